What follows belongs to an exercise in optimizing a design on an open flow for small area, a short achievable clock period and few clock cycles per item; a production flow would make more cautious choices. The RTL was checked by simulation tests, not by an equivalence proof against the original design. Order is by start time. A run may have started before the one above it ended, and the first run may already hold edits. The series may have gaps, and a smaller design here may also do less where the tests do not look.

### flow/config.mk
export PLATFORM = sky130hd
export DESIGN_NAME = mdu_param
export DESIGN_NICKNAME = mdu_param
export VERILOG_FILES = /design/flow/design.v
export SDC_FILE = /design/flow/constraint.sdc
export NUM_CORES = 4
export LEC_CHECK = 0
export CAP_MARGIN = 20
export CORE_MARGIN = 2
export CORE_UTILIZATION = 40
export SLEW_MARGIN = 20
### flow/constraint.sdc
create_clock -name core_clock -period 90.0 [get_ports {clk}]
set_input_delay 18.0000 -clock core_clock [delete_from_list [all_inputs] [get_ports {clk}]]
set_output_delay 18.0000 -clock core_clock [all_outputs]
set_load 0.01 [all_outputs]
### flow/design.v
module mdu_param #(
    parameter int WIDTH       = 32,
    parameter int MULT_CYCLES = 5,
    parameter int DIV_CYCLES  = 10
) (
    input  logic             clk,
    input  logic             reset,
    input  logic             req,
    input  logic [WIDTH-1:0] in_a,
    input  logic [WIDTH-1:0] in_b,
    input  logic [3:0]       MDUOp,
    input  logic             start,
    output logic [WIDTH-1:0] data_hi,
    output logic [WIDTH-1:0] data_lo,
    output logic             busy
);
    localparam int MAX_CYCLES = (MULT_CYCLES > DIV_CYCLES) ? MULT_CYCLES : DIV_CYCLES;
    localparam int CNT_W      = $clog2(MAX_CYCLES + 1);
    localparam int W2         = 2 * WIDTH;
    localparam logic [CNT_W-1:0] MULT_LOAD = CNT_W'(MULT_CYCLES);
    localparam logic [CNT_W-1:0] DIV_LOAD  = CNT_W'(DIV_CYCLES);
    localparam logic [CNT_W-1:0] CNT_LAST  = CNT_W'(1);
    localparam logic [3:0] OP_NONE  = 4'd0;
    localparam logic [3:0] OP_MULT  = 4'd1;
    localparam logic [3:0] OP_MULTU = 4'd2;
    localparam logic [3:0] OP_DIV   = 4'd3;
    localparam logic [3:0] OP_DIVU  = 4'd4;
    localparam logic [3:0] OP_MTHI  = 4'd7;
    localparam logic [3:0] OP_MTLO  = 4'd8;
    localparam logic [3:0] OP_MADD  = 4'd9;
    localparam logic [3:0] OP_MADDU = 4'd10;
    localparam logic [3:0] OP_MSUB  = 4'd11;
    localparam logic [3:0] OP_MSUBU = 4'd12;
    function automatic logic is_long_op(input logic [3:0] op);
        case (op)
            OP_MULT, OP_MULTU, OP_DIV, OP_DIVU,
            OP_MADD, OP_MADDU, OP_MSUB, OP_MSUBU: is_long_op = 1'b1;
            default:                              is_long_op = 1'b0;
        endcase
    endfunction
    function automatic logic is_div_op(input logic [3:0] op);
        case (op)
            OP_DIV, OP_DIVU: is_div_op = 1'b1;
            default:         is_div_op = 1'b0;
        endcase
    endfunction
    function automatic logic is_signed_op(input logic [3:0] op);
        case (op)
            OP_MULT, OP_MADD, OP_MSUB, OP_DIV: is_signed_op = 1'b1;
            default:                           is_signed_op = 1'b0;
        endcase
    endfunction
    logic [WIDTH-1:0] hi_q, hi_d;
    logic [WIDTH-1:0] lo_q, lo_d;
    logic [WIDTH-1:0] a_q, a_d;
    logic [WIDTH-1:0] b_q, b_d;
    logic [3:0]       op_q, op_d;
    logic [CNT_W-1:0] cnt_q, cnt_d;
    logic             busy_q, busy_d;
    logic             op_signed_s;
    logic             neg_a_s;
    logic             neg_b_s;
    logic [W2-1:0]    ext_a_s;
    logic [W2-1:0]    ext_b_s;
    logic [W2-1:0]    prod_s;
    logic [W2-1:0]    hilo_s;
    logic [W2-1:0]    result_s;
    logic [WIDTH-1:0] mag_a_s;
    logic [WIDTH-1:0] mag_b_s;
    logic [WIDTH-1:0] quot_mag_s;
    logic [WIDTH-1:0] rem_mag_s;
    logic [WIDTH-1:0] quot_s;
    logic [WIDTH-1:0] rem_s;
    logic             accept_s;
    assign data_hi = hi_q;
    assign data_lo = lo_q;
    assign busy    = busy_q;
    always_comb begin
        op_signed_s = is_signed_op(op_q);
        if (op_signed_s) begin
            ext_a_s = {{WIDTH{a_q[WIDTH-1]}}, a_q};
            ext_b_s = {{WIDTH{b_q[WIDTH-1]}}, b_q};
        end else begin
            ext_a_s = {{WIDTH{1'b0}}, a_q};
            ext_b_s = {{WIDTH{1'b0}}, b_q};
        end
        prod_s = ext_a_s * ext_b_s;
        neg_a_s = op_signed_s & a_q[WIDTH-1];
        neg_b_s = op_signed_s & b_q[WIDTH-1];
        if (neg_a_s) begin
            mag_a_s = {WIDTH{1'b0}} - a_q;
        end else begin
            mag_a_s = a_q;
        end
        if (neg_b_s) begin
            mag_b_s = {WIDTH{1'b0}} - b_q;
        end else begin
            mag_b_s = b_q;
        end
        if (mag_b_s != {WIDTH{1'b0}}) begin
            quot_mag_s = mag_a_s / mag_b_s;
            rem_mag_s  = mag_a_s % mag_b_s;
        end else begin
            quot_mag_s = {WIDTH{1'b0}};
            rem_mag_s  = {WIDTH{1'b0}};
        end
        if (neg_a_s ^ neg_b_s) begin
            quot_s = {WIDTH{1'b0}} - quot_mag_s;
        end else begin
            quot_s = quot_mag_s;
        end
        if (neg_a_s) begin
            rem_s = {WIDTH{1'b0}} - rem_mag_s;
        end else begin
            rem_s = rem_mag_s;
        end
        hilo_s = {hi_q, lo_q};
        case (op_q)
            OP_MULT, OP_MULTU: result_s = prod_s;
            OP_MADD, OP_MADDU: result_s = hilo_s + prod_s;
            OP_MSUB, OP_MSUBU: result_s = hilo_s - prod_s;
            OP_DIV, OP_DIVU: begin
                if (b_q != {WIDTH{1'b0}}) begin
                    result_s = {rem_s, quot_s};
                end else begin
                    result_s = hilo_s;
                end
            end
            default: result_s = hilo_s;
        endcase
    end
    always_comb begin
        hi_d     = hi_q;
        lo_d     = lo_q;
        a_d      = a_q;
        b_d      = b_q;
        op_d     = op_q;
        cnt_d    = cnt_q;
        accept_s = start & is_long_op(MDUOp) & ~busy_q & ~req;
        if (busy_q) begin
            if (cnt_q == CNT_LAST) begin
                hi_d  = result_s[W2-1:WIDTH];
                lo_d  = result_s[WIDTH-1:0];
                cnt_d = {CNT_W{1'b0}};
                op_d  = OP_NONE;
            end else begin
                cnt_d = cnt_q - CNT_LAST;
            end
        end else if (accept_s) begin
            a_d  = in_a;
            b_d  = in_b;
            op_d = MDUOp;
            if (is_div_op(MDUOp)) begin
                cnt_d = DIV_LOAD;
            end else begin
                cnt_d = MULT_LOAD;
            end
        end else if (!req && MDUOp == OP_MTHI) begin
            hi_d = in_a;
        end else if (!req && MDUOp == OP_MTLO) begin
            lo_d = in_a;
        end else begin
            cnt_d = cnt_q;
        end
        busy_d = (cnt_d != {CNT_W{1'b0}});
    end
    always_ff @(posedge clk) begin
        if (reset) begin
            hi_q   <= {WIDTH{1'b0}};
            lo_q   <= {WIDTH{1'b0}};
            a_q    <= {WIDTH{1'b0}};
            b_q    <= {WIDTH{1'b0}};
            op_q   <= OP_NONE;
            cnt_q  <= {CNT_W{1'b0}};
            busy_q <= 1'b0;
        end else begin
            hi_q   <= hi_d;
            lo_q   <= lo_d;
            a_q    <= a_d;
            b_q    <= b_d;
            op_q   <= op_d;
            cnt_q  <= cnt_d;
            busy_q <= busy_d;
        end
    end
endmodule
### flow/run.sh
#!/bin/bash
# synth_recipe.tcl (not shown) runs the flow's synth.tcl, then flattens the netlist and writes it again
# the make line also repeats each setting of config.mk as NAME=value (left out here)
make -C /OpenROAD-flow-scripts/flow DESIGN_CONFIG=/design/flow/config.mk WORK_HOME=/design/flow/orfs CLKGATE_MAP_FILE= SYNTH_SCRIPT=/design/flow/synth_recipe.tcl finish
==> impl_metrics.ini, run 1 <==
[critical_path]
reg2reg_slack_ns = 3.53
cp_max_fo = 43
reg2reg_depth = 354
cp.arrival_ns = 86.84
crit_slowest_cell = and3b_2
reg2reg_to = hi_q[31]
slowest_delay_ns = 0.73
r2r_start = b_q[31]
critPathRequiredTime_ns = 90.37
cpMostUsedCell = buf_4
crit_path_start_kind = flip-flop
worst_setup_path_end_kind = flip-flop
critPathKind = flip-flop to flip-flop

[global_routing]
grt_max_degree = 82
use_met1_pct = 50.4
grt_util_met3_pct = 6.26
grt_overflow_total = 0
grtUsageTotal_pct = 38.6
antenna_found_initial = 29
grt_pass1_wl_um = 671000
first_global_vias = 96960
busiest_layer = met2
grtUsageMet2_pct = 58.7

[layout]
seq_area_um2 = 2800
multi_input_area_um2 = 83100
drive_above_1_share_pct = 13.7
areaGrowthSynthToFinish_pct = 15.8
fin_nets = 15314
fill_cells = 23227

[synth]
syn_avg_cell_area_um2 = 7.83
synth.top_cell.area_share_pct = 30.9
synth_nets = 14335
synth_area_leaders = fa_1, ha_1, inv_1
synth_seq_cells = 137
synth_edf_count = 0
ys_seq_area_share_pct = 2.94
yosysWarningCount = 1
synth.distinct_cells = 118
netlist_area_um2 = 93300
ys_async_sr_fraction_pct = 0
ys.flop_type = dfxtp_1
yosysTopAreaCell = fa_1
synthCells = 11924
synth_commonest_cells = inv_1, nand2_1, fa_1

[clocking]
clockRootBuffer = clkbuf_16
clk_pin_slew_ns = 0.08
clock_latency_ns = 0.52
clk_path_buf_depth = 2
cts_hold_buf = 0
htree_levels = 4
cts_buffers = 17
tritoncts = built
cts_sinks = 137

[floorplanning]
die_h_um = 487
die_area_um2 = 237000
initial_utilization_pct = 40.2
dieWidth_um = 487
io_pins = 137
core_um2 = 232000
std_cell_rows = 177

[detailed_routing]
final_antenna_net_count = 0
vias = 96058
drc = 0
first_pass_iters = 8
routed_wl_um = 462000
wl_per_cell_um = 29.0
routed_via_density = 6.01
drtIter0Drc = 10631

[sta]
setup_viol = 0
finalHoldViolations = 0
period_share_pct = 96.1
fin_crit_ns = 86.47
skew_ns = 0.0233
tns_ns = 0
tightest_slew_ns = 1.17
relSlewSlack_pct = 21.7
max_freq_mhz = 11.6
slew_viol_final = 0
setup_slack_ns = 3.53
whs_ns = 0.459

[outcome]
status = no timing/DRC/antenna violations

[place]
hpwl_um = 383000
io_buffers = 136
post-place-ws_ns = -0.818
gp_congestion = 1.07

[hold_path]
holdPathStages = 2
whs_endpoint = a_q[29]
hp-start = a_q[29]
hp-class = flip-flop to flip-flop

[run]
cap_viol_max_count = 0
## stage by stage
step / instance area, um^2 / std cells / utilization, %
after floorplan: 93300 / 11924 / -
after global placement: 107000 / 15908 / 46.1
after detailed placement: 107000 / 15910 / 46.1
after CTS: 108000 / 15942 / 46.3
after global routing: 108000 / 15960 / 46.5
final: 108000 / 15971 / 46.5
## cell usage in the layout, fill, tap and decap left out, types with 29 or more instances in the layout
master	n
nand4_1	100
and2_1	388
and3_1	71
or2_2	70
a21o_1	227
fa_1	1442
xor2_1	244
nand3b_1	29
ha_1	896
nand3_1	222
nand2b_1	84
buf_4	1356
nor2_1	801
a21oi_1	762
o21ai_0	422
a221oi_1	35
inv_1	1596
a31oi_1	100
a22oi_1	34
dfxtp_1	94
nand2_1	1596
mux2i_1	38
xnor2_1	441
o221ai_1	31
o21a_1	135
o31ai_1	76
o211ai_1	89
clkdlybuf4s50_1	135
mux2_2	39
dfxtp_2	42
o22ai_1	40
a211oi_1	90
nor2b_1	75
nor4_1	63
or3_1	71
nor3_1	235
o21bai_1	70
## kinds of logic after synthesis
group / synth area share [%]
flops: 2.94
mux: 0.921
fa+ha+maj: 43.0
compound gates: 17.9
buf+inv: 8.70
simple gates: 20.0
xor+xnor: 6.57
## registers in the layout, summed over array words and instances (netlist names)
signal / cells
cnt_q: 4
lo_q: 32
hi_q: 32
busy_q: 1
op_q: 4
a_q: 32
b_q: 32
## cell type report
type | count | area share, %
clock buffers | 17 | 0.394
clock inverters | 15 | 0.125
repair buffers | 1503 | 10.9
diodes | 12 | 0.0278
inverters | 1602 | 5.56
multi-input cells | 9642 | 76.9
well taps | 3043 | 3.52
flip-flops and latches | 137 | 2.59
## worst max path at each step
stage / from / endpoint / slack [ns] / depth (start not counted)
after floorplan: b_q[0] / hi_q[26] / 10.27 / 355
after global placement: b_q[1] / hi_q[27] / -1.70 / 346
after detailed placement: b_q[1] / hi_q[27] / -0.82 / 353
after CTS: b_q[1] / hi_q[27] / 0.04 / 351
after global routing: b_q[1] / hi_q[30] / -0.02 / 363
final: b_q[31] / hi_q[31] / 3.53 / 354
## worst max-delay path, delay by kind of cell (launching register included)
family,cells,cell delay (ns)
xor+xnor,1,0.11
buf+inv,44,8.18
flops,1,0.48
mux,3,0.96
simple gates,122,27.65
fa+ha+maj,31,9.54
compound gates,153,38.97
## metal layers
metal,vias up,part of all wire (%)
li1,41809,-
met1,48121,40
met2,5009,43
met3,1109,8.6
met4,10,8.4
met5,-,0.014
## timing repair
item / CTS / global route
pin swaps: 0 / 9
setup buffers: 0 / 17
gates resized for setup: 9 / 68
endpoints found under the setup margin: 41 / 64
Testbench counts, summed over its fixed seeds: cycles 166,650, items 24,000.
Power of run 1 is left out: the tool's default activity adds up to more than one toggle a clock period on the data nets, which glitch-free logic cannot reach.
==> run 2, diff against run 1 <==
==> flow/design.v (replaced) <==
module mdu_param #(
    parameter int WIDTH       = 32,
    parameter int MULT_CYCLES = 5,
    parameter int DIV_CYCLES  = 10
) (
    input  logic             clk,
    input  logic             reset,
    input  logic             req,
    input  logic [WIDTH-1:0] in_a,
    input  logic [WIDTH-1:0] in_b,
    input  logic [3:0]       MDUOp,
    input  logic             start,
    output logic [WIDTH-1:0] data_hi,
    output logic [WIDTH-1:0] data_lo,
    output logic             busy
);
    localparam int MR  = 9;                     
    localparam int MNC = (17 + MR - 1) / MR;    
    localparam int WW  = 2 * MR + 36;           
    localparam int RB  = 2 * MR * (MNC - 1);    
    localparam int HOF = 32 - RB;               
    localparam int DK  = 2;                     
    localparam int DW  = 32 + DK - 1;           
    localparam int XW  = (DW > 33) ? DW : 33;
    localparam logic [3:0] OP_MULT  = 4'd1;
    localparam logic [3:0] OP_MULTU = 4'd2;
    localparam logic [3:0] OP_DIV   = 4'd3;
    localparam logic [3:0] OP_DIVU  = 4'd4;
    localparam logic [3:0] OP_MTHI  = 4'd7;
    localparam logic [3:0] OP_MTLO  = 4'd8;
    localparam logic [3:0] OP_MADD  = 4'd9;
    localparam logic [3:0] OP_MADDU = 4'd10;
    localparam logic [3:0] OP_MSUB  = 4'd11;
    localparam logic [3:0] OP_MSUBU = 4'd12;
    function automatic logic is_long_op(input logic [3:0] op);
        case (op)
            OP_MULT, OP_MULTU, OP_DIV, OP_DIVU,
            OP_MADD, OP_MADDU, OP_MSUB, OP_MSUBU: is_long_op = 1'b1;
            default:                              is_long_op = 1'b0;
        endcase
    endfunction
    function automatic logic is_div_op(input logic [3:0] op);
        is_div_op = (op == OP_DIV) || (op == OP_DIVU);
    endfunction
    function automatic logic is_signed_op(input logic [3:0] op);
        case (op)
            OP_MULT, OP_MADD, OP_MSUB, OP_DIV: is_signed_op = 1'b1;
            default:                           is_signed_op = 1'b0;
        endcase
    endfunction
    function automatic logic [5:0] lzc32(input logic [31:0] v);
        lzc32 = 6'd32;
        for (int i = 0; i < 32; i++) begin
            if (v[i]) lzc32 = 6'(31 - i);
        end
    endfunction
    logic [31:0]   hi_q, lo_q;
    logic          busy_q;
    logic          div_q;       
    logic          prep_q;      
    logic [4:0]    cnt_q;       
    logic          sgn_q;       
    logic          sub_q;       
    logic          acc_q;       
    logic          negq_q;      
    logic          negr_q;      
    logic [XW-1:0] x_q;         
    logic [31:0]   y_q;         
    logic [35:0]   u_q;         
    logic          yprev_q;     
    logic          aext_q;      
    assign data_hi = hi_q;
    assign data_lo = lo_q;
    assign busy    = busy_q;
    logic accept_s;
    assign accept_s = start & is_long_op(MDUOp) & ~busy_q & ~req;
    logic [2*MR:0]  mbits_s;    
    logic [WW-1:0]  msum_s;
    logic           mlast_s;
    assign mlast_s = (cnt_q == 5'd1);
    always_comb begin
        logic [34:0]   mext;
        logic          y2, y1, y0, one, two, neg;
        logic [34:0]   sel, p;
        logic [WW-1:0] acc;
        logic [WW-1:0] konst;
        int            c;
        mbits_s[0] = yprev_q;
        for (int i = 0; i < 2 * MR; i++) begin
            mbits_s[i+1] = y_q[(i < 32) ? i : 31];
            for (int cc = 0; cc < MNC; cc++) begin
                if ((cnt_q == 5'(MNC - cc)) && (i > 31 - 2 * MR * cc)) mbits_s[i+1] = aext_q;
            end
        end
        mext  = {x_q[32], x_q[32], x_q[32:0]};
        acc   = '0;
        konst = '0;
        acc   = acc + WW'({~u_q[35], u_q[34:0]});
        konst = konst - (WW'(1) << 35);
        for (int j = 0; j < MR; j++) begin
            y2  = mbits_s[2*j+2];
            y1  = mbits_s[2*j+1];
            y0  = mbits_s[2*j];
            one = y1 ^ y0;
            two = (y2 & ~y1 & ~y0) | (~y2 & y1 & y0);
            neg = y2 ^ sub_q;
            for (int i = 0; i < 35; i++) begin
                sel[i] = (one & mext[i]) | (two & ((i > 0) ? mext[(i > 0) ? i-1 : 0] : 1'b0));
            end
            p     = sel ^ {35{neg}};
            acc   = acc + (WW'({~p[34], p[33:0]}) << (2*j)) + (WW'(neg) << (2*j));
            konst = konst - (WW'(1) << (34 + 2*j));
        end
        if (acc_q && mlast_s) acc = acc + (WW'(hi_q) << HOF);
        msum_s = acc + konst;
    end
    logic          sa_s, sb_s;
    logic [31:0]   ma_s, mb_s;
    logic [5:0]    la_s, lb_s;
    logic          bz_s, qz_s;
    logic [5:0]    dlt_s;
    logic [XW-1:0] dal_s;
    logic [4:0]    dcnt_s;
    always_comb begin
        sa_s   = sgn_q & y_q[31];
        sb_s   = sgn_q & x_q[31];
        ma_s   = sa_s ? (32'd0 - y_q) : y_q;
        mb_s   = sb_s ? (32'd0 - x_q[31:0]) : x_q[31:0];
        bz_s   = (x_q[31:0] == 32'd0);
        la_s   = lzc32(ma_s);
        lb_s   = lzc32(mb_s);
        qz_s   = (lb_s < la_s);
        dlt_s  = lb_s - la_s;
        dcnt_s = 5'(dlt_s / DK + 1);
        dal_s  = XW'({XW'(mb_s) << (DK - 1)} << (DK * (dlt_s / DK)));
    end
    logic [31:0]   rem_s, quo_s, remf_s, quof_s;
    logic [DW-1:0] dnx_s;
    always_comb begin
        logic [31:0]   r;
        logic [31:0]   q;
        logic [DW-1:0] d;
        logic [DW:0]   t;
        r = u_q[31:0];
        q = y_q;
        d = x_q[DW-1:0];
        for (int s = 0; s < DK; s++) begin
            t = {(DW-32+1)'(0), r} - {1'b0, d};
            if (!t[DW]) r = t[31:0];
            q = {q[30:0], ~t[DW]};
            d = d >> 1;
        end
        rem_s  = r;
        quo_s  = q;
        dnx_s  = d;
        remf_s = negr_q ? (32'd0 - r) : r;
        quof_s = negq_q ? (32'd0 - q) : q;
    end
    always_ff @(posedge clk) begin
        if (reset) begin
            hi_q   <= '0;
            lo_q   <= '0;
            busy_q <= 1'b0;
            prep_q <= 1'b0;
            cnt_q  <= '0;
        end else if (!busy_q) begin
            if (accept_s) begin
                busy_q  <= 1'b1;
                div_q   <= is_div_op(MDUOp);
                prep_q  <= is_div_op(MDUOp);
                cnt_q   <= 5'(MNC);
                sgn_q   <= is_signed_op(MDUOp);
                sub_q   <= (MDUOp == OP_MSUB) || (MDUOp == OP_MSUBU);
                acc_q   <= (MDUOp == OP_MADD) || (MDUOp == OP_MADDU) ||
                           (MDUOp == OP_MSUB) || (MDUOp == OP_MSUBU);
                x_q     <= XW'({is_signed_op(MDUOp) & in_b[31], in_b});
                y_q     <= in_a;
                yprev_q <= 1'b0;
                aext_q  <= is_signed_op(MDUOp) & in_a[31];
                if ((MDUOp == OP_MADD) || (MDUOp == OP_MADDU) ||
                    (MDUOp == OP_MSUB) || (MDUOp == OP_MSUBU)) begin
                    u_q <= {4'd0, lo_q};
                end else begin
                    u_q <= '0;
                end
            end else if (!req && MDUOp == OP_MTHI) begin
                hi_q <= in_a;
            end else if (!req && MDUOp == OP_MTLO) begin
                lo_q <= in_a;
            end
        end else if (!div_q) begin
            if (mlast_s) begin
                {hi_q, lo_q} <= 64'({msum_s, y_q} >> (32 - RB));
                busy_q       <= 1'b0;
            end else begin
                u_q     <= msum_s[WW-1:2*MR];
                y_q     <= 32'({msum_s[2*MR-1:0], y_q} >> (2*MR));
                yprev_q <= mbits_s[2*MR];
                cnt_q   <= cnt_q - 5'd1;
            end
        end else if (prep_q) begin
            prep_q <= 1'b0;
            negq_q <= sa_s ^ sb_s;
            negr_q <= sa_s;
            if (bz_s) begin
                busy_q <= 1'b0;
            end else if (qz_s) begin
                hi_q   <= y_q;
                lo_q   <= '0;
                busy_q <= 1'b0;
            end else begin
                u_q   <= {4'd0, ma_s};
                x_q   <= dal_s;
                y_q   <= '0;
                cnt_q <= dcnt_s;
            end
        end else begin
            if (cnt_q == 5'd1) begin
                hi_q   <= remf_s;
                lo_q   <= quof_s;
                busy_q <= 1'b0;
            end else begin
                u_q   <= {4'd0, rem_s};
                x_q   <= XW'(dnx_s);
                y_q   <= quo_s;
                cnt_q <= cnt_q - 5'd1;
            end
        end
    end
endmodule
==> impl_metrics.ini, run 2 <==
[outcome]
status = no timing/DRC/antenna violations

[critical_path]
path_delay_family = buffers and inverters
reg2reg_depth = 34
crit_slowest_cell = buf_4
reg2reg_to = u_q[31]
crit_path_start_kind = input pin
r2r_start = y_q[9]
path_buf_inv = 2
critPathKind = input pin to flip-flop
crit_chain = clkdlybuf4s50_1 > nor2_1 > xnor2_1 > and3_1 > o21ai_1 > a31o_2 > nor2_4 > buf_4
critPathRequiredTime_ns = 90.13
slowest_delay_ns = 0.81
worst_setup_path_end_kind = flip-flop
cp_max_fo = 68
critical_path_cell_count = 8
cp-startpoint = MDUOp[0]
reg2reg_slack_ns = 77.46
cp.arrival_ns = 20.95
worstSetupEndpoint = y_q[31]

[sta]
setup_viol = 0
relSlewSlack_pct = 9.13
rsz0062_at_grt = no
fin_crit_ns = 20.82
finalHoldViolations = 0
period_share_pct = 23.1
max_freq_mhz = 48.0
slew_viol_final = 0
tns_ns = 0
skew_ns = 0.0298
tightest_slew_ns = 1.35

[synth]
ys_seq_area_share_pct = 12.5
synth.distinct_cells = 97
yosysWarningCount = 1
synth.top_cell.area_share_pct = 14.0
syn_avg_cell_area_um2 = 7.88
synthCells = 4767
synth_edf_count = 109
netlist_area_um2 = 37600
synth.most_common_cell = a21oi_1
ys.flop_type = edfxtp_1
yosysTopAreaCell = fa_1
ys_async_sr_fraction_pct = 0
synth_nets = 5362
synth_seq_cells = 180
synth_area_leaders = fa_1, edfxtp_1, ha_1
synth_commonest_cells = a21oi_1, nor2_1, inv_1

[place]
hpwl_um = 126000
gp_congestion = 1.04
io_buffers = 136

[global_routing]
grt_overflow_total = 0
grtUsageMet2_pct = 48.2
grt_pass1_wl_um = 245000
grtUsageTotal_pct = 34.3
use_met1_pct = 48.3
first_global_vias = 36028
grt_max_degree = 77
busiest_layer = met1
antenna_found_initial = 2
grt_util_met3_pct = 7.21

[clocking]
clock_latency_ns = 0.53
cts_buffers = 17
cts_sinks = 180
post_cts_resize_count = 0
clk_pin_slew_ns = 0.07
tritoncts = built
clockRootBuffer = clkbuf_16
post_cts.repair.setup_buffers = 0
clk_path_buf_depth = 2
htree_levels = 4
cts_hold_buf = 0

[hold_path]
hp-start = hi_q[9]
holdPathStages = 2
hp-class = flip-flop to flip-flop

[floorplanning]
initial_utilization_pct = 40.3
core_um2 = 93200
die_area_um2 = 96400
io_pins = 137
std_cell_rows = 112
die_h_um = 310
dieWidth_um = 310

[detailed_routing]
routed_wl_um = 167000
drc = 0
first_pass_iters = 9
routed_via_density = 6.47
final_antenna_net_count = 0
wl_per_cell_um = 28.2
vias = 38235
drtIter0Drc = 5362

[layout]
regMostFlops = u_q
final_cell_mix = a21oi_1, nor2_1, nand2_1, inv_1, xnor2_1
drive_above_1_share_pct = 5.17
areaGrowthSynthToFinish_pct = 8.29
num_antenna_cells = 0
fill_cells = 9487
largest_reg_flops = 36
fin_nets = 5240
reg.largest.list = u_q x36, x_q x33
layout_commonest_cell = a21oi_1

[run]
cap_viol_max_count = 0
-- run 2: cell count changes after synthesis, moves of 354 or more --
cell / previous run / this run
fa_1: 1443 / 262
nor2_1: 812 / 350
inv_1: 1600 / 336
and2_1: 392 / 38
a21oi_1: 769 / 371
ha_1: 896 / 261
nand2_1: 1600 / 335
-- run 2: worst reg2reg max path, delay by kind of cell (launching register included) --
kind	cells	cell delay, ns
flops	1	0.81
xor+xnor	4	1.41
simple gates	1	0.09
mux	1	0.31
fa+ha+maj	8	4.52
compound gates	16	4.77
buf+inv	4	0.38
-- run 2: area by class of cell --
| class | instances | area (um^2) | area share (%) |
|---|---|---|---|
| clock buffers | 20 | 447 | 1.10 |
| clock inverters | 12 | 160 | 0.394 |
| repair buffers | 231 | 2100 | 5.16 |
| flip-flops and latches | 180 | 4700 | 11.6 |
| well taps | 1254 | 1570 | 3.86 |
| inverters | 341 | 1280 | 3.15 |
| multi-input cells | 3874 | 30400 | 74.8 |
-- run 2: metal layers --
metal,up-vias,wire (um)
met5,-,14
li1,16833,-
met1,18463,68900
met4,2,10700
met3,427,19800
met2,2510,67100
-- run 2: worst min-delay path by stage --
stage,end,slack [ns]
final,hi_q[9],0.55
after global routing,hi_q[9],0.56
after CTS,hi_q[9],0.53
after detailed placement,cnt_q[1],0.52
after global placement,cnt_q[1],0.52
after floorplan,cnt_q[1],0.48
-- run 2: metrics by stage --
step	hold slack (ns)	cell area [um^2]	util [%]	worst slack [ns]	std cells
floorplan	0.479	37600	-	67.69	4767
detailed placement	0.519	40100	43.0	68.78	5880
CTS	0.533	40700	43.6	69.31	5912
global placement	0.522	40000	42.9	68.83	5878
global route	0.557	40700	43.7	69.08	5912
finish	0.549	40700	43.7	69.18	5912
-- run 2: cell families after synthesis --
| family | after synthesis | synth area share [%] |
|---|---|---|
| xor gates and xnor gates | 559 | 13.1 |
| adders and majority gates | 523 | 22.7 |
| muxes | 106 | 2.95 |
| and+or+nand+nor | 1183 | 15.0 |
| buffers and inverters | 713 | 7.20 |
| DFF | 180 | 12.5 |
| AOI/OAI and AO/OA | 1503 | 26.6 |
Testbench counts for the RTL of run 2, summed over its fixed seeds: cycles 81,244, items 24,000.
Power of run 2 is left out for the same reason.
==> run 3, diff against run 2 <==
==> flow/design.v (replaced) <==
module mdu_param #(
    parameter int WIDTH       = 32,
    parameter int MULT_CYCLES = 5,
    parameter int DIV_CYCLES  = 10
) (
    input  logic             clk,
    input  logic             reset,
    input  logic             req,
    input  logic [WIDTH-1:0] in_a,
    input  logic [WIDTH-1:0] in_b,
    input  logic [3:0]       MDUOp,
    input  logic             start,
    output logic [WIDTH-1:0] data_hi,
    output logic [WIDTH-1:0] data_lo,
    output logic             busy
);
    localparam int MR  = 9;                     
    localparam int MNC = (17 + MR - 1) / MR;    
    localparam int WW  = 2 * MR + 36;           
    localparam int RB  = 2 * MR * (MNC - 1);    
    localparam int HOF = 32 - RB;               
    localparam int XW  = 34;                    
    localparam logic [3:0] OP_MULT  = 4'd1;
    localparam logic [3:0] OP_MULTU = 4'd2;
    localparam logic [3:0] OP_DIV   = 4'd3;
    localparam logic [3:0] OP_DIVU  = 4'd4;
    localparam logic [3:0] OP_MTHI  = 4'd7;
    localparam logic [3:0] OP_MTLO  = 4'd8;
    localparam logic [3:0] OP_MADD  = 4'd9;
    localparam logic [3:0] OP_MADDU = 4'd10;
    localparam logic [3:0] OP_MSUB  = 4'd11;
    localparam logic [3:0] OP_MSUBU = 4'd12;
    function automatic logic is_long_op(input logic [3:0] op);
        case (op)
            OP_MULT, OP_MULTU, OP_DIV, OP_DIVU,
            OP_MADD, OP_MADDU, OP_MSUB, OP_MSUBU: is_long_op = 1'b1;
            default:                              is_long_op = 1'b0;
        endcase
    endfunction
    function automatic logic is_div_op(input logic [3:0] op);
        is_div_op = (op == OP_DIV) || (op == OP_DIVU);
    endfunction
    function automatic logic is_signed_op(input logic [3:0] op);
        case (op)
            OP_MULT, OP_MADD, OP_MSUB, OP_DIV: is_signed_op = 1'b1;
            default:                           is_signed_op = 1'b0;
        endcase
    endfunction
    function automatic logic [5:0] lzc32(input logic [31:0] v);
        lzc32 = 6'd32;
        for (int i = 0; i < 32; i++) begin
            if (v[i]) lzc32 = 6'(31 - i);
        end
    endfunction
    logic [31:0]   hi_q, lo_q;
    logic          busy_q;
    logic          div_q;       
    logic          prep_q;      
    logic [4:0]    cnt_q;       
    logic          sgn_q;       
    logic          sub_q;       
    logic          acc_q;       
    logic          negq_q;      
    logic          negr_q;      
    logic [XW-1:0] x_q;         
    logic [31:0]   y_q;         
    logic [35:0]   u_q;         
    logic          yprev_q;     
    logic          aext_q;      
    assign data_hi = hi_q;
    assign data_lo = lo_q;
    assign busy    = busy_q;
    logic accept_s;
    assign accept_s = start & is_long_op(MDUOp) & ~busy_q & ~req;
    task automatic csa(input logic [WW-1:0] a, input logic [WW-1:0] b, input logic [WW-1:0] c,
                       output logic [WW-1:0] s, output logic [WW-1:0] cy);
        s  = a ^ b ^ c;
        cy = ((a & b) | (a & c) | (b & c)) << 1;
    endtask
    function automatic logic [WW-1:0] bk_add(input logic [WW-1:0] a, input logic [WW-1:0] b);
        logic [WW-1:0] g, p, pp;
        g  = a & b;
        p  = a ^ b;
        pp = p;
        for (int l = 0; (1 << l) < WW; l++) begin
            for (int i = (2 << l) - 1; i < WW; i += (2 << l)) begin
                g[i]  = g[i] | (pp[i] & g[i - (1 << l)]);
                pp[i] = pp[i] & pp[i - (1 << l)];
            end
        end
        for (int l = $clog2(WW) - 2; l >= 0; l--) begin
            for (int i = 3 * (1 << l) - 1; i < WW; i += (2 << l)) begin
                g[i]  = g[i] | (pp[i] & g[i - (1 << l)]);
                pp[i] = pp[i] & pp[i - (1 << l)];
            end
        end
        bk_add = p ^ {g[WW-2:0], 1'b0};
    endfunction
    logic [2*MR:0]  mbits_s;    
    logic [WW-1:0]  msum_s;
    logic           mlast_s;
    assign mlast_s = (cnt_q == 5'd1);
    always_comb begin
        logic [34:0]   mext;
        logic          y2, y1, y0, one, two, neg;
        logic [34:0]   sel, p;
        logic [WW-1:0] ops [0:MR+2];
        logic [WW-1:0] l1 [0:7];
        logic [WW-1:0] l2 [0:3];
        logic [WW-1:0] l3 [0:3];
        logic [WW-1:0] l4 [0:1];
        logic [WW-1:0] l5 [0:1];
        logic [WW-1:0] nk;
        logic [WW-1:0] konst;
        mbits_s[0] = yprev_q;
        for (int i = 0; i < 2 * MR; i++) begin
            mbits_s[i+1] = y_q[(i < 32) ? i : 31];
            for (int cc = 0; cc < MNC; cc++) begin
                if ((cnt_q == 5'(MNC - cc)) && (i > 31 - 2 * MR * cc)) mbits_s[i+1] = aext_q;
            end
        end
        mext  = {x_q[32], x_q[32], x_q[32:0]};
        ops[0] = WW'({~u_q[35], u_q[34:0]});
        nk     = '0;
        konst  = -(WW'(1) << 35);
        for (int j = 0; j < MR; j++) begin
            y2  = mbits_s[2*j+2];
            y1  = mbits_s[2*j+1];
            y0  = mbits_s[2*j];
            one = y1 ^ y0;
            two = (y2 & ~y1 & ~y0) | (~y2 & y1 & y0);
            neg = y2 ^ sub_q;
            for (int i = 0; i < 35; i++) begin
                sel[i] = (one & mext[i]) | (two & ((i > 0) ? mext[(i > 0) ? i-1 : 0] : 1'b0));
            end
            p        = sel ^ {35{neg}};
            ops[j+1] = WW'({~p[34], p[33:0]}) << (2*j);
            nk[2*j]  = neg;
            konst    = konst - (WW'(1) << (34 + 2*j));
        end
        ops[MR+1] = nk | konst;
        ops[MR+2] = (acc_q && mlast_s) ? (WW'(hi_q) << HOF) : '0;
        csa(ops[0], ops[1], ops[2], l1[0], l1[1]);
        csa(ops[3], ops[4], ops[5], l1[2], l1[3]);
        csa(ops[6], ops[7], ops[8], l1[4], l1[5]);
        csa(ops[9], ops[10], ops[11], l1[6], l1[7]);
        csa(l1[0], l1[1], l1[2], l2[0], l2[1]);
        csa(l1[3], l1[4], l1[5], l2[2], l2[3]);
        csa(l2[0], l2[1], l2[2], l3[0], l3[1]);
        csa(l2[3], l1[6], l1[7], l3[2], l3[3]);
        csa(l3[0], l3[1], l3[2], l4[0], l4[1]);
        csa(l4[0], l4[1], l3[3], l5[0], l5[1]);
        msum_s = bk_add(l5[0], l5[1]);
    end
    logic          sa_s, sb_s, bz_s;
    logic [5:0]    la_s, lb_s;
    logic signed [7:0] dlt_s;
    logic [4:0]    dsh_s;       
    logic [4:0]    dcnt_s;
    logic [33:0]   dal_s;
    logic          sa_c, sub_c, negq_c;
    logic [29:0]   qh_s;
    logic [32:0]   rem_s;
    logic [33:0]   dnx_s;
    logic [1:0]    ql_s;
    logic [31:0]   quo_s, quof_s;
    always_comb begin
        sa_s   = sgn_q & y_q[31];
        sb_s   = sgn_q & x_q[31];
        bz_s   = (x_q[31:0] == 32'd0);
        la_s   = lzc32(y_q ^ {32{sa_s}});
        lb_s   = lzc32(x_q[31:0] ^ {32{sb_s}});
        dlt_s  = 8'(lb_s) - 8'(la_s) + 8'(sa_s);
        dsh_s  = dlt_s[7] ? 5'd0 : 5'((dlt_s + 8'sd1) >>> 1);
        dcnt_s = dsh_s + 5'd1;
        dal_s  = {x_q[32], x_q[32:0]} << {dsh_s, 1'b0};
        sa_c   = prep_q ? sa_s : negr_q;
        sub_c  = prep_q ? (sa_s == sb_s) : sub_q;
        negq_c = prep_q ? (sa_s ^ sb_s) : negq_q;
        qh_s   = prep_q ? 30'd0 : y_q[29:0];
    end
    function automatic logic [33:0] div_step(input logic [32:0] r, input logic [33:0] d,
                                             input logic sub, input logic neg);
        logic [34:0] t;
        logic        ok;
        t  = {{2{r[32]}}, r} + {d[33], d} + 35'(sub);
        ok = neg ? (t[34] | (t == 35'd0)) : ~t[34];
        div_step = {ok, ok ? t[32:0] : r};
    endfunction
    always_comb begin
        logic [33:0] s1, s2;
        logic [32:0] r2;
        logic [33:0] d2;
        s1 = div_step(u_q[32:0], x_q[33:0], sub_q, negr_q);
        r2 = prep_q ? {y_q[31] & sgn_q, y_q} : s1[32:0];
        d2 = prep_q ? (dal_s ^ {34{sa_s == sb_s}}) : {x_q[33], x_q[33:1]};
        s2 = div_step(r2, d2, sub_c, sa_c);
        ql_s  = {s1[33] & ~prep_q, s2[33]};
        rem_s = s2[32:0];
        dnx_s = {d2[33], d2[33:1]};
        quo_s = {qh_s, ql_s};
        if (!negq_c) begin
            quof_s = quo_s;
        end else if (ql_s == 2'd0) begin
            quof_s = {30'd0 - qh_s, 2'd0};
        end else begin
            quof_s = {~qh_s, 2'd0 - ql_s};
        end
    end
    always_ff @(posedge clk) begin
        if (reset) begin
            hi_q   <= '0;
            lo_q   <= '0;
            busy_q <= 1'b0;
        end else if (!busy_q) begin
            if (accept_s) begin
                busy_q <= 1'b1;
            end else if (!req && MDUOp == OP_MTHI) begin
                hi_q <= in_a;
            end else if (!req && MDUOp == OP_MTLO) begin
                lo_q <= in_a;
            end
        end else if (!div_q) begin
            if (mlast_s) begin
                {hi_q, lo_q} <= 64'({msum_s, y_q} >> (32 - RB));
                busy_q       <= 1'b0;
            end
        end else if (prep_q && bz_s) begin
            busy_q <= 1'b0;
        end else if (prep_q ? (dcnt_s == 5'd1) : (cnt_q == 5'd1)) begin
            hi_q   <= rem_s[31:0];
            lo_q   <= quof_s;
            busy_q <= 1'b0;
        end
    end
    always_ff @(posedge clk) begin
        if (!busy_q) begin
            x_q     <= XW'({is_signed_op(MDUOp) & in_b[31], in_b});
            y_q     <= in_a;
            yprev_q <= 1'b0;
            div_q   <= is_div_op(MDUOp);
            prep_q  <= is_div_op(MDUOp);
            cnt_q   <= 5'(MNC);
            sgn_q   <= is_signed_op(MDUOp);
            sub_q   <= (MDUOp == OP_MSUB) || (MDUOp == OP_MSUBU);
            acc_q   <= (MDUOp == OP_MADD) || (MDUOp == OP_MADDU) ||
                       (MDUOp == OP_MSUB) || (MDUOp == OP_MSUBU);
            aext_q  <= is_signed_op(MDUOp) & in_a[31];
            if ((MDUOp == OP_MADD) || (MDUOp == OP_MADDU) ||
                (MDUOp == OP_MSUB) || (MDUOp == OP_MSUBU)) begin
                u_q <= {4'd0, lo_q};
            end else begin
                u_q <= '0;
            end
        end else if (!div_q) begin
            u_q     <= msum_s[WW-1:2*MR];
            y_q     <= 32'({msum_s[2*MR-1:0], y_q} >> (2*MR));
            yprev_q <= mbits_s[2*MR];
            cnt_q   <= cnt_q - 5'd1;
        end else begin
            prep_q <= 1'b0;
            negq_q <= negq_c;
            negr_q <= sa_c;
            sub_q  <= sub_c;
            u_q    <= {3'd0, rem_s};
            x_q    <= XW'(dnx_s);
            y_q    <= quo_s;
            cnt_q  <= (prep_q ? dcnt_s : cnt_q) - 5'd1;
        end
    end
endmodule
==> flow/flow/run.sh (new file) <==
#!/bin/bash
# The standard layout, with plain buf_2 cells as the port buffers instead of
# the delay cells buffer_ports picks by default. Every port still gets a buffer.
set -euo pipefail
cd "$(dirname "$0")/.."
bash standard.sh "BUFFER_PORTS_ARGS=-buffer_cell sky130_fd_sc_hd__buf_2" finish > standard_flow.log 2>&1
==> flow/standard.sh (new file) <==
#!/bin/bash
# synth_recipe.tcl (not shown) runs the flow's synth.tcl, then flattens the netlist and writes it again
# the make line also repeats each setting of config.mk as NAME=value (left out here)
make -C /OpenROAD-flow-scripts/flow DESIGN_CONFIG=/design/flow/config.mk WORK_HOME=/design/flow/orfs CLKGATE_MAP_FILE= SYNTH_SCRIPT=/design/flow/synth_recipe.tcl "${@:-finish}"
removed: flow/run.sh
==> impl_metrics.ini, run 3 <==
[global_routing]
grtUsageTotal_pct = 36.2
grt_pass1_wl_um = 241000
grt_max_degree = 101
grt_overflow_total = 0
antenna_found_initial = 15
first_global_vias = 33254

[layout]
fin_area_um2 = 38100
largest_reg_flops = 35
seq_area_um2 = 4020
multi_input_area_um2 = 28600
areaGrowthSynthToFinish_pct = 6.72
final_cell_mix = inv_1, fa_1, a22oi_1
drive_above_1_share_pct = 9.67
regMostFlops = u_q
layout_commonest_cell = inv_1
fill_cells = 8994
reg.largest.list = u_q x35, x_q x34
fin_nets = 4975

[synth]
synth_seq_cells = 180
synthCells = 4473
netlist_area_um2 = 35700
synth.most_common_cell = inv_1
synth_area_leaders = fa_1, dfxtp_1, ha_1
yosysTopAreaCell = fa_1
syn_avg_cell_area_um2 = 7.97
ys_seq_area_share_pct = 11.3
ys_async_sr_fraction_pct = 0
ys.flop_type = dfxtp_1
synth.distinct_cells = 102
synth_edf_count = 41
yosysWarningCount = 7
synth_commonest_cells = inv_1, clkbuf_1, fa_1
synth.top_cell.area_share_pct = 18.0
synth_nets = 5087

[detailed_routing]
final_antenna_net_count = 0
routed_wl_um = 168000
vias = 35722
wl_per_cell_um = 30.3
first_pass_iters = 8
drc = 0
routed_via_density = 6.44
drtIter0Drc = 4911

[clocking]
cts_sinks = 180
post_cts_resize_count = 0
post_cts.repair.setup_buffers = 0
cts_buffers = 17
clk_pin_slew_ns = 0.08
tritoncts = built
clock_latency_ns = 0.52
clk_path_buf_depth = 2
htree_levels = 4
cts_hold_buf = 0
clockRootBuffer = clkbuf_16

[sta]
relSlewSlack_pct = 10.3
fin_crit_ns = 20.65
rsz0062_at_grt = no
tns_ns = 0
finalHoldViolations = 0
whs_ns = 0.533
period_share_pct = 22.9
slew_viol_final = 0
setup_viol = 0
tightest_slew_ns = 1.34
skew_ns = 0.0342
max_freq_mhz = 48.4

[floorplanning]
core_um2 = 88400
die_h_um = 303
std_cell_rows = 109
io_pins = 137
dieWidth_um = 303
initial_utilization_pct = 40.4
die_area_um2 = 91600

[place]
hpwl_um = 127000
gp_congestion = 1.03
placed_cell_area_um2 = 37400
io_buffers = 136

[critical_path]
worst_setup_path_end_kind = flip-flop
crit_path_start_kind = input pin
critPathKind = input pin to flip-flop
cp_max_fo = 36
critPathRequiredTime_ns = 90.40
cp.arrival_ns = 21.05

[outcome]
status = no timing/DRC/antenna violations

[run]
cap_viol_max_count = 0

[hold_path]
hp-class = flip-flop to flip-flop
-- run 3: changes by cell type after synthesis, moves of 45 or more --
cell      delta
nand2_1     -49
nor2_1      -45
fa_1        +58
dfxtp_1     +68
xnor2_1     -78
inv_1      +138
edfxtp_1    -68
o21ai_0     -95
a21oi_1    -102
-- run 3: worst paths after layout --
| path | from | end | slack [ns] | depth (start not counted) |
|---|---|---|---|---|
| setup / recovery | MDUOp[0] | hi_q[6] | 69.35 | 10 |
| hold / removal | lo_q[4] | u_q[4] | 0.53 | 2 |
| setup reg to reg | sgn_q | lo_q[31] | 73.46 | 53 |
| hold reg to reg | lo_q[4] | u_q[4] | 0.53 | 2 |
-- run 3: cell families after synthesis --
group / after synthesis / synth area share, %
multiplexers: 169 / 5.32
adder cells (fa/ha/maj): 543 / 25.8
flip-flops: 180 / 11.3
AND/OR/NAND/NOR: 1032 / 13.7
buffers and inverters: 853 / 9.12
XOR/XNOR: 461 / 11.3
AO/OA/AOI/OAI: 1235 / 23.5
-- run 3: cell type report --
class	count	share of cell area, %
multi-input combinational	3440	75.3
sequential	180	10.6
inverter	483	4.76
timing repair buffer	239	3.85
tap	1165	3.83
clock buffer	17	1.12
clock inverter	15	0.542
antenna	12	0.0789
-- run 3: worst max-delay path: stages --
cell and delay (ns):
buf_2 0.11, nor2_1 0.19, xnor2_1 0.12, a32oi_1 0.35, o21ai_0 0.37, a21oi_4 0.89, and2_1 0.44, o21ai_0 0.14
o21a_1 0.21, a311oi_1 0.22
-- run 3: metrics by stage --
| stage | setup WS [ns] | util [%] | std cells |
|---|---|---|---|
| floorplan | 69.96 | - | 4473 |
| global route | 69.15 | 43.0 | 5539 |
| global placement | 68.98 | 42.3 | 5507 |
| finish | 69.35 | 43.1 | 5551 |
| CTS | 69.44 | 43.0 | 5539 |
| detailed placement | 68.93 | 42.3 | 5507 |
-- run 3: layer usage --
metal	wire length, um	up-vias	track usage (%)
met5	250	-	1.04
met3	19700	454	7.81
li1	-	15341	-
met4	10100	18	18.6
met1	66900	17504	49.2
met2	71300	2405	53.8
Testbench counts for the RTL of run 3, summed over its fixed seeds: cycles 78,972, items 24,000.
Power of run 3 is left out for the same reason.
==> run 4, diff against run 3 <==
--- a/flow/design.v
+++ b/flow/design.v
@@ -48,7 +48,11 @@
     endfunction
     function automatic logic [5:0] lzc32(input logic [31:0] v);
+        logic [3:0] nib;
+        logic [1:0] nl;
         lzc32 = 6'd32;
-        for (int i = 0; i < 32; i++) begin
-            if (v[i]) lzc32 = 6'(31 - i);
+        for (int n = 0; n < 8; n++) begin
+            nib = v[4*n +: 4];
+            nl  = nib[3] ? 2'd0 : nib[2] ? 2'd1 : nib[1] ? 2'd2 : 2'd3;
+            if (nib != 4'd0) lzc32 = {3'(7 - n), nl};
         end
     endfunction
@@ -172,7 +176,7 @@
         lb_s   = lzc32(x_q[31:0] ^ {32{sb_s}});
         dlt_s  = 8'(lb_s) - 8'(la_s) + 8'(sa_s);
-        dsh_s  = dlt_s[7] ? 5'd0 : 5'((dlt_s + 8'sd1) >>> 1);
+        dsh_s  = dlt_s[7] ? 5'd0 : 5'(dlt_s[6:1]);
         dcnt_s = dsh_s + 5'd1;
-        dal_s  = {x_q[32], x_q[32:0]} << {dsh_s, 1'b0};
+        dal_s  = ({x_q[32], x_q[32:0]} << 1) << {dsh_s, 1'b0};
         sa_c   = prep_q ? sa_s : negr_q;
         sub_c  = prep_q ? (sa_s == sb_s) : sub_q;
@@ -180,9 +184,30 @@
         qh_s   = prep_q ? 30'd0 : y_q[29:0];
     end
+    function automatic logic [34:0] bk_add35(input logic [34:0] a, input logic [34:0] b,
+                                             input logic ci);
+        logic [34:0] g, p, pp;
+        g    = a & b;
+        p    = a ^ b;
+        pp   = p;
+        g[0] = g[0] | (p[0] & ci);
+        for (int l = 0; (1 << l) < 35; l++) begin
+            for (int i = (2 << l) - 1; i < 35; i += (2 << l)) begin
+                g[i]  = g[i] | (pp[i] & g[i - (1 << l)]);
+                pp[i] = pp[i] & pp[i - (1 << l)];
+            end
+        end
+        for (int l = $clog2(35) - 2; l >= 0; l--) begin
+            for (int i = 3 * (1 << l) - 1; i < 35; i += (2 << l)) begin
+                g[i]  = g[i] | (pp[i] & g[i - (1 << l)]);
+                pp[i] = pp[i] & pp[i - (1 << l)];
+            end
+        end
+        bk_add35 = p ^ {g[33:0], ci};
+    endfunction
     function automatic logic [33:0] div_step(input logic [32:0] r, input logic [33:0] d,
                                              input logic sub, input logic neg);
         logic [34:0] t;
         logic        ok;
-        t  = {{2{r[32]}}, r} + {d[33], d} + 35'(sub);
+        t  = bk_add35({{2{r[32]}}, r}, {d[33], d}, sub);
         ok = neg ? (t[34] | (t == 35'd0)) : ~t[34];
         div_step = {ok, ok ? t[32:0] : r};
@@ -190,11 +215,12 @@
     always_comb begin
         logic [33:0] s1, s2;
-        logic [32:0] r2;
-        logic [33:0] d2;
-        s1 = div_step(u_q[32:0], x_q[33:0], sub_q, negr_q);
-        r2 = prep_q ? {y_q[31] & sgn_q, y_q} : s1[32:0];
-        d2 = prep_q ? (dal_s ^ {34{sa_s == sb_s}}) : {x_q[33], x_q[33:1]};
-        s2 = div_step(r2, d2, sub_c, sa_c);
-        ql_s  = {s1[33] & ~prep_q, s2[33]};
+        logic [32:0] r1;
+        logic [33:0] d1, d2;
+        r1 = prep_q ? {y_q[31] & sgn_q, y_q} : u_q[32:0];
+        d1 = prep_q ? (dal_s ^ {34{sa_s == sb_s}}) : x_q[33:0];
+        s1 = div_step(r1, d1, sub_c, sa_c);
+        d2 = {d1[33], d1[33:1]};
+        s2 = div_step(s1[32:0], d2, sub_c, sa_c);
+        ql_s  = {s1[33], s2[33]};
         rem_s = s2[32:0];
         dnx_s = {d2[33], d2[33:1]};
@@ -208,27 +234,46 @@
         end
     end
+    logic        done_s;        
+    logic        res_we_s;      
+    logic [63:0] res_s;
+    logic        mthi_s, mtlo_s;
+    always_comb begin
+        if (!div_q) begin
+            done_s   = mlast_s;
+            res_we_s = mlast_s;
+            res_s    = 64'({msum_s, y_q} >> (32 - RB));
+        end else begin
+            done_s   = (prep_q && bz_s) || (prep_q ? (dcnt_s == 5'd1) : (cnt_q == 5'd1));
+            res_we_s = done_s && !(prep_q && bz_s);
+            res_s    = {rem_s[31:0], quof_s};
+        end
+        res_we_s = res_we_s & busy_q;
+    end
+    assign mthi_s = ~busy_q & ~req & (MDUOp == OP_MTHI);
+    assign mtlo_s = ~busy_q & ~req & (MDUOp == OP_MTLO);
     always_ff @(posedge clk) begin
         if (reset) begin
-            hi_q   <= '0;
-            lo_q   <= '0;
+            hi_q <= '0;
+        end else if (mthi_s) begin
+            hi_q <= in_a;
+        end else if (res_we_s) begin
+            hi_q <= res_s[63:32];
+        end
+    end
+    always_ff @(posedge clk) begin
+        if (reset) begin
+            lo_q <= '0;
+        end else if (mtlo_s) begin
+            lo_q <= in_a;
+        end else if (res_we_s) begin
+            lo_q <= res_s[31:0];
+        end
+    end
+    always_ff @(posedge clk) begin
+        if (reset) begin
             busy_q <= 1'b0;
         end else if (!busy_q) begin
-            if (accept_s) begin
-                busy_q <= 1'b1;
-            end else if (!req && MDUOp == OP_MTHI) begin
-                hi_q <= in_a;
-            end else if (!req && MDUOp == OP_MTLO) begin
-                lo_q <= in_a;
-            end
-        end else if (!div_q) begin
-            if (mlast_s) begin
-                {hi_q, lo_q} <= 64'({msum_s, y_q} >> (32 - RB));
-                busy_q       <= 1'b0;
-            end
-        end else if (prep_q && bz_s) begin
-            busy_q <= 1'b0;
-        end else if (prep_q ? (dcnt_s == 5'd1) : (cnt_q == 5'd1)) begin
-            hi_q   <= rem_s[31:0];
-            lo_q   <= quof_s;
+            busy_q <= accept_s;
+        end else if (done_s) begin
             busy_q <= 1'b0;
         end
==> impl_metrics.ini, run 4 <==
[synth]
synth.most_common_cell = inv_1
synth.top_cell.area_share_pct = 20.5
ys_seq_area_share_pct = 11.7
syn_avg_cell_area_um2 = 8.15
synth.distinct_cells = 107
yosysWarningCount = 7
synth_edf_count = 41
ys_async_sr_fraction_pct = 0
yosysTopAreaCell = fa_1
synth_seq_cells = 180
synth_area_leaders = fa_1, dfxtp_1, ha_1
netlist_area_um2 = 34400
ys.flop_type = dfxtp_1
synth_nets = 4863
synth_commonest_cells = inv_1, fa_1, clkbuf_1
synthCells = 4224

[clocking]
cts_buffers = 17
clock_latency_ns = 0.51
cts_sinks = 180
clockRootBuffer = clkbuf_16
htree_levels = 4
tritoncts = built
cts_hold_buf = 0
post_cts.repair.setup_buffers = 0
clk_pin_slew_ns = 0.10
post_cts_resize_count = 0
clk_path_buf_depth = 2

[sta]
tightest_slew_ns = 1.12
fin_crit_ns = 19.52
slew_viol_final = 0
max_freq_mhz = 51.2
tns_ns = 0
finalHoldViolations = 0
skew_ns = 0.0190
rsz0062_at_grt = no
setup_viol = 0
relSlewSlack_pct = 25.2
period_share_pct = 21.7

[floorplanning]
initial_utilization_pct = 40.4
dieWidth_um = 297
die_area_um2 = 88400
std_cell_rows = 107
core_um2 = 85100
die_h_um = 297
io_pins = 137

[global_routing]
first_global_vias = 32050
grtUsageTotal_pct = 34.0
grt_max_degree = 76
grt_pass1_wl_um = 222000
grt_overflow_total = 0
antenna_found_initial = 7

[layout]
largest_reg_flops = 35
drive_above_1_share_pct = 9.44
regMostFlops = u_q
final_cell_mix = inv_1, fa_1, a22oi_1
areaGrowthSynthToFinish_pct = 6.88
reg.largest.list = u_q x35, x_q x34
fin_nets = 4769
layout_commonest_cell = inv_1
fill_cells = 8659

[detailed_routing]
routed_wl_um = 153000
vias = 33399
drc = 0
wl_per_cell_um = 28.9
first_pass_iters = 6
drtIter0Drc = 4663
final_antenna_net_count = 0
routed_via_density = 6.31

[critical_path]
worst_setup_path_end_kind = output pin
slowest_delay_ns = 0.76
critPathRequiredTime_ns = 72.00
path_delay_family = flip-flops
crit_slowest_cell = dfxtp_4
path_buf_inv = 1
cp_max_fo = 44
cp.arrival_ns = 1.52
critPathKind = flip-flop to output pin
crit_path_start_kind = flip-flop
crit_chain = buf_2

[place]
gp_congestion = 1.06
io_buffers = 136
hpwl_um = 114000

[outcome]
status = no timing/DRC/antenna violations

[run]
cap_viol_max_count = 0

[hold_path]
hp-class = flip-flop to flip-flop
[run 4: worst register-to-register path: cells and delay by family (launching register included)]
family          cells  cell delay, ns
mux                 2            0.38
xor+xnor            2            0.94
buf+inv             5            0.96
fa+ha+maj           7            2.34
flops               1            0.58
compound gates     36           10.27
simple gates       17            4.01
[run 4: stage by stage]
stage	util, %	setup slack (ns)	instance area, um^2	hold slack (ns)	instances
final	43.2	70.48	36800	0.540	5291
after CTS	43.2	70.51	36800	0.536	5287
after floorplan	-	70.37	34400	0.462	4224
after global placement	42.4	70.02	36100	0.521	5255
after detailed placement	42.4	70.07	36100	0.524	5255
after global routing	43.2	69.42	36800	0.557	5287
[run 4: path summary, 6_finish.rpt]
path	startpoint	end	slack, ns	cells after the start
worst max-delay path	busy_q	busy	70.48	1
worst min-delay path	lo_q[25]	lo_q[25]	0.54	2
worst max register to register	sgn_q	lo_q[30]	70.48	69
worst min register to register	lo_q[25]	lo_q[25]	0.54	2
[run 4: kinds of logic after synthesis]
logic type | count (synthesis) | synth area share (%)
xor gates and xnor gates | 433 | 11.1
AOI/OAI and AO/OA | 1083 | 22.0
and+or+nand+nor | 969 | 13.4
buffers and inverters | 869 | 9.68
adders and majority gates | 567 | 28.3
muxes | 123 | 3.80
DFF | 180 | 11.7
[run 4: area by class of cell]
cell class / count / area, um^2 / area share, %
clock buffers: 17 / 425 / 1.16
clock inverters: 15 / 204 / 0.555
inverters: 510 / 1920 / 5.21
diodes: 4 / 10.0 / 0.0272
multi-input cells: 3175 / 27300 / 74.1
well taps: 1144 / 1430 / 3.89
repair buffers: 246 / 1510 / 4.10
flip-flops and latches: 180 / 4020 / 10.9
[run 4: routing by layer]
layer  up-vias  GRT usage, %  wire (um)  part of all wire [%]
met4         8          18.7      10100                   6.6
met2      2475          48.3      61800                    40
met1     16151          46.5      60400                    40
met3       458          9.31      20300                    13
met5         -             0         53                 0.035
li1      14307             -          -                     -
Testbench counts for the RTL of run 4, summed over its fixed seeds: cycles 77,154, items 24,000.
Power of run 4 is left out for the same reason.
==> run 5, diff against run 4 <==
--- a/flow/design.v
+++ b/flow/design.v
@@ -15,6 +15,6 @@
     output logic             busy
 );
-    localparam int MR  = 9;                     
-    localparam int MNC = (17 + MR - 1) / MR;    
+    localparam int MR  = 8;                     
+    localparam int MNC = 2;                     
     localparam int WW  = 2 * MR + 36;           
     localparam int RB  = 2 * MR * (MNC - 1);    
@@ -71,5 +71,5 @@
     logic [35:0]   u_q;         
     logic          yprev_q;     
-    logic          aext_q;      
+    logic          acor_q;      
     assign data_hi = hi_q;
     assign data_lo = lo_q;
@@ -109,5 +109,5 @@
         logic          y2, y1, y0, one, two, neg;
         logic [34:0]   sel, p;
-        logic [WW-1:0] ops [0:MR+2];
+        logic [WW-1:0] ops [0:MR+3];
         logic [WW-1:0] l1 [0:7];
         logic [WW-1:0] l2 [0:3];
@@ -117,11 +117,5 @@
         logic [WW-1:0] nk;
         logic [WW-1:0] konst;
-        mbits_s[0] = yprev_q;
-        for (int i = 0; i < 2 * MR; i++) begin
-            mbits_s[i+1] = y_q[(i < 32) ? i : 31];
-            for (int cc = 0; cc < MNC; cc++) begin
-                if ((cnt_q == 5'(MNC - cc)) && (i > 31 - 2 * MR * cc)) mbits_s[i+1] = aext_q;
-            end
-        end
+        mbits_s = {y_q[2*MR-1:0], yprev_q};
         mext  = {x_q[32], x_q[32], x_q[32:0]};
         ops[0] = WW'({~u_q[35], u_q[34:0]});
@@ -145,4 +139,6 @@
         ops[MR+1] = nk | konst;
         ops[MR+2] = (acc_q && mlast_s) ? (WW'(hi_q) << HOF) : '0;
+        ops[MR+3] = (acor_q && mlast_s) ? (WW'(x_q[31:0] ^ {32{sub_q}}) << HOF) : '0;
+        ops[MR+1][HOF] = acor_q & mlast_s & sub_q;
         csa(ops[0], ops[1], ops[2], l1[0], l1[1]);
         csa(ops[3], ops[4], ops[5], l1[2], l1[3]);
@@ -291,5 +287,5 @@
             acc_q   <= (MDUOp == OP_MADD) || (MDUOp == OP_MADDU) ||
                        (MDUOp == OP_MSUB) || (MDUOp == OP_MSUBU);
-            aext_q  <= is_signed_op(MDUOp) & in_a[31];
+            acor_q  <= ~is_signed_op(MDUOp) & in_a[31];
             if ((MDUOp == OP_MADD) || (MDUOp == OP_MADDU) ||
                 (MDUOp == OP_MSUB) || (MDUOp == OP_MSUBU)) begin
==> flow/flow/run.sh (replaced) <==
#!/bin/bash
set -euo pipefail
cd "$(dirname "$0")/.."
bash standard.sh \
  "BUFFER_PORTS_ARGS=-buffer_cell sky130_fd_sc_hd__buf_2" \
  ABC_AREA=1 SETUP_SLACK_MARGIN=71 TNS_END_PERCENT=0 \
  finish > standard_flow.log 2>&1
==> impl_metrics.ini, run 5 <==
[clocking]
tritoncts = built
cts_sinks = 181
clk_pin_slew_ns = 0.08
cts_hold_buf = 0
clockRootBuffer = clkbuf_16
htree_levels = 4
cts_buffers = 17
clock_latency_ns = 0.53
clk_path_buf_depth = 2

[detailed_routing]
drc = 0
drtIter0Drc = 4450
routed_via_density = 5.86
vias = 34303
wl_met3_um = 17800
routed_wl_um = 149000
met2_wirelength_um = 64400
wl_per_cell_um = 25.5
first_pass_iters = 9
final_antenna_net_count = 0
top_layer_used = met5
wl_met1_um = 56100

[synth]
ys_seq_area_share_pct = 12.1
netlist_area_um2 = 33400
synth.top_cell.area_share_pct = 21.0
synth_edf_count = 41
ys.flop_type = dfxtp_1
synth.most_common_cell = nand2_1
ys_async_sr_fraction_pct = 0
yosysWarningCount = 7
synth_seq_cells = 181
synth.distinct_cells = 60
synth_commonest_cells = nand2_1, inv_1, fa_1
synthCells = 4787
synth_nets = 5425
syn_avg_cell_area_um2 = 6.98
synth_area_leaders = fa_1, nand2_1, inv_1
yosysTopAreaCell = fa_1

[sta]
period_share_pct = 21.2
skew_ns = 0.0166
setup_viol = 0
tightest_slew_ns = 1.14
max_freq_mhz = 52.4
slew_viol_final = 0
tns_ns = 0
fin_crit_ns = 19.08
relSlewSlack_pct = 22.9
finalHoldViolations = 0
rsz0062_at_grt = yes

[hold_path]
holdPathStages = 2
hp-start = x_q[33]
hp-class = flip-flop to flip-flop
whs_endpoint = x_q[33]

[global_routing]
antenna_found_initial = 8
grtUsageTotal_pct = 34.4
grt_overflow_total = 0
grt_max_degree = 111
first_global_vias = 32227
grt_pass1_wl_um = 217000

[critical_path]
path_buf_inv = 1
crit_slowest_cell = dfxtp_2
worst_setup_path_end_kind = output pin
path_delay_family = flip-flops
slowest_delay_ns = 0.40
reg2reg_slack_ns = 72.07
critPathRequiredTime_ns = 72.00
cp.arrival_ns = 1.08
crit_path_start_kind = flip-flop
reg2reg_depth = 83
cp_max_fo = 3
r2r_start = sgn_q
crit_chain = buf_2
critPathKind = flip-flop to output pin
reg2reg_to = lo_q[23]

[layout]
reg.largest.list = u_q x36, x_q x34
seq_area_um2 = 4150
areaGrowthSynthToFinish_pct = 7.69
drive_above_1_share_pct = 8.55
multi_input_area_um2 = 25400
largest_reg_flops = 36
layout_commonest_cell = nand2_1
regMostFlops = u_q
final_cell_mix = nand2_1, inv_1, fa_1
fin_nets = 5399
fill_cells = 8673
fin_util_pct = 43.3

[place]
gp_congestion = 1.07
hpwl_um = 115000
io_buffers = 136

[outcome]
status = no timing/DRC/antenna violations

[floorplanning]
dieWidth_um = 293
std_cell_rows = 106
initial_utilization_pct = 40.2
io_pins = 137
core_um2 = 83200
die_h_um = 293
die_area_um2 = 85900

[run]
cap_viol_max_count = 0
## run 5: cell types whose count changed after synthesis, moves of 85 or more
cell / before / now
nand2_1: 260 / 1004
a22oi_1: 297 / 6
o21ai_0: 128 / 219
o22ai_1: 27 / 261
clkbuf_1: 298 / 213
nand3_1: 63 / 270
inv_1: 501 / 802
xor2_1: 203 / 320
xnor2_1: 227 / 31
## run 5: timing repair
| item | 4_1_cts | 5_1_grt |
|---|---|---|
| pin swaps | 2 | 1 |
| cloned | 1 | 1 |
| endpoints found under the setup margin | 139 | 139 |
| setup buffers | 13 | 1 |
| gates resized for setup | 75 | 9 |
## run 5: layer usage
layer | track usage [%] | vias up
li1 | - | 15337
met1 | 43.8 | 16245
met2 | 52.4 | 2238
met3 | 8.56 | 475
met4 | 21.0 | 8
met5 | 0 | -
## run 5: logic make-up after synthesis
| group | after synthesis | synth area share [%] |
|---|---|---|
| adder cells (fa/ha/maj) | 566 | 29.1 |
| buffers and inverters | 1101 | 12.6 |
| flip-flops | 181 | 12.1 |
| AO/OA/AOI/OAI | 843 | 15.1 |
| XOR/XNOR | 351 | 9.19 |
| multiplexers | 1 | 0.0299 |
| AND/OR/NAND/NOR | 1744 | 22.0 |
## run 5: worst max path at each step
stage / startpoint / end / slack (ns) / cells after the start
after floorplan: req / hi_q[23] / 70.75 / 8
after global placement: MDUOp[3] / lo_q[1] / 69.62 / 9
after detailed placement: MDUOp[3] / lo_q[29] / 69.61 / 9
after CTS: hi_q[22] / data_hi[22] / 70.92 / 1
after global routing: hi_q[22] / data_hi[22] / 70.91 / 1
final: lo_q[27] / data_lo[27] / 70.92 / 1
## run 5: area by class of cell
class / instances / share of cell area (%)
diodes: 3 / 0.0208
clock buffers: 17 / 1.18
clock inverters: 15 / 0.490
inverters: 828 / 8.65
multi-input cells: 3506 / 70.4
flip-flops and latches: 181 / 11.5
well taps: 1080 / 3.75
repair buffers: 227 / 3.97
## run 5: tightest hold or removal path, delay by kind of cell (launching register included)
family | cells | cell delay [ns]
DFF | 1 | 0.31
and+or+nand+nor | 2 | 0.10
## run 5: metrics by stage
step	hold slack (ns)	std cells	setup WS, ns	instance area [um^2]
floorplan	0.419	4787	70.75	33500
global placement	0.433	5806	69.62	35100
detailed placement	0.441	5806	69.61	35100
CTS	0.458	5852	70.92	35900
global route	0.464	5854	70.91	36000
finish	0.453	5857	70.92	36000
Testbench counts for the RTL of run 5, summed over its fixed seeds: cycles 77,154, items 24,000.
Power of run 5 is left out for the same reason.
==> run 6, diff against run 5 <==
==> flow/flow/run.sh (replaced) <==
#!/bin/bash
set -euo pipefail
cd "$(dirname "$0")/.."
bash standard.sh \
  "BUFFER_PORTS_ARGS=-buffer_cell sky130_fd_sc_hd__buf_2" \
  SETUP_SLACK_MARGIN=70.85 \
  finish > standard_flow.log 2>&1
--- a/flow/config.mk
+++ b/flow/config.mk
@@ -6,6 +6,8 @@
 export NUM_CORES = 4
 export LEC_CHECK = 0
+export ABC_AREA = 1
 export CAP_MARGIN = 20
 export CORE_MARGIN = 2
 export CORE_UTILIZATION = 40
 export SLEW_MARGIN = 20
+export TNS_END_PERCENT = 0
==> impl_metrics.ini, run 6 <==
[outcome]
status = no timing/DRC/antenna violations

[sta]
max_freq_mhz = 51.9
finalHoldViolations = 0
relSlewSlack_pct = 19.4
tightest_slew_ns = 1.20
period_share_pct = 21.4
slew_viol_final = 0
rsz0062_at_grt = yes
setup_viol = 0
skew_ns = 0.0194
tns_ns = 0
setup_slack_ns = 70.74
fin_crit_ns = 19.26

[detailed_routing]
first_pass_iters = 8
final_antenna_net_count = 0
routed_via_density = 5.81
drtIter0Drc = 4203
vias = 33966
wl_per_cell_um = 25.4
drc = 0
routed_wl_um = 148000

[layout]
fin_nets = 5388
reg.largest.list = u_q x36, x_q x34
largest_reg_flops = 36
fill_cells = 8695
layout_commonest_cell = nand2_1
areaGrowthSynthToFinish_pct = 7.00
drive_above_1_share_pct = 7.39
regMostFlops = u_q
final_cell_mix = nand2_1, inv_1, fa_1

[global_routing]
grtUsageTotal_pct = 34.3
first_global_vias = 32103
antenna_found_initial = 8
grt_overflow_total = 0
grt_pass1_wl_um = 216000
grt_max_degree = 111

[critical_path]
cp-startpoint = lo_q[21]
worst_setup_path_end_kind = output pin
crit_path_start_kind = flip-flop
crit_chain = buf_2
critPathRequiredTime_ns = 72.00
slowest_delay_ns = 0.54
critPathKind = flip-flop to output pin
path_delay_family = flip-flops
r2r_start = sgn_q
critical_path_cell_count = 1
cp.arrival_ns = 1.26
worstSetupEndpoint = data_lo[21]
path_buf_inv = 1
reg2reg_to = lo_q[31]
crit_slowest_cell = dfxtp_1
reg2reg_slack_ns = 71.84
cp_max_fo = 3
reg2reg_depth = 85

[clocking]
clock_latency_ns = 0.53
cts_buffers = 17
cts_hold_buf = 0
clk_pin_slew_ns = 0.08
htree_levels = 4
clk_path_buf_depth = 2
cts_sinks = 181
clockRootBuffer = clkbuf_16
tritoncts = built

[synth]
synth_area_leaders = fa_1, nand2_1, inv_1
yosysTopAreaCell = fa_1
ys_async_sr_fraction_pct = 0
synth_nets = 5425
synth.most_common_cell = nand2_1
ys.flop_type = dfxtp_1
synth.top_cell.area_share_pct = 21.0
ys_seq_area_share_pct = 12.1
synth_edf_count = 41
synth_seq_cells = 181
synth.distinct_cells = 60
synthCells = 4787
synth_commonest_cells = nand2_1, inv_1, fa_1
netlist_area_um2 = 33400
yosysWarningCount = 7
syn_avg_cell_area_um2 = 6.98

[place]
hpwl_um = 115000
gp_congestion = 1.07
io_buffers = 136
post-place-ws_ns = 69.61

[floorplanning]
core_um2 = 83200
std_cell_rows = 106
io_pins = 137
die_area_um2 = 85900
dieWidth_um = 293
initial_utilization_pct = 40.2
die_h_um = 293

[run]
cap_viol_max_count = 0

[hold_path]
hp-class = flip-flop to flip-flop
==> run 6: cell type report <==
type / instances / area [um^2] / area share (%)
repair buffers: 216 / 1310 / 3.67
multi-input cells: 3506 / 25400 / 70.9
diodes: 2 / 5.00 / 0.0140
flip-flops and latches: 181 / 4040 / 11.3
clock inverters: 15 / 176 / 0.493
well taps: 1080 / 1350 / 3.78
clock buffers: 17 / 425 / 1.19
inverters: 828 / 3110 / 8.70
==> run 6: per-stage QoR <==
step           hold slack, ns  instance area [um^2]  utilization, %  std cells
6_report                0.454                 35800            43.0       5845
5_1_grt                 0.464                 35800            43.0       5843
4_1_cts                 0.458                 35800            43.0       5843
3_5_place_dp            0.441                 35100            42.2       5806
3_3_place_gp            0.433                 35100            42.2       5806
2_1_floorplan           0.419                 33500               -       4787
==> run 6: metal layers <==
metal  up-vias  track usage [%]  share of wire (%)
met2      2155             52.2                 43
met1     16034             43.8                 38
met4        10             20.9                7.3
met3       466             8.50                 12
li1      15301                -                  -
met5         -                0              0.062
==> run 6: logic make-up after synthesis <==
group,after synthesis,synth area share (%)
and+or+nand+nor,1744,22.0
buffers and inverters,1101,12.6
AOI/OAI and AO/OA,843,15.1
adders and majority gates,566,29.1
xor gates and xnor gates,351,9.19
DFF,181,12.1
muxes,1,0.0299
==> run 6: worst min path at each step <==
stage            start      end  cells after the start
2_1_floorplan  x_q[33]  x_q[33]                      2
3_3_place_gp   x_q[33]  x_q[33]                      2
3_5_place_dp   x_q[33]  x_q[33]                      2
4_1_cts        x_q[33]  x_q[33]                      2
5_1_grt        x_q[33]  x_q[33]                      2
6_report       x_q[33]  x_q[33]                      2
==> run 6: timing repair <==
action / 4_1_cts / 5_1_grt
gates cloned: 1 / 0
setup buffers: 4 / 0
resized for setup: 7 / 5
pin swaps: 2 / 0
setup endpoints to repair: 66 / 89
Power of run 6 is left out for the same reason.
==> run 7, diff against run 6 <==
--- a/flow/design.v
+++ b/flow/design.v
@@ -20,5 +20,5 @@
     localparam int RB  = 2 * MR * (MNC - 1);    
     localparam int HOF = 32 - RB;               
-    localparam int XW  = 34;                    
+    localparam int XW  = 35;                    
     localparam logic [3:0] OP_MULT  = 4'd1;
     localparam logic [3:0] OP_MULTU = 4'd2;
@@ -156,13 +156,19 @@
     logic [5:0]    la_s, lb_s;
     logic signed [7:0] dlt_s;
-    logic [4:0]    dsh_s;       
+    logic [3:0]    dsh_s;       
     logic [4:0]    dcnt_s;
-    logic [33:0]   dal_s;
+    logic [34:0]   dal_s;
     logic          sa_c, sub_c, negq_c;
-    logic [29:0]   qh_s;
+    logic [28:0]   qh_s;
     logic [32:0]   rem_s;
-    logic [33:0]   dnx_s;
-    logic [1:0]    ql_s;
+    logic [34:0]   dnx_s;
+    logic [2:0]    ql_s;
     logic [31:0]   quo_s, quof_s;
+    function automatic logic [3:0] div3(input logic [5:0] v);
+        div3 = 4'd0;
+        for (int k = 1; k < 12; k++) begin
+            if (v >= 6'(3 * k)) div3 = 4'(k);
+        end
+    endfunction
     always_comb begin
         sa_s   = sgn_q & y_q[31];
@@ -172,60 +178,61 @@
         lb_s   = lzc32(x_q[31:0] ^ {32{sb_s}});
         dlt_s  = 8'(lb_s) - 8'(la_s) + 8'(sa_s);
-        dsh_s  = dlt_s[7] ? 5'd0 : 5'(dlt_s[6:1]);
-        dcnt_s = dsh_s + 5'd1;
-        dal_s  = ({x_q[32], x_q[32:0]} << 1) << {dsh_s, 1'b0};
+        dsh_s  = dlt_s[7] ? 4'd0 : div3(6'(dlt_s + 8'sd1));
+        dcnt_s = 5'(dsh_s) + 5'd1;
+        dal_s  = ({{2{x_q[32]}}, x_q[32:0]} << 1) << (6'(dsh_s) * 6'd3);
         sa_c   = prep_q ? sa_s : negr_q;
         sub_c  = prep_q ? (sa_s == sb_s) : sub_q;
         negq_c = prep_q ? (sa_s ^ sb_s) : negq_q;
-        qh_s   = prep_q ? 30'd0 : y_q[29:0];
+        qh_s   = prep_q ? 29'd0 : y_q[28:0];
     end
-    function automatic logic [34:0] bk_add35(input logic [34:0] a, input logic [34:0] b,
+    function automatic logic [35:0] bk_add36(input logic [35:0] a, input logic [35:0] b,
                                              input logic ci);
-        logic [34:0] g, p, pp;
+        logic [35:0] g, p, pp;
         g    = a & b;
         p    = a ^ b;
         pp   = p;
         g[0] = g[0] | (p[0] & ci);
-        for (int l = 0; (1 << l) < 35; l++) begin
-            for (int i = (2 << l) - 1; i < 35; i += (2 << l)) begin
+        for (int l = 0; (1 << l) < 36; l++) begin
+            for (int i = (2 << l) - 1; i < 36; i += (2 << l)) begin
                 g[i]  = g[i] | (pp[i] & g[i - (1 << l)]);
                 pp[i] = pp[i] & pp[i - (1 << l)];
             end
         end
-        for (int l = $clog2(35) - 2; l >= 0; l--) begin
-            for (int i = 3 * (1 << l) - 1; i < 35; i += (2 << l)) begin
+        for (int l = $clog2(36) - 2; l >= 0; l--) begin
+            for (int i = 3 * (1 << l) - 1; i < 36; i += (2 << l)) begin
                 g[i]  = g[i] | (pp[i] & g[i - (1 << l)]);
                 pp[i] = pp[i] & pp[i - (1 << l)];
             end
         end
-        bk_add35 = p ^ {g[33:0], ci};
+        bk_add36 = p ^ {g[34:0], ci};
     endfunction
-    function automatic logic [33:0] div_step(input logic [32:0] r, input logic [33:0] d,
+    function automatic logic [33:0] div_step(input logic [32:0] r, input logic [34:0] d,
                                              input logic sub, input logic neg);
-        logic [34:0] t;
+        logic [35:0] t;
         logic        ok;
-        t  = bk_add35({{2{r[32]}}, r}, {d[33], d}, sub);
-        ok = neg ? (t[34] | (t == 35'd0)) : ~t[34];
+        t  = bk_add36({{3{r[32]}}, r}, {d[34], d}, sub);
+        ok = neg ? (t[35] | (t == 36'd0)) : ~t[35];
         div_step = {ok, ok ? t[32:0] : r};
     endfunction
     always_comb begin
-        logic [33:0] s1, s2;
-        logic [32:0] r1;
-        logic [33:0] d1, d2;
-        r1 = prep_q ? {y_q[31] & sgn_q, y_q} : u_q[32:0];
-        d1 = prep_q ? (dal_s ^ {34{sa_s == sb_s}}) : x_q[33:0];
-        s1 = div_step(r1, d1, sub_c, sa_c);
-        d2 = {d1[33], d1[33:1]};
-        s2 = div_step(s1[32:0], d2, sub_c, sa_c);
-        ql_s  = {s1[33], s2[33]};
-        rem_s = s2[32:0];
-        dnx_s = {d2[33], d2[33:1]};
+        logic [33:0] s1, s2, s3;
+        logic [32:0] r2;
+        logic [34:0] d2, d3;
+        s1 = div_step(u_q[32:0], x_q[34:0], sub_q, negr_q);
+        r2 = prep_q ? {y_q[31] & sgn_q, y_q} : s1[32:0];
+        d2 = prep_q ? (dal_s ^ {35{sa_s == sb_s}}) : {x_q[34], x_q[34:1]};
+        s2 = div_step(r2, d2, sub_c, sa_c);
+        d3 = {d2[34], d2[34:1]};
+        s3 = div_step(s2[32:0], d3, sub_c, sa_c);
+        ql_s  = {s1[33] & ~prep_q, s2[33], s3[33]};
+        rem_s = s3[32:0];
+        dnx_s = {d3[34], d3[34:1]};
         quo_s = {qh_s, ql_s};
         if (!negq_c) begin
             quof_s = quo_s;
-        end else if (ql_s == 2'd0) begin
-            quof_s = {30'd0 - qh_s, 2'd0};
+        end else if (ql_s == 3'd0) begin
+            quof_s = {29'd0 - qh_s, 3'd0};
         end else begin
-            quof_s = {~qh_s, 2'd0 - ql_s};
+            quof_s = {~qh_s, 3'd0 - ql_s};
         end
     end
==> impl_metrics.ini, run 7 <==
[clocking]
cts_buffers = 17
htree_levels = 4
clk_pin_slew_ns = 0.07
cts_sinks = 181
tritoncts = built
cts_hold_buf = 0
clock_latency_ns = 0.52
clockRootBuffer = clkbuf_16
clk_path_buf_depth = 2

[layout]
reg.largest.list = u_q x36, x_q x34
final_cell_mix = inv_1, nand2_1, fa_1
regMostFlops = u_q
layout_commonest_cell = inv_1
areaGrowthSynthToFinish_pct = 9.05
drive_above_1_share_pct = 9.45
largest_reg_flops = 36
fin_nets = 5574

[sta]
fin_crit_ns = 19.25
period_share_pct = 21.4
setup_viol = 0
setup_slack_ns = 70.75
slew_viol_final = 0
finalHoldViolations = 0
tightest_slew_ns = 1.22
skew_ns = 0.0210
rsz0062_at_grt = yes
max_freq_mhz = 52.0
relSlewSlack_pct = 17.8
tns_ns = 0

[synth]
synth_seq_cells = 181
syn_avg_cell_area_um2 = 7.25
synth.top_cell.area_share_pct = 21.1
synth.distinct_cells = 70
yosysTopAreaCell = fa_1
synth_nets = 5583
yosysWarningCount = 7
synth_commonest_cells = inv_1, nand2_1, fa_1
ys_async_sr_fraction_pct = 0
netlist_area_um2 = 35400
ys_seq_area_share_pct = 11.4
synth_edf_count = 41
ys.flop_type = dfxtp_1
synthCells = 4878
synth_area_leaders = fa_1, ha_1, inv_1
synth.most_common_cell = inv_1

[hold_path]
hp-class = flip-flop to flip-flop
whs_endpoint = cnt_q[0]
holdPathStages = 1
hp-start = cnt_q[0]

[critical_path]
worst_setup_path_end_kind = output pin
cp.arrival_ns = 1.25
path_buf_inv = 1
critPathKind = flip-flop to output pin
path_delay_family = flip-flops
crit_path_start_kind = flip-flop
critPathRequiredTime_ns = 72.00
cp_max_fo = 3
slowest_delay_ns = 0.55
reg2reg_depth = 102
crit_slowest_cell = dfxtp_1
r2r_start = x_q[5]
crit_chain = buf_2
reg2reg_to = lo_q[26]
reg2reg_slack_ns = 71.99

[global_routing]
antenna_found_initial = 12
grtUsageTotal_pct = 37.4
grt_overflow_total = 0
first_global_vias = 34494
grt_pass1_wl_um = 245000
grt_max_degree = 83

[floorplanning]
dieWidth_um = 301
die_area_um2 = 90800
die_h_um = 301
core_um2 = 88000
io_pins = 137
initial_utilization_pct = 40.2
std_cell_rows = 109

[detailed_routing]
drc = 0
first_pass_iters = 8
routed_wl_um = 172000
drtIter0Drc = 4734
routed_via_density = 6.09
final_antenna_net_count = 0
vias = 36825
wl_per_cell_um = 28.5

[outcome]
status = no timing/DRC/antenna violations

[place]
io_buffers = 136
post-place-ws_ns = 68.10
hpwl_um = 131000
gp_congestion = 1.05

[run]
cap_viol_max_count = 0
[run 7: cell types whose count changed in the layout (fill, tap and decap cells not counted), sizes merged, moves of 15 or more]
| cell | delta |
|---|---|
| a21oi | +81 |
| buf | +46 |
| clkinv | -15 |
| fa | +22 |
| ha | +45 |
| nand2 | -292 |
| nand3 | +59 |
| o21ai | +95 |
| or2 | -19 |
[run 7: logic make-up (layout without fill, tap and decap cells)]
logic type      after synthesis  after routing  synth area share (%)
compound gates             1077           1077                  18.2
xor+xnor                    373            373                  9.24
fa+ha+maj                   633            633                  30.3
buf+inv                    1123           1122                  12.2
flops                       181            181                  11.4
mux                          23             23                 0.697
other cells                   0              4                     0
simple gates               1468           1471                  18.0
[run 7: layout make-up]
cell class | instances | area (um^2)
diodes | 4 | 10.0
repair inverters | 4 | 25.0
clock inverters | 9 | 118
clock buffers | 21 | 460
well taps | 1165 | 1460
repair buffers | 266 | 1820
inverters | 822 | 3160
flip-flops and latches | 181 | 4050
fillers | 9122 | 49400
multi-input cells | 3577 | 27500
[run 7: repair_timing]
item	CTS	global route
resized for setup	47	76
setup buffers	2	23
pin swaps	2	14
cloned	4	6
setup endpoints to repair	122	119
[run 7: worst max-delay path by stage]
| stage | from | end | slack [ns] | depth (start not counted) |
|---|---|---|---|---|
| 3_5_place_dp | y_q[31] | lo_q[30] | 68.10 | 102 |
| 3_3_place_gp | y_q[31] | lo_q[30] | 68.36 | 102 |
| 4_1_cts | lo_q[23] | data_lo[23] | 70.74 | 1 |
| 2_1_floorplan | MDUOp[3] | lo_q[10] | 70.83 | 7 |
| 5_1_grt | x_q[31] | lo_q[26] | 70.55 | 110 |
| 6_report | hi_q[9] | data_hi[9] | 70.75 | 1 |
[run 7: per-stage QoR]
step | hold slack, ns | instances | utilization [%] | instance area (um^2)
CTS | 0.508 | 6016 | 43.2 | 38000
finish | 0.509 | 6049 | 43.8 | 38600
global placement | 0.485 | 5980 | 42.2 | 37100
detailed placement | 0.490 | 5980 | 42.2 | 37100
global route | 0.522 | 6046 | 43.8 | 38500
floorplan | 0.450 | 4878 | - | 35400
[run 7: per-layer routing]
layer  vias up  part of all wire [%]  track usage [%]
met5         -                 0.050                0
met4        12                   7.9             24.8
met3       592                    12             8.76
met2      2527                    42             54.7
met1     17615                    38             49.0
li1      16079                     -                -
Testbench counts for the RTL of run 7, summed over its fixed seeds: cycles 71,426, items 24,000.
Power of run 7 is left out for the same reason.
==> run 8, diff against run 7 <==
--- a/flow/design.v
+++ b/flow/design.v
@@ -20,5 +20,5 @@
     localparam int RB  = 2 * MR * (MNC - 1);    
     localparam int HOF = 32 - RB;               
-    localparam int XW  = 35;                    
+    localparam int XW  = 34;                    
     localparam logic [3:0] OP_MULT  = 4'd1;
     localparam logic [3:0] OP_MULTU = 4'd2;
@@ -156,19 +156,13 @@
     logic [5:0]    la_s, lb_s;
     logic signed [7:0] dlt_s;
-    logic [3:0]    dsh_s;       
+    logic [4:0]    dsh_s;       
     logic [4:0]    dcnt_s;
-    logic [34:0]   dal_s;
+    logic [33:0]   dal_s;
     logic          sa_c, sub_c, negq_c;
-    logic [28:0]   qh_s;
+    logic [29:0]   qh_s;
     logic [32:0]   rem_s;
-    logic [34:0]   dnx_s;
-    logic [2:0]    ql_s;
+    logic [33:0]   dnx_s;
+    logic [1:0]    ql_s;
     logic [31:0]   quo_s, quof_s;
-    function automatic logic [3:0] div3(input logic [5:0] v);
-        div3 = 4'd0;
-        for (int k = 1; k < 12; k++) begin
-            if (v >= 6'(3 * k)) div3 = 4'(k);
-        end
-    endfunction
     always_comb begin
         sa_s   = sgn_q & y_q[31];
@@ -178,61 +172,60 @@
         lb_s   = lzc32(x_q[31:0] ^ {32{sb_s}});
         dlt_s  = 8'(lb_s) - 8'(la_s) + 8'(sa_s);
-        dsh_s  = dlt_s[7] ? 4'd0 : div3(6'(dlt_s + 8'sd1));
-        dcnt_s = 5'(dsh_s) + 5'd1;
-        dal_s  = ({{2{x_q[32]}}, x_q[32:0]} << 1) << (6'(dsh_s) * 6'd3);
+        dsh_s  = dlt_s[7] ? 5'd0 : 5'(dlt_s[6:1]);
+        dcnt_s = dsh_s + 5'd1;
+        dal_s  = ({x_q[32], x_q[32:0]} << 1) << {dsh_s, 1'b0};
         sa_c   = prep_q ? sa_s : negr_q;
         sub_c  = prep_q ? (sa_s == sb_s) : sub_q;
         negq_c = prep_q ? (sa_s ^ sb_s) : negq_q;
-        qh_s   = prep_q ? 29'd0 : y_q[28:0];
+        qh_s   = prep_q ? 30'd0 : y_q[29:0];
     end
-    function automatic logic [35:0] bk_add36(input logic [35:0] a, input logic [35:0] b,
+    function automatic logic [34:0] bk_add35(input logic [34:0] a, input logic [34:0] b,
                                              input logic ci);
-        logic [35:0] g, p, pp;
+        logic [34:0] g, p, pp;
         g    = a & b;
         p    = a ^ b;
         pp   = p;
         g[0] = g[0] | (p[0] & ci);
-        for (int l = 0; (1 << l) < 36; l++) begin
-            for (int i = (2 << l) - 1; i < 36; i += (2 << l)) begin
+        for (int l = 0; (1 << l) < 35; l++) begin
+            for (int i = (2 << l) - 1; i < 35; i += (2 << l)) begin
                 g[i]  = g[i] | (pp[i] & g[i - (1 << l)]);
                 pp[i] = pp[i] & pp[i - (1 << l)];
             end
         end
-        for (int l = $clog2(36) - 2; l >= 0; l--) begin
-            for (int i = 3 * (1 << l) - 1; i < 36; i += (2 << l)) begin
+        for (int l = $clog2(35) - 2; l >= 0; l--) begin
+            for (int i = 3 * (1 << l) - 1; i < 35; i += (2 << l)) begin
                 g[i]  = g[i] | (pp[i] & g[i - (1 << l)]);
                 pp[i] = pp[i] & pp[i - (1 << l)];
             end
         end
-        bk_add36 = p ^ {g[34:0], ci};
+        bk_add35 = p ^ {g[33:0], ci};
     endfunction
-    function automatic logic [33:0] div_step(input logic [32:0] r, input logic [34:0] d,
+    function automatic logic [33:0] div_step(input logic [32:0] r, input logic [33:0] d,
                                              input logic sub, input logic neg);
-        logic [35:0] t;
+        logic [34:0] t;
         logic        ok;
-        t  = bk_add36({{3{r[32]}}, r}, {d[34], d}, sub);
-        ok = neg ? (t[35] | (t == 36'd0)) : ~t[35];
+        t  = bk_add35({{2{r[32]}}, r}, {d[33], d}, sub);
+        ok = neg ? (t[34] | (t == 35'd0)) : ~t[34];
         div_step = {ok, ok ? t[32:0] : r};
     endfunction
     always_comb begin
-        logic [33:0] s1, s2, s3;
-        logic [32:0] r2;
-        logic [34:0] d2, d3;
-        s1 = div_step(u_q[32:0], x_q[34:0], sub_q, negr_q);
-        r2 = prep_q ? {y_q[31] & sgn_q, y_q} : s1[32:0];
-        d2 = prep_q ? (dal_s ^ {35{sa_s == sb_s}}) : {x_q[34], x_q[34:1]};
-        s2 = div_step(r2, d2, sub_c, sa_c);
-        d3 = {d2[34], d2[34:1]};
-        s3 = div_step(s2[32:0], d3, sub_c, sa_c);
-        ql_s  = {s1[33] & ~prep_q, s2[33], s3[33]};
-        rem_s = s3[32:0];
-        dnx_s = {d3[34], d3[34:1]};
+        logic [33:0] s1, s2;
+        logic [32:0] r1;
+        logic [33:0] d1, d2;
+        r1 = u_q[32:0];
+        d1 = prep_q ? (dal_s ^ {34{sa_s == sb_s}}) : x_q[33:0];
+        s1 = div_step(r1, d1, sub_c, sa_c);
+        d2 = {d1[33], d1[33:1]};
+        s2 = div_step(s1[32:0], d2, sub_c, sa_c);
+        ql_s  = {s1[33], s2[33]};
+        rem_s = s2[32:0];
+        dnx_s = {d2[33], d2[33:1]};
         quo_s = {qh_s, ql_s};
         if (!negq_c) begin
             quof_s = quo_s;
-        end else if (ql_s == 3'd0) begin
-            quof_s = {29'd0 - qh_s, 3'd0};
+        end else if (ql_s == 2'd0) begin
+            quof_s = {30'd0 - qh_s, 2'd0};
         end else begin
-            quof_s = {~qh_s, 3'd0 - ql_s};
+            quof_s = {~qh_s, 2'd0 - ql_s};
         end
     end
@@ -298,4 +291,6 @@
                 (MDUOp == OP_MSUB) || (MDUOp == OP_MSUBU)) begin
                 u_q <= {4'd0, lo_q};
+            end else if (is_div_op(MDUOp)) begin
+                u_q <= {{4{is_signed_op(MDUOp) & in_a[31]}}, in_a};
             end else begin
                 u_q <= '0;
==> flow/flow/run.sh (replaced) <==
#!/bin/bash
set -euo pipefail
cd "$(dirname "$0")/.."
bash standard.sh \
  "BUFFER_PORTS_ARGS=-buffer_cell sky130_fd_sc_hd__buf_2" \
  SETUP_SLACK_MARGIN=71 \
  finish > standard_flow.log 2>&1
==> impl_metrics.ini, run 8 <==
[critical_path]
crit_slowest_cell = dfxtp_2
path_delay_family = flip-flops
path_buf_inv = 1
critPathRequiredTime_ns = 72.00
cp_max_fo = 3
slowest_delay_ns = 0.40
cp.arrival_ns = 1.05
crit_path_start_kind = flip-flop
worst_setup_path_end_kind = output pin
critPathKind = flip-flop to output pin
crit_chain = buf_2

[sta]
slew_viol_final = 0
finalHoldViolations = 0
relSlewSlack_pct = 23.2
setup_viol = 0
rsz0062_at_grt = yes
skew_ns = 0.0130
tightest_slew_ns = 1.14
tns_ns = 0
fin_crit_ns = 19.05
max_freq_mhz = 52.5
period_share_pct = 21.2

[layout]
layout_commonest_cell = nand2_1
areaGrowthSynthToFinish_pct = 8.67
reg.largest.list = u_q x36, x_q x34
largest_reg_flops = 36
seq_area_um2 = 4220
multi_input_area_um2 = 25000
drive_above_1_share_pct = 8.86
final_cell_mix = nand2_1, inv_1, fa_1
num_antenna_cells = 0
regMostFlops = u_q
fin_area_um2 = 35800
fill_cells = 8579
fin_nets = 5277

[synth]
ys_async_sr_fraction_pct = 0
synthSimpleGateAreaFrac_pct = 19.4
synth_comb_area_leader = adder cells
synth_nets = 5284
synth_seq_cells = 181
synth_xor_area_share_pct = 9.60
yosysWarningCount = 7
syn_avg_cell_area_um2 = 7.09
synth.top_cell.area_share_pct = 21.3
synth.most_common_cell = nand2_1
synth_compound_area_share_pct = 16.7
ys_seq_area_share_pct = 12.3
synth.distinct_cells = 52
yosysTopAreaCell = fa_1
netlist_area_um2 = 32900
synthCells = 4646
synthAdderAreaFrac_pct = 29.5
synth_edf_count = 41
synth_area_leaders = fa_1, nand2_1, inv_1
synth_commonest_cells = nand2_1, inv_1, fa_1
muxShareOfSynthArea_pct = 0
ys.flop_type = dfxtp_1

[clocking]
cts_hold_buf = 0
htree_levels = 4
cts_sinks = 181
clk_pin_slew_ns = 0.08
tritoncts = built
cts_buffers = 17
clk_path_buf_depth = 2
clockRootBuffer = clkbuf_16
clock_latency_ns = 0.50

[detailed_routing]
final_antenna_net_count = 0
vias = 33751
routed_via_density = 5.90
drtIter0Drc = 4463
routed_wl_um = 157000
wl_per_cell_um = 27.5
drc = 0
first_pass_iters = 9

[hold_path]
hp-class = flip-flop to flip-flop

[floorplanning]
die_area_um2 = 84600
io_pins = 137
initial_utilization_pct = 40.2
core_um2 = 81800
std_cell_rows = 105
die_h_um = 291
dieWidth_um = 291

[place]
io_buffers = 136
gp_congestion = 1.03
placed_cell_area_um2 = 34600
hpwl_um = 118000

[global_routing]
antenna_found_initial = 1
grtUsageTotal_pct = 36.4
grt_max_degree = 77
grt_pass1_wl_um = 224000
first_global_vias = 32139
grt_overflow_total = 0

[outcome]
status = no timing/DRC/antenna violations

[run]
cap_viol_max_count = 0
## run 8: cell count changes in the layout (fill, tap and decap cells not counted), moves of 42 or more
cell,previous run,this run
dfxtp_4,1,43
nand2_1,701,799
ha_1,257,215
dfxtp_1,132,75
nor2_1,275,335
a21oi_1,246,202
nand3_1,321,230
## run 8: cell families (layout without fill, tap and decap cells)
family | count (synthesis) | after routing
and+or+nand+nor | 1525 | 1530
buffers and inverters | 1077 | 1077
AOI/OAI and AO/OA | 936 | 936
adders and majority gates | 566 | 566
xor gates and xnor gates | 361 | 361
DFF | 181 | 181
## run 8: routing by layer
layer / GRT usage, % / up-vias / share of wire [%]
met2: 54.0 / 2303 / 42
met1: 47.0 / 15952 / 38
met3: 8.51 / 469 / 12
met4: 24.7 / 2 / 8.4
li1: - / 15025 / -
met5: 0 / - / 0.0076
## run 8: cell type report
cell class	count	area share, %
Timing Repair Buffer	240	4.42
Multi-Input combinational cell	3393	69.9
Clock inverter	12	0.378
Tap cell	1070	3.74
Timing Repair inverter	1	0.0140
Clock buffer	19	1.27
Sequential cell	181	11.8
Inverter	805	8.49
## run 8: through the flow
step,hold WS (ns),setup WS (ns),utilization [%],std cells
after floorplan,0.419,70.73,-,4646
after global placement,0.436,69.50,42.2,5661
after detailed placement,0.450,69.42,42.2,5661
after CTS,0.461,70.87,43.1,5695
after global routing,0.508,70.94,43.7,5721
final,0.456,70.95,43.7,5721
## run 8: worst paths after layout
check / startpoint / slack [ns] / cells after the start / to
setup reg to reg: sgn_q / 72.17 / 78 / hi_q[23]
setup / recovery: hi_q[0] / 70.95 / 1 / data_hi[0]
hold / removal: x_q[33] / 0.46 / 2 / x_q[33]
hold reg to reg: x_q[33] / 0.46 / 2 / x_q[33]
## run 8: repair_timing
item / in CTS / in global routing
pin swaps: 3 / 2
gates resized for setup: 62 / 79
hold endpoints to repair: 0 / 0
cloned: 2 / 5
setup endpoints to repair: 133 / 165
setup buffers: 1 / 19
Testbench counts for the RTL of run 8, summed over its fixed seeds: cycles 77,154, items 24,000.
Power of run 8 is left out for the same reason.
==> run 9, diff against run 8 <==
--- a/flow/design.v
+++ b/flow/design.v
@@ -20,5 +20,5 @@
     localparam int RB  = 2 * MR * (MNC - 1);    
     localparam int HOF = 32 - RB;               
-    localparam int XW  = 34;                    
+    localparam int XW  = 35;                    
     localparam logic [3:0] OP_MULT  = 4'd1;
     localparam logic [3:0] OP_MULTU = 4'd2;
@@ -156,13 +156,19 @@
     logic [5:0]    la_s, lb_s;
     logic signed [7:0] dlt_s;
-    logic [4:0]    dsh_s;       
+    logic [3:0]    dsh_s;       
     logic [4:0]    dcnt_s;
-    logic [33:0]   dal_s;
+    logic [34:0]   dal_s;
     logic          sa_c, sub_c, negq_c;
-    logic [29:0]   qh_s;
+    logic [28:0]   qh_s;
     logic [32:0]   rem_s;
-    logic [33:0]   dnx_s;
-    logic [1:0]    ql_s;
+    logic [34:0]   dnx_s;
+    logic [2:0]    ql_s;
     logic [31:0]   quo_s, quof_s;
+    function automatic logic [3:0] div3(input logic [5:0] v);
+        div3 = 4'd0;
+        for (int k = 1; k < 12; k++) begin
+            if (v >= 6'(3 * k)) div3 = 4'(k);
+        end
+    endfunction
     always_comb begin
         sa_s   = sgn_q & y_q[31];
@@ -172,60 +178,61 @@
         lb_s   = lzc32(x_q[31:0] ^ {32{sb_s}});
         dlt_s  = 8'(lb_s) - 8'(la_s) + 8'(sa_s);
-        dsh_s  = dlt_s[7] ? 5'd0 : 5'(dlt_s[6:1]);
-        dcnt_s = dsh_s + 5'd1;
-        dal_s  = ({x_q[32], x_q[32:0]} << 1) << {dsh_s, 1'b0};
+        dsh_s  = dlt_s[7] ? 4'd0 : div3(6'(dlt_s + 8'sd1));
+        dcnt_s = 5'(dsh_s) + 5'd1;
+        dal_s  = ({{2{x_q[32]}}, x_q[32:0]} << 1) << (6'(dsh_s) * 6'd3);
         sa_c   = prep_q ? sa_s : negr_q;
         sub_c  = prep_q ? (sa_s == sb_s) : sub_q;
         negq_c = prep_q ? (sa_s ^ sb_s) : negq_q;
-        qh_s   = prep_q ? 30'd0 : y_q[29:0];
+        qh_s   = prep_q ? 29'd0 : y_q[28:0];
     end
-    function automatic logic [34:0] bk_add35(input logic [34:0] a, input logic [34:0] b,
+    function automatic logic [35:0] bk_add36(input logic [35:0] a, input logic [35:0] b,
                                              input logic ci);
-        logic [34:0] g, p, pp;
+        logic [35:0] g, p, pp;
         g    = a & b;
         p    = a ^ b;
         pp   = p;
         g[0] = g[0] | (p[0] & ci);
-        for (int l = 0; (1 << l) < 35; l++) begin
-            for (int i = (2 << l) - 1; i < 35; i += (2 << l)) begin
+        for (int l = 0; (1 << l) < 36; l++) begin
+            for (int i = (2 << l) - 1; i < 36; i += (2 << l)) begin
                 g[i]  = g[i] | (pp[i] & g[i - (1 << l)]);
                 pp[i] = pp[i] & pp[i - (1 << l)];
             end
         end
-        for (int l = $clog2(35) - 2; l >= 0; l--) begin
-            for (int i = 3 * (1 << l) - 1; i < 35; i += (2 << l)) begin
+        for (int l = $clog2(36) - 2; l >= 0; l--) begin
+            for (int i = 3 * (1 << l) - 1; i < 36; i += (2 << l)) begin
                 g[i]  = g[i] | (pp[i] & g[i - (1 << l)]);
                 pp[i] = pp[i] & pp[i - (1 << l)];
             end
         end
-        bk_add35 = p ^ {g[33:0], ci};
+        bk_add36 = p ^ {g[34:0], ci};
     endfunction
-    function automatic logic [33:0] div_step(input logic [32:0] r, input logic [33:0] d,
+    function automatic logic [33:0] div_step(input logic [32:0] r, input logic [34:0] d,
                                              input logic sub, input logic neg);
-        logic [34:0] t;
+        logic [35:0] t;
         logic        ok;
-        t  = bk_add35({{2{r[32]}}, r}, {d[33], d}, sub);
-        ok = neg ? (t[34] | (t == 35'd0)) : ~t[34];
+        t  = bk_add36({{3{r[32]}}, r}, {d[34], d}, sub);
+        ok = neg ? (t[35] | (t == 36'd0)) : ~t[35];
         div_step = {ok, ok ? t[32:0] : r};
     endfunction
     always_comb begin
-        logic [33:0] s1, s2;
-        logic [32:0] r1;
-        logic [33:0] d1, d2;
-        r1 = u_q[32:0];
-        d1 = prep_q ? (dal_s ^ {34{sa_s == sb_s}}) : x_q[33:0];
-        s1 = div_step(r1, d1, sub_c, sa_c);
-        d2 = {d1[33], d1[33:1]};
-        s2 = div_step(s1[32:0], d2, sub_c, sa_c);
-        ql_s  = {s1[33], s2[33]};
-        rem_s = s2[32:0];
-        dnx_s = {d2[33], d2[33:1]};
+        logic [33:0] s1, s2, s3;
+        logic [32:0] r2;
+        logic [34:0] d2, d3;
+        s1 = div_step(u_q[32:0], x_q[34:0], sub_q, negr_q);
+        r2 = prep_q ? u_q[32:0] : s1[32:0];
+        d2 = prep_q ? (dal_s ^ {35{sa_s == sb_s}}) : {x_q[34], x_q[34:1]};
+        s2 = div_step(r2, d2, sub_c, sa_c);
+        d3 = {d2[34], d2[34:1]};
+        s3 = div_step(s2[32:0], d3, sub_c, sa_c);
+        ql_s  = {s1[33] & ~prep_q, s2[33], s3[33]};
+        rem_s = s3[32:0];
+        dnx_s = {d3[34], d3[34:1]};
         quo_s = {qh_s, ql_s};
         if (!negq_c) begin
             quof_s = quo_s;
-        end else if (ql_s == 2'd0) begin
-            quof_s = {30'd0 - qh_s, 2'd0};
+        end else if (ql_s == 3'd0) begin
+            quof_s = {29'd0 - qh_s, 3'd0};
         end else begin
-            quof_s = {~qh_s, 2'd0 - ql_s};
+            quof_s = {~qh_s, 3'd0 - ql_s};
         end
     end
==> impl_metrics.ini, run 9 <==
[clocking]
clk_path_buf_depth = 2
clk_pin_slew_ns = 0.08
clockRootBuffer = clkbuf_16
cts_sinks = 181
cts_hold_buf = 0
cts_buffers = 17
htree_levels = 4
tritoncts = built
clock_latency_ns = 0.53

[detailed_routing]
routed_wl_um = 172000
vias = 36465
drc = 0
drtIter0Drc = 4957
final_antenna_net_count = 0
wl_per_cell_um = 28.6
first_pass_iters = 9
routed_via_density = 6.06

[sta]
fin_crit_ns = 19.14
finalHoldViolations = 0
relSlewSlack_pct = 26.5
tightest_slew_ns = 1.10
slew_viol_final = 0
period_share_pct = 21.3
setup_viol = 0
max_freq_mhz = 52.2
skew_ns = 0.0221
tns_ns = 0
whs_ns = 0.482
rsz0062_at_grt = yes

[synth]
ys_async_sr_fraction_pct = 0
synth.top_cell.area_share_pct = 21.3
synthCells = 4839
netlist_area_um2 = 35000
syn_avg_cell_area_um2 = 7.24
synth_commonest_cells = nand2_1, inv_1, fa_1
synth.most_common_cell = nand2_1
synth_edf_count = 41
ys_seq_area_share_pct = 11.5
synth_nets = 5544
synth.distinct_cells = 62
yosysTopAreaCell = fa_1
synth_seq_cells = 181
yosysWarningCount = 7
synth_area_leaders = fa_1, ha_1, nand2_1
ys.flop_type = dfxtp_1

[critical_path]
crit_path_start_kind = input pin
cp.arrival_ns = 19.53
critPathRequiredTime_ns = 90.39
worst_setup_path_end_kind = flip-flop
critPathKind = input pin to flip-flop
worstSetupEndpoint = hi_q[11]
cp-startpoint = req
reg2reg_to = hi_q[4]
reg2reg_depth = 97
cp_max_fo = 24
reg2reg_slack_ns = 72.00
r2r_start = x_q[7]

[run]
cap_viol_max_count = 0

[floorplanning]
io_pins = 137
core_um2 = 86800
initial_utilization_pct = 40.4
std_cell_rows = 108
dieWidth_um = 300
die_h_um = 300
die_area_um2 = 89900

[layout]
regMostFlops = u_q
largest_reg_flops = 36
reg.largest.list = u_q x36, x_q x34
areaGrowthSynthToFinish_pct = 10.2
fin_nets = 5550
final_cell_mix = nand2_1, inv_1, fa_1
drive_above_1_share_pct = 10.6
layout_commonest_cell = nand2_1
fill_cells = 9054

[global_routing]
first_global_vias = 34539
grt_max_degree = 65
antenna_found_initial = 6
grt_overflow_total = 0
grtUsageTotal_pct = 37.2
grt_pass1_wl_um = 242000

[outcome]
status = no timing/DRC/antenna violations

[place]
io_buffers = 136
gp_congestion = 1.04
hpwl_um = 131000

[hold_path]
hp-class = flip-flop to flip-flop
[run 9: changes by cell type after synthesis, moves of 16 or more]
cell | before | now
ha_1 | 215 | 260
clkbuf_1 | 202 | 233
o21ai_0 | 256 | 272
nand3_1 | 232 | 293
nand4_1 | 76 | 53
o221ai_1 | 11 | 64
mux2i_1 | 0 | 18
fa_1 | 351 | 373
o21bai_1 | 39 | 5
a21oi_1 | 203 | 238
nor2_1 | 339 | 255
o21ai_1 | 23 | 48
[run 9: how the worst min path moves through the flow]
stage | cells past startpoint | slack [ns] | from | end
finish | 2 | 0.48 | lo_q[9] | lo_q[9]
global route | 2 | 0.50 | lo_q[9] | lo_q[9]
CTS | 2 | 0.48 | lo_q[9] | lo_q[9]
detailed placement | 2 | 0.47 | lo_q[9] | lo_q[9]
global placement | 2 | 0.47 | lo_q[9] | lo_q[9]
floorplan | 2 | 0.45 | yprev_q | yprev_q
[run 9: metrics by stage]
step	util, %	area (um^2)	worst slack [ns]	instances
4_1_cts	43.6	37900	70.91	5982
3_3_place_gp	42.4	36800	67.95	5935
3_5_place_dp	42.4	36800	67.64	5935
6_report	44.5	38600	70.86	6017
5_1_grt	44.5	38600	70.88	6015
2_1_floorplan	-	35100	70.96	4839
[run 9: worst max-delay path: stages]
cell and delay [ns]:
buf_2 0.10, nor2_2 0.20, nand4_1 0.21, clkbuf_16 0.29, a21oi_1 0.56, a21oi_1 0.13
[run 9: cell families (layout without fill, tap and decap cells)]
| logic type | count (synthesis) | in the layout | synth area share [%] |
|---|---|---|---|
| flip-flops | 181 | 181 | 11.5 |
| XOR/XNOR | 371 | 371 | 9.32 |
| multiplexers | 18 | 18 | 0.515 |
| other | 0 | 4 | 0 |
| AND/OR/NAND/NOR | 1485 | 1489 | 18.0 |
| AO/OA/AOI/OAI | 1050 | 1050 | 17.9 |
| buffers and inverters | 1101 | 1116 | 12.0 |
| adder cells (fa/ha/maj) | 633 | 633 | 30.6 |
[run 9: cell type report]
class / instances / area [um^2] / share of cell area (%)
Tap cell: 1155 / 1450 / 3.75
Clock inverter: 15 / 221 / 0.574
Sequential cell: 181 / 4120 / 10.7
Clock buffer: 17 / 425 / 1.10
Timing Repair inverter: 2 / 13.8 / 0.0357
Antenna cell: 4 / 10.0 / 0.0259
Multi-Input combinational cell: 3561 / 27300 / 70.7
Timing Repair Buffer: 276 / 1950 / 5.05
Inverter: 806 / 3110 / 8.06
[run 9: routing by layer]
metal	track usage, %	wire length (um)	share of wire [%]
met5	0	26	0.015
met3	8.14	18500	11
met4	27.4	15800	9.2
met1	47.4	65400	38
met2	55.4	72300	42
[run 9: timing repair]
item	in CTS	in global routing
gates resized for setup	101	114
setup endpoints to repair	166	166
gates cloned	3	7
setup buffers	12	23
pin swaps	5	16
Testbench counts for the RTL of run 9, summed over its fixed seeds: cycles 71,426, items 24,000.
Power of run 9 is left out for the same reason.
==> run 10, diff against run 9 <==
==> flow/design.v: back to that of run 8 <==
==> flow/run.sh (new file) <==
#!/bin/bash
# synth_recipe.tcl (not shown) runs the flow's synth.tcl, then flattens the netlist and writes it again
# the make line also repeats each setting of config.mk as NAME=value (left out here)
make -C /OpenROAD-flow-scripts/flow DESIGN_CONFIG=/design/flow/config.mk WORK_HOME=/design/flow/orfs CLKGATE_MAP_FILE= SYNTH_SCRIPT=/design/flow/synth_recipe.tcl finish
--- a/flow/config.mk
+++ b/flow/config.mk
@@ -11,3 +11,2 @@
 export CORE_UTILIZATION = 40
 export SLEW_MARGIN = 20
-export TNS_END_PERCENT = 0
removed: flow/flow/run.sh
removed: flow/standard.sh
==> impl_metrics.ini, run 10 <==
[synth]
yosysWarningCount = 7
muxShareOfSynthArea_pct = 0
ys_seq_area_share_pct = 12.3
netlist_area_um2 = 32900
synth.top_cell.area_share_pct = 21.3
ys.flop_type = dfxtp_1
synthAdderAreaFrac_pct = 29.5
synthCells = 4646
syn_avg_cell_area_um2 = 7.09
synth_commonest_cells = nand2_1, inv_1, fa_1
synth.most_common_cell = nand2_1
yosysTopAreaCell = fa_1
synth_nets = 5284
synth_seq_cells = 181
synth_edf_count = 41
synthSimpleGateAreaFrac_pct = 19.4
synth_xor_area_share_pct = 9.60
ys_async_sr_fraction_pct = 0
synth_area_leaders = fa_1, nand2_1, inv_1
synth.distinct_cells = 52
synth_comb_area_leader = adder cells
synth_compound_area_share_pct = 16.7

[layout]
regMostFlops = u_q
reg.largest.list = u_q x36, x_q x34
layout_commonest_cell = nand2_1
areaGrowthSynthToFinish_pct = 9.20
largest_reg_flops = 36
final_cell_mix = nand2_1, inv_1, fa_1
fin_area_um2 = 36000
fin_nets = 5256
drive_above_1_share_pct = 3.93

[floorplanning]
core_um2 = 81800
die_area_um2 = 84600
dieWidth_um = 291
die_h_um = 291
io_pins = 137
std_cell_rows = 105
initial_utilization_pct = 40.2

[global_routing]
grtUsageTotal_pct = 35.3
grt_pass1_wl_um = 220000
grt_max_degree = 76
antenna_found_initial = 4
first_global_vias = 32264
grt_overflow_total = 0

[clocking]
clockRootBuffer = clkbuf_16
cts_sinks = 181
post_cts_resize_count = 0
clock_latency_ns = 0.49
clk_pin_slew_ns = 0.08
htree_levels = 4
clk_path_buf_depth = 2
cts_hold_buf = 0
post_cts.repair.setup_buffers = 0
cts_buffers = 17
tritoncts = built

[sta]
fin_crit_ns = 20.17
tightest_slew_ns = 1.10
skew_ns = 0.0210
relSlewSlack_pct = 26.7
rsz0062_at_grt = no
period_share_pct = 22.4
slew_viol_final = 0
tns_ns = 0
finalHoldViolations = 0
max_freq_mhz = 49.6
setup_viol = 0

[detailed_routing]
wl_per_cell_um = 26.6
routed_wl_um = 152000
final_antenna_net_count = 0
vias = 33863
drtIter0Drc = 4122
first_pass_iters = 6
routed_via_density = 5.94
drc = 0

[critical_path]
r2r_start = sgn_q
cp.arrival_ns = 20.52
crit_slowest_cell = nand3_2
reg2reg_slack_ns = 71.40
critPathRequiredTime_ns = 90.36
slowest_delay_ns = 0.74
path_buf_inv = 4
critPathKind = input pin to flip-flop
cpMostUsedCell = buf_4
cp_max_fo = 38
crit_path_start_kind = input pin
reg2reg_depth = 92
reg2reg_to = lo_q[30]
worst_setup_path_end_kind = flip-flop
crit_chain = clkdlybuf4s50_1 > nor4_1 > buf_4 > inv_1 > buf_4 > nand3_2 > o21bai_1 > nor2_1
path_delay_family = buffers and inverters

[hold_path]
hp-start = x_q[33]
whs_endpoint = x_q[33]
hp-class = flip-flop to flip-flop
holdPathStages = 2

[run]
cap_viol_max_count = 0

[outcome]
status = no timing/DRC/antenna violations

[place]
gp_congestion = 1.07
hpwl_um = 116000
placed_cell_area_um2 = 35300
io_buffers = 136
==> run 10: cell count changes in the layout (fill, tap and decap cells not counted), moves of 43 or more <==
cell             delta
nor2_1             +85
buf_2             -130
o221ai_1           -52
nand3_1            -59
ha_1               -43
clkdlybuf4s50_1   +136
dfxtp_1            +44
==> run 10: stage by stage <==
stage / setup WS (ns) / utilization [%] / cells / hold WS [ns]
6_report: 69.83 / 43.9 / 5703 / 0.456
5_1_grt: 69.65 / 43.9 / 5701 / 0.472
4_1_cts: 69.47 / 43.9 / 5701 / 0.456
3_5_place_dp: 68.96 / 43.1 / 5669 / 0.442
3_3_place_gp: 69.04 / 43.1 / 5669 / 0.437
2_1_floorplan: 70.43 / - / 4646 / 0.419
==> run 10: routing by layer <==
metal	vias to the layer above	track usage [%]	part of all wire (%)
met5	-	0	0
met4	0	25.6	8.7
met3	482	7.30	11
met2	2198	52.9	42
met1	16205	45.1	38
li1	14978	-	-
==> run 10: worst max path at each step <==
| stage | cells past startpoint | endpoint | startpoint |
|---|---|---|---|
| after floorplan | 9 | hi_q[10] | req |
| after global placement | 8 | lo_q[21] | MDUOp[3] |
| after detailed placement | 8 | lo_q[30] | MDUOp[3] |
| after CTS | 8 | lo_q[11] | MDUOp[3] |
| after global routing | 8 | lo_q[28] | MDUOp[3] |
| final | 8 | hi_q[29] | MDUOp[3] |
==> run 10: worst min-delay path: stages (launching register included) <==
cell	delay, ns
dfxtp_1	0.32
nand2_1	0.06
nand2_1	0.04
==> run 10: layout make-up <==
type,count,area (um^2)
flip-flops and latches,181,4040
inverters,805,3020
multi-input cells,3388,24900
clock inverters,9,124
fillers,8462,45900
diodes,2,5.00
well taps,1070,1340
clock buffers,23,520
repair buffers,225,2030
==> run 10: cell families after synthesis <==
logic type | Yosys count
AOI/OAI and AO/OA | 936
xor gates and xnor gates | 361
adders and majority gates | 566
buffers and inverters | 1077
DFF | 181
and+or+nand+nor | 1525
Testbench counts for the RTL of run 10, summed over its fixed seeds: cycles 77,154, items 24,000.
Power of run 10 is left out for the same reason.
==> run 11, diff against run 10 <==
--- a/flow/design.v
+++ b/flow/design.v
@@ -77,9 +77,4 @@
     logic accept_s;
     assign accept_s = start & is_long_op(MDUOp) & ~busy_q & ~req;
-    task automatic csa(input logic [WW-1:0] a, input logic [WW-1:0] b, input logic [WW-1:0] c,
-                       output logic [WW-1:0] s, output logic [WW-1:0] cy);
-        s  = a ^ b ^ c;
-        cy = ((a & b) | (a & c) | (b & c)) << 1;
-    endtask
     function automatic logic [WW-1:0] bk_add(input logic [WW-1:0] a, input logic [WW-1:0] b);
         logic [WW-1:0] g, p, pp;
@@ -104,4 +99,5 @@
     logic [WW-1:0]  msum_s;
     logic           mlast_s;
+    logic [MR+3:0][WW-1:0] mops_s;    
     assign mlast_s = (cnt_q == 5'd1);
     always_comb begin
@@ -109,17 +105,9 @@
         logic          y2, y1, y0, one, two, neg;
         logic [34:0]   sel, p;
-        logic [WW-1:0] ops [0:MR+3];
-        logic [WW-1:0] l1 [0:7];
-        logic [WW-1:0] l2 [0:3];
-        logic [WW-1:0] l3 [0:3];
-        logic [WW-1:0] l4 [0:1];
-        logic [WW-1:0] l5 [0:1];
         logic [WW-1:0] nk;
-        logic [WW-1:0] konst;
         mbits_s = {y_q[2*MR-1:0], yprev_q};
         mext  = {x_q[32], x_q[32], x_q[32:0]};
-        ops[0] = WW'({~u_q[35], u_q[34:0]});
-        nk     = '0;
-        konst  = -(WW'(1) << 35);
+        mops_s[0] = WW'({~u_q[35], u_q[34:0]});
+        nk        = '0;
         for (int j = 0; j < MR; j++) begin
             y2  = mbits_s[2*j+2];
@@ -133,24 +121,761 @@
             end
             p        = sel ^ {35{neg}};
-            ops[j+1] = WW'({~p[34], p[33:0]}) << (2*j);
-            nk[2*j]  = neg;
-            konst    = konst - (WW'(1) << (34 + 2*j));
+            mops_s[j+1] = WW'({~p[34], p[33:0]}) << (2*j);
+            nk[2*j]     = neg;
         end
-        ops[MR+1] = nk | konst;
-        ops[MR+2] = (acc_q && mlast_s) ? (WW'(hi_q) << HOF) : '0;
-        ops[MR+3] = (acor_q && mlast_s) ? (WW'(x_q[31:0] ^ {32{sub_q}}) << HOF) : '0;
-        ops[MR+1][HOF] = acor_q & mlast_s & sub_q;
-        csa(ops[0], ops[1], ops[2], l1[0], l1[1]);
-        csa(ops[3], ops[4], ops[5], l1[2], l1[3]);
-        csa(ops[6], ops[7], ops[8], l1[4], l1[5]);
-        csa(ops[9], ops[10], ops[11], l1[6], l1[7]);
-        csa(l1[0], l1[1], l1[2], l2[0], l2[1]);
-        csa(l1[3], l1[4], l1[5], l2[2], l2[3]);
-        csa(l2[0], l2[1], l2[2], l3[0], l3[1]);
-        csa(l2[3], l1[6], l1[7], l3[2], l3[3]);
-        csa(l3[0], l3[1], l3[2], l4[0], l4[1]);
-        csa(l4[0], l4[1], l3[3], l5[0], l5[1]);
-        msum_s = bk_add(l5[0], l5[1]);
+        nk[HOF]        = acor_q & mlast_s & sub_q;
+        mops_s[MR+1]   = nk;
+        mops_s[MR+2]   = (acc_q && mlast_s) ? (WW'(hi_q) << HOF) : '0;
+        mops_s[MR+3]   = (acor_q && mlast_s) ? (WW'(x_q[31:0] ^ {32{sub_q}}) << HOF) : '0;
     end
+    logic [639:0] dt;
+    logic [WW-1:0] dd_s, dd_c;
+    always_comb begin
+        dt[0] = mops_s[0][14] ^ mops_s[1][14];
+        dt[1] = mops_s[0][14] & mops_s[1][14];
+        dt[2] = mops_s[0][15] ^ mops_s[1][15];
+        dt[3] = mops_s[0][15] & mops_s[1][15];
+        dt[4] = mops_s[0][16] ^ mops_s[1][16] ^ mops_s[2][16];
+        dt[5] = (mops_s[0][16] & mops_s[1][16]) | (mops_s[0][16] & mops_s[2][16]) | (mops_s[1][16] & mops_s[2][16]);
+        dt[6] = mops_s[3][16] ^ mops_s[4][16] ^ mops_s[5][16];
+        dt[7] = (mops_s[3][16] & mops_s[4][16]) | (mops_s[3][16] & mops_s[5][16]) | (mops_s[4][16] & mops_s[5][16]);
+        dt[8] = mops_s[0][17] ^ mops_s[1][17] ^ mops_s[2][17];
+        dt[9] = (mops_s[0][17] & mops_s[1][17]) | (mops_s[0][17] & mops_s[2][17]) | (mops_s[1][17] & mops_s[2][17]);
+        dt[10] = mops_s[3][17] ^ mops_s[4][17] ^ mops_s[5][17];
+        dt[11] = (mops_s[3][17] & mops_s[4][17]) | (mops_s[3][17] & mops_s[5][17]) | (mops_s[4][17] & mops_s[5][17]);
+        dt[12] = mops_s[0][18] ^ mops_s[1][18] ^ mops_s[2][18];
+        dt[13] = (mops_s[0][18] & mops_s[1][18]) | (mops_s[0][18] & mops_s[2][18]) | (mops_s[1][18] & mops_s[2][18]);
+        dt[14] = mops_s[3][18] ^ mops_s[4][18] ^ mops_s[5][18];
+        dt[15] = (mops_s[3][18] & mops_s[4][18]) | (mops_s[3][18] & mops_s[5][18]) | (mops_s[4][18] & mops_s[5][18]);
+        dt[16] = mops_s[0][19] ^ mops_s[1][19] ^ mops_s[2][19];
+        dt[17] = (mops_s[0][19] & mops_s[1][19]) | (mops_s[0][19] & mops_s[2][19]) | (mops_s[1][19] & mops_s[2][19]);
+        dt[18] = mops_s[3][19] ^ mops_s[4][19] ^ mops_s[5][19];
+        dt[19] = (mops_s[3][19] & mops_s[4][19]) | (mops_s[3][19] & mops_s[5][19]) | (mops_s[4][19] & mops_s[5][19]);
+        dt[20] = mops_s[0][20] ^ mops_s[1][20] ^ mops_s[2][20];
+        dt[21] = (mops_s[0][20] & mops_s[1][20]) | (mops_s[0][20] & mops_s[2][20]) | (mops_s[1][20] & mops_s[2][20]);
+        dt[22] = mops_s[3][20] ^ mops_s[4][20] ^ mops_s[5][20];
+        dt[23] = (mops_s[3][20] & mops_s[4][20]) | (mops_s[3][20] & mops_s[5][20]) | (mops_s[4][20] & mops_s[5][20]);
+        dt[24] = mops_s[0][21] ^ mops_s[1][21] ^ mops_s[2][21];
+        dt[25] = (mops_s[0][21] & mops_s[1][21]) | (mops_s[0][21] & mops_s[2][21]) | (mops_s[1][21] & mops_s[2][21]);
+        dt[26] = mops_s[3][21] ^ mops_s[4][21] ^ mops_s[5][21];
+        dt[27] = (mops_s[3][21] & mops_s[4][21]) | (mops_s[3][21] & mops_s[5][21]) | (mops_s[4][21] & mops_s[5][21]);
+        dt[28] = mops_s[0][22] ^ mops_s[1][22] ^ mops_s[2][22];
+        dt[29] = (mops_s[0][22] & mops_s[1][22]) | (mops_s[0][22] & mops_s[2][22]) | (mops_s[1][22] & mops_s[2][22]);
+        dt[30] = mops_s[3][22] ^ mops_s[4][22] ^ mops_s[5][22];
+        dt[31] = (mops_s[3][22] & mops_s[4][22]) | (mops_s[3][22] & mops_s[5][22]) | (mops_s[4][22] & mops_s[5][22]);
+        dt[32] = mops_s[0][23] ^ mops_s[1][23] ^ mops_s[2][23];
+        dt[33] = (mops_s[0][23] & mops_s[1][23]) | (mops_s[0][23] & mops_s[2][23]) | (mops_s[1][23] & mops_s[2][23]);
+        dt[34] = mops_s[3][23] ^ mops_s[4][23] ^ mops_s[5][23];
+        dt[35] = (mops_s[3][23] & mops_s[4][23]) | (mops_s[3][23] & mops_s[5][23]) | (mops_s[4][23] & mops_s[5][23]);
+        dt[36] = mops_s[0][24] ^ mops_s[1][24] ^ mops_s[2][24];
+        dt[37] = (mops_s[0][24] & mops_s[1][24]) | (mops_s[0][24] & mops_s[2][24]) | (mops_s[1][24] & mops_s[2][24]);
+        dt[38] = mops_s[3][24] ^ mops_s[4][24] ^ mops_s[5][24];
+        dt[39] = (mops_s[3][24] & mops_s[4][24]) | (mops_s[3][24] & mops_s[5][24]) | (mops_s[4][24] & mops_s[5][24]);
+        dt[40] = mops_s[0][25] ^ mops_s[1][25] ^ mops_s[2][25];
+        dt[41] = (mops_s[0][25] & mops_s[1][25]) | (mops_s[0][25] & mops_s[2][25]) | (mops_s[1][25] & mops_s[2][25]);
+        dt[42] = mops_s[3][25] ^ mops_s[4][25] ^ mops_s[5][25];
+        dt[43] = (mops_s[3][25] & mops_s[4][25]) | (mops_s[3][25] & mops_s[5][25]) | (mops_s[4][25] & mops_s[5][25]);
+        dt[44] = mops_s[0][26] ^ mops_s[1][26] ^ mops_s[2][26];
+        dt[45] = (mops_s[0][26] & mops_s[1][26]) | (mops_s[0][26] & mops_s[2][26]) | (mops_s[1][26] & mops_s[2][26]);
+        dt[46] = mops_s[3][26] ^ mops_s[4][26] ^ mops_s[5][26];
+        dt[47] = (mops_s[3][26] & mops_s[4][26]) | (mops_s[3][26] & mops_s[5][26]) | (mops_s[4][26] & mops_s[5][26]);
+        dt[48] = mops_s[0][27] ^ mops_s[1][27] ^ mops_s[2][27];
+        dt[49] = (mops_s[0][27] & mops_s[1][27]) | (mops_s[0][27] & mops_s[2][27]) | (mops_s[1][27] & mops_s[2][27]);
+        dt[50] = mops_s[3][27] ^ mops_s[4][27] ^ mops_s[5][27];
+        dt[51] = (mops_s[3][27] & mops_s[4][27]) | (mops_s[3][27] & mops_s[5][27]) | (mops_s[4][27] & mops_s[5][27]);
+        dt[52] = mops_s[0][28] ^ mops_s[1][28] ^ mops_s[2][28];
+        dt[53] = (mops_s[0][28] & mops_s[1][28]) | (mops_s[0][28] & mops_s[2][28]) | (mops_s[1][28] & mops_s[2][28]);
+        dt[54] = mops_s[3][28] ^ mops_s[4][28] ^ mops_s[5][28];
+        dt[55] = (mops_s[3][28] & mops_s[4][28]) | (mops_s[3][28] & mops_s[5][28]) | (mops_s[4][28] & mops_s[5][28]);
+        dt[56] = mops_s[0][29] ^ mops_s[1][29] ^ mops_s[2][29];
+        dt[57] = (mops_s[0][29] & mops_s[1][29]) | (mops_s[0][29] & mops_s[2][29]) | (mops_s[1][29] & mops_s[2][29]);
+        dt[58] = mops_s[3][29] ^ mops_s[4][29] ^ mops_s[5][29];
+        dt[59] = (mops_s[3][29] & mops_s[4][29]) | (mops_s[3][29] & mops_s[5][29]) | (mops_s[4][29] & mops_s[5][29]);
+        dt[60] = mops_s[0][30] ^ mops_s[1][30] ^ mops_s[2][30];
+        dt[61] = (mops_s[0][30] & mops_s[1][30]) | (mops_s[0][30] & mops_s[2][30]) | (mops_s[1][30] & mops_s[2][30]);
+        dt[62] = mops_s[3][30] ^ mops_s[4][30] ^ mops_s[5][30];
+        dt[63] = (mops_s[3][30] & mops_s[4][30]) | (mops_s[3][30] & mops_s[5][30]) | (mops_s[4][30] & mops_s[5][30]);
+        dt[64] = mops_s[0][31] ^ mops_s[1][31] ^ mops_s[2][31];
+        dt[65] = (mops_s[0][31] & mops_s[1][31]) | (mops_s[0][31] & mops_s[2][31]) | (mops_s[1][31] & mops_s[2][31]);
+        dt[66] = mops_s[3][31] ^ mops_s[4][31] ^ mops_s[5][31];
+        dt[67] = (mops_s[3][31] & mops_s[4][31]) | (mops_s[3][31] & mops_s[5][31]) | (mops_s[4][31] & mops_s[5][31]);
+        dt[68] = mops_s[0][32] ^ mops_s[1][32] ^ mops_s[2][32];
+        dt[69] = (mops_s[0][32] & mops_s[1][32]) | (mops_s[0][32] & mops_s[2][32]) | (mops_s[1][32] & mops_s[2][32]);
+        dt[70] = mops_s[3][32] ^ mops_s[4][32] ^ mops_s[5][32];
+        dt[71] = (mops_s[3][32] & mops_s[4][32]) | (mops_s[3][32] & mops_s[5][32]) | (mops_s[4][32] & mops_s[5][32]);
+        dt[72] = mops_s[0][33] ^ mops_s[1][33] ^ mops_s[2][33];
+        dt[73] = (mops_s[0][33] & mops_s[1][33]) | (mops_s[0][33] & mops_s[2][33]) | (mops_s[1][33] & mops_s[2][33]);
+        dt[74] = mops_s[3][33] ^ mops_s[4][33] ^ mops_s[5][33];
+        dt[75] = (mops_s[3][33] & mops_s[4][33]) | (mops_s[3][33] & mops_s[5][33]) | (mops_s[4][33] & mops_s[5][33]);
+        dt[76] = mops_s[0][34] ^ mops_s[1][34] ^ mops_s[2][34];
+        dt[77] = (mops_s[0][34] & mops_s[1][34]) | (mops_s[0][34] & mops_s[2][34]) | (mops_s[1][34] & mops_s[2][34]);
+        dt[78] = mops_s[3][34] ^ mops_s[4][34] ^ mops_s[5][34];
+        dt[79] = (mops_s[3][34] & mops_s[4][34]) | (mops_s[3][34] & mops_s[5][34]) | (mops_s[4][34] & mops_s[5][34]);
+        dt[80] = mops_s[6][34] ^ mops_s[7][34];
+        dt[81] = mops_s[6][34] & mops_s[7][34];
+        dt[82] = mops_s[0][35] ^ mops_s[2][35] ^ mops_s[3][35];
+        dt[83] = (mops_s[0][35] & mops_s[2][35]) | (mops_s[0][35] & mops_s[3][35]) | (mops_s[2][35] & mops_s[3][35]);
+        dt[84] = mops_s[4][35] ^ mops_s[5][35] ^ mops_s[6][35];
+        dt[85] = (mops_s[4][35] & mops_s[5][35]) | (mops_s[4][35] & mops_s[6][35]) | (mops_s[5][35] & mops_s[6][35]);
+        dt[86] = mops_s[2][36] ^ mops_s[3][36] ^ mops_s[4][36];
+        dt[87] = (mops_s[2][36] & mops_s[3][36]) | (mops_s[2][36] & mops_s[4][36]) | (mops_s[3][36] & mops_s[4][36]);
+        dt[88] = mops_s[3][37] ^ mops_s[4][37];
+        dt[89] = mops_s[3][37] & mops_s[4][37];
+        dt[90] = mops_s[0][8] ^ mops_s[1][8];
+        dt[91] = mops_s[0][8] & mops_s[1][8];
+        dt[92] = mops_s[0][9] ^ mops_s[1][9];
+        dt[93] = mops_s[0][9] & mops_s[1][9];
+        dt[94] = mops_s[0][10] ^ mops_s[1][10] ^ mops_s[2][10];
+        dt[95] = (mops_s[0][10] & mops_s[1][10]) | (mops_s[0][10] & mops_s[2][10]) | (mops_s[1][10] & mops_s[2][10]);
+        dt[96] = mops_s[3][10] ^ mops_s[4][10];
+        dt[97] = mops_s[3][10] & mops_s[4][10];
+        dt[98] = mops_s[0][11] ^ mops_s[1][11] ^ mops_s[2][11];
+        dt[99] = (mops_s[0][11] & mops_s[1][11]) | (mops_s[0][11] & mops_s[2][11]) | (mops_s[1][11] & mops_s[2][11]);
+        dt[100] = mops_s[3][11] ^ mops_s[4][11];
+        dt[101] = mops_s[3][11] & mops_s[4][11];
+        dt[102] = mops_s[0][12] ^ mops_s[1][12] ^ mops_s[2][12];
+        dt[103] = (mops_s[0][12] & mops_s[1][12]) | (mops_s[0][12] & mops_s[2][12]) | (mops_s[1][12] & mops_s[2][12]);
+        dt[104] = mops_s[3][12] ^ mops_s[4][12] ^ mops_s[5][12];
+        dt[105] = (mops_s[3][12] & mops_s[4][12]) | (mops_s[3][12] & mops_s[5][12]) | (mops_s[4][12] & mops_s[5][12]);
+        dt[106] = mops_s[6][12] ^ mops_s[7][12];
+        dt[107] = mops_s[6][12] & mops_s[7][12];
+        dt[108] = mops_s[0][13] ^ mops_s[1][13] ^ mops_s[2][13];
+        dt[109] = (mops_s[0][13] & mops_s[1][13]) | (mops_s[0][13] & mops_s[2][13]) | (mops_s[1][13] & mops_s[2][13]);
+        dt[110] = mops_s[3][13] ^ mops_s[4][13] ^ mops_s[5][13];
+        dt[111] = (mops_s[3][13] & mops_s[4][13]) | (mops_s[3][13] & mops_s[5][13]) | (mops_s[4][13] & mops_s[5][13]);
+        dt[112] = mops_s[6][13] ^ mops_s[7][13];
+        dt[113] = mops_s[6][13] & mops_s[7][13];
+        dt[114] = mops_s[2][14] ^ mops_s[3][14] ^ mops_s[4][14];
+        dt[115] = (mops_s[2][14] & mops_s[3][14]) | (mops_s[2][14] & mops_s[4][14]) | (mops_s[3][14] & mops_s[4][14]);
+        dt[116] = mops_s[5][14] ^ mops_s[6][14] ^ mops_s[7][14];
+        dt[117] = (mops_s[5][14] & mops_s[6][14]) | (mops_s[5][14] & mops_s[7][14]) | (mops_s[6][14] & mops_s[7][14]);
+        dt[118] = mops_s[8][14] ^ mops_s[9][14] ^ dt[0];
+        dt[119] = (mops_s[8][14] & mops_s[9][14]) | (mops_s[8][14] & dt[0]) | (mops_s[9][14] & dt[0]);
+        dt[120] = mops_s[2][15] ^ mops_s[3][15] ^ mops_s[4][15];
+        dt[121] = (mops_s[2][15] & mops_s[3][15]) | (mops_s[2][15] & mops_s[4][15]) | (mops_s[3][15] & mops_s[4][15]);
+        dt[122] = mops_s[5][15] ^ mops_s[6][15] ^ mops_s[7][15];
+        dt[123] = (mops_s[5][15] & mops_s[6][15]) | (mops_s[5][15] & mops_s[7][15]) | (mops_s[6][15] & mops_s[7][15]);
+        dt[124] = mops_s[8][15] ^ dt[1] ^ dt[2];
+        dt[125] = (mops_s[8][15] & dt[1]) | (mops_s[8][15] & dt[2]) | (dt[1] & dt[2]);
+        dt[126] = mops_s[6][16] ^ mops_s[7][16] ^ mops_s[8][16];
+        dt[127] = (mops_s[6][16] & mops_s[7][16]) | (mops_s[6][16] & mops_s[8][16]) | (mops_s[7][16] & mops_s[8][16]);
+        dt[128] = mops_s[9][16] ^ mops_s[10][16] ^ mops_s[11][16];
+        dt[129] = (mops_s[9][16] & mops_s[10][16]) | (mops_s[9][16] & mops_s[11][16]) | (mops_s[10][16] & mops_s[11][16]);
+        dt[130] = dt[3] ^ dt[4] ^ dt[6];
+        dt[131] = (dt[3] & dt[4]) | (dt[3] & dt[6]) | (dt[4] & dt[6]);
+        dt[132] = mops_s[6][17] ^ mops_s[7][17] ^ mops_s[8][17];
+        dt[133] = (mops_s[6][17] & mops_s[7][17]) | (mops_s[6][17] & mops_s[8][17]) | (mops_s[7][17] & mops_s[8][17]);
+        dt[134] = mops_s[10][17] ^ mops_s[11][17] ^ dt[5];
+        dt[135] = (mops_s[10][17] & mops_s[11][17]) | (mops_s[10][17] & dt[5]) | (mops_s[11][17] & dt[5]);
+        dt[136] = dt[7] ^ dt[8] ^ dt[10];
+        dt[137] = (dt[7] & dt[8]) | (dt[7] & dt[10]) | (dt[8] & dt[10]);
+        dt[138] = mops_s[6][18] ^ mops_s[7][18] ^ mops_s[8][18];
+        dt[139] = (mops_s[6][18] & mops_s[7][18]) | (mops_s[6][18] & mops_s[8][18]) | (mops_s[7][18] & mops_s[8][18]);
+        dt[140] = mops_s[10][18] ^ mops_s[11][18] ^ dt[9];
+        dt[141] = (mops_s[10][18] & mops_s[11][18]) | (mops_s[10][18] & dt[9]) | (mops_s[11][18] & dt[9]);
+        dt[142] = dt[11] ^ dt[12] ^ dt[14];
+        dt[143] = (dt[11] & dt[12]) | (dt[11] & dt[14]) | (dt[12] & dt[14]);
+        dt[144] = mops_s[6][19] ^ mops_s[7][19] ^ mops_s[8][19];
+        dt[145] = (mops_s[6][19] & mops_s[7][19]) | (mops_s[6][19] & mops_s[8][19]) | (mops_s[7][19] & mops_s[8][19]);
+        dt[146] = mops_s[10][19] ^ mops_s[11][19] ^ dt[13];
+        dt[147] = (mops_s[10][19] & mops_s[11][19]) | (mops_s[10][19] & dt[13]) | (mops_s[11][19] & dt[13]);
+        dt[148] = dt[15] ^ dt[16] ^ dt[18];
+        dt[149] = (dt[15] & dt[16]) | (dt[15] & dt[18]) | (dt[16] & dt[18]);
+        dt[150] = mops_s[6][20] ^ mops_s[7][20] ^ mops_s[8][20];
+        dt[151] = (mops_s[6][20] & mops_s[7][20]) | (mops_s[6][20] & mops_s[8][20]) | (mops_s[7][20] & mops_s[8][20]);
+        dt[152] = mops_s[10][20] ^ mops_s[11][20] ^ dt[17];
+        dt[153] = (mops_s[10][20] & mops_s[11][20]) | (mops_s[10][20] & dt[17]) | (mops_s[11][20] & dt[17]);
+        dt[154] = dt[19] ^ dt[20] ^ dt[22];
+        dt[155] = (dt[19] & dt[20]) | (dt[19] & dt[22]) | (dt[20] & dt[22]);
+        dt[156] = mops_s[6][21] ^ mops_s[7][21] ^ mops_s[8][21];
+        dt[157] = (mops_s[6][21] & mops_s[7][21]) | (mops_s[6][21] & mops_s[8][21]) | (mops_s[7][21] & mops_s[8][21]);
+        dt[158] = mops_s[10][21] ^ mops_s[11][21] ^ dt[21];
+        dt[159] = (mops_s[10][21] & mops_s[11][21]) | (mops_s[10][21] & dt[21]) | (mops_s[11][21] & dt[21]);
+        dt[160] = dt[23] ^ dt[24] ^ dt[26];
+        dt[161] = (dt[23] & dt[24]) | (dt[23] & dt[26]) | (dt[24] & dt[26]);
+        dt[162] = mops_s[6][22] ^ mops_s[7][22] ^ mops_s[8][22];
+        dt[163] = (mops_s[6][22] & mops_s[7][22]) | (mops_s[6][22] & mops_s[8][22]) | (mops_s[7][22] & mops_s[8][22]);
+        dt[164] = mops_s[10][22] ^ mops_s[11][22] ^ dt[25];
+        dt[165] = (mops_s[10][22] & mops_s[11][22]) | (mops_s[10][22] & dt[25]) | (mops_s[11][22] & dt[25]);
+        dt[166] = dt[27] ^ dt[28] ^ dt[30];
+        dt[167] = (dt[27] & dt[28]) | (dt[27] & dt[30]) | (dt[28] & dt[30]);
+        dt[168] = mops_s[6][23] ^ mops_s[7][23] ^ mops_s[8][23];
+        dt[169] = (mops_s[6][23] & mops_s[7][23]) | (mops_s[6][23] & mops_s[8][23]) | (mops_s[7][23] & mops_s[8][23]);
+        dt[170] = mops_s[10][23] ^ mops_s[11][23] ^ dt[29];
+        dt[171] = (mops_s[10][23] & mops_s[11][23]) | (mops_s[10][23] & dt[29]) | (mops_s[11][23] & dt[29]);
+        dt[172] = dt[31] ^ dt[32] ^ dt[34];
+        dt[173] = (dt[31] & dt[32]) | (dt[31] & dt[34]) | (dt[32] & dt[34]);
+        dt[174] = mops_s[6][24] ^ mops_s[7][24] ^ mops_s[8][24];
+        dt[175] = (mops_s[6][24] & mops_s[7][24]) | (mops_s[6][24] & mops_s[8][24]) | (mops_s[7][24] & mops_s[8][24]);
+        dt[176] = mops_s[10][24] ^ mops_s[11][24] ^ dt[33];
+        dt[177] = (mops_s[10][24] & mops_s[11][24]) | (mops_s[10][24] & dt[33]) | (mops_s[11][24] & dt[33]);
+        dt[178] = dt[35] ^ dt[36] ^ dt[38];
+        dt[179] = (dt[35] & dt[36]) | (dt[35] & dt[38]) | (dt[36] & dt[38]);
+        dt[180] = mops_s[6][25] ^ mops_s[7][25] ^ mops_s[8][25];
+        dt[181] = (mops_s[6][25] & mops_s[7][25]) | (mops_s[6][25] & mops_s[8][25]) | (mops_s[7][25] & mops_s[8][25]);
+        dt[182] = mops_s[10][25] ^ mops_s[11][25] ^ dt[37];
+        dt[183] = (mops_s[10][25] & mops_s[11][25]) | (mops_s[10][25] & dt[37]) | (mops_s[11][25] & dt[37]);
+        dt[184] = dt[39] ^ dt[40] ^ dt[42];
+        dt[185] = (dt[39] & dt[40]) | (dt[39] & dt[42]) | (dt[40] & dt[42]);
+        dt[186] = mops_s[6][26] ^ mops_s[7][26] ^ mops_s[8][26];
+        dt[187] = (mops_s[6][26] & mops_s[7][26]) | (mops_s[6][26] & mops_s[8][26]) | (mops_s[7][26] & mops_s[8][26]);
+        dt[188] = mops_s[10][26] ^ mops_s[11][26] ^ dt[41];
+        dt[189] = (mops_s[10][26] & mops_s[11][26]) | (mops_s[10][26] & dt[41]) | (mops_s[11][26] & dt[41]);
+        dt[190] = dt[43] ^ dt[44] ^ dt[46];
+        dt[191] = (dt[43] & dt[44]) | (dt[43] & dt[46]) | (dt[44] & dt[46]);
+        dt[192] = mops_s[6][27] ^ mops_s[7][27] ^ mops_s[8][27];
+        dt[193] = (mops_s[6][27] & mops_s[7][27]) | (mops_s[6][27] & mops_s[8][27]) | (mops_s[7][27] & mops_s[8][27]);
+        dt[194] = mops_s[10][27] ^ mops_s[11][27] ^ dt[45];
+        dt[195] = (mops_s[10][27] & mops_s[11][27]) | (mops_s[10][27] & dt[45]) | (mops_s[11][27] & dt[45]);
+        dt[196] = dt[47] ^ dt[48] ^ dt[50];
+        dt[197] = (dt[47] & dt[48]) | (dt[47] & dt[50]) | (dt[48] & dt[50]);
+        dt[198] = mops_s[6][28] ^ mops_s[7][28] ^ mops_s[8][28];
+        dt[199] = (mops_s[6][28] & mops_s[7][28]) | (mops_s[6][28] & mops_s[8][28]) | (mops_s[7][28] & mops_s[8][28]);
+        dt[200] = mops_s[10][28] ^ mops_s[11][28] ^ dt[49];
+        dt[201] = (mops_s[10][28] & mops_s[11][28]) | (mops_s[10][28] & dt[49]) | (mops_s[11][28] & dt[49]);
+        dt[202] = dt[51] ^ dt[52] ^ dt[54];
+        dt[203] = (dt[51] & dt[52]) | (dt[51] & dt[54]) | (dt[52] & dt[54]);
+        dt[204] = mops_s[6][29] ^ mops_s[7][29] ^ mops_s[8][29];
+        dt[205] = (mops_s[6][29] & mops_s[7][29]) | (mops_s[6][29] & mops_s[8][29]) | (mops_s[7][29] & mops_s[8][29]);
+        dt[206] = mops_s[10][29] ^ mops_s[11][29] ^ dt[53];
+        dt[207] = (mops_s[10][29] & mops_s[11][29]) | (mops_s[10][29] & dt[53]) | (mops_s[11][29] & dt[53]);
+        dt[208] = dt[55] ^ dt[56] ^ dt[58];
+        dt[209] = (dt[55] & dt[56]) | (dt[55] & dt[58]) | (dt[56] & dt[58]);
+        dt[210] = mops_s[6][30] ^ mops_s[7][30] ^ mops_s[8][30];
+        dt[211] = (mops_s[6][30] & mops_s[7][30]) | (mops_s[6][30] & mops_s[8][30]) | (mops_s[7][30] & mops_s[8][30]);
+        dt[212] = mops_s[10][30] ^ mops_s[11][30] ^ dt[57];
+        dt[213] = (mops_s[10][30] & mops_s[11][30]) | (mops_s[10][30] & dt[57]) | (mops_s[11][30] & dt[57]);
+        dt[214] = dt[59] ^ dt[60] ^ dt[62];
+        dt[215] = (dt[59] & dt[60]) | (dt[59] & dt[62]) | (dt[60] & dt[62]);
+        dt[216] = mops_s[6][31] ^ mops_s[7][31] ^ mops_s[8][31];
+        dt[217] = (mops_s[6][31] & mops_s[7][31]) | (mops_s[6][31] & mops_s[8][31]) | (mops_s[7][31] & mops_s[8][31]);
+        dt[218] = mops_s[10][31] ^ mops_s[11][31] ^ dt[61];
+        dt[219] = (mops_s[10][31] & mops_s[11][31]) | (mops_s[10][31] & dt[61]) | (mops_s[11][31] & dt[61]);
+        dt[220] = dt[63] ^ dt[64] ^ dt[66];
+        dt[221] = (dt[63] & dt[64]) | (dt[63] & dt[66]) | (dt[64] & dt[66]);
+        dt[222] = mops_s[6][32] ^ mops_s[7][32] ^ mops_s[8][32];
+        dt[223] = (mops_s[6][32] & mops_s[7][32]) | (mops_s[6][32] & mops_s[8][32]) | (mops_s[7][32] & mops_s[8][32]);
+        dt[224] = mops_s[10][32] ^ mops_s[11][32] ^ dt[65];
+        dt[225] = (mops_s[10][32] & mops_s[11][32]) | (mops_s[10][32] & dt[65]) | (mops_s[11][32] & dt[65]);
+        dt[226] = dt[67] ^ dt[68] ^ dt[70];
+        dt[227] = (dt[67] & dt[68]) | (dt[67] & dt[70]) | (dt[68] & dt[70]);
+        dt[228] = mops_s[6][33] ^ mops_s[7][33] ^ mops_s[8][33];
+        dt[229] = (mops_s[6][33] & mops_s[7][33]) | (mops_s[6][33] & mops_s[8][33]) | (mops_s[7][33] & mops_s[8][33]);
+        dt[230] = mops_s[10][33] ^ mops_s[11][33] ^ dt[69];
+        dt[231] = (mops_s[10][33] & mops_s[11][33]) | (mops_s[10][33] & dt[69]) | (mops_s[11][33] & dt[69]);
+        dt[232] = dt[71] ^ dt[72] ^ dt[74];
+        dt[233] = (dt[71] & dt[72]) | (dt[71] & dt[74]) | (dt[72] & dt[74]);
+        dt[234] = mops_s[8][34] ^ mops_s[10][34] ^ mops_s[11][34];
+        dt[235] = (mops_s[8][34] & mops_s[10][34]) | (mops_s[8][34] & mops_s[11][34]) | (mops_s[10][34] & mops_s[11][34]);
+        dt[236] = 1'b1 ^ dt[73] ^ dt[75];
+        dt[237] = (1'b1 & dt[73]) | (1'b1 & dt[75]) | (dt[73] & dt[75]);
+        dt[238] = dt[76] ^ dt[78] ^ dt[80];
+        dt[239] = (dt[76] & dt[78]) | (dt[76] & dt[80]) | (dt[78] & dt[80]);
+        dt[240] = mops_s[7][35] ^ mops_s[8][35] ^ mops_s[10][35];
+        dt[241] = (mops_s[7][35] & mops_s[8][35]) | (mops_s[7][35] & mops_s[10][35]) | (mops_s[8][35] & mops_s[10][35]);
+        dt[242] = mops_s[11][35] ^ dt[77] ^ dt[79];
+        dt[243] = (mops_s[11][35] & dt[77]) | (mops_s[11][35] & dt[79]) | (dt[77] & dt[79]);
+        dt[244] = dt[81] ^ dt[82] ^ dt[84];
+        dt[245] = (dt[81] & dt[82]) | (dt[81] & dt[84]) | (dt[82] & dt[84]);
+        dt[246] = mops_s[5][36] ^ mops_s[6][36] ^ mops_s[7][36];
+        dt[247] = (mops_s[5][36] & mops_s[6][36]) | (mops_s[5][36] & mops_s[7][36]) | (mops_s[6][36] & mops_s[7][36]);
+        dt[248] = mops_s[8][36] ^ mops_s[10][36] ^ mops_s[11][36];
+        dt[249] = (mops_s[8][36] & mops_s[10][36]) | (mops_s[8][36] & mops_s[11][36]) | (mops_s[10][36] & mops_s[11][36]);
+        dt[250] = dt[83] ^ dt[85] ^ dt[86];
+        dt[251] = (dt[83] & dt[85]) | (dt[83] & dt[86]) | (dt[85] & dt[86]);
+        dt[252] = mops_s[5][37] ^ mops_s[6][37] ^ mops_s[7][37];
+        dt[253] = (mops_s[5][37] & mops_s[6][37]) | (mops_s[5][37] & mops_s[7][37]) | (mops_s[6][37] & mops_s[7][37]);
+        dt[254] = mops_s[8][37] ^ mops_s[10][37] ^ mops_s[11][37];
+        dt[255] = (mops_s[8][37] & mops_s[10][37]) | (mops_s[8][37] & mops_s[11][37]) | (mops_s[10][37] & mops_s[11][37]);
+        dt[256] = 1'b1 ^ dt[87] ^ dt[88];
+        dt[257] = (1'b1 & dt[87]) | (1'b1 & dt[88]) | (dt[87] & dt[88]);
+        dt[258] = mops_s[3][38] ^ mops_s[4][38] ^ mops_s[5][38];
+        dt[259] = (mops_s[3][38] & mops_s[4][38]) | (mops_s[3][38] & mops_s[5][38]) | (mops_s[4][38] & mops_s[5][38]);
+        dt[260] = mops_s[6][38] ^ mops_s[7][38] ^ mops_s[8][38];
+        dt[261] = (mops_s[6][38] & mops_s[7][38]) | (mops_s[6][38] & mops_s[8][38]) | (mops_s[7][38] & mops_s[8][38]);
+        dt[262] = mops_s[10][38] ^ mops_s[11][38] ^ dt[89];
+        dt[263] = (mops_s[10][38] & mops_s[11][38]) | (mops_s[10][38] & dt[89]) | (mops_s[11][38] & dt[89]);
+        dt[264] = mops_s[4][39] ^ mops_s[5][39] ^ mops_s[6][39];
+        dt[265] = (mops_s[4][39] & mops_s[5][39]) | (mops_s[4][39] & mops_s[6][39]) | (mops_s[5][39] & mops_s[6][39]);
+        dt[266] = mops_s[7][39] ^ mops_s[8][39] ^ mops_s[10][39];
+        dt[267] = (mops_s[7][39] & mops_s[8][39]) | (mops_s[7][39] & mops_s[10][39]) | (mops_s[8][39] & mops_s[10][39]);
+        dt[268] = mops_s[11][39] ^ 1'b1;
+        dt[269] = mops_s[11][39] & 1'b1;
+        dt[270] = mops_s[4][40] ^ mops_s[5][40] ^ mops_s[6][40];
+        dt[271] = (mops_s[4][40] & mops_s[5][40]) | (mops_s[4][40] & mops_s[6][40]) | (mops_s[5][40] & mops_s[6][40]);
+        dt[272] = mops_s[7][40] ^ mops_s[8][40] ^ mops_s[10][40];
+        dt[273] = (mops_s[7][40] & mops_s[8][40]) | (mops_s[7][40] & mops_s[10][40]) | (mops_s[8][40] & mops_s[10][40]);
+        dt[274] = mops_s[5][41] ^ mops_s[6][41] ^ mops_s[7][41];
+        dt[275] = (mops_s[5][41] & mops_s[6][41]) | (mops_s[5][41] & mops_s[7][41]) | (mops_s[6][41] & mops_s[7][41]);
+        dt[276] = mops_s[8][41] ^ mops_s[10][41];
+        dt[277] = mops_s[8][41] & mops_s[10][41];
+        dt[278] = mops_s[5][42] ^ mops_s[6][42] ^ mops_s[7][42];
+        dt[279] = (mops_s[5][42] & mops_s[6][42]) | (mops_s[5][42] & mops_s[7][42]) | (mops_s[6][42] & mops_s[7][42]);
+        dt[280] = mops_s[6][43] ^ mops_s[7][43];
+        dt[281] = mops_s[6][43] & mops_s[7][43];
+        dt[282] = mops_s[0][4] ^ mops_s[1][4];
+        dt[283] = mops_s[0][4] & mops_s[1][4];
+        dt[284] = mops_s[0][5] ^ mops_s[1][5];
+        dt[285] = mops_s[0][5] & mops_s[1][5];
+        dt[286] = mops_s[0][6] ^ mops_s[1][6] ^ mops_s[2][6];
+        dt[287] = (mops_s[0][6] & mops_s[1][6]) | (mops_s[0][6] & mops_s[2][6]) | (mops_s[1][6] & mops_s[2][6]);
+        dt[288] = mops_s[3][6] ^ mops_s[4][6];
+        dt[289] = mops_s[3][6] & mops_s[4][6];
+        dt[290] = mops_s[0][7] ^ mops_s[1][7] ^ mops_s[2][7];
+        dt[291] = (mops_s[0][7] & mops_s[1][7]) | (mops_s[0][7] & mops_s[2][7]) | (mops_s[1][7] & mops_s[2][7]);
+        dt[292] = mops_s[3][7] ^ mops_s[4][7];
+        dt[293] = mops_s[3][7] & mops_s[4][7];
+        dt[294] = mops_s[2][8] ^ mops_s[3][8] ^ mops_s[4][8];
+        dt[295] = (mops_s[2][8] & mops_s[3][8]) | (mops_s[2][8] & mops_s[4][8]) | (mops_s[3][8] & mops_s[4][8]);
+        dt[296] = mops_s[5][8] ^ mops_s[9][8] ^ dt[90];
+        dt[297] = (mops_s[5][8] & mops_s[9][8]) | (mops_s[5][8] & dt[90]) | (mops_s[9][8] & dt[90]);
+        dt[298] = mops_s[2][9] ^ mops_s[3][9] ^ mops_s[4][9];
+        dt[299] = (mops_s[2][9] & mops_s[3][9]) | (mops_s[2][9] & mops_s[4][9]) | (mops_s[3][9] & mops_s[4][9]);
+        dt[300] = mops_s[5][9] ^ dt[91] ^ dt[92];
+        dt[301] = (mops_s[5][9] & dt[91]) | (mops_s[5][9] & dt[92]) | (dt[91] & dt[92]);
+        dt[302] = mops_s[5][10] ^ mops_s[6][10] ^ mops_s[9][10];
+        dt[303] = (mops_s[5][10] & mops_s[6][10]) | (mops_s[5][10] & mops_s[9][10]) | (mops_s[6][10] & mops_s[9][10]);
+        dt[304] = dt[93] ^ dt[94] ^ dt[96];
+        dt[305] = (dt[93] & dt[94]) | (dt[93] & dt[96]) | (dt[94] & dt[96]);
+        dt[306] = mops_s[5][11] ^ mops_s[6][11] ^ dt[95];
+        dt[307] = (mops_s[5][11] & mops_s[6][11]) | (mops_s[5][11] & dt[95]) | (mops_s[6][11] & dt[95]);
+        dt[308] = dt[97] ^ dt[98] ^ dt[100];
+        dt[309] = (dt[97] & dt[98]) | (dt[97] & dt[100]) | (dt[98] & dt[100]);
+        dt[310] = mops_s[9][12] ^ dt[99] ^ dt[101];
+        dt[311] = (mops_s[9][12] & dt[99]) | (mops_s[9][12] & dt[101]) | (dt[99] & dt[101]);
+        dt[312] = dt[102] ^ dt[104] ^ dt[106];
+        dt[313] = (dt[102] & dt[104]) | (dt[102] & dt[106]) | (dt[104] & dt[106]);
+        dt[314] = dt[103] ^ dt[105] ^ dt[107];
+        dt[315] = (dt[103] & dt[105]) | (dt[103] & dt[107]) | (dt[105] & dt[107]);
+        dt[316] = dt[108] ^ dt[110] ^ dt[112];
+        dt[317] = (dt[108] & dt[110]) | (dt[108] & dt[112]) | (dt[110] & dt[112]);
+        dt[318] = dt[109] ^ dt[111] ^ dt[113];
+        dt[319] = (dt[109] & dt[111]) | (dt[109] & dt[113]) | (dt[111] & dt[113]);
+        dt[320] = dt[114] ^ dt[116] ^ dt[118];
+        dt[321] = (dt[114] & dt[116]) | (dt[114] & dt[118]) | (dt[116] & dt[118]);
+        dt[322] = dt[115] ^ dt[117] ^ dt[119];
+        dt[323] = (dt[115] & dt[117]) | (dt[115] & dt[119]) | (dt[117] & dt[119]);
+        dt[324] = dt[120] ^ dt[122] ^ dt[124];
+        dt[325] = (dt[120] & dt[122]) | (dt[120] & dt[124]) | (dt[122] & dt[124]);
+        dt[326] = dt[121] ^ dt[123] ^ dt[125];
+        dt[327] = (dt[121] & dt[123]) | (dt[121] & dt[125]) | (dt[123] & dt[125]);
+        dt[328] = dt[126] ^ dt[128] ^ dt[130];
+        dt[329] = (dt[126] & dt[128]) | (dt[126] & dt[130]) | (dt[128] & dt[130]);
+        dt[330] = dt[127] ^ dt[129] ^ dt[131];
+        dt[331] = (dt[127] & dt[129]) | (dt[127] & dt[131]) | (dt[129] & dt[131]);
+        dt[332] = dt[132] ^ dt[134] ^ dt[136];
+        dt[333] = (dt[132] & dt[134]) | (dt[132] & dt[136]) | (dt[134] & dt[136]);
+        dt[334] = dt[133] ^ dt[135] ^ dt[137];
+        dt[335] = (dt[133] & dt[135]) | (dt[133] & dt[137]) | (dt[135] & dt[137]);
+        dt[336] = dt[138] ^ dt[140] ^ dt[142];
+        dt[337] = (dt[138] & dt[140]) | (dt[138] & dt[142]) | (dt[140] & dt[142]);
+        dt[338] = dt[139] ^ dt[141] ^ dt[143];
+        dt[339] = (dt[139] & dt[141]) | (dt[139] & dt[143]) | (dt[141] & dt[143]);
+        dt[340] = dt[144] ^ dt[146] ^ dt[148];
+        dt[341] = (dt[144] & dt[146]) | (dt[144] & dt[148]) | (dt[146] & dt[148]);
+        dt[342] = dt[145] ^ dt[147] ^ dt[149];
+        dt[343] = (dt[145] & dt[147]) | (dt[145] & dt[149]) | (dt[147] & dt[149]);
+        dt[344] = dt[150] ^ dt[152] ^ dt[154];
+        dt[345] = (dt[150] & dt[152]) | (dt[150] & dt[154]) | (dt[152] & dt[154]);
+        dt[346] = dt[151] ^ dt[153] ^ dt[155];
+        dt[347] = (dt[151] & dt[153]) | (dt[151] & dt[155]) | (dt[153] & dt[155]);
+        dt[348] = dt[156] ^ dt[158] ^ dt[160];
+        dt[349] = (dt[156] & dt[158]) | (dt[156] & dt[160]) | (dt[158] & dt[160]);
+        dt[350] = dt[157] ^ dt[159] ^ dt[161];
+        dt[351] = (dt[157] & dt[159]) | (dt[157] & dt[161]) | (dt[159] & dt[161]);
+        dt[352] = dt[162] ^ dt[164] ^ dt[166];
+        dt[353] = (dt[162] & dt[164]) | (dt[162] & dt[166]) | (dt[164] & dt[166]);
+        dt[354] = dt[163] ^ dt[165] ^ dt[167];
+        dt[355] = (dt[163] & dt[165]) | (dt[163] & dt[167]) | (dt[165] & dt[167]);
+        dt[356] = dt[168] ^ dt[170] ^ dt[172];
+        dt[357] = (dt[168] & dt[170]) | (dt[168] & dt[172]) | (dt[170] & dt[172]);
+        dt[358] = dt[169] ^ dt[171] ^ dt[173];
+        dt[359] = (dt[169] & dt[171]) | (dt[169] & dt[173]) | (dt[171] & dt[173]);
+        dt[360] = dt[174] ^ dt[176] ^ dt[178];
+        dt[361] = (dt[174] & dt[176]) | (dt[174] & dt[178]) | (dt[176] & dt[178]);
+        dt[362] = dt[175] ^ dt[177] ^ dt[179];
+        dt[363] = (dt[175] & dt[177]) | (dt[175] & dt[179]) | (dt[177] & dt[179]);
+        dt[364] = dt[180] ^ dt[182] ^ dt[184];
+        dt[365] = (dt[180] & dt[182]) | (dt[180] & dt[184]) | (dt[182] & dt[184]);
+        dt[366] = dt[181] ^ dt[183] ^ dt[185];
+        dt[367] = (dt[181] & dt[183]) | (dt[181] & dt[185]) | (dt[183] & dt[185]);
+        dt[368] = dt[186] ^ dt[188] ^ dt[190];
+        dt[369] = (dt[186] & dt[188]) | (dt[186] & dt[190]) | (dt[188] & dt[190]);
+        dt[370] = dt[187] ^ dt[189] ^ dt[191];
+        dt[371] = (dt[187] & dt[189]) | (dt[187] & dt[191]) | (dt[189] & dt[191]);
+        dt[372] = dt[192] ^ dt[194] ^ dt[196];
+        dt[373] = (dt[192] & dt[194]) | (dt[192] & dt[196]) | (dt[194] & dt[196]);
+        dt[374] = dt[193] ^ dt[195] ^ dt[197];
+        dt[375] = (dt[193] & dt[195]) | (dt[193] & dt[197]) | (dt[195] & dt[197]);
+        dt[376] = dt[198] ^ dt[200] ^ dt[202];
+        dt[377] = (dt[198] & dt[200]) | (dt[198] & dt[202]) | (dt[200] & dt[202]);
+        dt[378] = dt[199] ^ dt[201] ^ dt[203];
+        dt[379] = (dt[199] & dt[201]) | (dt[199] & dt[203]) | (dt[201] & dt[203]);
+        dt[380] = dt[204] ^ dt[206] ^ dt[208];
+        dt[381] = (dt[204] & dt[206]) | (dt[204] & dt[208]) | (dt[206] & dt[208]);
+        dt[382] = dt[205] ^ dt[207] ^ dt[209];
+        dt[383] = (dt[205] & dt[207]) | (dt[205] & dt[209]) | (dt[207] & dt[209]);
+        dt[384] = dt[210] ^ dt[212] ^ dt[214];
+        dt[385] = (dt[210] & dt[212]) | (dt[210] & dt[214]) | (dt[212] & dt[214]);
+        dt[386] = dt[211] ^ dt[213] ^ dt[215];
+        dt[387] = (dt[211] & dt[213]) | (dt[211] & dt[215]) | (dt[213] & dt[215]);
+        dt[388] = dt[216] ^ dt[218] ^ dt[220];
+        dt[389] = (dt[216] & dt[218]) | (dt[216] & dt[220]) | (dt[218] & dt[220]);
+        dt[390] = dt[217] ^ dt[219] ^ dt[221];
+        dt[391] = (dt[217] & dt[219]) | (dt[217] & dt[221]) | (dt[219] & dt[221]);
+        dt[392] = dt[222] ^ dt[224] ^ dt[226];
+        dt[393] = (dt[222] & dt[224]) | (dt[222] & dt[226]) | (dt[224] & dt[226]);
+        dt[394] = dt[223] ^ dt[225] ^ dt[227];
+        dt[395] = (dt[223] & dt[225]) | (dt[223] & dt[227]) | (dt[225] & dt[227]);
+        dt[396] = dt[228] ^ dt[230] ^ dt[232];
+        dt[397] = (dt[228] & dt[230]) | (dt[228] & dt[232]) | (dt[230] & dt[232]);
+        dt[398] = dt[229] ^ dt[231] ^ dt[233];
+        dt[399] = (dt[229] & dt[231]) | (dt[229] & dt[233]) | (dt[231] & dt[233]);
+        dt[400] = dt[234] ^ dt[236] ^ dt[238];
+        dt[401] = (dt[234] & dt[236]) | (dt[234] & dt[238]) | (dt[236] & dt[238]);
+        dt[402] = dt[235] ^ dt[237] ^ dt[239];
+        dt[403] = (dt[235] & dt[237]) | (dt[235] & dt[239]) | (dt[237] & dt[239]);
+        dt[404] = dt[240] ^ dt[242] ^ dt[244];
+        dt[405] = (dt[240] & dt[242]) | (dt[240] & dt[244]) | (dt[242] & dt[244]);
+        dt[406] = dt[241] ^ dt[243] ^ dt[245];
+        dt[407] = (dt[241] & dt[243]) | (dt[241] & dt[245]) | (dt[243] & dt[245]);
+        dt[408] = dt[246] ^ dt[248] ^ dt[250];
+        dt[409] = (dt[246] & dt[248]) | (dt[246] & dt[250]) | (dt[248] & dt[250]);
+        dt[410] = dt[247] ^ dt[249] ^ dt[251];
+        dt[411] = (dt[247] & dt[249]) | (dt[247] & dt[251]) | (dt[249] & dt[251]);
+        dt[412] = dt[252] ^ dt[254] ^ dt[256];
+        dt[413] = (dt[252] & dt[254]) | (dt[252] & dt[256]) | (dt[254] & dt[256]);
+        dt[414] = dt[253] ^ dt[255] ^ dt[257];
+        dt[415] = (dt[253] & dt[255]) | (dt[253] & dt[257]) | (dt[255] & dt[257]);
+        dt[416] = dt[258] ^ dt[260] ^ dt[262];
+        dt[417] = (dt[258] & dt[260]) | (dt[258] & dt[262]) | (dt[260] & dt[262]);
+        dt[418] = dt[259] ^ dt[261] ^ dt[263];
+        dt[419] = (dt[259] & dt[261]) | (dt[259] & dt[263]) | (dt[261] & dt[263]);
+        dt[420] = dt[264] ^ dt[266] ^ dt[268];
+        dt[421] = (dt[264] & dt[266]) | (dt[264] & dt[268]) | (dt[266] & dt[268]);
+        dt[422] = mops_s[11][40] ^ dt[265] ^ dt[267];
+        dt[423] = (mops_s[11][40] & dt[265]) | (mops_s[11][40] & dt[267]) | (dt[265] & dt[267]);
+        dt[424] = dt[269] ^ dt[270] ^ dt[272];
+        dt[425] = (dt[269] & dt[270]) | (dt[269] & dt[272]) | (dt[270] & dt[272]);
+        dt[426] = mops_s[11][41] ^ 1'b1 ^ dt[271];
+        dt[427] = (mops_s[11][41] & 1'b1) | (mops_s[11][41] & dt[271]) | (1'b1 & dt[271]);
+        dt[428] = dt[273] ^ dt[274] ^ dt[276];
+        dt[429] = (dt[273] & dt[274]) | (dt[273] & dt[276]) | (dt[274] & dt[276]);
+        dt[430] = mops_s[8][42] ^ mops_s[10][42] ^ mops_s[11][42];
+        dt[431] = (mops_s[8][42] & mops_s[10][42]) | (mops_s[8][42] & mops_s[11][42]) | (mops_s[10][42] & mops_s[11][42]);
+        dt[432] = dt[275] ^ dt[277] ^ dt[278];
+        dt[433] = (dt[275] & dt[277]) | (dt[275] & dt[278]) | (dt[277] & dt[278]);
+        dt[434] = mops_s[8][43] ^ mops_s[10][43] ^ mops_s[11][43];
+        dt[435] = (mops_s[8][43] & mops_s[10][43]) | (mops_s[8][43] & mops_s[11][43]) | (mops_s[10][43] & mops_s[11][43]);
+        dt[436] = 1'b1 ^ dt[279] ^ dt[280];
+        dt[437] = (1'b1 & dt[279]) | (1'b1 & dt[280]) | (dt[279] & dt[280]);
+        dt[438] = mops_s[6][44] ^ mops_s[7][44] ^ mops_s[8][44];
+        dt[439] = (mops_s[6][44] & mops_s[7][44]) | (mops_s[6][44] & mops_s[8][44]) | (mops_s[7][44] & mops_s[8][44]);
+        dt[440] = mops_s[10][44] ^ mops_s[11][44] ^ dt[281];
+        dt[441] = (mops_s[10][44] & mops_s[11][44]) | (mops_s[10][44] & dt[281]) | (mops_s[11][44] & dt[281]);
+        dt[442] = mops_s[7][45] ^ mops_s[8][45] ^ mops_s[10][45];
+        dt[443] = (mops_s[7][45] & mops_s[8][45]) | (mops_s[7][45] & mops_s[10][45]) | (mops_s[8][45] & mops_s[10][45]);
+        dt[444] = mops_s[11][45] ^ 1'b1;
+        dt[445] = mops_s[11][45] & 1'b1;
+        dt[446] = mops_s[7][46] ^ mops_s[8][46] ^ mops_s[10][46];
+        dt[447] = (mops_s[7][46] & mops_s[8][46]) | (mops_s[7][46] & mops_s[10][46]) | (mops_s[8][46] & mops_s[10][46]);
+        dt[448] = mops_s[8][47] ^ mops_s[10][47];
+        dt[449] = mops_s[8][47] & mops_s[10][47];
+        dt[450] = mops_s[0][2] ^ mops_s[1][2];
+        dt[451] = mops_s[0][2] & mops_s[1][2];
+        dt[452] = mops_s[0][3] ^ mops_s[1][3];
+        dt[453] = mops_s[0][3] & mops_s[1][3];
+        dt[454] = mops_s[2][4] ^ mops_s[3][4] ^ mops_s[9][4];
+        dt[455] = (mops_s[2][4] & mops_s[3][4]) | (mops_s[2][4] & mops_s[9][4]) | (mops_s[3][4] & mops_s[9][4]);
+        dt[456] = mops_s[2][5] ^ mops_s[3][5] ^ dt[283];
+        dt[457] = (mops_s[2][5] & mops_s[3][5]) | (mops_s[2][5] & dt[283]) | (mops_s[3][5] & dt[283]);
+        dt[458] = mops_s[9][6] ^ dt[285] ^ dt[286];
+        dt[459] = (mops_s[9][6] & dt[285]) | (mops_s[9][6] & dt[286]) | (dt[285] & dt[286]);
+        dt[460] = dt[287] ^ dt[289] ^ dt[290];
+        dt[461] = (dt[287] & dt[289]) | (dt[287] & dt[290]) | (dt[289] & dt[290]);
+        dt[462] = dt[291] ^ dt[293] ^ dt[294];
+        dt[463] = (dt[291] & dt[293]) | (dt[291] & dt[294]) | (dt[293] & dt[294]);
+        dt[464] = dt[295] ^ dt[297] ^ dt[298];
+        dt[465] = (dt[295] & dt[297]) | (dt[295] & dt[298]) | (dt[297] & dt[298]);
+        dt[466] = dt[299] ^ dt[301] ^ dt[302];
+        dt[467] = (dt[299] & dt[301]) | (dt[299] & dt[302]) | (dt[301] & dt[302]);
+        dt[468] = dt[303] ^ dt[305] ^ dt[306];
+        dt[469] = (dt[303] & dt[305]) | (dt[303] & dt[306]) | (dt[305] & dt[306]);
+        dt[470] = dt[307] ^ dt[309] ^ dt[310];
+        dt[471] = (dt[307] & dt[309]) | (dt[307] & dt[310]) | (dt[309] & dt[310]);
+        dt[472] = dt[311] ^ dt[313] ^ dt[314];
+        dt[473] = (dt[311] & dt[313]) | (dt[311] & dt[314]) | (dt[313] & dt[314]);
+        dt[474] = dt[315] ^ dt[317] ^ dt[318];
+        dt[475] = (dt[315] & dt[317]) | (dt[315] & dt[318]) | (dt[317] & dt[318]);
+        dt[476] = dt[319] ^ dt[321] ^ dt[322];
+        dt[477] = (dt[319] & dt[321]) | (dt[319] & dt[322]) | (dt[321] & dt[322]);
+        dt[478] = dt[323] ^ dt[325] ^ dt[326];
+        dt[479] = (dt[323] & dt[325]) | (dt[323] & dt[326]) | (dt[325] & dt[326]);
+        dt[480] = dt[327] ^ dt[329] ^ dt[330];
+        dt[481] = (dt[327] & dt[329]) | (dt[327] & dt[330]) | (dt[329] & dt[330]);
+        dt[482] = dt[331] ^ dt[333] ^ dt[334];
+        dt[483] = (dt[331] & dt[333]) | (dt[331] & dt[334]) | (dt[333] & dt[334]);
+        dt[484] = dt[335] ^ dt[337] ^ dt[338];
+        dt[485] = (dt[335] & dt[337]) | (dt[335] & dt[338]) | (dt[337] & dt[338]);
+        dt[486] = dt[339] ^ dt[341] ^ dt[342];
+        dt[487] = (dt[339] & dt[341]) | (dt[339] & dt[342]) | (dt[341] & dt[342]);
+        dt[488] = dt[343] ^ dt[345] ^ dt[346];
+        dt[489] = (dt[343] & dt[345]) | (dt[343] & dt[346]) | (dt[345] & dt[346]);
+        dt[490] = dt[347] ^ dt[349] ^ dt[350];
+        dt[491] = (dt[347] & dt[349]) | (dt[347] & dt[350]) | (dt[349] & dt[350]);
+        dt[492] = dt[351] ^ dt[353] ^ dt[354];
+        dt[493] = (dt[351] & dt[353]) | (dt[351] & dt[354]) | (dt[353] & dt[354]);
+        dt[494] = dt[355] ^ dt[357] ^ dt[358];
+        dt[495] = (dt[355] & dt[357]) | (dt[355] & dt[358]) | (dt[357] & dt[358]);
+        dt[496] = dt[359] ^ dt[361] ^ dt[362];
+        dt[497] = (dt[359] & dt[361]) | (dt[359] & dt[362]) | (dt[361] & dt[362]);
+        dt[498] = dt[363] ^ dt[365] ^ dt[366];
+        dt[499] = (dt[363] & dt[365]) | (dt[363] & dt[366]) | (dt[365] & dt[366]);
+        dt[500] = dt[367] ^ dt[369] ^ dt[370];
+        dt[501] = (dt[367] & dt[369]) | (dt[367] & dt[370]) | (dt[369] & dt[370]);
+        dt[502] = dt[371] ^ dt[373] ^ dt[374];
+        dt[503] = (dt[371] & dt[373]) | (dt[371] & dt[374]) | (dt[373] & dt[374]);
+        dt[504] = dt[375] ^ dt[377] ^ dt[378];
+        dt[505] = (dt[375] & dt[377]) | (dt[375] & dt[378]) | (dt[377] & dt[378]);
+        dt[506] = dt[379] ^ dt[381] ^ dt[382];
+        dt[507] = (dt[379] & dt[381]) | (dt[379] & dt[382]) | (dt[381] & dt[382]);
+        dt[508] = dt[383] ^ dt[385] ^ dt[386];
+        dt[509] = (dt[383] & dt[385]) | (dt[383] & dt[386]) | (dt[385] & dt[386]);
+        dt[510] = dt[387] ^ dt[389] ^ dt[390];
+        dt[511] = (dt[387] & dt[389]) | (dt[387] & dt[390]) | (dt[389] & dt[390]);
+        dt[512] = dt[391] ^ dt[393] ^ dt[394];
+        dt[513] = (dt[391] & dt[393]) | (dt[391] & dt[394]) | (dt[393] & dt[394]);
+        dt[514] = dt[395] ^ dt[397] ^ dt[398];
+        dt[515] = (dt[395] & dt[397]) | (dt[395] & dt[398]) | (dt[397] & dt[398]);
+        dt[516] = dt[399] ^ dt[401] ^ dt[402];
+        dt[517] = (dt[399] & dt[401]) | (dt[399] & dt[402]) | (dt[401] & dt[402]);
+        dt[518] = dt[403] ^ dt[405] ^ dt[406];
+        dt[519] = (dt[403] & dt[405]) | (dt[403] & dt[406]) | (dt[405] & dt[406]);
+        dt[520] = dt[407] ^ dt[409] ^ dt[410];
+        dt[521] = (dt[407] & dt[409]) | (dt[407] & dt[410]) | (dt[409] & dt[410]);
+        dt[522] = dt[411] ^ dt[413] ^ dt[414];
+        dt[523] = (dt[411] & dt[413]) | (dt[411] & dt[414]) | (dt[413] & dt[414]);
+        dt[524] = dt[415] ^ dt[417] ^ dt[418];
+        dt[525] = (dt[415] & dt[417]) | (dt[415] & dt[418]) | (dt[417] & dt[418]);
+        dt[526] = dt[419] ^ dt[421] ^ dt[422];
+        dt[527] = (dt[419] & dt[421]) | (dt[419] & dt[422]) | (dt[421] & dt[422]);
+        dt[528] = dt[423] ^ dt[425] ^ dt[426];
+        dt[529] = (dt[423] & dt[425]) | (dt[423] & dt[426]) | (dt[425] & dt[426]);
+        dt[530] = dt[427] ^ dt[429] ^ dt[430];
+        dt[531] = (dt[427] & dt[429]) | (dt[427] & dt[430]) | (dt[429] & dt[430]);
+        dt[532] = dt[431] ^ dt[433] ^ dt[434];
+        dt[533] = (dt[431] & dt[433]) | (dt[431] & dt[434]) | (dt[433] & dt[434]);
+        dt[534] = dt[435] ^ dt[437] ^ dt[438];
+        dt[535] = (dt[435] & dt[437]) | (dt[435] & dt[438]) | (dt[437] & dt[438]);
+        dt[536] = dt[439] ^ dt[441] ^ dt[442];
+        dt[537] = (dt[439] & dt[441]) | (dt[439] & dt[442]) | (dt[441] & dt[442]);
+        dt[538] = mops_s[11][46] ^ dt[443] ^ dt[445];
+        dt[539] = (mops_s[11][46] & dt[443]) | (mops_s[11][46] & dt[445]) | (dt[443] & dt[445]);
+        dt[540] = mops_s[11][47] ^ 1'b1 ^ dt[447];
+        dt[541] = (mops_s[11][47] & 1'b1) | (mops_s[11][47] & dt[447]) | (1'b1 & dt[447]);
+        dt[542] = mops_s[0][0] ^ mops_s[1][0];
+        dt[543] = mops_s[0][0] & mops_s[1][0];
+        dt[544] = mops_s[0][1] ^ mops_s[1][1];
+        dt[545] = mops_s[0][1] & mops_s[1][1];
+        dt[546] = mops_s[2][2] ^ mops_s[9][2] ^ dt[450];
+        dt[547] = (mops_s[2][2] & mops_s[9][2]) | (mops_s[2][2] & dt[450]) | (mops_s[9][2] & dt[450]);
+        dt[548] = mops_s[2][3] ^ dt[451] ^ dt[452];
+        dt[549] = (mops_s[2][3] & dt[451]) | (mops_s[2][3] & dt[452]) | (dt[451] & dt[452]);
+        dt[550] = dt[282] ^ dt[453] ^ dt[454];
+        dt[551] = (dt[282] & dt[453]) | (dt[282] & dt[454]) | (dt[453] & dt[454]);
+        dt[552] = dt[284] ^ dt[455] ^ dt[456];
+        dt[553] = (dt[284] & dt[455]) | (dt[284] & dt[456]) | (dt[455] & dt[456]);
+        dt[554] = dt[288] ^ dt[457] ^ dt[458];
+        dt[555] = (dt[288] & dt[457]) | (dt[288] & dt[458]) | (dt[457] & dt[458]);
+        dt[556] = dt[292] ^ dt[459] ^ dt[460];
+        dt[557] = (dt[292] & dt[459]) | (dt[292] & dt[460]) | (dt[459] & dt[460]);
+        dt[558] = dt[296] ^ dt[461] ^ dt[462];
+        dt[559] = (dt[296] & dt[461]) | (dt[296] & dt[462]) | (dt[461] & dt[462]);
+        dt[560] = dt[300] ^ dt[463] ^ dt[464];
+        dt[561] = (dt[300] & dt[463]) | (dt[300] & dt[464]) | (dt[463] & dt[464]);
+        dt[562] = dt[304] ^ dt[465] ^ dt[466];
+        dt[563] = (dt[304] & dt[465]) | (dt[304] & dt[466]) | (dt[465] & dt[466]);
+        dt[564] = dt[308] ^ dt[467] ^ dt[468];
+        dt[565] = (dt[308] & dt[467]) | (dt[308] & dt[468]) | (dt[467] & dt[468]);
+        dt[566] = dt[312] ^ dt[469] ^ dt[470];
+        dt[567] = (dt[312] & dt[469]) | (dt[312] & dt[470]) | (dt[469] & dt[470]);
+        dt[568] = dt[316] ^ dt[471] ^ dt[472];
+        dt[569] = (dt[316] & dt[471]) | (dt[316] & dt[472]) | (dt[471] & dt[472]);
+        dt[570] = dt[320] ^ dt[473] ^ dt[474];
+        dt[571] = (dt[320] & dt[473]) | (dt[320] & dt[474]) | (dt[473] & dt[474]);
+        dt[572] = dt[324] ^ dt[475] ^ dt[476];
+        dt[573] = (dt[324] & dt[475]) | (dt[324] & dt[476]) | (dt[475] & dt[476]);
+        dt[574] = dt[328] ^ dt[477] ^ dt[478];
+        dt[575] = (dt[328] & dt[477]) | (dt[328] & dt[478]) | (dt[477] & dt[478]);
+        dt[576] = dt[332] ^ dt[479] ^ dt[480];
+        dt[577] = (dt[332] & dt[479]) | (dt[332] & dt[480]) | (dt[479] & dt[480]);
+        dt[578] = dt[336] ^ dt[481] ^ dt[482];
+        dt[579] = (dt[336] & dt[481]) | (dt[336] & dt[482]) | (dt[481] & dt[482]);
+        dt[580] = dt[340] ^ dt[483] ^ dt[484];
+        dt[581] = (dt[340] & dt[483]) | (dt[340] & dt[484]) | (dt[483] & dt[484]);
+        dt[582] = dt[344] ^ dt[485] ^ dt[486];
+        dt[583] = (dt[344] & dt[485]) | (dt[344] & dt[486]) | (dt[485] & dt[486]);
+        dt[584] = dt[348] ^ dt[487] ^ dt[488];
+        dt[585] = (dt[348] & dt[487]) | (dt[348] & dt[488]) | (dt[487] & dt[488]);
+        dt[586] = dt[352] ^ dt[489] ^ dt[490];
+        dt[587] = (dt[352] & dt[489]) | (dt[352] & dt[490]) | (dt[489] & dt[490]);
+        dt[588] = dt[356] ^ dt[491] ^ dt[492];
+        dt[589] = (dt[356] & dt[491]) | (dt[356] & dt[492]) | (dt[491] & dt[492]);
+        dt[590] = dt[360] ^ dt[493] ^ dt[494];
+        dt[591] = (dt[360] & dt[493]) | (dt[360] & dt[494]) | (dt[493] & dt[494]);
+        dt[592] = dt[364] ^ dt[495] ^ dt[496];
+        dt[593] = (dt[364] & dt[495]) | (dt[364] & dt[496]) | (dt[495] & dt[496]);
+        dt[594] = dt[368] ^ dt[497] ^ dt[498];
+        dt[595] = (dt[368] & dt[497]) | (dt[368] & dt[498]) | (dt[497] & dt[498]);
+        dt[596] = dt[372] ^ dt[499] ^ dt[500];
+        dt[597] = (dt[372] & dt[499]) | (dt[372] & dt[500]) | (dt[499] & dt[500]);
+        dt[598] = dt[376] ^ dt[501] ^ dt[502];
+        dt[599] = (dt[376] & dt[501]) | (dt[376] & dt[502]) | (dt[501] & dt[502]);
+        dt[600] = dt[380] ^ dt[503] ^ dt[504];
+        dt[601] = (dt[380] & dt[503]) | (dt[380] & dt[504]) | (dt[503] & dt[504]);
+        dt[602] = dt[384] ^ dt[505] ^ dt[506];
+        dt[603] = (dt[384] & dt[505]) | (dt[384] & dt[506]) | (dt[505] & dt[506]);
+        dt[604] = dt[388] ^ dt[507] ^ dt[508];
+        dt[605] = (dt[388] & dt[507]) | (dt[388] & dt[508]) | (dt[507] & dt[508]);
+        dt[606] = dt[392] ^ dt[509] ^ dt[510];
+        dt[607] = (dt[392] & dt[509]) | (dt[392] & dt[510]) | (dt[509] & dt[510]);
+        dt[608] = dt[396] ^ dt[511] ^ dt[512];
+        dt[609] = (dt[396] & dt[511]) | (dt[396] & dt[512]) | (dt[511] & dt[512]);
+        dt[610] = dt[400] ^ dt[513] ^ dt[514];
+        dt[611] = (dt[400] & dt[513]) | (dt[400] & dt[514]) | (dt[513] & dt[514]);
+        dt[612] = dt[404] ^ dt[515] ^ dt[516];
+        dt[613] = (dt[404] & dt[515]) | (dt[404] & dt[516]) | (dt[515] & dt[516]);
+        dt[614] = dt[408] ^ dt[517] ^ dt[518];
+        dt[615] = (dt[408] & dt[517]) | (dt[408] & dt[518]) | (dt[517] & dt[518]);
+        dt[616] = dt[412] ^ dt[519] ^ dt[520];
+        dt[617] = (dt[412] & dt[519]) | (dt[412] & dt[520]) | (dt[519] & dt[520]);
+        dt[618] = dt[416] ^ dt[521] ^ dt[522];
+        dt[619] = (dt[416] & dt[521]) | (dt[416] & dt[522]) | (dt[521] & dt[522]);
+        dt[620] = dt[420] ^ dt[523] ^ dt[524];
+        dt[621] = (dt[420] & dt[523]) | (dt[420] & dt[524]) | (dt[523] & dt[524]);
+        dt[622] = dt[424] ^ dt[525] ^ dt[526];
+        dt[623] = (dt[424] & dt[525]) | (dt[424] & dt[526]) | (dt[525] & dt[526]);
+        dt[624] = dt[428] ^ dt[527] ^ dt[528];
+        dt[625] = (dt[428] & dt[527]) | (dt[428] & dt[528]) | (dt[527] & dt[528]);
+        dt[626] = dt[432] ^ dt[529] ^ dt[530];
+        dt[627] = (dt[432] & dt[529]) | (dt[432] & dt[530]) | (dt[529] & dt[530]);
+        dt[628] = dt[436] ^ dt[531] ^ dt[532];
+        dt[629] = (dt[436] & dt[531]) | (dt[436] & dt[532]) | (dt[531] & dt[532]);
+        dt[630] = dt[440] ^ dt[533] ^ dt[534];
+        dt[631] = (dt[440] & dt[533]) | (dt[440] & dt[534]) | (dt[533] & dt[534]);
+        dt[632] = dt[444] ^ dt[535] ^ dt[536];
+        dt[633] = (dt[444] & dt[535]) | (dt[444] & dt[536]) | (dt[535] & dt[536]);
+        dt[634] = dt[446] ^ dt[537] ^ dt[538];
+        dt[635] = (dt[446] & dt[537]) | (dt[446] & dt[538]) | (dt[537] & dt[538]);
+        dt[636] = dt[448] ^ dt[539] ^ dt[540];
+        dt[637] = (dt[448] & dt[539]) | (dt[448] & dt[540]) | (dt[539] & dt[540]);
+        dt[638] = mops_s[8][48] ^ dt[449] ^ dt[541];
+        dt[639] = (mops_s[8][48] & dt[449]) | (mops_s[8][48] & dt[541]) | (dt[449] & dt[541]);
+        dd_s[0] = mops_s[9][0];
+        dd_c[0] = dt[542];
+        dd_s[1] = dt[543];
+        dd_c[1] = dt[544];
+        dd_s[2] = dt[545];
+        dd_c[2] = dt[546];
+        dd_s[3] = dt[547];
+        dd_c[3] = dt[548];
+        dd_s[4] = dt[549];
+        dd_c[4] = dt[550];
+        dd_s[5] = dt[551];
+        dd_c[5] = dt[552];
+        dd_s[6] = dt[553];
+        dd_c[6] = dt[554];
+        dd_s[7] = dt[555];
+        dd_c[7] = dt[556];
+        dd_s[8] = dt[557];
+        dd_c[8] = dt[558];
+        dd_s[9] = dt[559];
+        dd_c[9] = dt[560];
+        dd_s[10] = dt[561];
+        dd_c[10] = dt[562];
+        dd_s[11] = dt[563];
+        dd_c[11] = dt[564];
+        dd_s[12] = dt[565];
+        dd_c[12] = dt[566];
+        dd_s[13] = dt[567];
+        dd_c[13] = dt[568];
+        dd_s[14] = dt[569];
+        dd_c[14] = dt[570];
+        dd_s[15] = dt[571];
+        dd_c[15] = dt[572];
+        dd_s[16] = dt[573];
+        dd_c[16] = dt[574];
+        dd_s[17] = dt[575];
+        dd_c[17] = dt[576];
+        dd_s[18] = dt[577];
+        dd_c[18] = dt[578];
+        dd_s[19] = dt[579];
+        dd_c[19] = dt[580];
+        dd_s[20] = dt[581];
+        dd_c[20] = dt[582];
+        dd_s[21] = dt[583];
+        dd_c[21] = dt[584];
+        dd_s[22] = dt[585];
+        dd_c[22] = dt[586];
+        dd_s[23] = dt[587];
+        dd_c[23] = dt[588];
+        dd_s[24] = dt[589];
+        dd_c[24] = dt[590];
+        dd_s[25] = dt[591];
+        dd_c[25] = dt[592];
+        dd_s[26] = dt[593];
+        dd_c[26] = dt[594];
+        dd_s[27] = dt[595];
+        dd_c[27] = dt[596];
+        dd_s[28] = dt[597];
+        dd_c[28] = dt[598];
+        dd_s[29] = dt[599];
+        dd_c[29] = dt[600];
+        dd_s[30] = dt[601];
+        dd_c[30] = dt[602];
+        dd_s[31] = dt[603];
+        dd_c[31] = dt[604];
+        dd_s[32] = dt[605];
+        dd_c[32] = dt[606];
+        dd_s[33] = dt[607];
+        dd_c[33] = dt[608];
+        dd_s[34] = dt[609];
+        dd_c[34] = dt[610];
+        dd_s[35] = dt[611];
+        dd_c[35] = dt[612];
+        dd_s[36] = dt[613];
+        dd_c[36] = dt[614];
+        dd_s[37] = dt[615];
+        dd_c[37] = dt[616];
+        dd_s[38] = dt[617];
+        dd_c[38] = dt[618];
+        dd_s[39] = dt[619];
+        dd_c[39] = dt[620];
+        dd_s[40] = dt[621];
+        dd_c[40] = dt[622];
+        dd_s[41] = dt[623];
+        dd_c[41] = dt[624];
+        dd_s[42] = dt[625];
+        dd_c[42] = dt[626];
+        dd_s[43] = dt[627];
+        dd_c[43] = dt[628];
+        dd_s[44] = dt[629];
+        dd_c[44] = dt[630];
+        dd_s[45] = dt[631];
+        dd_c[45] = dt[632];
+        dd_s[46] = dt[633];
+        dd_c[46] = dt[634];
+        dd_s[47] = dt[635];
+        dd_c[47] = dt[636];
+        dd_s[48] = dt[637];
+        dd_c[48] = dt[638];
+        dd_s[49] = 1'b1;
+        dd_c[49] = dt[639];
+        dd_s[50] = 1'b1;
+        dd_c[50] = 1'b0;
+        dd_s[51] = 1'b1;
+        dd_c[51] = 1'b0;
+    end
+    assign msum_s = bk_add(dd_s, dd_c);
     logic          sa_s, sb_s, bz_s;
     logic [5:0]    la_s, lb_s;
==> flow/flow/run.sh (new file) <==
#!/bin/bash
set -euo pipefail
cd "$(dirname "$0")/.."
bash standard.sh \
  "BUFFER_PORTS_ARGS=-buffer_cell sky130_fd_sc_hd__buf_2" \
  SETUP_SLACK_MARGIN=71 \
  finish > standard_flow.log 2>&1
==> flow/standard.sh (new file) <==
#!/bin/bash
# synth_recipe.tcl (not shown) runs the flow's synth.tcl, then flattens the netlist and writes it again
# the make line also repeats each setting of config.mk as NAME=value (left out here)
make -C /OpenROAD-flow-scripts/flow DESIGN_CONFIG=/design/flow/config.mk WORK_HOME=/design/flow/orfs CLKGATE_MAP_FILE= SYNTH_SCRIPT=/design/flow/synth_recipe.tcl "${@:-finish}"
--- a/flow/config.mk
+++ b/flow/config.mk
@@ -11,2 +11,3 @@
 export CORE_UTILIZATION = 40
 export SLEW_MARGIN = 20
+export TNS_END_PERCENT = 0
removed: flow/run.sh
==> impl_metrics.ini, run 11 <==
[synth]
synth_commonest_cells = nand2_1, inv_1, nor2_1
yosysWarningCount = 1
ys_async_sr_fraction_pct = 0
synth.most_common_cell = nand2_1
synthAdderAreaFrac_pct = 28.0
synth.distinct_cells = 55
synth_xor_area_share_pct = 9.71
muxShareOfSynthArea_pct = 0.0317
synth.top_cell.area_share_pct = 22.1
yosysTopAreaCell = fa_1
synth_seq_cells = 180
syn_avg_cell_area_um2 = 7.06
synth_compound_area_share_pct = 16.9
synth_edf_count = 41
netlist_area_um2 = 31600
ys.flop_type = dfxtp_1
synth_comb_area_leader = adder cells
synth_nets = 5043
synthSimpleGateAreaFrac_pct = 21.2
ys_seq_area_share_pct = 12.7
synth_area_leaders = fa_1, nand2_1, xor2_1
synthCells = 4473

[clocking]
clk_path_buf_depth = 2
cts_buffers = 17
clockRootBuffer = clkbuf_16
htree_levels = 4
tritoncts = built
cts_sinks = 180
clock_latency_ns = 0.50
clk_pin_slew_ns = 0.08

[global_routing]
grt_pass1_wl_um = 215000
antenna_found_initial = 0
first_global_vias = 31493
grt_max_degree = 81
grt_overflow_total = 0
grtUsageTotal_pct = 36.2

[hold_path]
whs_endpoint = x_q[33]
hp-class = flip-flop to flip-flop
hp-start = x_q[33]
holdPathStages = 2

[critical_path]
path_buf_inv = 5
critPathKind = input pin to flip-flop
cpMostUsedCell = inv_2
crit_chain = buf_2 > nor2_4 > inv_2 > nor4_4 > inv_2 > buf_12 > nand3_4 > buf_4 > o21bai_1 > nor2_1
reg2reg_slack_ns = 71.98
worst_setup_path_end_kind = flip-flop
cp.arrival_ns = 19.50
crit_path_start_kind = input pin
slowest_delay_ns = 0.29
critPathRequiredTime_ns = 90.42
critical_path_cell_count = 10
cp_max_fo = 16
reg2reg_to = lo_q[31]
path_delay_family = simple AND/OR/NAND/NOR gates
r2r_start = x_q[0]
crit_slowest_cell = nor4_4
reg2reg_depth = 82

[floorplanning]
io_pins = 137
die_h_um = 285
initial_utilization_pct = 40.2
die_area_um2 = 81200
dieWidth_um = 285
std_cell_rows = 103
core_um2 = 78600

[layout]
fin_nets = 5026
fill_cells = 8247
areaGrowthSynthToFinish_pct = 8.55
layout_commonest_cell = nand2_1
drive_above_1_share_pct = 8.93
reg.largest.list = u_q x35, x_q x34
final_cell_mix = nand2_1, inv_1, nor2_1
num_antenna_cells = 0
regMostFlops = u_q
largest_reg_flops = 35

[sta]
period_share_pct = 21.2
relSlewSlack_pct = 11.2
setup_viol = 0
tightest_slew_ns = 1.32
finalHoldViolations = 0
max_freq_mhz = 52.4
rsz0062_at_grt = yes
skew_ns = 0.0179
tns_ns = 0
fin_crit_ns = 19.08
slew_viol_final = 0

[detailed_routing]
vias = 33135
final_antenna_net_count = 0
routed_via_density = 6.00
routed_wl_um = 151000
wl_per_cell_um = 27.3
first_pass_iters = 6
drc = 0
drtIter0Drc = 4391

[run]
cap_viol_max_count = 0

[place]
hpwl_um = 113000
gp_congestion = 1.05
io_buffers = 136

[outcome]
status = no timing/DRC/antenna violations
-- run 11: worst register-to-register path: cells and delay by family (launching register included) --
family | cells | cell delay [ns]
simple gates | 50 | 7.10
flops | 1 | 0.32
xor+xnor | 1 | 0.34
compound gates | 15 | 4.34
fa+ha+maj | 8 | 3.33
buf+inv | 8 | 2.51
-- run 11: layer usage --
metal	share of wire (%)	GRT usage, %	up-vias	wire (um)
met5	0	0	-	0
met4	9.1	26.9	0	13700
met3	13	9.51	577	18900
met2	42	54.2	2363	63500
met1	36	44.9	15653	54700
li1	-	-	14542	-
-- run 11: cell type report --
| type | count | area (um^2) | share of cell area (%) |
|---|---|---|---|
| Inverter | 655 | 2470 | 7.21 |
| Sequential cell | 180 | 4150 | 12.1 |
| Timing Repair Buffer | 237 | 1580 | 4.61 |
| Tap cell | 1050 | 1310 | 3.83 |
| Multi-Input combinational cell | 3365 | 24200 | 70.5 |
| Clock buffer | 18 | 450 | 1.31 |
| Clock inverter | 13 | 146 | 0.427 |
-- run 11: stage by stage --
stage / std cells / hold slack, ns / utilization (%) / instance area, um^2 / worst slack, ns
floorplan: 4473 / 0.419 / - / 31600 / 70.76
global placement: 5462 / 0.438 / 42.1 / 33100 / 69.81
detailed placement: 5462 / 0.463 / 42.1 / 33100 / 69.79
CTS: 5500 / 0.474 / 43.1 / 33800 / 70.81
global route: 5518 / 0.486 / 43.6 / 34300 / 70.91
finish: 5518 / 0.475 / 43.6 / 34300 / 70.92
-- run 11: kinds of logic after synthesis --
family / count (synthesis)
DFF: 180
xor gates and xnor gates: 350
buffers and inverters: 931
muxes: 1
and+or+nand+nor: 1590
AOI/OAI and AO/OA: 922
adders and majority gates: 499
-- run 11: worst max path at each step --
| stage | from | end |
|---|---|---|
| floorplan | req | hi_q[11] |
| global placement | MDUOp[3] | lo_q[27] |
| detailed placement | MDUOp[3] | lo_q[27] |
| CTS | hi_q[5] | data_hi[5] |
| global route | req | hi_q[10] |
| finish | req | hi_q[10] |
-- run 11: repair_timing --
item,in CTS,in global routing
hold buffers,0,0
gates cloned,1,5
pin swaps,1,3
setup buffers,6,13
setup endpoints to repair,132,148
endpoints found under the hold margin,0,0
resized for setup,15,95
Testbench counts for the RTL of run 11, summed over its fixed seeds: cycles 77,154, items 24,000.
Power of run 11 is left out for the same reason.
==> run 12, diff against run 11 <==
==> flow/run.sh (new file) <==
#!/bin/bash
# synth_recipe.tcl (not shown) runs the flow's synth.tcl, then flattens the netlist and writes it again
# the make line also repeats each setting of config.mk as NAME=value (left out here)
make -C /OpenROAD-flow-scripts/flow DESIGN_CONFIG=/design/flow/config.mk WORK_HOME=/design/flow/orfs CLKGATE_MAP_FILE= SYNTH_SCRIPT=/design/flow/synth_recipe.tcl finish
--- a/flow/config.mk
+++ b/flow/config.mk
@@ -11,3 +11,2 @@
 export CORE_UTILIZATION = 40
 export SLEW_MARGIN = 20
-export TNS_END_PERCENT = 0
removed: flow/flow/run.sh
removed: flow/standard.sh
==> impl_metrics.ini, run 12 <==
[outcome]
status = no timing/DRC/antenna violations

[hold_path]
hp-class = flip-flop to flip-flop
holdPathStages = 2
hp-start = x_q[33]
whs_endpoint = x_q[33]

[sta]
fin_crit_ns = 20.30
max_freq_mhz = 49.3
setup_viol = 0
rsz0062_at_grt = no
relSlewSlack_pct = 21.4
period_share_pct = 22.6
skew_ns = 0.0220
tightest_slew_ns = 1.17
finalHoldViolations = 0
tns_ns = 0
slew_viol_final = 0

[critical_path]
worst_setup_path_end_kind = flip-flop
crit_chain = clkdlybuf4s50_1 > nor2_1 > inv_1 > nor4_1 > inv_1 > buf_4 > nand3_2 > nor2_1 > nor2_1 > nor2_1
crit_path_start_kind = input pin
r2r_start = x_q[0]
crit_slowest_cell = nor4_1
critPathKind = input pin to flip-flop
reg2reg_to = lo_q[31]
reg2reg_depth = 82
cp.arrival_ns = 20.65
path_delay_family = simple AND/OR/NAND/NOR gates
slowest_delay_ns = 0.64
cp-startpoint = req
cp_max_fo = 32
cpMostUsedCell = nor2_1
path_buf_inv = 4
critPathRequiredTime_ns = 90.35
reg2reg_slack_ns = 71.66

[clocking]
cts_hold_buf = 0
clockRootBuffer = clkbuf_16
clock_latency_ns = 0.48
clk_path_buf_depth = 2
tritoncts = built
post_cts_resize_count = 0
cts_buffers = 17
htree_levels = 4
post_cts.repair.setup_buffers = 0
clk_pin_slew_ns = 0.09
cts_sinks = 180

[detailed_routing]
routed_wl_um = 149000
wl_per_cell_um = 27.1
routed_via_density = 5.98
final_antenna_net_count = 0
first_pass_iters = 7
drc = 0
vias = 32861
drtIter0Drc = 4290

[floorplanning]
die_h_um = 285
core_um2 = 78600
std_cell_rows = 103
dieWidth_um = 285
io_pins = 137
initial_utilization_pct = 40.2
die_area_um2 = 81200

[synth]
synth.top_cell.area_share_pct = 22.1
synthCells = 4473
synth_area_leaders = fa_1, nand2_1, xor2_1
syn_avg_cell_area_um2 = 7.06
synth_seq_cells = 180
synth.distinct_cells = 55
synth_comb_area_leader = adder cells
ys_async_sr_fraction_pct = 0
synth_commonest_cells = nand2_1, inv_1, nor2_1
synth.most_common_cell = nand2_1
synth_xor_area_share_pct = 9.71
synth_edf_count = 41
synth_nets = 5043
muxShareOfSynthArea_pct = 0.0317
ys.flop_type = dfxtp_1
synthAdderAreaFrac_pct = 28.0
synth_compound_area_share_pct = 16.9
ys_seq_area_share_pct = 12.7
yosysWarningCount = 1
synthSimpleGateAreaFrac_pct = 21.2
yosysTopAreaCell = fa_1
netlist_area_um2 = 31600

[layout]
drive_above_1_share_pct = 3.85
layout_commonest_cell = nand2_1
final_cell_mix = nand2_1, inv_1, nor2_1
regMostFlops = u_q
areaGrowthSynthToFinish_pct = 9.11
fin_nets = 5000
fill_cells = 8315
fin_util_pct = 43.8
reg.largest.list = u_q x35, x_q x34
largest_reg_flops = 35

[run]
cap_viol_max_count = 0

[global_routing]
grtUsageTotal_pct = 36.2
grt_max_degree = 79
antenna_found_initial = 1
first_global_vias = 31392
grt_overflow_total = 0
grt_pass1_wl_um = 215000

[place]
gp_congestion = 1.04
io_buffers = 136
hpwl_um = 113000
[run 12: metrics by stage]
| stage | cell area [um^2] | hold slack [ns] | std cells | setup WS, ns |
|---|---|---|---|---|
| 2_1_floorplan | 31600 | 0.419 | 4473 | 70.51 |
| 3_3_place_gp | 33800 | 0.432 | 5460 | 69.08 |
| 3_5_place_dp | 33800 | 0.437 | 5460 | 69.01 |
| 4_1_cts | 34400 | 0.454 | 5492 | 69.53 |
| 5_1_grt | 34400 | 0.480 | 5493 | 69.49 |
| 6_report | 34400 | 0.457 | 5494 | 69.70 |
[run 12: worst max path at each step]
stage | slack, ns | cells after the start | endpoint
6_report | 69.70 | 10 | hi_q[2]
4_1_cts | 69.53 | 7 | lo_q[3]
3_3_place_gp | 69.08 | 7 | lo_q[16]
5_1_grt | 69.49 | 10 | hi_q[2]
3_5_place_dp | 69.01 | 7 | lo_q[29]
2_1_floorplan | 70.51 | 9 | hi_q[11]
[run 12: kinds of logic after synthesis]
logic type	Yosys count
buffers and inverters	931
xor gates and xnor gates	350
AOI/OAI and AO/OA	922
muxes	1
adders and majority gates	499
and+or+nand+nor	1590
DFF	180
[run 12: layout make-up]
| cell class | count | area [um^2] | share of cell area [%] |
|---|---|---|---|
| clock inverter | 15 | 209 | 0.607 |
| antenna | 1 | 2.50 | 0.00727 |
| inverter | 655 | 2460 | 7.15 |
| tap | 1050 | 1310 | 3.81 |
| multi-input combinational | 3362 | 24000 | 69.8 |
| clock buffer | 17 | 425 | 1.24 |
| timing repair buffer | 214 | 1970 | 5.71 |
| sequential | 180 | 4020 | 11.7 |
[run 12: routing by layer]
layer | track usage (%) | vias up | share of wire [%]
li1 | - | 14485 | -
met1 | 46.5 | 15707 | 38
met2 | 54.1 | 2198 | 42
met3 | 8.54 | 471 | 12
met4 | 24.1 | 0 | 8.1
met5 | 0 | - | 0
[run 12: tightest hold or removal path, stage by stage (launching register included)]
cell     delay (ns)
dfxtp_1        0.31
nand2_1        0.06
nand2_1        0.05
Power of run 12 is left out for the same reason.
==> run 13, diff against run 12 <==
==> flow/flow/run.sh (new file) <==
#!/bin/bash
set -euo pipefail
cd "$(dirname "$0")/.."
bash standard.sh \
  "BUFFER_PORTS_ARGS=-buffer_cell sky130_fd_sc_hd__buf_2" \
  finish > standard_flow.log 2>&1
==> flow/standard.sh (new file) <==
#!/bin/bash
# synth_recipe.tcl (not shown) runs the flow's synth.tcl, then flattens the netlist and writes it again
# the make line also repeats each setting of config.mk as NAME=value (left out here)
make -C /OpenROAD-flow-scripts/flow DESIGN_CONFIG=/design/flow/config.mk WORK_HOME=/design/flow/orfs CLKGATE_MAP_FILE= SYNTH_SCRIPT=/design/flow/synth_recipe.tcl "${@:-finish}"
removed: flow/run.sh
==> impl_metrics.ini, run 13 <==
[outcome]
status = no timing/DRC/antenna violations

[floorplanning]
std_cell_rows = 103
io_pins = 137
die_h_um = 285
dieWidth_um = 285
die_area_um2 = 81200
core_um2 = 78600
initial_utilization_pct = 40.2

[clocking]
clockRootBuffer = clkbuf_16
clk_path_buf_depth = 2
post_cts.repair.setup_buffers = 0
clock_latency_ns = 0.48
cts_hold_buf = 0
cts_sinks = 180
cts_buffers = 17
htree_levels = 4
tritoncts = built
post_cts_resize_count = 0
clk_pin_slew_ns = 0.08

[layout]
reg.largest.list = u_q x35, x_q x34
instances_no_fill = 5490
regMostFlops = u_q
fin_nets = 4997
layout_commonest_cell = nand2_1
final_cell_mix = nand2_1, inv_1, nor2_1
drive_above_1_share_pct = 6.78
largest_reg_flops = 35
areaGrowthSynthToFinish_pct = 6.83
num_antenna_cells = 0
fin_area_um2 = 33700

[synth]
syn_avg_cell_area_um2 = 7.06
ys_seq_area_share_pct = 12.7
synth_edf_count = 41
synth_commonest_cells = nand2_1, inv_1, nor2_1
synth_nets = 5043
ys.flop_type = dfxtp_1
synth.top_cell.area_share_pct = 22.1
synth.most_common_cell = nand2_1
synthCells = 4473
yosysWarningCount = 1
synth_seq_cells = 180
netlist_area_um2 = 31600
synth.distinct_cells = 55
synth_area_leaders = fa_1, nand2_1, xor2_1
yosysTopAreaCell = fa_1
ys_async_sr_fraction_pct = 0

[global_routing]
grt_max_degree = 70
grtUsageTotal_pct = 35.2
grt_overflow_total = 0
antenna_found_initial = 1
first_global_vias = 31067
grt_pass1_wl_um = 210000

[place]
placed_cell_area_um2 = 33100
hpwl_um = 110000
io_buffers = 136
gp_congestion = 1.07
placed_cells = 5457

[sta]
relSlewSlack_pct = 22.7
setup_viol = 0
period_share_pct = 22.9
fin_crit_ns = 20.65
slew_viol_final = 0
skew_ns = 0.0178
finalHoldViolations = 0
tightest_slew_ns = 1.15
tns_ns = 0
rsz0062_at_grt = no
max_freq_mhz = 48.4

[detailed_routing]
final_antenna_net_count = 0
wl_per_cell_um = 26.4
drc = 0
vias = 32759
routed_via_density = 5.97
drtIter0Drc = 4260
routed_wl_um = 145000
first_pass_iters = 6

[critical_path]
slowest_delay_ns = 0.81
crit_slowest_cell = nand3_2
critPathKind = input pin to flip-flop
crit_path_start_kind = input pin
cp_max_fo = 32
critPathRequiredTime_ns = 90.34
crit_chain = buf_2 > nor2_1 > inv_1 > nor4_1 > inv_1 > nand3_2 > nor2_1 > nor2_1 > nor2_1
cp.arrival_ns = 21.00
worst_setup_path_end_kind = flip-flop
cpMostUsedCell = nor2_1

[hold_path]
hp-class = flip-flop to flip-flop

[run]
cap_viol_max_count = 0
## run 13: cell counts after synthesis
No cell type changed its count.
## run 13: through the flow
step / worst slack [ns] / hold WS (ns) / utilization, %
after CTS: 69.44 / 0.455 / 42.9
after global placement: 68.96 / 0.434 / 42.1
final: 69.35 / 0.455 / 42.9
after floorplan: 70.51 / 0.419 / -
after detailed placement: 68.95 / 0.439 / 42.1
after global routing: 69.20 / 0.487 / 42.9
## run 13: layout make-up
class,count,area [um^2]
Clock buffer,18,429
Clock inverter,14,184
Fill cell,8201,44900
Inverter,655,2460
Multi-Input combinational cell,3362,24000
Sequential cell,180,4020
Tap cell,1050,1310
Timing Repair Buffer,211,1280
## run 13: final timing paths
| path | start | depth (start not counted) | endpoint | slack [ns] |
|---|---|---|---|---|
| worst max-delay path | req | 9 | hi_q[0] | 69.35 |
| worst min-delay path | x_q[33] | 2 | x_q[33] | 0.45 |
| worst max register to register | x_q[5] | 85 | lo_q[31] | 72.38 |
| worst min register to register | x_q[33] | 2 | x_q[33] | 0.45 |
## run 13: routing by layer
| layer | share of wire, % | routed length (um) | vias up | track usage (%) |
|---|---|---|---|---|
| met5 | 0 | 0 | - | 0 |
| met4 | 9.1 | 13200 | 0 | 26.5 |
| met3 | 12 | 17400 | 525 | 8.26 |
| met2 | 42 | 60600 | 2294 | 52.2 |
| met1 | 37 | 54000 | 15470 | 44.5 |
| li1 | - | - | 14470 | - |
## run 13: cells by family after synthesis
kind of cell | share of synthesized area (%)
AND/OR/NAND/NOR | 21.2
XOR/XNOR | 9.71
adder cells (fa/ha/maj) | 28.0
AO/OA/AOI/OAI | 16.9
multiplexers | 0.0317
flip-flops | 12.7
buffers and inverters | 11.4
## run 13: worst max-delay path, delay by kind of cell
kind          cells  cell delay, ns
buf+inv           3            0.94
simple gates      6            2.00
Power of run 13 is left out for the same reason.

-- afterwards: timing with drivers on the ports --
In the flow no input, the clock included, has a driving cell. The finished layouts below were timed again as built, in two steps.
Step 1, drivers: a clkbuf_16 drives clk and a buf_2 each remaining input, both assumed.
Step 2 also shifts input and output timing later by t, the mid clock arrival at the registers, as if the neighbouring blocks saw the same clock.
Three values: ideal, step 1, step 2; two values: the first two.
run | shift t [ns] | slack for setup (ns) | worst register clock-pin slew, ns
run 1 | 0.569 | 3.526 / 3.526 / 3.526 | 0.09 / 0.09
run 2 | 0.584 | 69.178 / 69.222 / 68.638 | 0.09 / 0.09
run 3 | 0.554 | 69.350 / 69.385 / 68.831 | 0.10 / 0.10
run 4 | 0.557 | 70.479 / 70.422 / 69.965 | 0.10 / 0.10
run 5 | 0.589 | 70.917 / 70.851 / 70.497 | 0.09 / 0.09
run 6 | 0.589 | 70.738 / 70.672 / 70.223 | 0.10 / 0.10
run 7 | 0.575 | 70.753 / 70.683 / 70.240 | 0.09 / 0.09
run 8 | 0.564 | 70.948 / 70.882 / 70.497 | 0.08 / 0.08
run 9 | 0.587 | 70.857 / 70.848 / 70.309 | 0.10 / 0.10
run 10 | 0.540 | 69.834 / 69.871 / 69.332 | 0.08 / 0.08
run 11 | 0.550 | 70.916 / 70.871 / 70.375 | 0.09 / 0.09
run 12 | 0.531 | 69.699 / 69.693 / 69.162 | 0.09 / 0.09
run 13 | 0.536 | 69.345 / 69.355 / 68.819 | 0.09 / 0.09
After both steps setup and hold are still met in every run listed. For run 9, which loses most, drivers alone change the setup slack by -0.009 ns; drivers and shift together by -0.548 ns.
